This is an optimization exercise on Yosys and OpenROAD, whose aim is small area, a short achievable clock period and few clock cycles per item, not a production implementation. At most, simulation tests tie the RTL to the original design; equivalence was not proved. Order is by start time. A run may have started before the one above it ended, and the first run may already hold edits. Some runs may be left out. An edit can pass the tests and still lose a function that they never use. Function not checked in runs 5 to 9 and 12: the RTL went through the layout flow alone.

<file path="design.v">
module csg_div #(
  parameter integer NUM_W     = 56,
  parameter integer DEN_W     = 43,
  parameter integer DIV_STEPS = 16
) (
  input  logic             clk,
  input  logic             rst_n,
  input  logic             start,
  input  logic [NUM_W-1:0] num,
  input  logic [DEN_W-1:0] den,
  output logic             done,
  output logic [DIV_STEPS-1:0] quo
);
  localparam integer SH_W  = DEN_W + DIV_STEPS - 1;
  localparam integer CNT_W = $clog2(DIV_STEPS);
  logic                 busy_r;
  logic                 done_r;
  logic [CNT_W-1:0]     cnt_r;
  logic [NUM_W-1:0]     rem_r;
  logic [SH_W-1:0]      dsh_r;
  logic [DIV_STEPS-1:0] quo_r;
  logic                 ge;
  assign ge   = {{(SH_W-NUM_W){1'b0}}, rem_r} >= dsh_r;
  assign done = done_r;
  assign quo  = quo_r;
  always_ff @(posedge clk) begin
    if (!rst_n) begin
      busy_r <= 1'b0;
      done_r <= 1'b0;
      cnt_r  <= '0;
    end else begin
      done_r <= 1'b0;
      if (start) begin
        busy_r <= 1'b1;
        cnt_r  <= '0;
      end else if (busy_r) begin
        cnt_r <= cnt_r + CNT_W'(1);
        if (cnt_r == CNT_W'(DIV_STEPS - 1)) begin
          busy_r <= 1'b0;
          done_r <= 1'b1;
        end
      end
    end
  end
  always_ff @(posedge clk) begin
    if (start) begin
      rem_r <= num;
      dsh_r <= {den, {(DIV_STEPS-1){1'b0}}};
      quo_r <= '0;
    end else if (busy_r) begin
      if (ge) rem_r <= rem_r - dsh_r[NUM_W-1:0];
      quo_r <= {quo_r[DIV_STEPS-2:0], ge};
      dsh_r <= dsh_r >> 1;
    end
  end
endmodule
module chiptune_sound_generator (
  input  logic        clk,
  input  logic        rst_n,
  input  logic        in_valid,
  output logic        in_stall,
  input  logic [1:0]  in_kind,
  input  logic [1:0]  in_voice,
  input  logic [23:0] in_phase_step,
  input  logic [3:0]  in_noise_rate,
  output logic        out_valid,
  input  logic        out_stall,
  output logic signed [15:0] out_sample,
  input  logic        psel,
  input  logic        penable,
  input  logic        pwrite,
  input  logic [4:0]  paddr,
  input  logic [31:0] pwdata,
  output logic [31:0] prdata,
  output logic        pready
);
  localparam integer PHASE_BITS = 24;
  localparam integer DIV_STEPS  = 16;
  localparam integer NUM_W      = 56;
  localparam integer DEN_W      = 43;
  localparam logic [PHASE_BITS:0] TRI_FULL = {1'b1, {PHASE_BITS{1'b0}}};
  localparam logic [NUM_W-1:0] SQ_NUM_K  = 56'd115056000;      
  localparam logic [DEN_W-1:0] SQ_DEN_K0 = 43'd812800;         
  localparam logic [NUM_W-1:0] TND_NUM_K = 56'd191748000;      
  localparam logic signed [43:0] TND_DEN_K0 = 44'sd5156183398400;  
  localparam logic [1:0] KIND_SAMPLE = 2'd0;
  localparam logic [1:0] KIND_FRAME = 2'd1;
  localparam logic [1:0] KIND_NOTE = 2'd2;
  localparam logic [1:0] KIND_REST = 2'd3;
  localparam logic [1:0] VOICE_SQ_A = 2'd0;
  localparam logic [1:0] VOICE_SQ_B = 2'd1;
  localparam logic [1:0] VOICE_TRI = 2'd2;
  localparam logic [1:0] VOICE_NOISE = 2'd3;
  localparam logic [2:0] REG_SQ_A_DUTY = 3'd0;
  localparam logic [2:0] REG_SQ_B_DUTY = 3'd1;
  localparam logic [2:0] REG_SQ_A_ENV = 3'd2;
  localparam logic [2:0] REG_SQ_B_ENV = 3'd3;
  localparam logic [2:0] REG_NOISE_ENV = 3'd4;
  localparam logic [2:0] ST_IDLE = 3'd0;
  localparam logic [2:0] ST_SQ_START = 3'd1;
  localparam logic [2:0] ST_SQ_WAIT = 3'd2;
  localparam logic [2:0] ST_TND_START = 3'd3;
  localparam logic [2:0] ST_TND_WAIT = 3'd4;
  localparam logic [2:0] ST_OUT = 3'd5;
  localparam logic [31:0] DUTY_ROWS = {8'b1111_1001, 8'b0001_1110,
                                           8'b0000_0110, 8'b0000_0010};
  localparam logic [191:0] NOISE_PERIODS = {
    12'd4068, 12'd2034, 12'd1016, 12'd762, 12'd508, 12'd380, 12'd254, 12'd202,
    12'd160, 12'd128, 12'd96, 12'd64, 12'd32, 12'd16, 12'd8, 12'd4};
  function automatic logic [8:0] env_step(input logic [8:0] e, input logic [3:0] period);
    logic [8:0] r;
    r = e;
    if (e[0]) begin
      r = {4'd15, period, 1'b0};
    end else if (e[8:5] != 4'd0) begin
      if (e[4:1] <= 4'd1) begin
        r[4:1] = period;
        r[8:5] = e[8:5] - 4'd1;
      end else begin
        r[4:1] = e[4:1] - 4'd1;
      end
    end
    env_step = r;
  endfunction
  logic [1:0] duty_a_r, duty_b_r;
  logic [3:0] env_per0_r, env_per1_r, env_per2_r;
  logic [PHASE_BITS-1:0] sq_phase0_r, sq_phase1_r;
  logic [PHASE_BITS-1:0] sq_step0_r, sq_step1_r;
  logic [PHASE_BITS-1:0] tri_phase_r, tri_step_r;
  logic                  tri_on_r;
  logic [8:0]            env0_r, env1_r, env2_r;   
  logic [14:0]           nz_shift_r;
  logic [3:0]            nz_rate_r;
  logic [11:0]           nz_count_r;
  logic [2:0] state_r, state_nxt;
  logic [4:0]         s_r;
  logic signed [13:0] t_r;
  logic [3:0]         n_r;
  logic signed [28:0] x_r;
  logic [15:0]        part_sq_r;
  logic               out_valid_r;
  logic signed [15:0] out_sample_r;
  logic in_acc, cfg_wr;
  logic [1:0] kind;
  logic [1:0] voice;
  assign kind     = in_kind;
  assign voice    = in_voice;
  assign in_stall = (state_r != ST_IDLE);
  assign in_acc   = in_valid && !in_stall;
  assign pready   = 1'b1;
  assign cfg_wr   = psel && penable && pwrite;
  assign out_valid  = out_valid_r;
  assign out_sample = out_sample_r;
  always_ff @(posedge clk) begin
    if (!rst_n) begin
      duty_a_r   <= 2'd1;
      duty_b_r   <= 2'd2;
      env_per0_r <= 4'd12;
      env_per1_r <= 4'd9;
      env_per2_r <= 4'd2;
    end else if (cfg_wr) begin
      case (paddr[4:2])
        REG_SQ_A_DUTY: duty_a_r   <= pwdata[1:0];
        REG_SQ_B_DUTY: duty_b_r   <= pwdata[1:0];
        REG_SQ_A_ENV:  env_per0_r <= pwdata[3:0];
        REG_SQ_B_ENV:  env_per1_r <= pwdata[3:0];
        REG_NOISE_ENV: env_per2_r <= pwdata[3:0];
        default: ;
      endcase
    end
  end
  always_comb begin
    prdata = '0;
    case (paddr[4:2])
      REG_SQ_A_DUTY: prdata = {30'd0, duty_a_r};
      REG_SQ_B_DUTY: prdata = {30'd0, duty_b_r};
      REG_SQ_A_ENV:  prdata = {28'd0, env_per0_r};
      REG_SQ_B_ENV:  prdata = {28'd0, env_per1_r};
      REG_NOISE_ENV: prdata = {28'd0, env_per2_r};
      default:       prdata = '0;
    endcase
  end
  logic [3:0]  lvl_a, lvl_b, lvl_n;
  logic [PHASE_BITS:0] tri_two, tri_dist;
  logic [9:0]  tri_a;
  logic signed [11:0] tri_v;
  logic signed [13:0] t_nxt;
  logic [12:0] nz_c;
  logic        nz_clk;
  logic [14:0] nz_shift_nxt;
  always_comb begin
    lvl_a = DUTY_ROWS[{duty_a_r, sq_phase0_r[PHASE_BITS-1 -: 3]}] ? env0_r[8:5] : 4'd0;
    lvl_b = DUTY_ROWS[{duty_b_r, sq_phase1_r[PHASE_BITS-1 -: 3]}] ? env1_r[8:5] : 4'd0;
    tri_two  = {tri_phase_r, 1'b0};
    tri_dist = tri_two[PHASE_BITS] ? (tri_two - TRI_FULL) : (TRI_FULL - tri_two);
    tri_a    = tri_dist[PHASE_BITS -: 10];
    tri_v    = $signed({1'b0, tri_a, 1'b0}) - 12'sd512;
    t_nxt    = tri_on_r ? 14'(14'(tri_v) * 14'sd15) : 14'sd0;
    nz_c   = {1'b0, nz_count_r} + 13'd1;
    nz_clk = nz_c >= {1'b0, NOISE_PERIODS[12*nz_rate_r +: 12]};
    nz_shift_nxt = nz_clk ? {nz_shift_r[0] ^ nz_shift_r[1], nz_shift_r[14:1]} : nz_shift_r;
    lvl_n  = nz_shift_nxt[0] ? env2_r[8:5] : 4'd0;
  end
  always_ff @(posedge clk) begin
    if (!rst_n) begin
      sq_phase0_r <= '0;
      sq_phase1_r <= '0;
      sq_step0_r  <= '0;
      sq_step1_r  <= '0;
      tri_phase_r <= '0;
      tri_step_r  <= '0;
      tri_on_r    <= 1'b1;
      env0_r      <= {4'd0, 4'd0, 1'b1};
      env1_r      <= {4'd0, 4'd0, 1'b1};
      env2_r      <= {4'd0, 4'd0, 1'b1};
      nz_shift_r  <= '0;
      nz_rate_r   <= '0;
      nz_count_r  <= '0;
    end else if (in_acc) begin
      case (kind)
        KIND_SAMPLE: begin
          sq_phase0_r <= sq_phase0_r + sq_step0_r;
          sq_phase1_r <= sq_phase1_r + sq_step1_r;
          if (tri_on_r) tri_phase_r <= tri_phase_r + tri_step_r;
          nz_shift_r <= nz_shift_nxt;
          nz_count_r <= nz_clk ? 12'd0 : nz_c[11:0];
        end
        KIND_FRAME: begin
          env0_r <= env_step(env0_r, env_per0_r);
          env1_r <= env_step(env1_r, env_per1_r);
          env2_r <= env_step(env2_r, env_per2_r);
        end
        KIND_NOTE: begin
          case (voice)
            VOICE_SQ_A: begin
              sq_step0_r     <= PHASE_BITS'(in_phase_step);
              sq_phase0_r    <= '0;
              env0_r[0] <= 1'b1;
            end
            VOICE_SQ_B: begin
              sq_step1_r     <= PHASE_BITS'(in_phase_step);
              sq_phase1_r    <= '0;
              env1_r[0] <= 1'b1;
            end
            VOICE_TRI: begin
              tri_on_r    <= 1'b1;
              tri_step_r  <= PHASE_BITS'(in_phase_step);
              tri_phase_r <= '0;
            end
            default: begin
              nz_shift_r <= 15'd1;
              nz_rate_r  <= in_noise_rate;
              env2_r[0] <= 1'b1;
            end
          endcase
        end
        default: begin
          case (voice)
            VOICE_SQ_A: env0_r[8:5] <= 4'd0;
            VOICE_SQ_B: env1_r[8:5] <= 4'd0;
            VOICE_TRI:  tri_on_r <= 1'b0;
            default:    env2_r[8:5] <= 4'd0;
          endcase
        end
      endcase
    end
  end
  logic div_start, div_done, sel_tnd, load_x, load_sq, load_out, out_free;
  logic [NUM_W-1:0] div_num;
  logic [DEN_W-1:0] div_den;
  logic [15:0]      div_quo;
  assign out_free = !out_valid_r || !out_stall;
  always_comb begin
    state_nxt = state_r;
    case (state_r)
      ST_IDLE:      if (in_acc && kind == KIND_SAMPLE) state_nxt = ST_SQ_START;
      ST_SQ_START:  state_nxt = ST_SQ_WAIT;
      ST_SQ_WAIT:   if (div_done) state_nxt = ST_TND_START;
      ST_TND_START: state_nxt = ST_TND_WAIT;
      ST_TND_WAIT:  if (div_done) state_nxt = ST_OUT;
      ST_OUT:       if (out_free) state_nxt = ST_IDLE;
      default:      state_nxt = ST_IDLE;
    endcase
  end
  always_comb begin
    div_start = 1'b0;
    sel_tnd   = 1'b0;
    load_x    = 1'b0;
    load_sq   = 1'b0;
    load_out  = 1'b0;
    case (state_r)
      ST_SQ_START: begin
        div_start = 1'b1;
        load_x    = 1'b1;
      end
      ST_SQ_WAIT:   load_sq = div_done;
      ST_TND_START: begin
        div_start = 1'b1;
        sel_tnd   = 1'b1;
      end
      ST_OUT:       load_out = out_free;
      default: ;
    endcase
  end
  always_ff @(posedge clk) begin
    if (!rst_n) state_r <= ST_IDLE;
    else        state_r <= state_nxt;
  end
  logic [27:0] x_abs;
  always_comb begin
    x_abs = x_r[28] ? 28'(-x_r) : 28'(x_r);
    if (sel_tnd) begin
      div_num = 56'(x_abs) * TND_NUM_K;
      div_den = 43'(TND_DEN_K0 + 44'(x_r) * 44'sd10000);
    end else begin
      div_num = 56'(s_r) * SQ_NUM_K;
      div_den = SQ_DEN_K0 + 43'(s_r) * 43'd10000;
    end
  end
  csg_div #(
    .NUM_W     (NUM_W),
    .DEN_W     (DEN_W),
    .DIV_STEPS (DIV_STEPS)
  ) u_div (
    .clk   (clk),
    .rst_n (rst_n),
    .start (div_start),
    .num   (div_num),
    .den   (div_den),
    .done  (div_done),
    .quo   (div_quo)
  );
  logic signed [16:0] part_tnd;
  logic signed [17:0] mix_sum;
  logic signed [15:0] mix_sat;
  always_comb begin
    part_tnd = x_r[28] ? -$signed({1'b0, div_quo}) : $signed({1'b0, div_quo});
    mix_sum  = 18'($signed({1'b0, part_sq_r})) + 18'(part_tnd);
    if (mix_sum > 18'sd32767)       mix_sat = 16'sh7FFF;
    else if (mix_sum < -18'sd32768) mix_sat = 16'sh8000;
    else                            mix_sat = mix_sum[15:0];
  end
  always_ff @(posedge clk) begin
    if (in_acc && kind == KIND_SAMPLE) begin
      s_r <= 5'(lvl_a) + 5'(lvl_b);
      t_r <= t_nxt;
      n_r <= lvl_n;
    end
    if (load_x)
      x_r <= 29'(29'(t_r) * 29'sd12241) + 29'($signed({25'd0, n_r}) * 29'sd4212224);
    if (load_sq)  part_sq_r <= div_quo;
    if (load_out) out_sample_r <= mix_sat;
  end
  always_ff @(posedge clk) begin
    if (!rst_n)        out_valid_r <= 1'b0;
    else if (load_out) out_valid_r <= 1'b1;
    else if (!out_stall) out_valid_r <= 1'b0;
  end
endmodule
</file>
<file path="run.sh">
#!/bin/bash
# synth_recipe.tcl (not shown) runs the flow's synth.tcl, then flattens the netlist and writes it again
# the make line also repeats each setting of config.mk as NAME=value (left out here)
make -C /OpenROAD-flow-scripts/flow DESIGN_CONFIG=/design/flow/config.mk WORK_HOME=/design/flow/orfs CLKGATE_MAP_FILE= SYNTH_SCRIPT=/design/flow/synth_recipe.tcl finish
</file>
<file path="config.mk">
export PLATFORM = sky130hd
export DESIGN_NAME = chiptune_sound_generator
export DESIGN_NICKNAME = chiptune_sound_generator
export VERILOG_FILES = /design/flow/design.v
export SDC_FILE = /design/flow/constraint.sdc
export NUM_CORES = 4
export LEC_CHECK = 0
export CAP_MARGIN = 20
export CORE_MARGIN = 2
export CORE_UTILIZATION = 40
export SLEW_MARGIN = 20
</file>
<file path="constraint.sdc">
create_clock -name core_clock -period 10.0 [get_ports {clk}]
set_input_delay 2.0000 -clock core_clock [delete_from_list [all_inputs] [get_ports {clk}]]
set_output_delay 2.0000 -clock core_clock [all_outputs]
set_load 0.01 [all_outputs]
</file>
==> run_results.csv, run 1 <==
group,metric,value,unit
logic_synthesis,synth-adder-area-share,36.5,%
floorplanning,rows,134,
critical_path,crit_type,"flop to flop",
place,gp_congestion,0.952,
floorplanning,die_h,370,um
route,drt_iter0_markers,2522,
logic_synthesis,synth.cell_area,0.0535,mm^2
clocking,clk_pin_slew_worst_paths,60,ps
clocking,cts_buffers,54,
critical_path,worstPathArrival,9740,ps
timing,slew-limit-headroom,28.0,%
critical_path,cp.required,10520,ps
floorplanning,die-area,0.137,mm^2
floorplanning,die_w,370,um
logic_synthesis,synth-compound-area-share,15.8,%
logic_synthesis,ys_seq_area_share,19.9,%
global_routing,grt.total_usage,19.8,%
logic_synthesis,async_flop_share,0,%
timing,fmax,108,MHz
clocking,cts_sinks,441,
floorplanning,core_area,0.133,mm^2
global_routing,grt_first_pass_wirelength,218,mm
clocking,cts.htree.levels,2,
finish,final_layout_size_suffix_gt1_share,3.90,%
critical_path,critPathLaunchType,"flop",
logic_synthesis,synthMuxAreaShare,1.45,%
timing,period_minus_slack,9220,ps
finish,areaGrowthSynthToFinish,8.12,%
critical_path,endpoint_kind,"flop",
finish,final_common_cell,"inv_1",
place,place_hpwl,112,mm
timing,fin_tns_setup,0,ps
logic_synthesis,avgSynthCellArea,9.06,um^2
finish,antenna_cells,0,
timing,fin_ws,779,ps
logic_synthesis,synth_comb_area_leader,"adder cells",
logic_synthesis,syn_inst,5909,
route,drc,0,
logic_synthesis,synth_top_area_share,18.3,%
route,dr_total_vias,40288,
clocking,clk_latency,650,ps
route,wl,136,mm
finish,nNetsFinal,7249,
clocking,cts_root_buf,"clkbuf_16",
critical_path,path_max_fanout,7,
timing,skew,36.3,ps
route,drt-wirelength-per-cell,17.7,um
timing,rsz0062_at_grt,"false",
logic_synthesis,yosysWarnings,2,
finish,final_cell_mix,"964 x inv_1, 782 x ha_1, 486 x fa_1",
critical_path,cpMaxStageDelayCell,"edfxtp_1",
logic_synthesis,synth_xor_area_share,6.26,%
timing,setup_violations,0,
timing,tightest_slew,1080,ps
global_routing,overflow,0,
global_routing,antenna_found_initial,10,
timing,period_share,92.2,%
global_routing,grt_max_degree,72,
global_routing,grt_pass1_vias,40396,
run,cap_violations,0,
logic_synthesis,ys_seq_elements,441,
place,port_buffers,67,
logic_synthesis,synth_cell_type_count,108,
logic_synthesis,synth_edf_count,181,
critical_path,critPathMaxStageDelay,620,ps
run_status,status,"finished clean",
worst_hold_path,hp-class,"flop to flop",
logic_synthesis,ys_top_cells_by_area,"ha_1 18%, fa_1 18%, edfxtp_1 10%",
clocking,clockBufferDepth,3,
route,ant_nets,0,
floorplanning,ios,127,
logic_synthesis,synth_ff_type,"dfxtp_1",
logic_synthesis,yosys.area.top_type,"ha_1",
timing,drv_slew,0,
route,viasPerCell,5.22,
place,post-place-ws,515,ps
route,drt_pass1_iterations,5,
logic_synthesis,yosys.area_share.simple,11.6,%
floorplanning,start_util,40.2,%
timing,finalHoldViolations,0,
clocking,cts_tree,"done",
[Yosys cell counts (21+ instances only)]
master    count
a211oi_1     23
a21boi_0     80
a21o_1      189
a21oi_1     336
a22oi_1      49
a31oi_1      31
and2_1       59
and3_1       40
buf_4        30
clkbuf_1    159
dfxtp_1     260
edfxtp_1    181
fa_1        486
ha_1        782
inv_1       965
mux2i_1      74
nand2_1     405
nand2b_1     60
nand3_1     111
nand4_1      57
nor2_1      268
nor2b_1      79
nor3_1       66
o211ai_1     28
o21a_1       39
o21ai_0     267
o21bai_1     46
o22ai_1      21
o31ai_1      23
or2_2        25
or3_1        30
xnor2_1     245
xor2_1      134
[state kept, by name, indices dropped and copies added (netlist names), 12 cells and up]
signal	flops
x_r	28
sq_phase1_r	24
sq_step0_r	24
t_r	13
nz_shift_r	15
u_div.rem_r	56
out_sample_r	16
sq_step1_r	24
u_div.dsh_r	58
part_sq_r	16
tri_step_r	24
u_div.quo_r	16
sq_phase0_r	24
tri_phase_r	24
nz_count_r	12
[per-stage QoR]
step / utilization, % / cells / hold slack (ps) / instance area, um^2
after floorplan: - / 5936 / 432 / 53600
after global placement: 42.1 / 7615 / 443 / 56000
after detailed placement: 42.1 / 7616 / 455 / 56000
after CTS: 43.4 / 7713 / 463 / 57800
after global routing: 43.5 / 7714 / 476 / 57900
final: 43.5 / 7714 / 459 / 57900
[repair_timing]
action	CTS	global route
endpoints found under the hold margin	0	0
setup buffers	0	0
resized for setup	0	1
hold buffers	0	0
setup endpoints to repair	0	1
[area by class of cell]
cell class / instances / area, um^2
clock buffers: 71 / 1530
repair buffers: 122 / 1090
flip-flops and latches: 441 / 10600
fillers: 13112 / 75300
inverters: 969 / 3640
clock inverters: 26 / 273
multi-input cells: 4317 / 38500
well taps: 1768 / 2210
[cells by family after synthesis]
family                   Yosys count
AO/OA/AOI/OAI                   1291
adder cells (fa/ha/maj)         1270
AND/OR/NAND/NOR                 1269
buffers and inverters           1178
flip-flops                       441
XOR/XNOR                         381
multiplexers                      77
other                              2
[critical path: cells and delay by family (launching register included)]
kind | cells | cell delay, ps
adders and majority gates | 9 | 4320
AOI/OAI and AO/OA | 9 | 1860
and+or+nand+nor | 6 | 800
xor gates and xnor gates | 2 | 760
buffers and inverters | 6 | 720
DFF | 1 | 620
[path summary, 6_finish.rpt]
kind	start	endpoint	slack, ps	cells past startpoint
max	x_r[3]$_DFFE_PP_	u_div.rem_r[55]$_DFFE_PP_	780	32
min	tri_step_r[2]$_SDFFE_PN0P_	tri_step_r[2]$_SDFFE_PN0P_	460	2
max reg2reg	x_r[3]$_DFFE_PP_	u_div.rem_r[55]$_DFFE_PP_	780	32
min reg2reg	tri_step_r[2]$_SDFFE_PN0P_	tri_step_r[2]$_SDFFE_PN0P_	460	2
[per-layer routing]
metal  global-route usage, %  wire length [um]
met2                    33.2             63100
met4                    6.12              4490
met3                    2.74              6720
met1                    26.5             62000
met5                       0                73
Testbench counts, summed over its fixed seeds: cycles 288,216, items 7,530.
Power of run 1 is not shown: default switching activity piles up to over one toggle a cycle in this logic, so the estimate is an artifact.
==> inputs of run 2 (changes only) <==
==> design.v (replaced) <==
module csg_mix (
  input  logic        clk,
  input  logic        rst_n,
  input  logic        adv,
  input  logic        c_v,
  input  logic [4:0]  c_s,
  input  logic [9:0]  c_a,
  input  logic [3:0]  c_n,
  output logic        f_v,
  output logic signed [15:0] f_sum
);
  logic        p_sg;
  logic [10:0] p_sgsum;
  logic [9:0]  p_at;
  logic [24:0] p_g0, p_g1, p_g2, p_t, p_s1, p_c1, p_r0s, p_r0c, p_d;
  logic [10:0] p_dhi;
  logic [18:0] p_td;
  logic        p_cp, p_cm;
  always_comb begin
    case (c_n)
      4'd0: p_sgsum = {1'b0, c_a} + 11'h700;
      4'd1: p_sgsum = {1'b0, c_a} + 11'h70b;
      4'd2: p_sgsum = {1'b0, c_a} + 11'h716;
      4'd3: p_sgsum = {1'b0, c_a} + 11'h722;
      4'd4: p_sgsum = {1'b0, c_a} + 11'h72d;
      4'd5: p_sgsum = {1'b0, c_a} + 11'h739;
      4'd6: p_sgsum = {1'b0, c_a} + 11'h744;
      4'd7: p_sgsum = {1'b0, c_a} + 11'h750;
      4'd8: p_sgsum = {1'b0, c_a} + 11'h75b;
      4'd9: p_sgsum = {1'b0, c_a} + 11'h767;
      4'd10: p_sgsum = {1'b0, c_a} + 11'h772;
      4'd11: p_sgsum = {1'b0, c_a} + 11'h77e;
      4'd12: p_sgsum = {1'b0, c_a} + 11'h789;
      4'd13: p_sgsum = {1'b0, c_a} + 11'h795;
      4'd14: p_sgsum = {1'b0, c_a} + 11'h7a0;
      4'd15: p_sgsum = {1'b0, c_a} + 11'h7ac;
      default: p_sgsum = '0;
    endcase
    p_sg = p_sgsum[10];
    p_at = p_sg ? ~c_a : c_a;
    case (p_at[2:0])
      3'd0: p_g0 = 25'h0;
      3'd1: p_g0 = 25'h12ba;
      3'd2: p_g0 = 25'h2573;
      3'd3: p_g0 = 25'h382d;
      3'd4: p_g0 = 25'h4ae7;
      3'd5: p_g0 = 25'h5da1;
      3'd6: p_g0 = 25'h705a;
      3'd7: p_g0 = 25'h8314;
      default: p_g0 = '0;
    endcase
    case (p_at[5:3])
      3'd0: p_g1 = 25'h0;
      3'd1: p_g1 = 25'h95ce;
      3'd2: p_g1 = 25'h12b9b;
      3'd3: p_g1 = 25'h1c169;
      3'd4: p_g1 = 25'h25736;
      3'd5: p_g1 = 25'h2ed04;
      3'd6: p_g1 = 25'h382d2;
      3'd7: p_g1 = 25'h4189f;
      default: p_g1 = '0;
    endcase
    case (p_at[8:6])
      3'd0: p_g2 = 25'h0;
      3'd1: p_g2 = 25'h4ae6d;
      3'd2: p_g2 = 25'h95cda;
      3'd3: p_g2 = 25'he0b46;
      3'd4: p_g2 = 25'h12b9b3;
      3'd5: p_g2 = 25'h176820;
      3'd6: p_g2 = 25'h1c168d;
      3'd7: p_g2 = 25'h20c4fa;
      default: p_g2 = '0;
    endcase
    case ({p_sg, c_n, c_a[9]})
      6'd0: p_t = 25'h1ed464d;
      6'd1: p_t = 25'h12b9b3;
      6'd2: p_t = 25'h1ee1d16;
      6'd3: p_t = 25'h13907c;
      6'd4: p_t = 25'h1eef3df;
      6'd5: p_t = 25'h146745;
      6'd6: p_t = 25'h1efcaa8;
      6'd7: p_t = 25'h153e0e;
      6'd8: p_t = 25'h1f0a171;
      6'd9: p_t = 25'h1614d7;
      6'd10: p_t = 25'h1f1783a;
      6'd11: p_t = 25'h16eba0;
      6'd12: p_t = 25'h1f24f03;
      6'd13: p_t = 25'h17c269;
      6'd14: p_t = 25'h1f325cc;
      6'd15: p_t = 25'h189932;
      6'd16: p_t = 25'h1f3fc95;
      6'd17: p_t = 25'h196ffb;
      6'd18: p_t = 25'h1f4d35e;
      6'd19: p_t = 25'h1a46c4;
      6'd20: p_t = 25'h1f5aa27;
      6'd21: p_t = 25'h1b1d8d;
      6'd22: p_t = 25'h1f680f0;
      6'd23: p_t = 25'h1bf456;
      6'd24: p_t = 25'h1f757b9;
      6'd25: p_t = 25'h1ccb1f;
      6'd26: p_t = 25'h1f82e82;
      6'd27: p_t = 25'h1da1e8;
      6'd28: p_t = 25'h1f9054b;
      6'd29: p_t = 25'h1e78b1;
      6'd30: p_t = 25'h1f9dc14;
      6'd31: p_t = 25'h1f4f7a;
      6'd32: p_t = 25'h1ed5907;
      6'd33: p_t = 25'h1ed5907;
      6'd34: p_t = 25'h1ec823e;
      6'd35: p_t = 25'h1ec823e;
      6'd36: p_t = 25'h1ebab75;
      6'd37: p_t = 25'h1ebab75;
      6'd38: p_t = 25'h1ead4ac;
      6'd39: p_t = 25'h1ead4ac;
      6'd40: p_t = 25'h1e9fde3;
      6'd41: p_t = 25'h1e9fde3;
      6'd42: p_t = 25'h1e9271a;
      6'd43: p_t = 25'h1e9271a;
      6'd44: p_t = 25'h1e85051;
      6'd45: p_t = 25'h1e85051;
      6'd46: p_t = 25'h1e77988;
      6'd47: p_t = 25'h1e77988;
      6'd48: p_t = 25'h1e6a2bf;
      6'd49: p_t = 25'h1e6a2bf;
      6'd50: p_t = 25'h1e5cbf6;
      6'd51: p_t = 25'h1e5cbf6;
      6'd52: p_t = 25'h1e4f52d;
      6'd53: p_t = 25'h1e4f52d;
      6'd54: p_t = 25'h1e41e64;
      6'd55: p_t = 25'h1e41e64;
      6'd56: p_t = 25'h1e3479b;
      6'd57: p_t = 25'h1e3479b;
      6'd58: p_t = 25'h1e270d2;
      6'd59: p_t = 25'h1e270d2;
      6'd60: p_t = 25'h1e19a09;
      6'd61: p_t = 25'h1e19a09;
      6'd62: p_t = 25'h1e0c340;
      6'd63: p_t = 25'h1e0c340;
      default: p_t = '0;
    endcase
    case (c_n)
      4'd0: p_td = 19'h47c13;
      4'd1: p_td = 19'h4878c;
      4'd2: p_td = 19'h49304;
      4'd3: p_td = 19'h49e7c;
      4'd4: p_td = 19'h4a9f5;
      4'd5: p_td = 19'h4b56d;
      4'd6: p_td = 19'h4c0e5;
      4'd7: p_td = 19'h4cc5e;
      4'd8: p_td = 19'h4d7d6;
      4'd9: p_td = 19'h4e34f;
      4'd10: p_td = 19'h4eec7;
      4'd11: p_td = 19'h4fa3f;
      4'd12: p_td = 19'h505b8;
      4'd13: p_td = 19'h51130;
      4'd14: p_td = 19'h51ca9;
      4'd15: p_td = 19'h52821;
      default: p_td = '0;
    endcase
    p_s1  = p_g0 ^ p_g1 ^ p_g2;
    p_c1  = ((p_g0 & p_g1) | (p_g0 & p_g2) | (p_g1 & p_g2)) << 1;
    p_r0s = p_s1 ^ p_c1 ^ p_t;
    p_r0c = ((p_s1 & p_c1) | (p_s1 & p_t) | (p_c1 & p_t)) << 1;
    p_dhi = p_td[18:8] + {1'b0, c_a};
    p_d   = {3'd0, p_dhi, p_td[7:0], 3'd0};
    p_cp = 1'b0;
    p_cm = 1'b0;
    case ({c_a, c_n})
      14'd671: p_cm = 1'b1;
      14'd1325: p_cm = 1'b1;
      14'd1788: p_cm = 1'b1;
      14'd2107: p_cp = 1'b1;
      14'd3768: p_cm = 1'b1;
      14'd4779: p_cp = 1'b1;
      14'd4893: p_cm = 1'b1;
      14'd5277: p_cm = 1'b1;
      14'd5844: p_cp = 1'b1;
      14'd6918: p_cm = 1'b1;
      14'd7222: p_cm = 1'b1;
      14'd7417: p_cm = 1'b1;
      default: ;
    endcase
  end
  logic [24:0] r0_s, r0_c;
  logic r0_p, r0_n;
  logic [24:0] r1_s, r1_c;
  logic r1_p, r1_n;
  logic [24:0] r2_s, r2_c;
  logic r2_p, r2_n;
  logic [24:0] r3_s, r3_c;
  logic r3_p, r3_n;
  logic [24:0] r4_s, r4_c;
  logic r4_p, r4_n;
  logic [24:0] r5_s, r5_c;
  logic r5_p, r5_n;
  logic [24:0] r6_s, r6_c;
  logic r6_p, r6_n;
  logic [24:0] r7_s, r7_c;
  logic r7_p, r7_n;
  logic [24:0] r8_s, r8_c;
  logic r8_p, r8_n;
  logic [24:0] r9_s, r9_c;
  logic r9_p, r9_n;
  logic [24:0] r10_s, r10_c;
  logic r10_p, r10_n;
  logic [24:0] r11_s, r11_c;
  logic r11_p, r11_n;
  logic [24:0] r12_s, r12_c;
  logic r12_p, r12_n;
  csg_div #(.WT(25), .L(22), .T(1)) u_srt0 (.s_in(p_r0s), .c_in(p_r0c), .d_in(p_d),
    .s_out(r0_s), .c_out(r0_c), .qp(r0_p), .qn(r0_n));
  logic b0_v, b0_sg, b0_cp, b0_cm;
  logic [4:0] b0_sq;
  logic [24:0] b0_s, b0_c, b0_d;
  logic [0:0] b0_qp, b0_qn;
  always_ff @(posedge clk) begin
    if (!rst_n) b0_v <= 1'b0;
    else if (adv) b0_v <= c_v;
  end
  always_ff @(posedge clk) begin
    if (adv) begin
      b0_s[24:1] <= r0_s[24:1];
      b0_c[24:1] <= r0_c[24:1];
      b0_d[21:2] <= p_d[21:2];
      b0_sg <= p_sg;
      b0_sq <= c_s;
      b0_cp <= p_cp;
      b0_cm <= p_cm;
      b0_qp <= {r0_p};
      b0_qn <= {r0_n};
    end
  end
  assign b0_s[0:0] = '0;
  assign b0_c[0:0] = '0;
  assign b0_d[24:22] = '0;
  assign b0_d[1:0] = '0;
  csg_div #(.WT(25), .L(22), .T(2)) u_srt1 (.s_in(b0_s), .c_in(b0_c), .d_in(b0_d),
    .s_out(r1_s), .c_out(r1_c), .qp(r1_p), .qn(r1_n));
  csg_div #(.WT(25), .L(22), .T(3)) u_srt2 (.s_in(r1_s), .c_in(r1_c), .d_in(b0_d),
    .s_out(r2_s), .c_out(r2_c), .qp(r2_p), .qn(r2_n));
  csg_div #(.WT(25), .L(22), .T(4)) u_srt3 (.s_in(r2_s), .c_in(r2_c), .d_in(b0_d),
    .s_out(r3_s), .c_out(r3_c), .qp(r3_p), .qn(r3_n));
  logic b1_v, b1_sg, b1_cp, b1_cm;
  logic [4:0] b1_sq;
  logic [24:0] b1_s, b1_c, b1_d;
  logic [3:0] b1_qp, b1_qn;
  always_ff @(posedge clk) begin
    if (!rst_n) b1_v <= 1'b0;
    else if (adv) b1_v <= b0_v;
  end
  always_ff @(posedge clk) begin
    if (adv) begin
      b1_s[24:4] <= r3_s[24:4];
      b1_c[24:4] <= r3_c[24:4];
      b1_d[21:5] <= b0_d[21:5];
      b1_sg <= b0_sg;
      b1_sq <= b0_sq;
      b1_cp <= b0_cp;
      b1_cm <= b0_cm;
      b1_qp <= {b0_qp, r1_p, r2_p, r3_p};
      b1_qn <= {b0_qn, r1_n, r2_n, r3_n};
    end
  end
  assign b1_s[3:0] = '0;
  assign b1_c[3:0] = '0;
  assign b1_d[24:22] = '0;
  assign b1_d[4:0] = '0;
  csg_div #(.WT(25), .L(22), .T(5)) u_srt4 (.s_in(b1_s), .c_in(b1_c), .d_in(b1_d),
    .s_out(r4_s), .c_out(r4_c), .qp(r4_p), .qn(r4_n));
  csg_div #(.WT(25), .L(22), .T(6)) u_srt5 (.s_in(r4_s), .c_in(r4_c), .d_in(b1_d),
    .s_out(r5_s), .c_out(r5_c), .qp(r5_p), .qn(r5_n));
  csg_div #(.WT(25), .L(22), .T(7)) u_srt6 (.s_in(r5_s), .c_in(r5_c), .d_in(b1_d),
    .s_out(r6_s), .c_out(r6_c), .qp(r6_p), .qn(r6_n));
  logic b2_v, b2_sg, b2_cp, b2_cm;
  logic [4:0] b2_sq;
  logic [24:0] b2_s, b2_c, b2_d;
  logic [6:0] b2_qp, b2_qn;
  always_ff @(posedge clk) begin
    if (!rst_n) b2_v <= 1'b0;
    else if (adv) b2_v <= b1_v;
  end
  always_ff @(posedge clk) begin
    if (adv) begin
      b2_s[24:7] <= r6_s[24:7];
      b2_c[24:7] <= r6_c[24:7];
      b2_d[21:8] <= b1_d[21:8];
      b2_sg <= b1_sg;
      b2_sq <= b1_sq;
      b2_cp <= b1_cp;
      b2_cm <= b1_cm;
      b2_qp <= {b1_qp, r4_p, r5_p, r6_p};
      b2_qn <= {b1_qn, r4_n, r5_n, r6_n};
    end
  end
  assign b2_s[6:0] = '0;
  assign b2_c[6:0] = '0;
  assign b2_d[24:22] = '0;
  assign b2_d[7:0] = '0;
  csg_div #(.WT(25), .L(22), .T(8)) u_srt7 (.s_in(b2_s), .c_in(b2_c), .d_in(b2_d),
    .s_out(r7_s), .c_out(r7_c), .qp(r7_p), .qn(r7_n));
  csg_div #(.WT(25), .L(22), .T(9)) u_srt8 (.s_in(r7_s), .c_in(r7_c), .d_in(b2_d),
    .s_out(r8_s), .c_out(r8_c), .qp(r8_p), .qn(r8_n));
  csg_div #(.WT(25), .L(22), .T(10)) u_srt9 (.s_in(r8_s), .c_in(r8_c), .d_in(b2_d),
    .s_out(r9_s), .c_out(r9_c), .qp(r9_p), .qn(r9_n));
  logic b3_v, b3_sg, b3_cp, b3_cm;
  logic [4:0] b3_sq;
  logic [24:0] b3_s, b3_c, b3_d;
  logic [9:0] b3_qp, b3_qn;
  always_ff @(posedge clk) begin
    if (!rst_n) b3_v <= 1'b0;
    else if (adv) b3_v <= b2_v;
  end
  always_ff @(posedge clk) begin
    if (adv) begin
      b3_s[24:10] <= r9_s[24:10];
      b3_c[24:10] <= r9_c[24:10];
      b3_d[21:11] <= b2_d[21:11];
      b3_sg <= b2_sg;
      b3_sq <= b2_sq;
      b3_cp <= b2_cp;
      b3_cm <= b2_cm;
      b3_qp <= {b2_qp, r7_p, r8_p, r9_p};
      b3_qn <= {b2_qn, r7_n, r8_n, r9_n};
    end
  end
  assign b3_s[9:0] = '0;
  assign b3_c[9:0] = '0;
  assign b3_d[24:22] = '0;
  assign b3_d[10:0] = '0;
  csg_div #(.WT(25), .L(22), .T(11)) u_srt10 (.s_in(b3_s), .c_in(b3_c), .d_in(b3_d),
    .s_out(r10_s), .c_out(r10_c), .qp(r10_p), .qn(r10_n));
  csg_div #(.WT(25), .L(22), .T(12)) u_srt11 (.s_in(r10_s), .c_in(r10_c), .d_in(b3_d),
    .s_out(r11_s), .c_out(r11_c), .qp(r11_p), .qn(r11_n));
  csg_div #(.WT(25), .L(22), .T(13)) u_srt12 (.s_in(r11_s), .c_in(r11_c), .d_in(b3_d),
    .s_out(r12_s), .c_out(r12_c), .qp(r12_p), .qn(r12_n));
  logic b4_v, b4_sg, b4_cp, b4_cm;
  logic [4:0] b4_sq;
  logic [24:0] b4_s, b4_c, b4_d;
  logic [12:0] b4_qp, b4_qn;
  always_ff @(posedge clk) begin
    if (!rst_n) b4_v <= 1'b0;
    else if (adv) b4_v <= b3_v;
  end
  always_ff @(posedge clk) begin
    if (adv) begin
      b4_s[24:13] <= r12_s[24:13];
      b4_c[24:13] <= r12_c[24:13];
      b4_sg <= b3_sg;
      b4_sq <= b3_sq;
      b4_cp <= b3_cp;
      b4_cm <= b3_cm;
      b4_qp <= {b3_qp, r10_p, r11_p, r12_p};
      b4_qn <= {b3_qn, r10_n, r11_n, r12_n};
    end
  end
  assign b4_s[12:0] = '0;
  assign b4_c[12:0] = '0;
  assign b4_d = '0;
  logic [24:0] f_rem;
  logic        f_neg;
  logic signed [15:0] f_q, f_pt;
  logic [11:0] f_psq;
  always_comb begin
    f_rem = b4_s + b4_c;
    f_neg = f_rem[24];
    f_q   = $signed({3'b0, b4_qp}) - $signed({3'b0, b4_qn})
          - 16'(f_neg) + 16'(b4_cp) - 16'(b4_cm);
    f_pt  = b4_sg ? -f_q : f_q;
    case (b4_sq)
      5'd0: f_psq = 12'd0;
      5'd1: f_psq = 12'd139;
      5'd2: f_psq = 12'd276;
      5'd3: f_psq = 12'd409;
      5'd4: f_psq = 12'd539;
      5'd5: f_psq = 12'd666;
      5'd6: f_psq = 12'd790;
      5'd7: f_psq = 12'd912;
      5'd8: f_psq = 12'd1030;
      5'd9: f_psq = 12'd1146;
      5'd10: f_psq = 12'd1260;
      5'd11: f_psq = 12'd1371;
      5'd12: f_psq = 12'd1480;
      5'd13: f_psq = 12'd1586;
      5'd14: f_psq = 12'd1690;
      5'd15: f_psq = 12'd1792;
      5'd16: f_psq = 12'd1892;
      5'd17: f_psq = 12'd1990;
      5'd18: f_psq = 12'd2086;
      5'd19: f_psq = 12'd2179;
      5'd20: f_psq = 12'd2272;
      5'd21: f_psq = 12'd2362;
      5'd22: f_psq = 12'd2450;
      5'd23: f_psq = 12'd2537;
      5'd24: f_psq = 12'd2622;
      5'd25: f_psq = 12'd2706;
      5'd26: f_psq = 12'd2788;
      5'd27: f_psq = 12'd2868;
      5'd28: f_psq = 12'd2947;
      5'd29: f_psq = 12'd3025;
      5'd30: f_psq = 12'd3101;
      5'd31: f_psq = 12'd0;
      default: f_psq = '0;
    endcase
    f_sum = $signed({4'b0, f_psq}) + f_pt;
  end
  assign f_v = b4_v;
endmodule
module csg_div #(
  parameter integer WT = 25,
  parameter integer L  = 22,
  parameter integer T  = 1
) (
  input  logic [WT-1:0] s_in,
  input  logic [WT-1:0] c_in,
  input  logic [WT-1:0] d_in,
  output logic [WT-1:0] s_out,
  output logic [WT-1:0] c_out,
  output logic          qp,
  output logic          qn
);
  localparam logic [WT-1:0] MASK = {WT{1'b1}} << T;
  logic [WT-1:0] s2, c2, dj, y, mj;
  logic [WT-L:0] est;
  always_comb begin
    s2  = {s_in[WT-2:0], 1'b0} & MASK;
    c2  = {c_in[WT-2:0], 1'b0} & MASK;
    dj  = d_in & MASK;
    est = s2[WT-1:L-1] + c2[WT-1:L-1];
    qp  = !est[WT-L];
    qn  = est[WT-L] && !(&est);
    y   = ({WT{qp}} & ~dj & MASK) | ({WT{qn}} & dj);
    mj  = (s2 & c2) | (s2 & y) | (c2 & y);
    s_out = s2 ^ c2 ^ y;
    c_out = {mj[WT-2:0], 1'b0} | (WT'(qp) << T);
  end
endmodule
module chiptune_sound_generator (
  input  logic        clk,
  input  logic        rst_n,
  input  logic        in_valid,
  output logic        in_stall,
  input  logic [1:0]  in_kind,
  input  logic [1:0]  in_voice,
  input  logic [23:0] in_phase_step,
  input  logic [3:0]  in_noise_rate,
  output logic        out_valid,
  input  logic        out_stall,
  output logic signed [15:0] out_sample,
  input  logic        psel,
  input  logic        penable,
  input  logic        pwrite,
  input  logic [4:0]  paddr,
  input  logic [31:0] pwdata,
  output logic [31:0] prdata,
  output logic        pready
);
  localparam logic [31:0] DUTY_ROWS = {8'b1111_1001, 8'b0001_1110,
                                       8'b0000_0110, 8'b0000_0010};
  localparam logic [191:0] NOISE_PERIODS = {
    12'd4068, 12'd2034, 12'd1016, 12'd762, 12'd508, 12'd380, 12'd254, 12'd202,
    12'd160, 12'd128, 12'd96, 12'd64, 12'd32, 12'd16, 12'd8, 12'd4};
  function automatic logic [8:0] env_step(input logic [8:0] e, input logic [3:0] period);
    logic [8:0] r;
    r = e;
    if (e[0]) begin
      r = {4'd15, period, 1'b0};
    end else if (e[8:5] != 4'd0) begin
      if (e[4:1] <= 4'd1) begin
        r[4:1] = period;
        r[8:5] = e[8:5] - 4'd1;
      end else begin
        r[4:1] = e[4:1] - 4'd1;
      end
    end
    env_step = r;
  endfunction
  logic [1:0] duty_a_r, duty_b_r;
  logic [3:0] env_per0_r, env_per1_r, env_per2_r;
  logic [23:0] sq_phase0_r, sq_phase1_r, sq_step0_r, sq_step1_r;
  logic [23:0] tri_phase_r, tri_step_r;
  logic        tri_on_r;
  logic [8:0]  env0_r, env1_r, env2_r;
  logic [14:0] nz_shift_r;
  logic [3:0]  nz_rate_r;
  logic [11:0] nz_count_r;
  logic        in_stall_r;
  logic        out_valid_r;
  logic signed [15:0] out_sample_r;
  logic [2:0]  paddr_r;
  logic in_acc, cfg_wr, adv, cap;
  assign in_stall = in_stall_r;
  assign in_acc   = in_valid && !in_stall_r;
  assign cap      = in_acc && (in_kind == 2'd0);
  assign pready   = 1'b1;
  assign cfg_wr   = psel && penable && pwrite;
  assign out_valid  = out_valid_r;
  assign out_sample = out_sample_r;
  assign adv      = !(out_valid_r && out_stall);
  always_ff @(posedge clk) begin
    if (!rst_n) begin
      duty_a_r   <= 2'd1;
      duty_b_r   <= 2'd2;
      env_per0_r <= 4'd12;
      env_per1_r <= 4'd9;
      env_per2_r <= 4'd2;
    end else if (cfg_wr) begin
      case (paddr[4:2])
        3'd0: duty_a_r   <= pwdata[1:0];
        3'd1: duty_b_r   <= pwdata[1:0];
        3'd2: env_per0_r <= pwdata[3:0];
        3'd3: env_per1_r <= pwdata[3:0];
        3'd4: env_per2_r <= pwdata[3:0];
        default: ;
      endcase
    end
  end
  always_ff @(posedge clk) paddr_r <= paddr[4:2];
  always_comb begin
    prdata = '0;
    case (paddr_r)
      3'd0: prdata[1:0] = duty_a_r;
      3'd1: prdata[1:0] = duty_b_r;
      3'd2: prdata[3:0] = env_per0_r;
      3'd3: prdata[3:0] = env_per1_r;
      3'd4: prdata[3:0] = env_per2_r;
      default: ;
    endcase
  end
  logic [3:0]  lvl_a, lvl_b, lvl_n;
  logic [9:0]  tri_a;
  logic [12:0] nz_c;
  logic        nz_clk;
  logic [14:0] nz_shift_nxt;
  logic [4:0]  s_new;
  always_comb begin
    lvl_a = DUTY_ROWS[{duty_a_r, sq_phase0_r[23:21]}] ? env0_r[8:5] : 4'd0;
    lvl_b = DUTY_ROWS[{duty_b_r, sq_phase1_r[23:21]}] ? env1_r[8:5] : 4'd0;
    s_new = 5'(lvl_a) + 5'(lvl_b);
    if (!tri_on_r)            tri_a = 10'd256;
    else if (tri_phase_r[23]) tri_a = {1'b0, tri_phase_r[22:14]};
    else tri_a = 10'd512 - (10'(tri_phase_r[22:14]) + 10'(|tri_phase_r[13:0]));
    nz_c   = {1'b0, nz_count_r} + 13'd1;
    nz_clk = nz_c >= {1'b0, NOISE_PERIODS[12*nz_rate_r +: 12]};
    nz_shift_nxt = nz_clk ? {nz_shift_r[0] ^ nz_shift_r[1], nz_shift_r[14:1]} : nz_shift_r;
    lvl_n  = nz_shift_nxt[0] ? env2_r[8:5] : 4'd0;
  end
  always_ff @(posedge clk) begin
    if (!rst_n) begin
      sq_phase0_r <= '0;
      sq_phase1_r <= '0;
      sq_step0_r  <= '0;
      sq_step1_r  <= '0;
      tri_phase_r <= '0;
      tri_step_r  <= '0;
      tri_on_r    <= 1'b1;
      env0_r      <= 9'd1;
      env1_r      <= 9'd1;
      env2_r      <= 9'd1;
      nz_shift_r  <= '0;
      nz_rate_r   <= '0;
      nz_count_r  <= '0;
    end else if (in_acc) begin
      case (in_kind)
        2'd0: begin
          sq_phase0_r <= sq_phase0_r + sq_step0_r;
          sq_phase1_r <= sq_phase1_r + sq_step1_r;
          if (tri_on_r) tri_phase_r <= tri_phase_r + tri_step_r;
          nz_shift_r <= nz_shift_nxt;
          nz_count_r <= nz_clk ? 12'd0 : nz_c[11:0];
        end
        2'd1: begin
          env0_r <= env_step(env0_r, env_per0_r);
          env1_r <= env_step(env1_r, env_per1_r);
          env2_r <= env_step(env2_r, env_per2_r);
        end
        2'd2: begin
          case (in_voice)
            2'd0: begin
              sq_step0_r  <= in_phase_step;
              sq_phase0_r <= '0;
              env0_r[0]   <= 1'b1;
            end
            2'd1: begin
              sq_step1_r  <= in_phase_step;
              sq_phase1_r <= '0;
              env1_r[0]   <= 1'b1;
            end
            2'd2: begin
              tri_on_r    <= 1'b1;
              tri_step_r  <= in_phase_step;
              tri_phase_r <= '0;
            end
            default: begin
              nz_shift_r <= 15'd1;
              nz_rate_r  <= in_noise_rate;
              env2_r[0]  <= 1'b1;
            end
          endcase
        end
        default: begin
          case (in_voice)
            2'd0: env0_r[8:5] <= 4'd0;
            2'd1: env1_r[8:5] <= 4'd0;
            2'd2: tri_on_r <= 1'b0;
            default: env2_r[8:5] <= 4'd0;
          endcase
        end
      endcase
    end
  end
  logic       c_v, k_v;
  logic [4:0] c_s, k_s;
  logic [9:0] c_a, k_a;
  logic [3:0] c_n, k_n;
  always_ff @(posedge clk) begin
    if (!rst_n) begin
      c_v <= 1'b0;
      k_v <= 1'b0;
      in_stall_r <= 1'b0;
    end else begin
      in_stall_r <= !adv;
      if (adv) begin
        c_v <= k_v || cap;
        k_v <= 1'b0;
      end else if (cap) begin
        k_v <= 1'b1;
      end
    end
  end
  always_ff @(posedge clk) begin
    if (adv) begin
      c_s <= k_v ? k_s : s_new;
      c_a <= k_v ? k_a : tri_a;
      c_n <= k_v ? k_n : lvl_n;
    end
    if (!adv && cap) begin
      k_s <= s_new;
      k_a <= tri_a;
      k_n <= lvl_n;
    end
  end
  logic        f_v;
  logic signed [15:0] f_sum;
  csg_mix u_mix (.clk(clk), .rst_n(rst_n), .adv(adv), .c_v(c_v), .c_s(c_s), .c_a(c_a),
                 .c_n(c_n), .f_v(f_v), .f_sum(f_sum));
  always_ff @(posedge clk) begin
    if (!rst_n)   out_valid_r <= 1'b0;
    else if (adv) out_valid_r <= f_v;
  end
  always_ff @(posedge clk) begin
    if (adv) out_sample_r <= f_sum;
  end
endmodule
==> run 2 against run 1 <==
Register-to-register slack improved by 510 ps; clock-buffer cell count rose by 33; final area down 18%; still clean on timing, DRC and antenna; critical path type unchanged; sequential share of layout area up 17 points; non-clock buffer count shrank 6; critical path depth unchanged; first-iteration DRC count down 23%; core utilization increased by 1.1 points; wire length is 32% lower; sequential cell count rose by 210; worst setup slack better by 510 ps; final cell count is 24% lower.
==> run_results.csv, run 2 <==
group,metric,value,unit
logic_synthesis,ys_top_cells_by_area,"edfxtp_1 27%, fa_1 12%, dfxtp_1 12%",
worst_hold_path,holdPathStages,0,
critical_path,cpMaxStageDelayCell,"xnor2_2",
finish,multi_input_area,0.0236,mm^2
clocking,cts_tree,"done",
floorplanning,die_h,332,um
finish,fillers,10141,
clocking,cts.htree.levels,3,
global_routing,overflow,0,
finish,seq_area,0.0170,mm^2
logic_synthesis,synth.cell_area,0.0430,mm^2
floorplanning,ios,127,
logic_synthesis,synth.most_common_cell,"nand2_1",
critical_path,critPathMaxStageDelay,780,ps
worst_hold_path,hp-class,"flop to flop",
clocking,cts_buffers,73,
place,place_hpwl,68.3,mm
floorplanning,core_area,0.107,mm^2
route,viasPerCell,5.12,
finish,nNetsFinal,4990,
clocking,cts_root_buf,"clkbuf_16",
finish,final_common_cell,"nand2_1",
critical_path,critPathLaunchType,"flop",
floorplanning,die-area,0.110,mm^2
timing,drv_slew,0,
timing,fmax,115,MHz
logic_synthesis,avgSynthCellArea,9.88,um^2
place,gp_congestion,0.853,
critical_path,crit_type,"flop to flop",
timing,fin_tns_setup,0,ps
logic_synthesis,synth_cell_type_count,91,
floorplanning,rows,120,
logic_synthesis,synth_edf_count,392,
logic_synthesis,synth_top_area_share,27.4,%
timing,fin_ws,1290,ps
place,post-place-ws,1110,ps
finish,final_cell_mix,"452 x nand2_1, 447 x inv_1, 392 x edfxtp_1",
critical_path,cp.required,10340,ps
timing,tightest_slew,1060,ps
logic_synthesis,ys_seq_area_share,39.5,%
timing,period_minus_slack,8710,ps
route,drc,0,
critical_path,endpoint_kind,"flop",
critical_path,rr_worst_depth,32,
timing,finalHoldViolations,0,
clocking,cts_resized,0,
clocking,cts_sinks,651,
critical_path,worstPathArrival,9050,ps
logic_synthesis,ys_seq_elements,651,
route,drt_iter0_markers,1941,
route,ant_nets,0,
logic_synthesis,synth_common_cells,"452 x nand2_1, 448 x inv_1, 392 x edfxtp_1",
clocking,post_cts_buffers,0,
finish,areaGrowthSynthToFinish,10.7,%
critical_path,cp_common_cell,"a21oi_1",
global_routing,grt.total_usage,16.8,%
timing,slew-limit-headroom,29.4,%
floorplanning,start_util,40.3,%
clocking,clk_pin_slew_worst_paths,60,ps
place,port_buffers,67,
critical_path,path_max_fanout,19,
global_routing,grt_max_degree,99,
logic_synthesis,syn_inst,4351,
timing,skew,34.7,ps
clocking,cts_hold_buf,0,
run_status,status,"finished clean",
route,drt-wirelength-per-cell,15.8,um
run,cap_violations,0,
clocking,clk_latency,630,ps
logic_synthesis,yosys.area.top_type,"edfxtp_1",
route,wl,92.2,mm
logic_synthesis,async_flop_share,0,%
finish,final_layout_size_suffix_gt1_share,5.13,%
logic_synthesis,synth_ff_type,"edfxtp_1",
timing,rsz0062_at_grt,"false",
timing,setup_violations,0,
clocking,clockBufferDepth,3,
global_routing,antenna_found_initial,0,
global_routing,grt_first_pass_wirelength,153,mm
logic_synthesis,yosysWarnings,33,
route,drt_pass1_iterations,5,
global_routing,grt_pass1_vias,29336,
timing,period_share,87.1,%
critical_path,reg2reg_slack,1290,ps
route,dr_total_vias,29844,
floorplanning,die_w,332,um
[run 2: changes by cell type in the layout (fill, tap and decap cells not counted), moves of 38 or more]
cell / delta
inv_1: -517
xnor2_1: -116
nand2_1: +48
ha_1: -496
a21o_1: -114
xor2_1: -69
edfxtp_1: +211
fa_1: -223
nor2_1: +38
nand4_1: -46
[run 2: layout make-up]
class | count | share of cell area [%]
inverter | 453 | 3.59
multi-input combinational | 3070 | 49.6
tap | 1403 | 3.69
sequential | 651 | 35.6
timing repair buffer | 116 | 2.18
clock buffer | 104 | 4.44
clock inverter | 32 | 0.923
antenna | 1 | 0.00526
[run 2: through the flow]
| stage | cell area, um^2 | hold slack (ps) | instances | utilization, % |
|---|---|---|---|---|
| 2_1_floorplan | 43100 | 400 | 4378 | - |
| 3_3_place_gp | 45000 | 400 | 5693 | 42.2 |
| 3_5_place_dp | 45000 | 405 | 5693 | 42.2 |
| 4_1_cts | 47600 | 408 | 5829 | 44.6 |
| 5_1_grt | 47600 | 421 | 5829 | 44.6 |
| 6_report | 47600 | 411 | 5830 | 44.6 |
[run 2: final timing paths]
check | to | from
worst max-delay path | u_mix.b2_s[18]$_DFFE_PN_ | u_mix.b1_c[21]$_DFFE_PN_
worst min-delay path | u_mix.b1_cm$_DFFE_PN_ | u_mix.b0_cm$_DFFE_PN_
worst max register to register | u_mix.b2_s[18]$_DFFE_PN_ | u_mix.b1_c[21]$_DFFE_PN_
worst min register to register | u_mix.b1_cm$_DFFE_PN_ | u_mix.b0_cm$_DFFE_PN_
[run 2: per-layer routing]
layer	track usage [%]	routed length, um	vias to the layer above	part of all wire (%)
met5	0	0	-	0
met4	4.59	2010	0	2.2
met3	1.72	2750	128	3.0
met2	28.4	44200	444	48
met1	22.9	43200	14333	47
li1	-	-	14939	-
[run 2: cells by family after synthesis]
kind of cell               Yosys count  share of synthesized area (%)
buffers and inverters              657                           6.04
xor gates and xnor gates           196                           4.05
and+or+nand+nor                   1135                           11.9
muxes                               95                           2.35
AOI/OAI and AO/OA                 1065                           15.6
DFF                                651                           39.5
adders and majority gates          550                           20.6
other                                2                         0.0175
[run 2: worst max-delay path, delay by kind of cell (launching register included)]
kind | cells | cell delay [ps]
buffers and inverters | 8 | 1690
AOI/OAI and AO/OA | 11 | 1840
DFF | 1 | 440
and+or+nand+nor | 2 | 610
adders and majority gates | 6 | 2480
xor gates and xnor gates | 5 | 1360
Testbench counts for the RTL of run 2, summed over its fixed seeds: cycles 9,654, items 7,530.
Power of run 2 is left out for the same reason.
==> inputs of run 3 (changes only) <==
--- a/config.mk
+++ b/config.mk
@@ -5,7 +5,9 @@
 export SDC_FILE = /design/flow/constraint.sdc
 export NUM_CORES = 4
 export LEC_CHECK = 0
+export ABC_CLOCK_PERIOD_IN_PS = 5000
 export CAP_MARGIN = 20
 export CORE_MARGIN = 2
 export CORE_UTILIZATION = 40
+export SETUP_SLACK_MARGIN = 3
 export SLEW_MARGIN = 20
==> run 3 against run 2 <==
Wire length up 4.7%; die area unchanged; via count up 2.3%.
==> run_results.csv, run 3 <==
group,metric,value,unit
logic_synthesis,synthMuxAreaShare,2.35,%
logic_synthesis,syn_inst,4351,
route,drt_pass1_iterations,5,
clocking,cts_sinks,651,
finish,antenna_cells,0,
floorplanning,ios,127,
critical_path,critPathMaxStageDelay,460,ps
finish,final_cell_mix,"445 x nand2_1, 436 x inv_1, 392 x edfxtp_1",
global_routing,grt_max_degree,80,
critical_path,cp_common_cell,"a21o_1",
global_routing,overflow,0,
logic_synthesis,synth_cell_type_count,91,
timing,fin_tns_setup,0,ps
route,viasPerCell,5.17,
route,dr_total_vias,30538,
place,port_buffers,67,
logic_synthesis,synth_top_area_share,27.4,%
clocking,cts_tree,"done",
global_routing,antenna_found_initial,2,
logic_synthesis,yosysWarnings,33,
floorplanning,rows,120,
logic_synthesis,avgSynthCellArea,9.88,um^2
clocking,cts_buffers,74,
run,cap_violations,0,
critical_path,endpoint_kind,"flop",
worst_hold_path,hp-class,"flop to flop",
critical_path,cpMaxStageDelayCell,"fa_1",
floorplanning,die_h,332,um
finish,areaGrowthSynthToFinish,13.9,%
floorplanning,core_area,0.107,mm^2
logic_synthesis,ys_top_cells_by_area,"edfxtp_1 27%, fa_1 12%, dfxtp_1 12%",
logic_synthesis,synth.most_common_cell,"nand2_1",
timing,fmax,149,MHz
logic_synthesis,async_flop_share,0,%
critical_path,path_max_fanout,4,
clocking,clockBufferDepth,3,
finish,final_common_cell,"nand2_1",
critical_path,r2r_start,"u_mix.b4_s[14]$_DFFE_PN_",
global_routing,grt_pass1_vias,29051,
logic_synthesis,synth-adder-area-share,20.6,%
logic_synthesis,synth-compound-area-share,15.6,%
critical_path,timing.rr.end,"out_sample_r[15]$_DFFE_PN_",
worst_hold_path,holdPathStages,0,
finish,final_layout_size_suffix_gt1_share,9.60,%
critical_path,reg2reg_slack,3270,ps
global_routing,grt_first_pass_wirelength,156,mm
logic_synthesis,synth_ff_type,"edfxtp_1",
logic_synthesis,synth.cell_area,0.0430,mm^2
floorplanning,die_w,332,um
run_status,status,"finished clean",
timing,period_minus_slack,6730,ps
critical_path,rr_worst_depth,29,
route,drc,0,
timing,rsz0062_at_grt,"false",
logic_synthesis,synth_xor_area_share,4.05,%
logic_synthesis,ys_seq_elements,651,
timing,tightest_slew,1080,ps
route,drt_iter0_markers,1757,
timing,skew,36.4,ps
logic_synthesis,yosys.area.top_type,"edfxtp_1",
clocking,clk_latency,640,ps
clocking,cts.htree.levels,3,
timing,setup_violations,0,
critical_path,crit_type,"flop to flop",
route,drt-wirelength-per-cell,16.3,um
place,place_hpwl,69.1,mm
timing,slew-limit-headroom,28.0,%
logic_synthesis,yosys.area_share.simple,11.9,%
timing,period_share,67.3,%
logic_synthesis,synth_edf_count,392,
worst_hold_path,hold_start,"u_mix.b1_qp[3]$_DFFE_PN_",
critical_path,critPathLaunchType,"flop",
timing,finalHoldViolations,0,
critical_path,worstPathArrival,7090,ps
clocking,clk_pin_slew_worst_paths,60,ps
logic_synthesis,synth_comb_area_leader,"adder cells",
floorplanning,start_util,40.3,%
route,wl,96.5,mm
route,ant_nets,0,
clocking,cts_root_buf,"clkbuf_16",
logic_synthesis,synth_common_cells,"452 x nand2_1, 448 x inv_1, 392 x edfxtp_1",
timing,drv_slew,0,
floorplanning,die-area,0.110,mm^2
global_routing,grt.total_usage,17.2,%
critical_path,cp.required,10360,ps
finish,nNetsFinal,5074,
clocking,cts_hold_buf,0,
place,gp_congestion,0.838,
logic_synthesis,ys_seq_area_share,39.5,%
worst_hold_path,worstHoldEndpoint,"u_mix.b2_qp[6]$_DFFE_PN_",
run 3: cell types whose count changed in the layout (fill, tap and decap cells not counted), moves of 8 or more:
| cell | before | now |
|---|---|---|
| o21ai_0 | 238 | 225 |
| o21ai_1 | 9 | 17 |
| ha_1 | 286 | 278 |
| buf_4 | 50 | 102 |
| buf_6 | 0 | 15 |
| xnor2_1 | 128 | 113 |
| clkinvlp_4 | 1 | 16 |
| xnor2_2 | 2 | 15 |
| a31oi_4 | 0 | 8 |
| a21oi_1 | 320 | 273 |
| inv_1 | 447 | 436 |
| a21oi_2 | 0 | 46 |
run 3: kinds of logic after synthesis:
kind of cell               count (synthesis)
buffers and inverters                    657
DFF                                      651
other                                      2
muxes                                     95
adders and majority gates                550
and+or+nand+nor                         1135
AOI/OAI and AO/OA                       1065
xor gates and xnor gates                 196
run 3: worst max-delay path by stage:
stage,to,cells after the start,startpoint
2_1_floorplan,u_mix.b2_s[21]$_DFFE_PN_,31,u_mix.b1_c[21]$_DFFE_PN_
3_3_place_gp,u_mix.b1_s[9]$_DFFE_PN_,33,u_mix.b0_c[21]$_DFFE_PN_
3_5_place_dp,u_mix.b1_s[4]$_DFFE_PN_,33,u_mix.b0_c[21]$_DFFE_PN_
4_1_cts,out_sample_r[14]$_DFFE_PN_,29,u_mix.b4_c[14]$_DFFE_PN_
5_1_grt,out_sample_r[15]$_DFFE_PN_,29,u_mix.b4_s[14]$_DFFE_PN_
6_report,out_sample_r[15]$_DFFE_PN_,29,u_mix.b4_s[14]$_DFFE_PN_
run 3: worst max-delay path: cells and delay by family (launching register included):
family | cells | cell delay (ps)
adders and majority gates | 6 | 1870
DFF | 1 | 370
AOI/OAI and AO/OA | 14 | 2210
and+or+nand+nor | 6 | 1590
xor gates and xnor gates | 3 | 440
run 3: cell type report:
| cell class | instances | area, um^2 |
|---|---|---|
| clock buffers | 96 | 2080 |
| fillers | 9962 | 57800 |
| clock inverters | 40 | 348 |
| repair buffers | 196 | 1780 |
| repair inverters | 2 | 10.0 |
| well taps | 1403 | 1760 |
| flip-flops and latches | 651 | 17000 |
| multi-input cells | 3071 | 24300 |
| inverters | 453 | 1740 |
run 3: what timing repair did:
action	4_1_cts	5_1_grt
gates resized for setup	65	113
setup endpoints to repair	178	155
setup buffers	36	41
cloned	6	2
pin swaps	16	57
run 3: per-stage QoR:
step           cell area (um^2)  hold WS (ps)  utilization (%)  cells  setup WS [ps]
4_1_cts                   48100           418             45.1   5868           3000
5_1_grt                   49000           421             45.9   5912           2960
3_3_place_gp              45100           401             42.2   5689           1550
2_1_floorplan             43200           400                -   4378           3000
6_report                  49000           417             45.9   5912           3270
3_5_place_dp              45100           405             42.3   5690           1450
run 3: per-layer routing:
metal  wire (um)  vias up  global-route usage (%)
met2       46700      487                    29.1
li1            -    15126                       -
met4        1920        0                    3.89
met3        3210      142                    2.20
met1       44700    14783                    23.5
met5           0        -                       0
Power of run 3 is left out for the same reason.
==> inputs of run 4 (changes only) <==
--- a/config.mk
+++ b/config.mk
@@ -5,9 +5,9 @@
 export SDC_FILE = /design/flow/constraint.sdc
 export NUM_CORES = 4
 export LEC_CHECK = 0
-export ABC_CLOCK_PERIOD_IN_PS = 5000
+export ABC_CLOCK_PERIOD_IN_PS = 3000
 export CAP_MARGIN = 20
 export CORE_MARGIN = 2
 export CORE_UTILIZATION = 40
-export SETUP_SLACK_MARGIN = 3
+export SETUP_SLACK_MARGIN = 5
 export SLEW_MARGIN = 20
==> run 4 against run 3 <==
Maximum frequency increased by 3.7%; clock-buffer cell count stayed put; final area grew 9.1%; first-iteration DRC count is 23% higher; non-clock buffer count grew 192; core utilization is 4.2 points higher; synthesized area stayed put; wire length up 8.2%; register-to-register slack improved by 240 ps; critical endpoint is now u_mix.b4_s[13]$_DFFE_PN_; highest routed layer unchanged.
==> run_results.csv, run 4 <==
group,metric,value,unit
run_status,status,"finished clean",
timing,rsz0062_at_grt,"true",
floorplanning,ios,127,
timing,period_minus_slack,6490,ps
global_routing,grt.total_usage,18.2,%
finish,final_layout_size_suffix_gt1_share,20.0,%
clocking,clk_pin_slew_worst_paths,60,ps
floorplanning,rows,120,
timing,slew-limit-headroom,31.4,%
global_routing,grt_pass1_vias,30790,
timing,tightest_slew,1030,ps
global_routing,grt_max_degree,160,
global_routing,antenna_found_initial,1,
timing,fin_tns_setup,0,ps
place,dpl_cell_area,0.0459,mm^2
logic_synthesis,async_flop_share,0,%
global_routing,grt_first_pass_wirelength,163,mm
place,place_hpwl,69.5,mm
clocking,cts_root_buf,"clkbuf_16",
route,dr_total_vias,31527,
critical_path,path_max_fanout,4,
logic_synthesis,synth_cell_type_count,91,
logic_synthesis,ys_top_cells_by_area,"edfxtp_1 27%, fa_1 12%, dfxtp_1 12%",
critical_path,critPathLaunchType,"flop",
logic_synthesis,synth_edf_count,392,
logic_synthesis,synth.cell_area,0.0430,mm^2
finish,fin_util,50.0,%
logic_synthesis,synth.most_common_cell,"nand2_1",
place,gp_congestion,0.833,
critical_path,worst-path-buf-inv,27,
finish,final_common_cell,"nand2_1",
finish,fin_area,0.0534,mm^2
clocking,cts_buffers,73,
critical_path,endpoint_kind,"flop",
clocking,clockBufferDepth,3,
floorplanning,core_area,0.107,mm^2
clocking,cts_tree,"done",
critical_path,worstPathArrival,6870,ps
global_routing,overflow,0,
clocking,clk_latency,640,ps
logic_synthesis,yosysWarnings,33,
critical_path,critPathMaxStageDelay,560,ps
finish,nNetsFinal,5271,
floorplanning,start_util,40.3,%
timing,setup_violations,0,
timing,skew,31.3,ps
route,drt_iter0_markers,2155,
logic_synthesis,synth_common_cells,"452 x nand2_1, 448 x inv_1, 392 x edfxtp_1",
critical_path,path_delay_family,"buffers and inverters",
route,wl,104,mm
logic_synthesis,avgSynthCellArea,9.88,um^2
critical_path,cp_common_cell,"buf_6",
timing,finalHoldViolations,0,
logic_synthesis,synth_ff_type,"edfxtp_1",
route,drt_pass1_iterations,6,
timing,fmax,154,MHz
run,cap_violations,0,
logic_synthesis,synth_top_area_share,27.4,%
route,viasPerCell,5.16,
finish,areaGrowthSynthToFinish,24.2,%
critical_path,cp.required,10370,ps
finish,final_cell_mix,"436 x nand2_1, 399 x inv_1, 392 x edfxtp_1",
floorplanning,die_h,332,um
clocking,cts_sinks,651,
route,ant_nets,0,
timing,drv_slew,0,
floorplanning,die-area,0.110,mm^2
logic_synthesis,ys_seq_elements,651,
route,drc,0,
logic_synthesis,yosys.area.top_type,"edfxtp_1",
logic_synthesis,syn_inst,4351,
logic_synthesis,ys_seq_area_share,39.5,%
critical_path,crit_type,"flop to flop",
critical_path,cpMaxStageDelayCell,"fa_2",
route,drt-wirelength-per-cell,17.1,um
timing,period_share,64.9,%
place,port_buffers,67,
clocking,cts.htree.levels,3,
worst_hold_path,hp-class,"flop to flop",
floorplanning,die_w,332,um
[run 4: cell counts after synthesis]
No cell type changed its count.
[run 4: path summary, 6_finish.rpt]
path	endpoint	from	slack, ps	cells past startpoint
worst min-delay path	u_mix.b3_cp$_DFFE_PN_	u_mix.b2_cp$_DFFE_PN_	390	0
worst min register to register	u_mix.b3_cp$_DFFE_PN_	u_mix.b2_cp$_DFFE_PN_	390	0
worst max register to register	u_mix.b4_s[13]$_DFFE_PN_	u_mix.b3_s[21]$_DFFE_PN_	3510	40
worst max-delay path	u_mix.b4_s[13]$_DFFE_PN_	u_mix.b3_s[21]$_DFFE_PN_	3510	40
[run 4: cell type report]
type,count,area [um^2]
Antenna cell,1,2.50
Clock buffer,96,2130
Timing Repair Buffer,388,4040
Multi-Input combinational cell,3078,26300
Inverter,453,1800
Fill cell,9438,53400
Timing Repair inverter,1,5.00
Clock inverter,36,367
Sequential cell,651,17000
Tap cell,1403,1760
[run 4: kinds of logic after synthesis]
logic type / Yosys count / share of synthesized area (%)
compound gates: 1065 / 15.6
xor+xnor: 196 / 4.05
fa+ha+maj: 550 / 20.6
buf+inv: 657 / 6.04
flops: 651 / 39.5
mux: 95 / 2.35
other cells: 2 / 0.0175
simple gates: 1135 / 11.9
[run 4: timing repair]
item	4_1_cts	5_1_grt
pin swaps	141	154
setup endpoints to repair	192	199
cloned	25	5
setup buffers	182	76
hold buffers	0	0
resized for setup	337	177
[run 4: metal layers]
| layer | track usage, % | share of wire (%) | vias up |
|---|---|---|---|
| met4 | 6.35 | 3.3 | 0 |
| li1 | - | - | 15559 |
| met5 | 0 | 0 | - |
| met3 | 2.59 | 3.6 | 174 |
| met2 | 31.1 | 49 | 589 |
| met1 | 23.6 | 45 | 15205 |
[run 4: stage by stage]
stage / setup slack [ps] / instances / hold slack [ps]
floorplan: 3320 / 4378 / 400
global placement: 1860 / 5682 / 401
detailed placement: 1740 / 5684 / 405
CTS: 3420 / 6023 / 390
global route: 3220 / 6106 / 394
finish: 3510 / 6107 / 395
[run 4: worst reg2reg max path, delay by kind of cell, from the launching register on]
kind	cells	cell delay [ps]
buffers and inverters	27	2830
DFF	1	410
AOI/OAI and AO/OA	6	970
adders and majority gates	4	1510
xor gates and xnor gates	3	510
Power of run 4 is left out for the same reason.
==> inputs of run 5 (changes only) <==
--- a/design.v
+++ b/design.v
@@ -358,14 +358,27 @@
   assign b4_d = '0;
   logic [24:0] f_rem;
   logic        f_neg;
-  logic signed [15:0] f_q, f_pt;
+  logic [15:0] f_x, f_y, f_ka, f_kb, f_a, f_b, f_p;
   logic [11:0] f_psq;
   always_comb begin
     f_rem = b4_s + b4_c;
     f_neg = f_rem[24];
-    f_q   = $signed({3'b0, b4_qp}) - $signed({3'b0, b4_qn})
-          - 16'(f_neg) + 16'(b4_cp) - 16'(b4_cm);
-    f_pt  = b4_sg ? -f_q : f_q;
+    f_x   = b4_sg ? ~{3'b0, b4_qp} : {3'b0, b4_qp};
+    f_y   = b4_sg ? {3'b0, b4_qn} : ~{3'b0, b4_qn};
+    case ({b4_sg, b4_cp, b4_cm})
+      3'b010:  begin f_ka = 16'd2; f_kb = 16'd1; end
+      3'b001:  begin f_ka = 16'd0; f_kb = 16'hffff; end
+      3'b110:  begin f_ka = 16'd0; f_kb = 16'd1; end
+      3'b101:  begin f_ka = 16'd2; f_kb = 16'd3; end
+      3'b100:  begin f_ka = 16'd1; f_kb = 16'd2; end
+      default: begin f_ka = 16'd1; f_kb = 16'd0; end
+    endcase
+    f_p   = {4'b0, f_psq} + f_x + f_y;
+    f_a   = f_p + f_ka;
+    f_b   = f_p + f_kb;
+    f_sum = f_neg ? f_b : f_a;
+  end
+  always_comb begin
     case (b4_sq)
       5'd0: f_psq = 12'd0;
       5'd1: f_psq = 12'd139;
@@ -401,7 +414,6 @@
       5'd31: f_psq = 12'd0;
       default: f_psq = '0;
     endcase
-    f_sum = $signed({4'b0, f_psq}) + f_pt;
   end
   assign f_v = b4_v;
 endmodule
@@ -420,15 +432,20 @@
 );
   localparam logic [WT-1:0] MASK = {WT{1'b1}} << T;
   logic [WT-1:0] s2, c2, dj, y, mj;
-  logic [WT-L:0] est;
+  logic [WT-L:0] ea, eb, est;
+  logic          neg, zer;
   always_comb begin
     s2  = {s_in[WT-2:0], 1'b0} & MASK;
     c2  = {c_in[WT-2:0], 1'b0} & MASK;
     dj  = d_in & MASK;
-    est = s2[WT-1:L-1] + c2[WT-1:L-1];
-    qp  = !est[WT-L];
-    qn  = est[WT-L] && !(&est);
-    y   = ({WT{qp}} & ~dj & MASK) | ({WT{qn}} & dj);
+    ea  = s2[WT-1:L-1];
+    eb  = c2[WT-1:L-1];
+    est = ea + eb;
+    neg = est[WT-L];
+    zer = &(ea ^ eb);            
+    qp  = !neg;
+    qn  = neg && !zer;
+    y   = {WT{!zer}} & (neg ? dj : (~dj & MASK));
     mj  = (s2 & c2) | (s2 & y) | (c2 & y);
     s_out = s2 ^ c2 ^ y;
     c_out = {mj[WT-2:0], 1'b0} | (WT'(qp) << T);
@@ -483,19 +500,20 @@
   logic [14:0] nz_shift_r;
   logic [3:0]  nz_rate_r;
   logic [11:0] nz_count_r;
-  logic        in_stall_r;
+  logic        o_kv;
+  logic [15:0] o_ks;
   logic        out_valid_r;
   logic signed [15:0] out_sample_r;
-  logic [2:0]  paddr_r;
+  logic [3:0]  prdata_r;
   logic in_acc, cfg_wr, adv, cap;
-  assign in_stall = in_stall_r;
-  assign in_acc   = in_valid && !in_stall_r;
+  assign in_stall = k_v;
+  assign in_acc   = in_valid && !k_v;
   assign cap      = in_acc && (in_kind == 2'd0);
   assign pready   = 1'b1;
   assign cfg_wr   = psel && penable && pwrite;
   assign out_valid  = out_valid_r;
   assign out_sample = out_sample_r;
-  assign adv      = !(out_valid_r && out_stall);
+  assign adv      = !o_kv;
   always_ff @(posedge clk) begin
     if (!rst_n) begin
       duty_a_r   <= 2'd1;
@@ -514,18 +532,17 @@
       endcase
     end
   end
-  always_ff @(posedge clk) paddr_r <= paddr[4:2];
-  always_comb begin
-    prdata = '0;
-    case (paddr_r)
-      3'd0: prdata[1:0] = duty_a_r;
-      3'd1: prdata[1:0] = duty_b_r;
-      3'd2: prdata[3:0] = env_per0_r;
-      3'd3: prdata[3:0] = env_per1_r;
-      3'd4: prdata[3:0] = env_per2_r;
-      default: ;
+  always_ff @(posedge clk) begin
+    case (paddr[4:2])
+      3'd0: prdata_r <= {2'd0, duty_a_r};
+      3'd1: prdata_r <= {2'd0, duty_b_r};
+      3'd2: prdata_r <= env_per0_r;
+      3'd3: prdata_r <= env_per1_r;
+      3'd4: prdata_r <= env_per2_r;
+      default: prdata_r <= 4'd0;
     endcase
   end
+  assign prdata = {28'd0, prdata_r};
   logic [3:0]  lvl_a, lvl_b, lvl_n;
   logic [9:0]  tri_a;
   logic [12:0] nz_c;
@@ -609,6 +626,7 @@
     end
   end
   logic       c_v, k_v;
+  logic       o_free;
   logic [4:0] c_s, k_s;
   logic [9:0] c_a, k_a;
   logic [3:0] c_n, k_n;
@@ -616,9 +634,7 @@
     if (!rst_n) begin
       c_v <= 1'b0;
       k_v <= 1'b0;
-      in_stall_r <= 1'b0;
     end else begin
-      in_stall_r <= !adv;
       if (adv) begin
         c_v <= k_v || cap;
         k_v <= 1'b0;
@@ -643,11 +659,20 @@
   logic signed [15:0] f_sum;
   csg_mix u_mix (.clk(clk), .rst_n(rst_n), .adv(adv), .c_v(c_v), .c_s(c_s), .c_a(c_a),
                  .c_n(c_n), .f_v(f_v), .f_sum(f_sum));
+  assign o_free = !out_valid_r || !out_stall;
   always_ff @(posedge clk) begin
-    if (!rst_n)   out_valid_r <= 1'b0;
-    else if (adv) out_valid_r <= f_v;
+    if (!rst_n) begin
+      out_valid_r <= 1'b0;
+      o_kv        <= 1'b0;
+    end else if (o_free) begin
+      out_valid_r <= o_kv || f_v;
+      o_kv        <= 1'b0;
+    end else if (adv && f_v) begin
+      o_kv        <= 1'b1;
+    end
   end
   always_ff @(posedge clk) begin
-    if (adv) out_sample_r <= f_sum;
+    if (o_free) out_sample_r <= o_kv ? o_ks : f_sum;
+    if (!o_free && adv) o_ks <= f_sum;
   end
 endmodule
--- a/config.mk
+++ b/config.mk
@@ -5,9 +5,9 @@
 export SDC_FILE = /design/flow/constraint.sdc
 export NUM_CORES = 4
 export LEC_CHECK = 0
-export ABC_CLOCK_PERIOD_IN_PS = 3000
+export ABC_CLOCK_PERIOD_IN_PS = 5000
 export CAP_MARGIN = 20
 export CORE_MARGIN = 2
 export CORE_UTILIZATION = 40
-export SETUP_SLACK_MARGIN = 5
+export SETUP_SLACK_MARGIN = 3
 export SLEW_MARGIN = 20
==> run 5 against run 4 <==
Clock skew is essentially flat; first-iteration DRC count shrank 14%; global-route usage shrank 1.1 points; highest routed layer is now met5; maximum frequency shrank 2.2%; final cell count shrank 1.2%; synthesized cell count grew 2.6%; critical path depth shrank 16; still clean; clock-buffer cell count shrank 4; worst setup slack lost 150 ps; wire length shrank 4.5%; synthesized area grew 4.7%; via count shrank 2.2%.
==> run_results.csv, run 5 <==
group,metric,value,unit
run_status,status,"finished clean",
clocking,cts_tree,"done",
clocking,cts_root_buf,"clkbuf_16",
finish,seq_area,0.0175,mm^2
route,viasPerCell,5.11,
floorplanning,core_area,0.112,mm^2
logic_synthesis,synth_ff_type,"edfxtp_1",
timing,skew,31.4,ps
global_routing,grt_first_pass_wirelength,162,mm
finish,fillers,10657,
logic_synthesis,yosys.area.top_type,"edfxtp_1",
floorplanning,ios,127,
finish,final_layout_size_suffix_gt1_share,6.88,%
clocking,clk_pin_slew_worst_paths,60,ps
logic_synthesis,ys_seq_elements,668,
critical_path,path_max_fanout,20,
timing,period_share,66.4,%
clocking,cts.htree.levels,3,
clocking,cts_hold_buf,0,
timing,tightest_slew,1010,ps
global_routing,grt_max_degree,88,
finish,areaGrowthSynthToFinish,11.4,%
logic_synthesis,synth_top_area_share,27.2,%
timing,drv_slew,0,
clocking,cts_sinks,668,
critical_path,endpoint_kind,"flop",
logic_synthesis,ys_top_cells_by_area,"edfxtp_1 27%, fa_1 12%, dfxtp_1 12%",
timing,period_minus_slack,6640,ps
floorplanning,die_h,339,um
timing,setup_violations,0,
finish,final_cell_mix,"485 x nand2_1, 408 x edfxtp_1, 391 x inv_1",
clocking,clockBufferDepth,3,
clocking,cts_buffers,76,
logic_synthesis,ys_seq_area_share,38.8,%
floorplanning,start_util,40.2,%
route,ant_nets,0,
run,cap_violations,0,
finish,multi_input_area,0.0253,mm^2
logic_synthesis,syn_inst,4462,
finish,antenna_cells,0,
route,drt-wirelength-per-cell,16.5,um
place,gp_congestion,0.868,
floorplanning,die_w,339,um
route,drt_pass1_iterations,8,
timing,finalHoldViolations,0,
logic_synthesis,synth_edf_count,408,
global_routing,grt_pass1_vias,30272,
timing,rsz0062_at_grt,"false",
route,dr_total_vias,30842,
place,port_buffers,67,
logic_synthesis,async_flop_share,0,%
finish,nNetsFinal,5085,
logic_synthesis,avgSynthCellArea,10.1,um^2
worst_hold_path,hp-class,"flop to flop",
critical_path,critPathLaunchType,"flop",
logic_synthesis,synth_common_cells,"485 x nand2_1, 408 x edfxtp_1, 394 x inv_1",
floorplanning,die-area,0.115,mm^2
place,place_hpwl,73.2,mm
critical_path,crit_type,"flop to flop",
floorplanning,rows,123,
clocking,clk_latency,630,ps
critical_path,cp.required,10380,ps
global_routing,overflow,0,
timing,slew-limit-headroom,32.3,%
global_routing,antenna_found_initial,1,
critical_path,worstPathArrival,7020,ps
global_routing,grt.total_usage,17.2,%
timing,fmax,151,MHz
route,drc,0,
timing,fin_tns_setup,0,ps
logic_synthesis,synth.cell_area,0.0450,mm^2
finish,final_common_cell,"nand2_1",
route,wl,99.6,mm
logic_synthesis,synth_cell_type_count,100,
logic_synthesis,synth.most_common_cell,"nand2_1",
logic_synthesis,yosysWarnings,33,
route,drt_iter0_markers,1845,
run 5: stage by stage:
stage               setup WS [ps]  utilization, %  cells  area, um^2  hold slack (ps)
floorplan                    3050               -   4489       45100              400
global placement             2360            42.0   5884       47100              401
detailed placement           2230            42.0   5885       47100              405
CTS                          3010            44.5   6029       49900              387
global route                 2980            44.7   6035       50100              405
finish                       3360            44.7   6035       50100              396
run 5: path summary, 6_finish.rpt:
check,from,depth (start not counted),slack (ps),end
hold / removal,u_mix.b1_cm$_DFFE_PN_,0,400,u_mix.b2_cm$_DFFE_PN_
setup / recovery,u_mix.b1_c[21]$_DFFE_PN_,24,3360,u_mix.b2_s[21]$_DFFE_PN_
hold reg to reg,u_mix.b1_cm$_DFFE_PN_,0,400,u_mix.b2_cm$_DFFE_PN_
setup reg to reg,u_mix.b1_c[21]$_DFFE_PN_,24,3360,u_mix.b2_s[21]$_DFFE_PN_
run 5: layout make-up:
cell class	count	area share (%)
inverter	400	3.06
sequential	668	34.8
timing repair buffer	131	2.53
multi-input combinational	3197	50.5
tap	1500	3.74
clock inverter	47	1.30
clock buffer	92	4.08
run 5: logic make-up (layout without fill, tap and decap cells):
logic type      count (synthesis)  after routing  share of synthesized area (%)
compound gates                912            912                           13.3
xor+xnor                      346            346                           6.92
fa+ha+maj                     539            539                           19.3
buf+inv                       624            670                           5.57
flops                         668            668                           38.8
mux                           168            168                           3.88
other cells                     2             29                         0.0167
simple gates                 1203           1203                           12.2
run 5: critical path: stages (launching register included):
cell and delay, ps:
edfxtp_1 430, ha_1 340, a21o_1 210, a21oi_2 310, xnor2_4 230, inv_4 200, xnor2_1 170, nor2_1 120
fa_1 450, ha_1 340, a21o_1 170, a21o_1 310, xnor2_4 200, xor2_1 160, nand2_1 90, fa_1 620
inv_1 60, ha_1 310, a21o_1 180, a21oi_2 120, buf_4 320, xnor2_1 170, mux2_2 360, fa_1 480
inv_1 40
run 5: routing by layer:
| layer | GRT usage [%] | up-vias | part of all wire, % |
|---|---|---|---|
| met5 | 0 | - | 0.0090 |
| met4 | 5.19 | 2 | 2.9 |
| met3 | 2.31 | 158 | 3.5 |
| met2 | 28.6 | 533 | 47 |
| met1 | 23.2 | 14851 | 46 |
| li1 | - | 15298 | - |
run 5: timing repair:
action	in CTS	in global routing
hold endpoints to repair	0	0
setup buffers	5	4
gates resized for setup	14	40
gates cloned	0	2
setup endpoints to repair	95	119
pin swaps	1	2
Power of run 5 is left out for the same reason.
==> inputs of run 6 (changes only) <==
--- a/design.v
+++ b/design.v
@@ -207,165 +207,234 @@
   logic r11_p, r11_n;
   logic [24:0] r12_s, r12_c;
   logic r12_p, r12_n;
-  csg_div #(.WT(25), .L(22), .T(1)) u_srt0 (.s_in(p_r0s), .c_in(p_r0c), .d_in(p_d),
-    .s_out(r0_s), .c_out(r0_c), .qp(r0_p), .qn(r0_n));
   logic b0_v, b0_sg, b0_cp, b0_cm;
   logic [4:0] b0_sq;
   logic [24:0] b0_s, b0_c, b0_d;
-  logic [0:0] b0_qp, b0_qn;
   always_ff @(posedge clk) begin
     if (!rst_n) b0_v <= 1'b0;
     else if (adv) b0_v <= c_v;
   end
   always_ff @(posedge clk) begin
     if (adv) begin
-      b0_s[24:1] <= r0_s[24:1];
-      b0_c[24:1] <= r0_c[24:1];
-      b0_d[21:2] <= p_d[21:2];
+      b0_s[24:0] <= p_r0s[24:0];
+      b0_c[24:0] <= p_r0c[24:0];
+      b0_d[21:0] <= p_d[21:0];
       b0_sg <= p_sg;
       b0_sq <= c_s;
       b0_cp <= p_cp;
       b0_cm <= p_cm;
-      b0_qp <= {r0_p};
-      b0_qn <= {r0_n};
     end
   end
-  assign b0_s[0:0] = '0;
-  assign b0_c[0:0] = '0;
   assign b0_d[24:22] = '0;
-  assign b0_d[1:0] = '0;
-  csg_div #(.WT(25), .L(22), .T(2)) u_srt1 (.s_in(b0_s), .c_in(b0_c), .d_in(b0_d),
+  csg_div #(.WT(25), .L(22), .T(1)) u_srt0 (.s_in(b0_s), .c_in(b0_c), .d_in(b0_d),
+    .s_out(r0_s), .c_out(r0_c), .qp(r0_p), .qn(r0_n));
+  csg_div #(.WT(25), .L(22), .T(2)) u_srt1 (.s_in(r0_s), .c_in(r0_c), .d_in(b0_d),
     .s_out(r1_s), .c_out(r1_c), .qp(r1_p), .qn(r1_n));
-  csg_div #(.WT(25), .L(22), .T(3)) u_srt2 (.s_in(r1_s), .c_in(r1_c), .d_in(b0_d),
-    .s_out(r2_s), .c_out(r2_c), .qp(r2_p), .qn(r2_n));
-  csg_div #(.WT(25), .L(22), .T(4)) u_srt3 (.s_in(r2_s), .c_in(r2_c), .d_in(b0_d),
-    .s_out(r3_s), .c_out(r3_c), .qp(r3_p), .qn(r3_n));
   logic b1_v, b1_sg, b1_cp, b1_cm;
   logic [4:0] b1_sq;
   logic [24:0] b1_s, b1_c, b1_d;
-  logic [3:0] b1_qp, b1_qn;
+  logic [1:0] b1_qp, b1_qn;
   always_ff @(posedge clk) begin
     if (!rst_n) b1_v <= 1'b0;
     else if (adv) b1_v <= b0_v;
   end
   always_ff @(posedge clk) begin
     if (adv) begin
-      b1_s[24:4] <= r3_s[24:4];
-      b1_c[24:4] <= r3_c[24:4];
-      b1_d[21:5] <= b0_d[21:5];
+      b1_s[24:2] <= r1_s[24:2];
+      b1_c[24:2] <= r1_c[24:2];
+      b1_d[21:3] <= b0_d[21:3];
       b1_sg <= b0_sg;
       b1_sq <= b0_sq;
       b1_cp <= b0_cp;
       b1_cm <= b0_cm;
-      b1_qp <= {b0_qp, r1_p, r2_p, r3_p};
-      b1_qn <= {b0_qn, r1_n, r2_n, r3_n};
+      b1_qp <= {r0_p, r1_p};
+      b1_qn <= {r0_n, r1_n};
     end
   end
-  assign b1_s[3:0] = '0;
-  assign b1_c[3:0] = '0;
+  assign b1_s[1:0] = '0;
+  assign b1_c[1:0] = '0;
   assign b1_d[24:22] = '0;
-  assign b1_d[4:0] = '0;
-  csg_div #(.WT(25), .L(22), .T(5)) u_srt4 (.s_in(b1_s), .c_in(b1_c), .d_in(b1_d),
-    .s_out(r4_s), .c_out(r4_c), .qp(r4_p), .qn(r4_n));
-  csg_div #(.WT(25), .L(22), .T(6)) u_srt5 (.s_in(r4_s), .c_in(r4_c), .d_in(b1_d),
-    .s_out(r5_s), .c_out(r5_c), .qp(r5_p), .qn(r5_n));
-  csg_div #(.WT(25), .L(22), .T(7)) u_srt6 (.s_in(r5_s), .c_in(r5_c), .d_in(b1_d),
-    .s_out(r6_s), .c_out(r6_c), .qp(r6_p), .qn(r6_n));
+  assign b1_d[2:0] = '0;
+  csg_div #(.WT(25), .L(22), .T(3)) u_srt2 (.s_in(b1_s), .c_in(b1_c), .d_in(b1_d),
+    .s_out(r2_s), .c_out(r2_c), .qp(r2_p), .qn(r2_n));
+  csg_div #(.WT(25), .L(22), .T(4)) u_srt3 (.s_in(r2_s), .c_in(r2_c), .d_in(b1_d),
+    .s_out(r3_s), .c_out(r3_c), .qp(r3_p), .qn(r3_n));
   logic b2_v, b2_sg, b2_cp, b2_cm;
   logic [4:0] b2_sq;
   logic [24:0] b2_s, b2_c, b2_d;
-  logic [6:0] b2_qp, b2_qn;
+  logic [3:0] b2_qp, b2_qn;
   always_ff @(posedge clk) begin
     if (!rst_n) b2_v <= 1'b0;
     else if (adv) b2_v <= b1_v;
   end
   always_ff @(posedge clk) begin
     if (adv) begin
-      b2_s[24:7] <= r6_s[24:7];
-      b2_c[24:7] <= r6_c[24:7];
-      b2_d[21:8] <= b1_d[21:8];
+      b2_s[24:4] <= r3_s[24:4];
+      b2_c[24:4] <= r3_c[24:4];
+      b2_d[21:5] <= b1_d[21:5];
       b2_sg <= b1_sg;
       b2_sq <= b1_sq;
       b2_cp <= b1_cp;
       b2_cm <= b1_cm;
-      b2_qp <= {b1_qp, r4_p, r5_p, r6_p};
-      b2_qn <= {b1_qn, r4_n, r5_n, r6_n};
+      b2_qp <= {b1_qp, r2_p, r3_p};
+      b2_qn <= {b1_qn, r2_n, r3_n};
     end
   end
-  assign b2_s[6:0] = '0;
-  assign b2_c[6:0] = '0;
+  assign b2_s[3:0] = '0;
+  assign b2_c[3:0] = '0;
   assign b2_d[24:22] = '0;
-  assign b2_d[7:0] = '0;
-  csg_div #(.WT(25), .L(22), .T(8)) u_srt7 (.s_in(b2_s), .c_in(b2_c), .d_in(b2_d),
-    .s_out(r7_s), .c_out(r7_c), .qp(r7_p), .qn(r7_n));
-  csg_div #(.WT(25), .L(22), .T(9)) u_srt8 (.s_in(r7_s), .c_in(r7_c), .d_in(b2_d),
-    .s_out(r8_s), .c_out(r8_c), .qp(r8_p), .qn(r8_n));
-  csg_div #(.WT(25), .L(22), .T(10)) u_srt9 (.s_in(r8_s), .c_in(r8_c), .d_in(b2_d),
-    .s_out(r9_s), .c_out(r9_c), .qp(r9_p), .qn(r9_n));
+  assign b2_d[4:0] = '0;
+  csg_div #(.WT(25), .L(22), .T(5)) u_srt4 (.s_in(b2_s), .c_in(b2_c), .d_in(b2_d),
+    .s_out(r4_s), .c_out(r4_c), .qp(r4_p), .qn(r4_n));
+  csg_div #(.WT(25), .L(22), .T(6)) u_srt5 (.s_in(r4_s), .c_in(r4_c), .d_in(b2_d),
+    .s_out(r5_s), .c_out(r5_c), .qp(r5_p), .qn(r5_n));
   logic b3_v, b3_sg, b3_cp, b3_cm;
   logic [4:0] b3_sq;
   logic [24:0] b3_s, b3_c, b3_d;
-  logic [9:0] b3_qp, b3_qn;
+  logic [5:0] b3_qp, b3_qn;
   always_ff @(posedge clk) begin
     if (!rst_n) b3_v <= 1'b0;
     else if (adv) b3_v <= b2_v;
   end
   always_ff @(posedge clk) begin
     if (adv) begin
-      b3_s[24:10] <= r9_s[24:10];
-      b3_c[24:10] <= r9_c[24:10];
-      b3_d[21:11] <= b2_d[21:11];
+      b3_s[24:6] <= r5_s[24:6];
+      b3_c[24:6] <= r5_c[24:6];
+      b3_d[21:7] <= b2_d[21:7];
       b3_sg <= b2_sg;
       b3_sq <= b2_sq;
       b3_cp <= b2_cp;
       b3_cm <= b2_cm;
-      b3_qp <= {b2_qp, r7_p, r8_p, r9_p};
-      b3_qn <= {b2_qn, r7_n, r8_n, r9_n};
+      b3_qp <= {b2_qp, r4_p, r5_p};
+      b3_qn <= {b2_qn, r4_n, r5_n};
     end
   end
-  assign b3_s[9:0] = '0;
-  assign b3_c[9:0] = '0;
+  assign b3_s[5:0] = '0;
+  assign b3_c[5:0] = '0;
   assign b3_d[24:22] = '0;
-  assign b3_d[10:0] = '0;
-  csg_div #(.WT(25), .L(22), .T(11)) u_srt10 (.s_in(b3_s), .c_in(b3_c), .d_in(b3_d),
-    .s_out(r10_s), .c_out(r10_c), .qp(r10_p), .qn(r10_n));
-  csg_div #(.WT(25), .L(22), .T(12)) u_srt11 (.s_in(r10_s), .c_in(r10_c), .d_in(b3_d),
-    .s_out(r11_s), .c_out(r11_c), .qp(r11_p), .qn(r11_n));
-  csg_div #(.WT(25), .L(22), .T(13)) u_srt12 (.s_in(r11_s), .c_in(r11_c), .d_in(b3_d),
-    .s_out(r12_s), .c_out(r12_c), .qp(r12_p), .qn(r12_n));
+  assign b3_d[6:0] = '0;
+  csg_div #(.WT(25), .L(22), .T(7)) u_srt6 (.s_in(b3_s), .c_in(b3_c), .d_in(b3_d),
+    .s_out(r6_s), .c_out(r6_c), .qp(r6_p), .qn(r6_n));
+  csg_div #(.WT(25), .L(22), .T(8)) u_srt7 (.s_in(r6_s), .c_in(r6_c), .d_in(b3_d),
+    .s_out(r7_s), .c_out(r7_c), .qp(r7_p), .qn(r7_n));
   logic b4_v, b4_sg, b4_cp, b4_cm;
   logic [4:0] b4_sq;
   logic [24:0] b4_s, b4_c, b4_d;
-  logic [12:0] b4_qp, b4_qn;
+  logic [7:0] b4_qp, b4_qn;
   always_ff @(posedge clk) begin
     if (!rst_n) b4_v <= 1'b0;
     else if (adv) b4_v <= b3_v;
   end
   always_ff @(posedge clk) begin
     if (adv) begin
-      b4_s[24:13] <= r12_s[24:13];
-      b4_c[24:13] <= r12_c[24:13];
+      b4_s[24:8] <= r7_s[24:8];
+      b4_c[24:8] <= r7_c[24:8];
+      b4_d[21:9] <= b3_d[21:9];
       b4_sg <= b3_sg;
       b4_sq <= b3_sq;
       b4_cp <= b3_cp;
       b4_cm <= b3_cm;
-      b4_qp <= {b3_qp, r10_p, r11_p, r12_p};
-      b4_qn <= {b3_qn, r10_n, r11_n, r12_n};
+      b4_qp <= {b3_qp, r6_p, r7_p};
+      b4_qn <= {b3_qn, r6_n, r7_n};
+    end
+  end
+  assign b4_s[7:0] = '0;
+  assign b4_c[7:0] = '0;
+  assign b4_d[24:22] = '0;
+  assign b4_d[8:0] = '0;
+  csg_div #(.WT(25), .L(22), .T(9)) u_srt8 (.s_in(b4_s), .c_in(b4_c), .d_in(b4_d),
+    .s_out(r8_s), .c_out(r8_c), .qp(r8_p), .qn(r8_n));
+  csg_div #(.WT(25), .L(22), .T(10)) u_srt9 (.s_in(r8_s), .c_in(r8_c), .d_in(b4_d),
+    .s_out(r9_s), .c_out(r9_c), .qp(r9_p), .qn(r9_n));
+  logic b5_v, b5_sg, b5_cp, b5_cm;
+  logic [4:0] b5_sq;
+  logic [24:0] b5_s, b5_c, b5_d;
+  logic [9:0] b5_qp, b5_qn;
+  always_ff @(posedge clk) begin
+    if (!rst_n) b5_v <= 1'b0;
+    else if (adv) b5_v <= b4_v;
+  end
+  always_ff @(posedge clk) begin
+    if (adv) begin
+      b5_s[24:10] <= r9_s[24:10];
+      b5_c[24:10] <= r9_c[24:10];
+      b5_d[21:11] <= b4_d[21:11];
+      b5_sg <= b4_sg;
+      b5_sq <= b4_sq;
+      b5_cp <= b4_cp;
+      b5_cm <= b4_cm;
+      b5_qp <= {b4_qp, r8_p, r9_p};
+      b5_qn <= {b4_qn, r8_n, r9_n};
+    end
+  end
+  assign b5_s[9:0] = '0;
+  assign b5_c[9:0] = '0;
+  assign b5_d[24:22] = '0;
+  assign b5_d[10:0] = '0;
+  csg_div #(.WT(25), .L(22), .T(11)) u_srt10 (.s_in(b5_s), .c_in(b5_c), .d_in(b5_d),
+    .s_out(r10_s), .c_out(r10_c), .qp(r10_p), .qn(r10_n));
+  csg_div #(.WT(25), .L(22), .T(12)) u_srt11 (.s_in(r10_s), .c_in(r10_c), .d_in(b5_d),
+    .s_out(r11_s), .c_out(r11_c), .qp(r11_p), .qn(r11_n));
+  logic b6_v, b6_sg, b6_cp, b6_cm;
+  logic [4:0] b6_sq;
+  logic [24:0] b6_s, b6_c, b6_d;
+  logic [11:0] b6_qp, b6_qn;
+  always_ff @(posedge clk) begin
+    if (!rst_n) b6_v <= 1'b0;
+    else if (adv) b6_v <= b5_v;
+  end
+  always_ff @(posedge clk) begin
+    if (adv) begin
+      b6_s[24:12] <= r11_s[24:12];
+      b6_c[24:12] <= r11_c[24:12];
+      b6_d[21:13] <= b5_d[21:13];
+      b6_sg <= b5_sg;
+      b6_sq <= b5_sq;
+      b6_cp <= b5_cp;
+      b6_cm <= b5_cm;
+      b6_qp <= {b5_qp, r10_p, r11_p};
+      b6_qn <= {b5_qn, r10_n, r11_n};
+    end
+  end
+  assign b6_s[11:0] = '0;
+  assign b6_c[11:0] = '0;
+  assign b6_d[24:22] = '0;
+  assign b6_d[12:0] = '0;
+  csg_div #(.WT(25), .L(22), .T(13)) u_srt12 (.s_in(b6_s), .c_in(b6_c), .d_in(b6_d),
+    .s_out(r12_s), .c_out(r12_c), .qp(r12_p), .qn(r12_n));
+  logic b7_v, b7_sg, b7_cp, b7_cm;
+  logic [4:0] b7_sq;
+  logic [24:0] b7_s, b7_c, b7_d;
+  logic [12:0] b7_qp, b7_qn;
+  always_ff @(posedge clk) begin
+    if (!rst_n) b7_v <= 1'b0;
+    else if (adv) b7_v <= b6_v;
+  end
+  always_ff @(posedge clk) begin
+    if (adv) begin
+      b7_s[24:13] <= r12_s[24:13];
+      b7_c[24:13] <= r12_c[24:13];
+      b7_sg <= b6_sg;
+      b7_sq <= b6_sq;
+      b7_cp <= b6_cp;
+      b7_cm <= b6_cm;
+      b7_qp <= {b6_qp, r12_p};
+      b7_qn <= {b6_qn, r12_n};
     end
   end
-  assign b4_s[12:0] = '0;
-  assign b4_c[12:0] = '0;
-  assign b4_d = '0;
+  assign b7_s[12:0] = '0;
+  assign b7_c[12:0] = '0;
+  assign b7_d = '0;
   logic [24:0] f_rem;
   logic        f_neg;
   logic [15:0] f_x, f_y, f_ka, f_kb, f_a, f_b, f_p;
   logic [11:0] f_psq;
   always_comb begin
-    f_rem = b4_s + b4_c;
+    f_rem = b7_s + b7_c;
     f_neg = f_rem[24];
-    f_x   = b4_sg ? ~{3'b0, b4_qp} : {3'b0, b4_qp};
-    f_y   = b4_sg ? {3'b0, b4_qn} : ~{3'b0, b4_qn};
-    case ({b4_sg, b4_cp, b4_cm})
+    f_x   = b7_sg ? ~{3'b0, b7_qp} : {3'b0, b7_qp};
+    f_y   = b7_sg ? {3'b0, b7_qn} : ~{3'b0, b7_qn};
+    case ({b7_sg, b7_cp, b7_cm})
       3'b010:  begin f_ka = 16'd2; f_kb = 16'd1; end
       3'b001:  begin f_ka = 16'd0; f_kb = 16'hffff; end
       3'b110:  begin f_ka = 16'd0; f_kb = 16'd1; end
@@ -379,7 +448,7 @@
     f_sum = f_neg ? f_b : f_a;
   end
   always_comb begin
-    case (b4_sq)
+    case (b7_sq)
       5'd0: f_psq = 12'd0;
       5'd1: f_psq = 12'd139;
       5'd2: f_psq = 12'd276;
@@ -415,7 +484,7 @@
       default: f_psq = '0;
     endcase
   end
-  assign f_v = b4_v;
+  assign f_v = b7_v;
 endmodule
 module csg_div #(
   parameter integer WT = 25,
--- a/config.mk
+++ b/config.mk
@@ -5,9 +5,9 @@
 export SDC_FILE = /design/flow/constraint.sdc
 export NUM_CORES = 4
 export LEC_CHECK = 0
-export ABC_CLOCK_PERIOD_IN_PS = 5000
+export ABC_CLOCK_PERIOD_IN_PS = 4000
 export CAP_MARGIN = 20
 export CORE_MARGIN = 2
 export CORE_UTILIZATION = 40
-export SETUP_SLACK_MARGIN = 3
+export SETUP_SLACK_MARGIN = 5
 export SLEW_MARGIN = 20
==> run 6 against run 5 <==
Critical path depth fell by 5; final area rose by 11%; via count rose by 1.8%; register-to-register slack improved by 1800 ps; clock-buffer cell count rose by 39; synthesized cell count fell by 1.6%.
==> run_results.csv, run 6 <==
group,metric,value,unit
logic_synthesis,synth_cell_type_count,91,
clocking,clk_pin_slew_worst_paths,60,ps
worst_hold_path,hp-class,"flop to flop",
place,port_buffers,67,
global_routing,grt_max_degree,157,
worst_hold_path,worstHoldEndpoint,"u_mix.b0_d[6]$_DFFE_PN_",
global_routing,grt_pass1_vias,30876,
critical_path,worstPathArrival,5240,ps
finish,final_layout_size_suffix_gt1_share,7.91,%
timing,period_minus_slack,4830,ps
timing,period_share,48.3,%
finish,fin_cells,6140,
finish,antenna_cells,0,
timing,fin_tns_setup,0,ps
clocking,cts_hold_buf,0,
route,viasPerCell,5.11,
timing,slew-limit-headroom,26.1,%
floorplanning,core_area,0.122,mm^2
logic_synthesis,synth.most_common_cell,"edfxtp_1",
route,drt-wirelength-per-cell,16.8,um
worst_hold_path,hold_start,"u_mix.p_td[3]$_DFF_P_",
floorplanning,die_w,355,um
logic_synthesis,ys_seq_area_share,48.0,%
floorplanning,rows,128,
logic_synthesis,async_flop_share,0,%
run,cap_violations,0,
logic_synthesis,yosys.area.top_type,"edfxtp_1",
finish,areaGrowthSynthToFinish,12.2,%
timing,tightest_slew,1110,ps
critical_path,cp.required,10410,ps
timing,skew,26.0,ps
route,dr_total_vias,31396,
logic_synthesis,synth_ff_type,"edfxtp_1",
floorplanning,die_h,355,um
clocking,cts_tree,"done",
critical_path,timing.rr.end,"out_sample_r[15]$_DFFE_PP_",
critical_path,r2r_start,"u_mix.b7_sg$_DFFE_PN_",
worst_hold_path,holdPathStages,0,
clocking,clockBufferDepth,3,
clocking,cts_buffers,93,
finish,final_cell_mix,"613 x edfxtp_1, 444 x nand2_1, 317 x nor2_1",
clocking,cts_sinks,876,
logic_synthesis,synth_edf_count,613,
logic_synthesis,synth_top_area_share,37.3,%
global_routing,antenna_found_initial,1,
route,wl,103,mm
timing,drv_slew,0,
logic_synthesis,synth.cell_area,0.0494,mm^2
critical_path,crit_type,"flop to flop",
logic_synthesis,ys_top_cells_by_area,"edfxtp_1 37%, dfxtp_1 11%, fa_1 11%",
place,place_hpwl,72.6,mm
route,ant_nets,0,
global_routing,grt.total_usage,16.2,%
finish,final_common_cell,"edfxtp_1",
clocking,cts_root_buf,"clkbuf_16",
floorplanning,start_util,40.4,%
timing,fmax,207,MHz
route,drt_pass1_iterations,7,
logic_synthesis,avgSynthCellArea,11.2,um^2
timing,finalHoldViolations,0,
critical_path,critPathLaunchType,"flop",
global_routing,overflow,0,
logic_synthesis,synth_common_cells,"613 x edfxtp_1, 446 x nand2_1, 325 x nor2_1",
logic_synthesis,ys_seq_elements,876,
finish,nNetsFinal,5033,
route,drt_iter0_markers,2062,
logic_synthesis,syn_inst,4391,
critical_path,path_max_fanout,7,
place,gp_congestion,0.837,
critical_path,reg2reg_slack,5170,ps
clocking,cts.htree.levels,3,
logic_synthesis,yosysWarnings,42,
critical_path,endpoint_kind,"flop",
run_status,status,"finished clean",
global_routing,grt_first_pass_wirelength,166,mm
route,drc,0,
timing,setup_violations,0,
critical_path,rr_worst_depth,19,
place,placed_cells,5938,
timing,rsz0062_at_grt,"true",
floorplanning,ios,127,
floorplanning,die-area,0.126,mm^2
clocking,clk_latency,670,ps
-- run 6: critical path: stages (launching register included) --
cell and delay [ps]:
edfxtp_1 420, buf_12 180, xor2_2 180, fa_2 490
ha_4 190, fa_2 400, a21o_1 200, a211oi_2 260
o21ai_2 100, and3_1 190, nor2_1 120, ha_1 280
nand2_2 120, nor2_2 60, and3_1 150, a221o_1 350
a31o_4 240, a31o_1 180, xnor3_1 200, mux2_4 280
-- run 6: worst max-delay path by stage --
| stage | slack [ps] | start | end |
|---|---|---|---|
| floorplan | 5020 | u_mix.b7_sg$_DFFE_PN_ | out_sample_r[15]$_DFFE_PP_ |
| global placement | 3520 | c_n[0]$_DFFE_PN_ | u_mix.b0_s[2]$_DFFE_PN_ |
| detailed placement | 3450 | c_n[0]$_DFFE_PN_ | u_mix.b0_s[2]$_DFFE_PN_ |
| CTS | 5020 | c_n[2]$_DFFE_PN_ | u_mix.b0_s[2]$_DFFE_PN_ |
| global route | 4910 | u_mix.b7_sg$_DFFE_PN_ | out_sample_r[15]$_DFFE_PP_ |
| finish | 5170 | u_mix.b7_sg$_DFFE_PN_ | out_sample_r[15]$_DFFE_PP_ |
-- run 6: final cells by class --
| class | count | area (um^2) |
|---|---|---|
| Clock buffer | 131 | 2530 |
| Fill cell | 11201 | 66800 |
| Tap cell | 1625 | 2030 |
| Clock inverter | 43 | 463 |
| Timing Repair Buffer | 143 | 1410 |
| Inverter | 273 | 1080 |
| Sequential cell | 876 | 23700 |
| Multi-Input combinational cell | 3049 | 24200 |
-- run 6: logic make-up after synthesis --
group	after synthesis	synth area share, %
AOI/OAI and AO/OA	890	11.6
adders and majority gates	522	17.2
xor gates and xnor gates	295	5.31
and+or+nand+nor	1174	10.8
other	2	0.0152
DFF	876	48.0
muxes	139	3.03
buffers and inverters	493	4.05
-- run 6: stage by stage --
step | cell area, um^2 | setup WS, ps | util (%) | hold slack [ps]
floorplan | 49500 | 5020 | - | 386
global placement | 51700 | 3520 | 42.3 | 386
detailed placement | 51700 | 3450 | 42.3 | 392
CTS | 55000 | 5020 | 45.0 | 378
global route | 55400 | 4910 | 45.3 | 387
finish | 55400 | 5170 | 45.3 | 386
-- run 6: layer usage --
layer  global-route usage, %  vias to the layer above  routed length [um]
met5                       0                        -                   0
met4                    4.68                        0                2840
met3                    2.06                      161                3370
met2                    27.3                      541               49200
met1                    21.8                    15269               47500
li1                        -                    15425                   -
-- run 6: what timing repair did --
action                                  4_1_cts  5_1_grt
setup buffers                                15       10
gates resized for setup                      37       50
endpoints found under the setup margin       53       95
pin swaps                                    10       24
gates cloned                                  1        2
Power of run 6 is left out for the same reason.
==> inputs of run 7 (changes only) <==
--- a/config.mk
+++ b/config.mk
@@ -5,9 +5,11 @@
 export SDC_FILE = /design/flow/constraint.sdc
 export NUM_CORES = 4
 export LEC_CHECK = 0
+export ABC_AREA = 1
 export ABC_CLOCK_PERIOD_IN_PS = 4000
 export CAP_MARGIN = 20
 export CORE_MARGIN = 2
 export CORE_UTILIZATION = 40
+export CTS_BUF_LIST = sky130_fd_sc_hd__clkbuf_4 sky130_fd_sc_hd__clkbuf_8
 export SETUP_SLACK_MARGIN = 5
 export SLEW_MARGIN = 20
==> run 7 against run 6 <==
Sequential cell count is the same; core utilization down 0.40 points; wire length is 9.0% higher; synthesized area decreased by 0.78%; synthesized cell count is 15% higher; via count up 9.8%; hold slack improved by 7.1 ps; final cell count rose by 12%; worst setup slack better by 130 ps; critical path type unchanged; critical endpoint is now u_mix.b1_s[21]$_DFFE_PN_.
==> run_results.csv, run 7 <==
group,metric,value,unit
run_status,status,"finished clean",
logic_synthesis,yosys.area_share.simple,14.6,%
clocking,cts_root_buf,"clkbuf_8",
place,place_hpwl,82.2,mm
timing,rsz0062_at_grt,"true",
clocking,clockBufferDepth,3,
logic_synthesis,avgSynthCellArea,9.74,um^2
floorplanning,die-area,0.125,mm^2
floorplanning,start_util,40.2,%
critical_path,cp-endpoint,"u_mix.b1_s[21]$_DFFE_PN_",
timing,period_minus_slack,4700,ps
logic_synthesis,yosysWarnings,42,
clocking,clk_pin_slew_worst_paths,60,ps
clocking,cts.htree.levels,4,
critical_path,critPathMaxStageDelay,540,ps
route,dr_total_vias,34461,
finish,final_layout_size_suffix_gt1_share,7.86,%
route,drc,0,
route,wl,112,mm
route,viasPerCell,4.99,
timing,tightest_slew,1030,ps
logic_synthesis,synth-compound-area-share,11.8,%
logic_synthesis,syn_inst,5029,
logic_synthesis,synth.cell_area,0.0490,mm^2
logic_synthesis,synth_cell_type_count,62,
critical_path,critPathLaunchType,"flop",
finish,nNetsFinal,5756,
logic_synthesis,ys_seq_area_share,48.3,%
critical_path,reg2reg_slack,5300,ps
clocking,clk_latency,850,ps
route,drt_pass1_iterations,5,
timing,setup_violations,0,
global_routing,grt.total_usage,17.9,%
critical_path,timing.rr.end,"u_mix.b1_s[21]$_DFFE_PN_",
floorplanning,rows,128,
clocking,cts_tree,"done",
route,drt_iter0_markers,2284,
critical_path,crit_path_cell_trace,"ha_1, inv_1, a21oi_1, nand2_1, xnor2_4, nand2_4, clkinvlp_4, fa_1, ha_1, a21oi_1, nand2_1, xor2_2, inv_1, nand2_4, clkinvlp_4, buf_4, buf_4, a21oi_1, fa_1, inv_1",
global_routing,grt_first_pass_wirelength,181,mm
logic_synthesis,synthMuxAreaShare,0.0204,%
timing,slew-limit-headroom,31.4,%
logic_synthesis,synth_common_cells,"905 x nand2_1, 613 x edfxtp_1, 571 x inv_1",
global_routing,grt_max_degree,174,
worst_hold_path,hp-class,"flop to flop",
place,port_buffers,67,
logic_synthesis,ys_seq_elements,876,
place,post-place-ws,4240,ps
place,gp_congestion,0.876,
clocking,cts_sinks,876,
logic_synthesis,synth.most_common_cell,"nand2_1",
floorplanning,die_w,354,um
clocking,cts_buffers,146,
logic_synthesis,synth_ff_type,"edfxtp_1",
logic_synthesis,synth-adder-area-share,17.3,%
timing,fin_tns_setup,0,ps
critical_path,path_max_fanout,21,
timing,fmax,213,MHz
global_routing,antenna_found_initial,4,
clocking,cts_hold_buf,0,
finish,final_common_cell,"nand2_1",
floorplanning,die_h,354,um
critical_path,rr_worst_depth,20,
critical_path,worstPathArrival,5290,ps
critical_path,endpoint_kind,"flop",
logic_synthesis,async_flop_share,0,%
timing,skew,34.7,ps
timing,period_share,47.0,%
route,drt-wirelength-per-cell,16.2,um
finish,final_cell_mix,"897 x nand2_1, 613 x edfxtp_1, 564 x inv_1",
critical_path,cpMaxStageDelayCell,"fa_1",
run,cap_violations,0,
timing,fin_ws,5300,ps
timing,finalHoldViolations,0,
critical_path,cp.required,10590,ps
critical_path,crit_type,"flop to flop",
logic_synthesis,synth_xor_area_share,1.71,%
global_routing,grt_pass1_vias,33944,
critical_path,crit_start,"u_mix.b0_s[22]$_DFFE_PN_",
floorplanning,core_area,0.122,mm^2
route,ant_nets,0,
logic_synthesis,synth_comb_area_leader,"adder cells",
logic_synthesis,synth_top_area_share,37.6,%
finish,areaGrowthSynthToFinish,11.6,%
logic_synthesis,yosys.area.top_type,"edfxtp_1",
floorplanning,ios,127,
timing,drv_slew,0,
global_routing,overflow,0,
logic_synthesis,ys_top_cells_by_area,"edfxtp_1 38%, dfxtp_1 11%, fa_1 11%",
logic_synthesis,synth_edf_count,613,
critical_path,r2r_start,"u_mix.b0_s[22]$_DFFE_PN_",
==> run 7: changes by cell type after synthesis, moves of 97 or more <==
cell      previous run  this run
nand2_1            446       905
inv_1              269       571
o21ai_0            191       445
a21oi_1            230       448
nand3_1             87       280
xnor2_1            198        32
nor2b_1            102         0
a21boi_0           102         5
==> run 7: logic make-up after synthesis <==
logic type	Yosys count
and+or+nand+nor	1692
AOI/OAI and AO/OA	1084
DFF	876
buffers and inverters	758
adders and majority gates	521
xor gates and xnor gates	95
other	2
muxes	1
==> run 7: worst min-delay path by stage <==
| stage | start | to | slack (ps) | cells after the start |
|---|---|---|---|---|
| 2_1_floorplan | u_mix.p_td[7]$_DFF_P_ | u_mix.b0_d[10]$_DFFE_PN_ | 390 | 0 |
| 3_3_place_gp | u_mix.p_td[3]$_DFF_P_ | u_mix.b0_d[6]$_DFFE_PN_ | 390 | 0 |
| 3_5_place_dp | u_mix.p_td[3]$_DFF_P_ | u_mix.b0_d[6]$_DFFE_PN_ | 390 | 0 |
| 4_1_cts | u_mix.b2_sq[2]$_DFFE_PN_ | u_mix.b3_sq[2]$_DFFE_PN_ | 380 | 0 |
| 5_1_grt | u_mix.b2_sq[2]$_DFFE_PN_ | u_mix.b3_sq[2]$_DFFE_PN_ | 410 | 0 |
| 6_report | u_mix.b2_sq[2]$_DFFE_PN_ | u_mix.b3_sq[2]$_DFFE_PN_ | 390 | 0 |
==> run 7: final cells by class <==
cell class	instances	area, um^2
fillers	11677	67000
multi-input cells	3424	22500
repair buffers	119	1110
repair inverters	3	20.0
diodes	2	5.00
clock buffers	217	2640
inverters	589	2250
clock inverters	49	459
flip-flops and latches	876	23700
well taps	1625	2030
==> run 7: critical path, delay by kind of cell, from the launching register on <==
family          cells  cell delay, ps
fa+ha+maj           4            1710
buf+inv             7             830
flops               1             500
xor+xnor            2             490
simple gates        4             560
compound gates      3             380
==> run 7: what timing repair did <==
item	CTS	global route
gates cloned	4	1
endpoints found under the hold margin	0	0
endpoints found under the setup margin	98	150
resized for setup	14	23
pin swaps	2	2
setup buffers	7	12
==> run 7: layer usage <==
layer | GRT usage (%) | vias to the layer above | wire [um]
li1 | - | 17285 | -
met1 | 23.1 | 16350 | 50100
met2 | 30.5 | 658 | 55200
met3 | 2.82 | 166 | 3970
met4 | 6.14 | 2 | 2910
met5 | 0 | - | 13
==> run 7: stage by stage <==
step           hold WS (ps)  util (%)  instance area (um^2)  std cells
2_1_floorplan           386         -                 49100       5056
3_3_place_gp            389      42.1                 51200       6611
3_5_place_dp            389      42.1                 51200       6611
4_1_cts                 379      44.8                 54500       6888
5_1_grt                 407      44.9                 54700       6904
6_report                394      44.9                 54700       6904
Power of run 7 is not shown: the default activity estimate is doubtful for this run.
==> inputs of run 8 (changes only) <==
--- a/config.mk
+++ b/config.mk
@@ -5,7 +5,6 @@
 export SDC_FILE = /design/flow/constraint.sdc
 export NUM_CORES = 4
 export LEC_CHECK = 0
-export ABC_AREA = 1
 export ABC_CLOCK_PERIOD_IN_PS = 4000
 export CAP_MARGIN = 20
 export CORE_MARGIN = 2
==> run 8 against run 7 <==
Still clean on timing, DRC and antenna; worst setup slack got worse by 180 ps; via count decreased by 8.0%; hold slack improved by 10 ps; critical endpoint is now out_sample_r[15]$_DFFE_PP_; largest cell class is now multi-input combinational cells.
==> run_results.csv, run 8 <==
group,metric,value,unit
floorplanning,die_w,355,um
global_routing,grt_first_pass_wirelength,167,mm
global_routing,overflow,0,
finish,areaGrowthSynthToFinish,12.3,%
timing,fin_ws,5120,ps
run,cap_violations,0,
logic_synthesis,syn_inst,4391,
critical_path,worstPathArrival,5450,ps
logic_synthesis,synth_edf_count,613,
critical_path,cp.required,10570,ps
critical_path,critPathLaunchType,"flop",
global_routing,grt_pass1_vias,31422,
logic_synthesis,synth.cell_area,0.0494,mm^2
logic_synthesis,yosysWarnings,42,
logic_synthesis,synth_common_cells,"613 x edfxtp_1, 446 x nand2_1, 325 x nor2_1",
timing,fmax,205,MHz
route,viasPerCell,5.08,
finish,final_cell_mix,"613 x edfxtp_1, 444 x nand2_1, 317 x nor2_1",
floorplanning,start_util,40.4,%
worst_hold_path,hp-class,"flop to flop",
place,port_buffers,67,
timing,holdWs,404,ps
critical_path,crit_path_cell_trace,"buf_12, xor2_2, fa_1, ha_2, fa_2, a21o_1, a211oi_2, o21ai_2, and3_1, nor2_1, ha_1, nand2_2, nor2_2, and3_1, a221o_1, a31o_4, a31o_1, xnor3_1, mux2_4",
route,drt_pass1_iterations,5,
global_routing,antenna_found_initial,3,
place,place_hpwl,72.6,mm
clocking,cts.htree.levels,4,
critical_path,timing.rr.end,"out_sample_r[15]$_DFFE_PP_",
critical_path,rr_worst_depth,19,
logic_synthesis,async_flop_share,0,%
run_status,status,"finished clean",
floorplanning,core_area,0.122,mm^2
place,gp_congestion,0.837,
logic_synthesis,synth_cell_type_count,91,
timing,drv_slew,0,
floorplanning,die_h,355,um
finish,nNetsFinal,5091,
route,drt-wirelength-per-cell,16.6,um
clocking,cts_hold_buf,0,
finish,final_layout_size_suffix_gt1_share,10.2,%
worst_hold_path,hold_start,"u_mix.p_td[3]$_DFF_P_",
clocking,clk_latency,840,ps
timing,rsz0062_at_grt,"true",
route,drc,0,
route,drt_iter0_markers,1988,
timing,period_share,48.8,%
timing,finalHoldViolations,0,
clocking,cts_buffers,148,
route,ant_nets,0,
finish,fillers,11265,
logic_synthesis,ys_top_cells_by_area,"edfxtp_1 37%, dfxtp_1 11%, fa_1 11%",
logic_synthesis,ys_seq_elements,876,
logic_synthesis,synth.most_common_cell,"edfxtp_1",
critical_path,cpMaxStageDelayCell,"fa_1",
timing,fin_tns_setup,0,ps
critical_path,critPathMaxStageDelay,460,ps
timing,tightest_slew,1080,ps
critical_path,crit_type,"flop to flop",
timing,slew-limit-headroom,28.3,%
clocking,clk_pin_slew_worst_paths,60,ps
critical_path,r2r_start,"u_mix.b7_sg$_DFFE_PN_",
global_routing,grt.total_usage,16.3,%
timing,setup_violations,0,
critical_path,crit_start,"u_mix.b7_sg$_DFFE_PN_",
floorplanning,ios,127,
clocking,cts_sinks,876,
timing,period_minus_slack,4880,ps
logic_synthesis,yosys.area.top_type,"edfxtp_1",
critical_path,reg2reg_slack,5120,ps
logic_synthesis,synth_top_area_share,37.3,%
logic_synthesis,avgSynthCellArea,11.2,um^2
finish,final_common_cell,"edfxtp_1",
floorplanning,rows,128,
clocking,cts_tree,"done",
global_routing,grt_max_degree,157,
route,dr_total_vias,31706,
timing,skew,26.2,ps
clocking,cts_root_buf,"clkbuf_8",
critical_path,path_max_fanout,7,
floorplanning,die-area,0.126,mm^2
logic_synthesis,ys_seq_area_share,48.0,%
worst_hold_path,worstHoldEndpoint,"u_mix.b0_d[6]$_DFFE_PN_",
logic_synthesis,synth_ff_type,"edfxtp_1",
clocking,clockBufferDepth,3,
critical_path,cp_common_cell,"and3_1",
critical_path,endpoint_kind,"flop",
route,wl,103,mm
worst_hold_path,holdPathStages,0,
place,post-place-ws,3450,ps
-- run 8: cell count changes after synthesis, moves of 51 or more --
cell / before / now
nand2_1: 905 / 446
inv_1: 571 / 269
o21ai_0: 445 / 191
a21oi_1: 448 / 230
nand3_1: 280 / 87
xnor2_1: 32 / 198
nor2b_1: 0 / 102
a21boi_0: 5 / 102
mux2i_1: 1 / 94
a21o_1: 14 / 68
clkbuf_1: 100 / 151
-- run 8: cell type report --
class / instances / area [um^2] / share of cell area (%)
Antenna cell: 4 / 10.0 / 0.0181
Clock buffer: 203 / 2520 / 4.56
Clock inverter: 61 / 524 / 0.946
Inverter: 273 / 1070 / 1.93
Multi-Input combinational cell: 3049 / 24200 / 43.6
Sequential cell: 876 / 23700 / 42.7
Tap cell: 1625 / 2030 / 3.67
Timing Repair Buffer: 146 / 1430 / 2.57
-- run 8: worst max path at each step --
stage	to	slack (ps)	cells past startpoint
finish	out_sample_r[15]$_DFFE_PP_	5120	19
global route	out_sample_r[15]$_DFFE_PP_	4910	19
CTS	u_mix.b0_s[2]$_DFFE_PN_	5030	17
detailed placement	u_mix.b0_s[2]$_DFFE_PN_	3450	18
global placement	u_mix.b0_s[2]$_DFFE_PN_	3520	18
floorplan	out_sample_r[15]$_DFFE_PP_	5020	22
-- run 8: worst max-delay path: cells and delay by family, from the launching register on --
| family | cells | cell delay (ps) |
|---|---|---|
| compound gates | 6 | 1370 |
| fa+ha+maj | 4 | 1340 |
| simple gates | 5 | 630 |
| flops | 1 | 420 |
| xor+xnor | 2 | 380 |
| mux | 1 | 280 |
| buf+inv | 1 | 180 |
-- run 8: kinds of logic after synthesis --
kind of cell	after synthesis	share of synthesized area, %
AO/OA/AOI/OAI	890	11.6
XOR/XNOR	295	5.31
adder cells (fa/ha/maj)	522	17.2
buffers and inverters	493	4.05
flip-flops	876	48.0
multiplexers	139	3.03
other	2	0.0152
AND/OR/NAND/NOR	1174	10.8
-- run 8: metrics by stage --
stage	instances	cell area (um^2)	utilization, %
4_1_cts	6219	55000	45.0
5_1_grt	6235	55400	45.3
6_report	6237	55400	45.4
3_3_place_gp	5938	51700	42.3
2_1_floorplan	4418	49500	-
3_5_place_dp	5938	51700	42.3
-- run 8: repair_timing --
| item | in CTS | in global routing |
|---|---|---|
| pin swaps | 10 | 24 |
| cloned | 1 | 2 |
| endpoints found under the setup margin | 50 | 89 |
| resized for setup | 35 | 42 |
| setup buffers | 16 | 12 |
-- run 8: per-layer routing --
metal	vias to the layer above	GRT usage (%)	part of all wire [%]
li1	15547	-	-
met1	15389	21.7	46
met2	603	27.2	48
met3	167	2.57	3.7
met4	0	5.53	2.5
met5	-	0	0
Power of run 8 is left out: the tool's default activity adds up to more than one toggle a clock period on the data nets, which glitch-free logic cannot reach.
==> inputs of run 9 (changes only) <==
--- a/design.v
+++ b/design.v
@@ -6,37 +6,18 @@
   input  logic [4:0]  c_s,
   input  logic [9:0]  c_a,
   input  logic [3:0]  c_n,
+  input  logic        c_sg,
   output logic        f_v,
   output logic signed [15:0] f_sum
 );
   logic        p_sg;
-  logic [10:0] p_sgsum;
   logic [9:0]  p_at;
   logic [24:0] p_g0, p_g1, p_g2, p_t, p_s1, p_c1, p_r0s, p_r0c, p_d;
   logic [10:0] p_dhi;
   logic [18:0] p_td;
   logic        p_cp, p_cm;
   always_comb begin
-    case (c_n)
-      4'd0: p_sgsum = {1'b0, c_a} + 11'h700;
-      4'd1: p_sgsum = {1'b0, c_a} + 11'h70b;
-      4'd2: p_sgsum = {1'b0, c_a} + 11'h716;
-      4'd3: p_sgsum = {1'b0, c_a} + 11'h722;
-      4'd4: p_sgsum = {1'b0, c_a} + 11'h72d;
-      4'd5: p_sgsum = {1'b0, c_a} + 11'h739;
-      4'd6: p_sgsum = {1'b0, c_a} + 11'h744;
-      4'd7: p_sgsum = {1'b0, c_a} + 11'h750;
-      4'd8: p_sgsum = {1'b0, c_a} + 11'h75b;
-      4'd9: p_sgsum = {1'b0, c_a} + 11'h767;
-      4'd10: p_sgsum = {1'b0, c_a} + 11'h772;
-      4'd11: p_sgsum = {1'b0, c_a} + 11'h77e;
-      4'd12: p_sgsum = {1'b0, c_a} + 11'h789;
-      4'd13: p_sgsum = {1'b0, c_a} + 11'h795;
-      4'd14: p_sgsum = {1'b0, c_a} + 11'h7a0;
-      4'd15: p_sgsum = {1'b0, c_a} + 11'h7ac;
-      default: p_sgsum = '0;
-    endcase
-    p_sg = p_sgsum[10];
+    p_sg = c_sg;
     p_at = p_sg ? ~c_a : c_a;
     case (p_at[2:0])
       3'd0: p_g0 = 25'h0;
@@ -207,234 +188,215 @@
   logic r11_p, r11_n;
   logic [24:0] r12_s, r12_c;
   logic r12_p, r12_n;
+  csg_div #(.WT(25), .L(22), .T(1)) u_srt0 (.s_in(p_r0s), .c_in(p_r0c), .d_in(p_d),
+    .s_out(r0_s), .c_out(r0_c), .qp(r0_p), .qn(r0_n));
+  csg_div #(.WT(25), .L(22), .T(2)) u_srt1 (.s_in(r0_s), .c_in(r0_c), .d_in(p_d),
+    .s_out(r1_s), .c_out(r1_c), .qp(r1_p), .qn(r1_n));
   logic b0_v, b0_sg, b0_cp, b0_cm;
   logic [4:0] b0_sq;
   logic [24:0] b0_s, b0_c, b0_d;
+  logic [1:0] b0_qp, b0_qn;
   always_ff @(posedge clk) begin
     if (!rst_n) b0_v <= 1'b0;
     else if (adv) b0_v <= c_v;
   end
   always_ff @(posedge clk) begin
     if (adv) begin
-      b0_s[24:0] <= p_r0s[24:0];
-      b0_c[24:0] <= p_r0c[24:0];
-      b0_d[21:0] <= p_d[21:0];
+      b0_s[24:2] <= r1_s[24:2];
+      b0_c[24:2] <= r1_c[24:2];
+      b0_d[21:3] <= p_d[21:3];
       b0_sg <= p_sg;
       b0_sq <= c_s;
       b0_cp <= p_cp;
       b0_cm <= p_cm;
+      b0_qp <= {r0_p, r1_p};
+      b0_qn <= {r0_n, r1_n};
     end
   end
+  assign b0_s[1:0] = '0;
+  assign b0_c[1:0] = '0;
   assign b0_d[24:22] = '0;
-  csg_div #(.WT(25), .L(22), .T(1)) u_srt0 (.s_in(b0_s), .c_in(b0_c), .d_in(b0_d),
-    .s_out(r0_s), .c_out(r0_c), .qp(r0_p), .qn(r0_n));
-  csg_div #(.WT(25), .L(22), .T(2)) u_srt1 (.s_in(r0_s), .c_in(r0_c), .d_in(b0_d),
-    .s_out(r1_s), .c_out(r1_c), .qp(r1_p), .qn(r1_n));
+  assign b0_d[2:0] = '0;
+  csg_div #(.WT(25), .L(22), .T(3)) u_srt2 (.s_in(b0_s), .c_in(b0_c), .d_in(b0_d),
+    .s_out(r2_s), .c_out(r2_c), .qp(r2_p), .qn(r2_n));
+  csg_div #(.WT(25), .L(22), .T(4)) u_srt3 (.s_in(r2_s), .c_in(r2_c), .d_in(b0_d),
+    .s_out(r3_s), .c_out(r3_c), .qp(r3_p), .qn(r3_n));
   logic b1_v, b1_sg, b1_cp, b1_cm;
   logic [4:0] b1_sq;
   logic [24:0] b1_s, b1_c, b1_d;
-  logic [1:0] b1_qp, b1_qn;
+  logic [3:0] b1_qp, b1_qn;
   always_ff @(posedge clk) begin
     if (!rst_n) b1_v <= 1'b0;
     else if (adv) b1_v <= b0_v;
   end
   always_ff @(posedge clk) begin
     if (adv) begin
-      b1_s[24:2] <= r1_s[24:2];
-      b1_c[24:2] <= r1_c[24:2];
-      b1_d[21:3] <= b0_d[21:3];
+      b1_s[24:4] <= r3_s[24:4];
+      b1_c[24:4] <= r3_c[24:4];
+      b1_d[21:5] <= b0_d[21:5];
       b1_sg <= b0_sg;
       b1_sq <= b0_sq;
       b1_cp <= b0_cp;
       b1_cm <= b0_cm;
-      b1_qp <= {r0_p, r1_p};
-      b1_qn <= {r0_n, r1_n};
+      b1_qp <= {b0_qp, r2_p, r3_p};
+      b1_qn <= {b0_qn, r2_n, r3_n};
     end
   end
-  assign b1_s[1:0] = '0;
-  assign b1_c[1:0] = '0;
+  assign b1_s[3:0] = '0;
+  assign b1_c[3:0] = '0;
   assign b1_d[24:22] = '0;
-  assign b1_d[2:0] = '0;
-  csg_div #(.WT(25), .L(22), .T(3)) u_srt2 (.s_in(b1_s), .c_in(b1_c), .d_in(b1_d),
-    .s_out(r2_s), .c_out(r2_c), .qp(r2_p), .qn(r2_n));
-  csg_div #(.WT(25), .L(22), .T(4)) u_srt3 (.s_in(r2_s), .c_in(r2_c), .d_in(b1_d),
-    .s_out(r3_s), .c_out(r3_c), .qp(r3_p), .qn(r3_n));
+  assign b1_d[4:0] = '0;
+  csg_div #(.WT(25), .L(22), .T(5)) u_srt4 (.s_in(b1_s), .c_in(b1_c), .d_in(b1_d),
+    .s_out(r4_s), .c_out(r4_c), .qp(r4_p), .qn(r4_n));
+  csg_div #(.WT(25), .L(22), .T(6)) u_srt5 (.s_in(r4_s), .c_in(r4_c), .d_in(b1_d),
+    .s_out(r5_s), .c_out(r5_c), .qp(r5_p), .qn(r5_n));
   logic b2_v, b2_sg, b2_cp, b2_cm;
   logic [4:0] b2_sq;
   logic [24:0] b2_s, b2_c, b2_d;
-  logic [3:0] b2_qp, b2_qn;
+  logic [5:0] b2_qp, b2_qn;
   always_ff @(posedge clk) begin
     if (!rst_n) b2_v <= 1'b0;
     else if (adv) b2_v <= b1_v;
   end
   always_ff @(posedge clk) begin
     if (adv) begin
-      b2_s[24:4] <= r3_s[24:4];
-      b2_c[24:4] <= r3_c[24:4];
-      b2_d[21:5] <= b1_d[21:5];
+      b2_s[24:6] <= r5_s[24:6];
+      b2_c[24:6] <= r5_c[24:6];
+      b2_d[21:7] <= b1_d[21:7];
       b2_sg <= b1_sg;
       b2_sq <= b1_sq;
       b2_cp <= b1_cp;
       b2_cm <= b1_cm;
-      b2_qp <= {b1_qp, r2_p, r3_p};
-      b2_qn <= {b1_qn, r2_n, r3_n};
+      b2_qp <= {b1_qp, r4_p, r5_p};
+      b2_qn <= {b1_qn, r4_n, r5_n};
     end
   end
-  assign b2_s[3:0] = '0;
-  assign b2_c[3:0] = '0;
+  assign b2_s[5:0] = '0;
+  assign b2_c[5:0] = '0;
   assign b2_d[24:22] = '0;
-  assign b2_d[4:0] = '0;
-  csg_div #(.WT(25), .L(22), .T(5)) u_srt4 (.s_in(b2_s), .c_in(b2_c), .d_in(b2_d),
-    .s_out(r4_s), .c_out(r4_c), .qp(r4_p), .qn(r4_n));
-  csg_div #(.WT(25), .L(22), .T(6)) u_srt5 (.s_in(r4_s), .c_in(r4_c), .d_in(b2_d),
-    .s_out(r5_s), .c_out(r5_c), .qp(r5_p), .qn(r5_n));
+  assign b2_d[6:0] = '0;
+  csg_div #(.WT(25), .L(22), .T(7)) u_srt6 (.s_in(b2_s), .c_in(b2_c), .d_in(b2_d),
+    .s_out(r6_s), .c_out(r6_c), .qp(r6_p), .qn(r6_n));
+  csg_div #(.WT(25), .L(22), .T(8)) u_srt7 (.s_in(r6_s), .c_in(r6_c), .d_in(b2_d),
+    .s_out(r7_s), .c_out(r7_c), .qp(r7_p), .qn(r7_n));
   logic b3_v, b3_sg, b3_cp, b3_cm;
   logic [4:0] b3_sq;
   logic [24:0] b3_s, b3_c, b3_d;
-  logic [5:0] b3_qp, b3_qn;
+  logic [7:0] b3_qp, b3_qn;
   always_ff @(posedge clk) begin
     if (!rst_n) b3_v <= 1'b0;
     else if (adv) b3_v <= b2_v;
   end
   always_ff @(posedge clk) begin
     if (adv) begin
-      b3_s[24:6] <= r5_s[24:6];
-      b3_c[24:6] <= r5_c[24:6];
-      b3_d[21:7] <= b2_d[21:7];
+      b3_s[24:8] <= r7_s[24:8];
+      b3_c[24:8] <= r7_c[24:8];
+      b3_d[21:9] <= b2_d[21:9];
       b3_sg <= b2_sg;
       b3_sq <= b2_sq;
       b3_cp <= b2_cp;
       b3_cm <= b2_cm;
-      b3_qp <= {b2_qp, r4_p, r5_p};
-      b3_qn <= {b2_qn, r4_n, r5_n};
+      b3_qp <= {b2_qp, r6_p, r7_p};
+      b3_qn <= {b2_qn, r6_n, r7_n};
     end
   end
-  assign b3_s[5:0] = '0;
-  assign b3_c[5:0] = '0;
+  assign b3_s[7:0] = '0;
+  assign b3_c[7:0] = '0;
   assign b3_d[24:22] = '0;
-  assign b3_d[6:0] = '0;
-  csg_div #(.WT(25), .L(22), .T(7)) u_srt6 (.s_in(b3_s), .c_in(b3_c), .d_in(b3_d),
-    .s_out(r6_s), .c_out(r6_c), .qp(r6_p), .qn(r6_n));
-  csg_div #(.WT(25), .L(22), .T(8)) u_srt7 (.s_in(r6_s), .c_in(r6_c), .d_in(b3_d),
-    .s_out(r7_s), .c_out(r7_c), .qp(r7_p), .qn(r7_n));
+  assign b3_d[8:0] = '0;
+  csg_div #(.WT(25), .L(22), .T(9)) u_srt8 (.s_in(b3_s), .c_in(b3_c), .d_in(b3_d),
+    .s_out(r8_s), .c_out(r8_c), .qp(r8_p), .qn(r8_n));
+  csg_div #(.WT(25), .L(22), .T(10)) u_srt9 (.s_in(r8_s), .c_in(r8_c), .d_in(b3_d),
+    .s_out(r9_s), .c_out(r9_c), .qp(r9_p), .qn(r9_n));
   logic b4_v, b4_sg, b4_cp, b4_cm;
   logic [4:0] b4_sq;
   logic [24:0] b4_s, b4_c, b4_d;
-  logic [7:0] b4_qp, b4_qn;
+  logic [9:0] b4_qp, b4_qn;
   always_ff @(posedge clk) begin
     if (!rst_n) b4_v <= 1'b0;
     else if (adv) b4_v <= b3_v;
   end
   always_ff @(posedge clk) begin
     if (adv) begin
-      b4_s[24:8] <= r7_s[24:8];
-      b4_c[24:8] <= r7_c[24:8];
-      b4_d[21:9] <= b3_d[21:9];
+      b4_s[24:10] <= r9_s[24:10];
+      b4_c[24:10] <= r9_c[24:10];
+      b4_d[21:11] <= b3_d[21:11];
       b4_sg <= b3_sg;
       b4_sq <= b3_sq;
       b4_cp <= b3_cp;
       b4_cm <= b3_cm;
-      b4_qp <= {b3_qp, r6_p, r7_p};
-      b4_qn <= {b3_qn, r6_n, r7_n};
+      b4_qp <= {b3_qp, r8_p, r9_p};
+      b4_qn <= {b3_qn, r8_n, r9_n};
     end
   end
-  assign b4_s[7:0] = '0;
-  assign b4_c[7:0] = '0;
+  assign b4_s[9:0] = '0;
+  assign b4_c[9:0] = '0;
   assign b4_d[24:22] = '0;
-  assign b4_d[8:0] = '0;
-  csg_div #(.WT(25), .L(22), .T(9)) u_srt8 (.s_in(b4_s), .c_in(b4_c), .d_in(b4_d),
-    .s_out(r8_s), .c_out(r8_c), .qp(r8_p), .qn(r8_n));
-  csg_div #(.WT(25), .L(22), .T(10)) u_srt9 (.s_in(r8_s), .c_in(r8_c), .d_in(b4_d),
-    .s_out(r9_s), .c_out(r9_c), .qp(r9_p), .qn(r9_n));
+  assign b4_d[10:0] = '0;
+  csg_div #(.WT(25), .L(22), .T(11)) u_srt10 (.s_in(b4_s), .c_in(b4_c), .d_in(b4_d),
+    .s_out(r10_s), .c_out(r10_c), .qp(r10_p), .qn(r10_n));
+  csg_div #(.WT(25), .L(22), .T(12)) u_srt11 (.s_in(r10_s), .c_in(r10_c), .d_in(b4_d),
+    .s_out(r11_s), .c_out(r11_c), .qp(r11_p), .qn(r11_n));
   logic b5_v, b5_sg, b5_cp, b5_cm;
   logic [4:0] b5_sq;
   logic [24:0] b5_s, b5_c, b5_d;
-  logic [9:0] b5_qp, b5_qn;
+  logic [11:0] b5_qp, b5_qn;
   always_ff @(posedge clk) begin
     if (!rst_n) b5_v <= 1'b0;
     else if (adv) b5_v <= b4_v;
   end
   always_ff @(posedge clk) begin
     if (adv) begin
-      b5_s[24:10] <= r9_s[24:10];
-      b5_c[24:10] <= r9_c[24:10];
-      b5_d[21:11] <= b4_d[21:11];
+      b5_s[24:12] <= r11_s[24:12];
+      b5_c[24:12] <= r11_c[24:12];
+      b5_d[21:13] <= b4_d[21:13];
       b5_sg <= b4_sg;
       b5_sq <= b4_sq;
       b5_cp <= b4_cp;
       b5_cm <= b4_cm;
-      b5_qp <= {b4_qp, r8_p, r9_p};
-      b5_qn <= {b4_qn, r8_n, r9_n};
+      b5_qp <= {b4_qp, r10_p, r11_p};
+      b5_qn <= {b4_qn, r10_n, r11_n};
     end
   end
-  assign b5_s[9:0] = '0;
-  assign b5_c[9:0] = '0;
+  assign b5_s[11:0] = '0;
+  assign b5_c[11:0] = '0;
   assign b5_d[24:22] = '0;
-  assign b5_d[10:0] = '0;
-  csg_div #(.WT(25), .L(22), .T(11)) u_srt10 (.s_in(b5_s), .c_in(b5_c), .d_in(b5_d),
-    .s_out(r10_s), .c_out(r10_c), .qp(r10_p), .qn(r10_n));
-  csg_div #(.WT(25), .L(22), .T(12)) u_srt11 (.s_in(r10_s), .c_in(r10_c), .d_in(b5_d),
-    .s_out(r11_s), .c_out(r11_c), .qp(r11_p), .qn(r11_n));
+  assign b5_d[12:0] = '0;
+  csg_div #(.WT(25), .L(22), .T(13)) u_srt12 (.s_in(b5_s), .c_in(b5_c), .d_in(b5_d),
+    .s_out(r12_s), .c_out(r12_c), .qp(r12_p), .qn(r12_n));
   logic b6_v, b6_sg, b6_cp, b6_cm;
   logic [4:0] b6_sq;
   logic [24:0] b6_s, b6_c, b6_d;
-  logic [11:0] b6_qp, b6_qn;
+  logic [12:0] b6_qp, b6_qn;
   always_ff @(posedge clk) begin
     if (!rst_n) b6_v <= 1'b0;
     else if (adv) b6_v <= b5_v;
   end
   always_ff @(posedge clk) begin
     if (adv) begin
-      b6_s[24:12] <= r11_s[24:12];
-      b6_c[24:12] <= r11_c[24:12];
-      b6_d[21:13] <= b5_d[21:13];
+      b6_s[24:13] <= r12_s[24:13];
+      b6_c[24:13] <= r12_c[24:13];
       b6_sg <= b5_sg;
       b6_sq <= b5_sq;
       b6_cp <= b5_cp;
       b6_cm <= b5_cm;
-      b6_qp <= {b5_qp, r10_p, r11_p};
-      b6_qn <= {b5_qn, r10_n, r11_n};
-    end
-  end
-  assign b6_s[11:0] = '0;
-  assign b6_c[11:0] = '0;
-  assign b6_d[24:22] = '0;
-  assign b6_d[12:0] = '0;
-  csg_div #(.WT(25), .L(22), .T(13)) u_srt12 (.s_in(b6_s), .c_in(b6_c), .d_in(b6_d),
-    .s_out(r12_s), .c_out(r12_c), .qp(r12_p), .qn(r12_n));
-  logic b7_v, b7_sg, b7_cp, b7_cm;
-  logic [4:0] b7_sq;
-  logic [24:0] b7_s, b7_c, b7_d;
-  logic [12:0] b7_qp, b7_qn;
-  always_ff @(posedge clk) begin
-    if (!rst_n) b7_v <= 1'b0;
-    else if (adv) b7_v <= b6_v;
-  end
-  always_ff @(posedge clk) begin
-    if (adv) begin
-      b7_s[24:13] <= r12_s[24:13];
-      b7_c[24:13] <= r12_c[24:13];
-      b7_sg <= b6_sg;
-      b7_sq <= b6_sq;
-      b7_cp <= b6_cp;
-      b7_cm <= b6_cm;
-      b7_qp <= {b6_qp, r12_p};
-      b7_qn <= {b6_qn, r12_n};
+      b6_qp <= {b5_qp, r12_p};
+      b6_qn <= {b5_qn, r12_n};
     end
   end
-  assign b7_s[12:0] = '0;
-  assign b7_c[12:0] = '0;
-  assign b7_d = '0;
+  assign b6_s[12:0] = '0;
+  assign b6_c[12:0] = '0;
+  assign b6_d = '0;
   logic [24:0] f_rem;
   logic        f_neg;
   logic [15:0] f_x, f_y, f_ka, f_kb, f_a, f_b, f_p;
   logic [11:0] f_psq;
   always_comb begin
-    f_rem = b7_s + b7_c;
+    f_rem = b6_s + b6_c;
     f_neg = f_rem[24];
-    f_x   = b7_sg ? ~{3'b0, b7_qp} : {3'b0, b7_qp};
-    f_y   = b7_sg ? {3'b0, b7_qn} : ~{3'b0, b7_qn};
-    case ({b7_sg, b7_cp, b7_cm})
+    f_x   = b6_sg ? ~{3'b0, b6_qp} : {3'b0, b6_qp};
+    f_y   = b6_sg ? {3'b0, b6_qn} : ~{3'b0, b6_qn};
+    case ({b6_sg, b6_cp, b6_cm})
       3'b010:  begin f_ka = 16'd2; f_kb = 16'd1; end
       3'b001:  begin f_ka = 16'd0; f_kb = 16'hffff; end
       3'b110:  begin f_ka = 16'd0; f_kb = 16'd1; end
@@ -448,7 +410,7 @@
     f_sum = f_neg ? f_b : f_a;
   end
   always_comb begin
-    case (b7_sq)
+    case (b6_sq)
       5'd0: f_psq = 12'd0;
       5'd1: f_psq = 12'd139;
       5'd2: f_psq = 12'd276;
@@ -484,7 +446,7 @@
       default: f_psq = '0;
     endcase
   end
-  assign f_v = b7_v;
+  assign f_v = b6_v;
 endmodule
 module csg_div #(
   parameter integer WT = 25,
@@ -575,8 +537,8 @@
   logic signed [15:0] out_sample_r;
   logic [3:0]  prdata_r;
   logic in_acc, cfg_wr, adv, cap;
-  assign in_stall = k_v;
-  assign in_acc   = in_valid && !k_v;
+  assign in_stall = o_kv;
+  assign in_acc   = in_valid && !o_kv;
   assign cap      = in_acc && (in_kind == 2'd0);
   assign pready   = 1'b1;
   assign cfg_wr   = psel && penable && pwrite;
@@ -694,40 +656,52 @@
       endcase
     end
   end
-  logic       c_v, k_v;
+  logic       c_v;
   logic       o_free;
-  logic [4:0] c_s, k_s;
-  logic [9:0] c_a, k_a;
-  logic [3:0] c_n, k_n;
+  logic [4:0] c_s;
+  logic [9:0] c_a;
+  logic [3:0] c_n;
+  logic       c_sg;
+  logic [10:0] sg_sum;
+  logic       sg_new;
+  always_comb begin
+    case (env2_r[8:5])
+      4'd0: sg_sum = {1'b0, tri_a} + 11'h700;
+      4'd1: sg_sum = {1'b0, tri_a} + 11'h70b;
+      4'd2: sg_sum = {1'b0, tri_a} + 11'h716;
+      4'd3: sg_sum = {1'b0, tri_a} + 11'h722;
+      4'd4: sg_sum = {1'b0, tri_a} + 11'h72d;
+      4'd5: sg_sum = {1'b0, tri_a} + 11'h739;
+      4'd6: sg_sum = {1'b0, tri_a} + 11'h744;
+      4'd7: sg_sum = {1'b0, tri_a} + 11'h750;
+      4'd8: sg_sum = {1'b0, tri_a} + 11'h75b;
+      4'd9: sg_sum = {1'b0, tri_a} + 11'h767;
+      4'd10: sg_sum = {1'b0, tri_a} + 11'h772;
+      4'd11: sg_sum = {1'b0, tri_a} + 11'h77e;
+      4'd12: sg_sum = {1'b0, tri_a} + 11'h789;
+      4'd13: sg_sum = {1'b0, tri_a} + 11'h795;
+      4'd14: sg_sum = {1'b0, tri_a} + 11'h7a0;
+      4'd15: sg_sum = {1'b0, tri_a} + 11'h7ac;
+      default: sg_sum = '0;
+    endcase
+    sg_new = nz_shift_nxt[0] ? sg_sum[10] : (tri_a[9:8] == 2'd0);
+  end
   always_ff @(posedge clk) begin
-    if (!rst_n) begin
-      c_v <= 1'b0;
-      k_v <= 1'b0;
-    end else begin
-      if (adv) begin
-        c_v <= k_v || cap;
-        k_v <= 1'b0;
-      end else if (cap) begin
-        k_v <= 1'b1;
-      end
-    end
+    if (!rst_n)   c_v <= 1'b0;
+    else if (adv) c_v <= cap;
   end
   always_ff @(posedge clk) begin
     if (adv) begin
-      c_s <= k_v ? k_s : s_new;
-      c_a <= k_v ? k_a : tri_a;
-      c_n <= k_v ? k_n : lvl_n;
-    end
-    if (!adv && cap) begin
-      k_s <= s_new;
-      k_a <= tri_a;
-      k_n <= lvl_n;
+      c_s  <= s_new;
+      c_a  <= tri_a;
+      c_n  <= lvl_n;
+      c_sg <= sg_new;
     end
   end
   logic        f_v;
   logic signed [15:0] f_sum;
   csg_mix u_mix (.clk(clk), .rst_n(rst_n), .adv(adv), .c_v(c_v), .c_s(c_s), .c_a(c_a),
-                 .c_n(c_n), .f_v(f_v), .f_sum(f_sum));
+                 .c_n(c_n), .c_sg(c_sg), .f_v(f_v), .f_sum(f_sum));
   assign o_free = !out_valid_r || !out_stall;
   always_ff @(posedge clk) begin
     if (!rst_n) begin
--- a/config.mk
+++ b/config.mk
@@ -5,6 +5,7 @@
 export SDC_FILE = /design/flow/constraint.sdc
 export NUM_CORES = 4
 export LEC_CHECK = 0
+export ABC_AREA = 1
 export ABC_CLOCK_PERIOD_IN_PS = 4000
 export CAP_MARGIN = 20
 export CORE_MARGIN = 2
==> run 9 against run 8 <==
Still clean; register-to-register slack got worse by 390 ps; final area decreased by 3.0%; sequential cell count decreased by 92; final cell count increased by 12%; critical path type unchanged; highest routed layer unchanged.
==> run_results.csv, run 9 <==
group,metric,value,unit
clocking,cts_root_buf,"clkbuf_8",
clocking,cts_sinks,784,
critical_path,timing.rr.end,"u_mix.b0_s[9]$_DFFE_PN_",
timing,slew-limit-headroom,32.0,%
clocking,clk_pin_slew_worst_paths,80,ps
timing,period_share,52.8,%
logic_synthesis,synth_edf_count,523,
route,drt-wirelength-per-cell,16.3,um
global_routing,grt_max_degree,122,
timing,rsz0062_at_grt,"true",
timing,finalHoldViolations,0,
critical_path,endpoint_kind,"flop",
finish,final_cell_mix,"925 x nand2_1, 735 x inv_1, 523 x edfxtp_1",
timing,fin_tns_setup,0,ps
logic_synthesis,syn_inst,5212,
place,gp_congestion,0.893,
critical_path,path_max_fanout,8,
logic_synthesis,synth_cell_type_count,67,
timing,tightest_slew,1020,ps
critical_path,r2r_start,"c_sg$_DFFE_PN_",
run,cap_violations,0,
finish,final_common_cell,"nand2_1",
clocking,clk_latency,810,ps
place,port_buffers,67,
logic_synthesis,synth_top_area_share,33.1,%
timing,drv_slew,0,
global_routing,overflow,0,
route,drc,0,
floorplanning,die-area,0.121,mm^2
logic_synthesis,synth_common_cells,"958 x nand2_1, 754 x inv_1, 523 x edfxtp_1",
global_routing,antenna_found_initial,5,
route,viasPerCell,5.06,
critical_path,cp_common_cell,"inv_2",
worst_hold_path,hp-class,"flop to flop",
clocking,clockBufferDepth,3,
critical_path,cp.required,10500,ps
timing,period_minus_slack,5280,ps
finish,final_layout_size_suffix_gt1_share,9.08,%
logic_synthesis,yosysWarnings,41,
logic_synthesis,ys_seq_elements,784,
floorplanning,rows,126,
critical_path,worstPathArrival,5770,ps
logic_synthesis,yosys.area.top_type,"edfxtp_1",
critical_path,critPathLaunchType,"flop",
logic_synthesis,async_flop_share,0,%
finish,areaGrowthSynthToFinish,13.2,%
run_status,status,"finished clean",
global_routing,grt_pass1_vias,34654,
critical_path,crit_start,"c_sg$_DFFE_PN_",
critical_path,reg2reg_slack,4720,ps
logic_synthesis,avgSynthCellArea,9.11,um^2
floorplanning,start_util,40.2,%
logic_synthesis,synth_ff_type,"edfxtp_1",
route,drt_pass1_iterations,5,
clocking,cts_buffers,135,
floorplanning,die_h,348,um
global_routing,grt.total_usage,18.9,%
route,dr_total_vias,35443,
logic_synthesis,synth.most_common_cell,"nand2_1",
timing,fmax,190,MHz
worst_hold_path,holdPathStages,0,
critical_path,cp-endpoint,"u_mix.b0_s[9]$_DFFE_PN_",
place,place_hpwl,83.7,mm
timing,skew,47.5,ps
logic_synthesis,ys_seq_area_share,44.1,%
logic_synthesis,synth.cell_area,0.0475,mm^2
finish,nNetsFinal,5968,
clocking,cts_tree,"done",
route,ant_nets,0,
global_routing,grt_first_pass_wirelength,185,mm
floorplanning,core_area,0.118,mm^2
route,wl,114,mm
clocking,cts.htree.levels,4,
logic_synthesis,ys_top_cells_by_area,"edfxtp_1 33%, dfxtp_1 11%, fa_1 11%",
critical_path,critPathMaxStageDelay,590,ps
route,drt_iter0_markers,2528,
critical_path,crit_type,"flop to flop",
critical_path,cpMaxStageDelayCell,"fa_1",
timing,setup_violations,0,
floorplanning,ios,127,
floorplanning,die_w,348,um
critical_path,rr_worst_depth,31,
[run 9: cell type report]
type / count / area, um^2
Antenna cell: 1 / 2.50
Clock buffer: 188 / 2340
Clock inverter: 54 / 477
Fill cell: 11169 / 64200
Inverter: 762 / 2890
Multi-Input combinational cell: 3526 / 23700
Sequential cell: 784 / 20900
Tap cell: 1536 / 1920
Timing Repair Buffer: 148 / 1440
Timing Repair inverter: 2 / 10.0
[run 9: worst max-delay path, delay by kind of cell (launching register included)]
family                     cells  cell delay (ps)
buffers and inverters          8              780
xor gates and xnor gates       2              380
AOI/OAI and AO/OA              2              120
DFF                            1              430
adders and majority gates      7             2230
and+or+nand+nor               12             1010
[run 9: cells by family after synthesis]
group	after synthesis	share of synthesized area, %
other cells	2	0.0158
compound gates	979	11.1
flops	784	44.1
fa+ha+maj	533	18.2
simple gates	1879	16.9
buf+inv	939	7.85
xor+xnor	96	1.81
[run 9: how the worst min path moves through the flow]
stage	start	to	slack, ps
after floorplan	c_s[0]$_DFFE_PN_	u_mix.b0_sq[0]$_DFFE_PN_	400
after global placement	u_mix.b1_sq[1]$_DFFE_PN_	u_mix.b2_sq[1]$_DFFE_PN_	400
after detailed placement	c_s[3]$_DFFE_PN_	u_mix.b0_sq[3]$_DFFE_PN_	400
after CTS	u_mix.b5_qp[5]$_DFFE_PN_	u_mix.b6_qp[6]$_DFFE_PN_	400
after global routing	u_mix.b0_sq[1]$_DFFE_PN_	u_mix.b1_sq[1]$_DFFE_PN_	410
final	u_mix.b5_qp[5]$_DFFE_PN_	u_mix.b6_qp[6]$_DFFE_PN_	410
[run 9: per-stage QoR]
step                util (%)  hold slack, ps  cell area, um^2  setup WS, ps  instances
finish                  45.6             409            53700          4720       7001
CTS                     45.2             405            53300          4800       6984
detailed placement      42.1             405            49600          3240       6695
floorplan                  -             400            47700          4990       5239
global placement        42.1             400            49600          3240       6695
global route            45.6             414            53700          4540       7001
[run 9: per-layer routing]
metal / GRT usage [%] / up-vias / wire length [um]
met2: 32.0 / 773 / 54800
met4: 5.83 / 0 / 2650
li1: - / 17675 / -
met3: 2.44 / 174 / 4440
met5: 0 / - / 0
met1: 25.1 / 16821 / 52300
[run 9: repair_timing]
action	in CTS	in global routing
hold buffers	0	0
pin swaps	24	42
resized for setup	85	62
endpoints found under the setup margin	65	115
setup buffers	36	11
gates cloned	11	4
Power of run 9 is left out for the same reason.
==> inputs of run 10 (changes only) <==
--- a/design.v
+++ b/design.v
@@ -190,179 +190,179 @@
   logic r12_p, r12_n;
   csg_div #(.WT(25), .L(22), .T(1)) u_srt0 (.s_in(p_r0s), .c_in(p_r0c), .d_in(p_d),
     .s_out(r0_s), .c_out(r0_c), .qp(r0_p), .qn(r0_n));
-  csg_div #(.WT(25), .L(22), .T(2)) u_srt1 (.s_in(r0_s), .c_in(r0_c), .d_in(p_d),
-    .s_out(r1_s), .c_out(r1_c), .qp(r1_p), .qn(r1_n));
   logic b0_v, b0_sg, b0_cp, b0_cm;
   logic [4:0] b0_sq;
   logic [24:0] b0_s, b0_c, b0_d;
-  logic [1:0] b0_qp, b0_qn;
+  logic [0:0] b0_qp, b0_qn;
   always_ff @(posedge clk) begin
     if (!rst_n) b0_v <= 1'b0;
     else if (adv) b0_v <= c_v;
   end
   always_ff @(posedge clk) begin
     if (adv) begin
-      b0_s[24:2] <= r1_s[24:2];
-      b0_c[24:2] <= r1_c[24:2];
-      b0_d[21:3] <= p_d[21:3];
+      b0_s[24:1] <= r0_s[24:1];
+      b0_c[24:1] <= r0_c[24:1];
+      b0_d[21:2] <= p_d[21:2];
       b0_sg <= p_sg;
       b0_sq <= c_s;
       b0_cp <= p_cp;
       b0_cm <= p_cm;
-      b0_qp <= {r0_p, r1_p};
-      b0_qn <= {r0_n, r1_n};
+      b0_qp <= {r0_p};
+      b0_qn <= {r0_n};
     end
   end
-  assign b0_s[1:0] = '0;
-  assign b0_c[1:0] = '0;
+  assign b0_s[0:0] = '0;
+  assign b0_c[0:0] = '0;
   assign b0_d[24:22] = '0;
-  assign b0_d[2:0] = '0;
-  csg_div #(.WT(25), .L(22), .T(3)) u_srt2 (.s_in(b0_s), .c_in(b0_c), .d_in(b0_d),
+  assign b0_d[1:0] = '0;
+  csg_div #(.WT(25), .L(22), .T(2)) u_srt1 (.s_in(b0_s), .c_in(b0_c), .d_in(b0_d),
+    .s_out(r1_s), .c_out(r1_c), .qp(r1_p), .qn(r1_n));
+  csg_div #(.WT(25), .L(22), .T(3)) u_srt2 (.s_in(r1_s), .c_in(r1_c), .d_in(b0_d),
     .s_out(r2_s), .c_out(r2_c), .qp(r2_p), .qn(r2_n));
-  csg_div #(.WT(25), .L(22), .T(4)) u_srt3 (.s_in(r2_s), .c_in(r2_c), .d_in(b0_d),
-    .s_out(r3_s), .c_out(r3_c), .qp(r3_p), .qn(r3_n));
   logic b1_v, b1_sg, b1_cp, b1_cm;
   logic [4:0] b1_sq;
   logic [24:0] b1_s, b1_c, b1_d;
-  logic [3:0] b1_qp, b1_qn;
+  logic [2:0] b1_qp, b1_qn;
   always_ff @(posedge clk) begin
     if (!rst_n) b1_v <= 1'b0;
     else if (adv) b1_v <= b0_v;
   end
   always_ff @(posedge clk) begin
     if (adv) begin
-      b1_s[24:4] <= r3_s[24:4];
-      b1_c[24:4] <= r3_c[24:4];
-      b1_d[21:5] <= b0_d[21:5];
+      b1_s[24:3] <= r2_s[24:3];
+      b1_c[24:3] <= r2_c[24:3];
+      b1_d[21:4] <= b0_d[21:4];
       b1_sg <= b0_sg;
       b1_sq <= b0_sq;
       b1_cp <= b0_cp;
       b1_cm <= b0_cm;
-      b1_qp <= {b0_qp, r2_p, r3_p};
-      b1_qn <= {b0_qn, r2_n, r3_n};
+      b1_qp <= {b0_qp, r1_p, r2_p};
+      b1_qn <= {b0_qn, r1_n, r2_n};
     end
   end
-  assign b1_s[3:0] = '0;
-  assign b1_c[3:0] = '0;
+  assign b1_s[2:0] = '0;
+  assign b1_c[2:0] = '0;
   assign b1_d[24:22] = '0;
-  assign b1_d[4:0] = '0;
-  csg_div #(.WT(25), .L(22), .T(5)) u_srt4 (.s_in(b1_s), .c_in(b1_c), .d_in(b1_d),
+  assign b1_d[3:0] = '0;
+  csg_div #(.WT(25), .L(22), .T(4)) u_srt3 (.s_in(b1_s), .c_in(b1_c), .d_in(b1_d),
+    .s_out(r3_s), .c_out(r3_c), .qp(r3_p), .qn(r3_n));
+  csg_div #(.WT(25), .L(22), .T(5)) u_srt4 (.s_in(r3_s), .c_in(r3_c), .d_in(b1_d),
     .s_out(r4_s), .c_out(r4_c), .qp(r4_p), .qn(r4_n));
-  csg_div #(.WT(25), .L(22), .T(6)) u_srt5 (.s_in(r4_s), .c_in(r4_c), .d_in(b1_d),
-    .s_out(r5_s), .c_out(r5_c), .qp(r5_p), .qn(r5_n));
   logic b2_v, b2_sg, b2_cp, b2_cm;
   logic [4:0] b2_sq;
   logic [24:0] b2_s, b2_c, b2_d;
-  logic [5:0] b2_qp, b2_qn;
+  logic [4:0] b2_qp, b2_qn;
   always_ff @(posedge clk) begin
     if (!rst_n) b2_v <= 1'b0;
     else if (adv) b2_v <= b1_v;
   end
   always_ff @(posedge clk) begin
     if (adv) begin
-      b2_s[24:6] <= r5_s[24:6];
-      b2_c[24:6] <= r5_c[24:6];
-      b2_d[21:7] <= b1_d[21:7];
+      b2_s[24:5] <= r4_s[24:5];
+      b2_c[24:5] <= r4_c[24:5];
+      b2_d[21:6] <= b1_d[21:6];
       b2_sg <= b1_sg;
       b2_sq <= b1_sq;
       b2_cp <= b1_cp;
       b2_cm <= b1_cm;
-      b2_qp <= {b1_qp, r4_p, r5_p};
-      b2_qn <= {b1_qn, r4_n, r5_n};
+      b2_qp <= {b1_qp, r3_p, r4_p};
+      b2_qn <= {b1_qn, r3_n, r4_n};
     end
   end
-  assign b2_s[5:0] = '0;
-  assign b2_c[5:0] = '0;
+  assign b2_s[4:0] = '0;
+  assign b2_c[4:0] = '0;
   assign b2_d[24:22] = '0;
-  assign b2_d[6:0] = '0;
-  csg_div #(.WT(25), .L(22), .T(7)) u_srt6 (.s_in(b2_s), .c_in(b2_c), .d_in(b2_d),
+  assign b2_d[5:0] = '0;
+  csg_div #(.WT(25), .L(22), .T(6)) u_srt5 (.s_in(b2_s), .c_in(b2_c), .d_in(b2_d),
+    .s_out(r5_s), .c_out(r5_c), .qp(r5_p), .qn(r5_n));
+  csg_div #(.WT(25), .L(22), .T(7)) u_srt6 (.s_in(r5_s), .c_in(r5_c), .d_in(b2_d),
     .s_out(r6_s), .c_out(r6_c), .qp(r6_p), .qn(r6_n));
-  csg_div #(.WT(25), .L(22), .T(8)) u_srt7 (.s_in(r6_s), .c_in(r6_c), .d_in(b2_d),
-    .s_out(r7_s), .c_out(r7_c), .qp(r7_p), .qn(r7_n));
   logic b3_v, b3_sg, b3_cp, b3_cm;
   logic [4:0] b3_sq;
   logic [24:0] b3_s, b3_c, b3_d;
-  logic [7:0] b3_qp, b3_qn;
+  logic [6:0] b3_qp, b3_qn;
   always_ff @(posedge clk) begin
     if (!rst_n) b3_v <= 1'b0;
     else if (adv) b3_v <= b2_v;
   end
   always_ff @(posedge clk) begin
     if (adv) begin
-      b3_s[24:8] <= r7_s[24:8];
-      b3_c[24:8] <= r7_c[24:8];
-      b3_d[21:9] <= b2_d[21:9];
+      b3_s[24:7] <= r6_s[24:7];
+      b3_c[24:7] <= r6_c[24:7];
+      b3_d[21:8] <= b2_d[21:8];
       b3_sg <= b2_sg;
       b3_sq <= b2_sq;
       b3_cp <= b2_cp;
       b3_cm <= b2_cm;
-      b3_qp <= {b2_qp, r6_p, r7_p};
-      b3_qn <= {b2_qn, r6_n, r7_n};
+      b3_qp <= {b2_qp, r5_p, r6_p};
+      b3_qn <= {b2_qn, r5_n, r6_n};
     end
   end
-  assign b3_s[7:0] = '0;
-  assign b3_c[7:0] = '0;
+  assign b3_s[6:0] = '0;
+  assign b3_c[6:0] = '0;
   assign b3_d[24:22] = '0;
-  assign b3_d[8:0] = '0;
-  csg_div #(.WT(25), .L(22), .T(9)) u_srt8 (.s_in(b3_s), .c_in(b3_c), .d_in(b3_d),
+  assign b3_d[7:0] = '0;
+  csg_div #(.WT(25), .L(22), .T(8)) u_srt7 (.s_in(b3_s), .c_in(b3_c), .d_in(b3_d),
+    .s_out(r7_s), .c_out(r7_c), .qp(r7_p), .qn(r7_n));
+  csg_div #(.WT(25), .L(22), .T(9)) u_srt8 (.s_in(r7_s), .c_in(r7_c), .d_in(b3_d),
     .s_out(r8_s), .c_out(r8_c), .qp(r8_p), .qn(r8_n));
-  csg_div #(.WT(25), .L(22), .T(10)) u_srt9 (.s_in(r8_s), .c_in(r8_c), .d_in(b3_d),
-    .s_out(r9_s), .c_out(r9_c), .qp(r9_p), .qn(r9_n));
   logic b4_v, b4_sg, b4_cp, b4_cm;
   logic [4:0] b4_sq;
   logic [24:0] b4_s, b4_c, b4_d;
-  logic [9:0] b4_qp, b4_qn;
+  logic [8:0] b4_qp, b4_qn;
   always_ff @(posedge clk) begin
     if (!rst_n) b4_v <= 1'b0;
     else if (adv) b4_v <= b3_v;
   end
   always_ff @(posedge clk) begin
     if (adv) begin
-      b4_s[24:10] <= r9_s[24:10];
-      b4_c[24:10] <= r9_c[24:10];
-      b4_d[21:11] <= b3_d[21:11];
+      b4_s[24:9] <= r8_s[24:9];
+      b4_c[24:9] <= r8_c[24:9];
+      b4_d[21:10] <= b3_d[21:10];
       b4_sg <= b3_sg;
       b4_sq <= b3_sq;
       b4_cp <= b3_cp;
       b4_cm <= b3_cm;
-      b4_qp <= {b3_qp, r8_p, r9_p};
-      b4_qn <= {b3_qn, r8_n, r9_n};
+      b4_qp <= {b3_qp, r7_p, r8_p};
+      b4_qn <= {b3_qn, r7_n, r8_n};
     end
   end
-  assign b4_s[9:0] = '0;
-  assign b4_c[9:0] = '0;
+  assign b4_s[8:0] = '0;
+  assign b4_c[8:0] = '0;
   assign b4_d[24:22] = '0;
-  assign b4_d[10:0] = '0;
-  csg_div #(.WT(25), .L(22), .T(11)) u_srt10 (.s_in(b4_s), .c_in(b4_c), .d_in(b4_d),
+  assign b4_d[9:0] = '0;
+  csg_div #(.WT(25), .L(22), .T(10)) u_srt9 (.s_in(b4_s), .c_in(b4_c), .d_in(b4_d),
+    .s_out(r9_s), .c_out(r9_c), .qp(r9_p), .qn(r9_n));
+  csg_div #(.WT(25), .L(22), .T(11)) u_srt10 (.s_in(r9_s), .c_in(r9_c), .d_in(b4_d),
     .s_out(r10_s), .c_out(r10_c), .qp(r10_p), .qn(r10_n));
-  csg_div #(.WT(25), .L(22), .T(12)) u_srt11 (.s_in(r10_s), .c_in(r10_c), .d_in(b4_d),
-    .s_out(r11_s), .c_out(r11_c), .qp(r11_p), .qn(r11_n));
   logic b5_v, b5_sg, b5_cp, b5_cm;
   logic [4:0] b5_sq;
   logic [24:0] b5_s, b5_c, b5_d;
-  logic [11:0] b5_qp, b5_qn;
+  logic [10:0] b5_qp, b5_qn;
   always_ff @(posedge clk) begin
     if (!rst_n) b5_v <= 1'b0;
     else if (adv) b5_v <= b4_v;
   end
   always_ff @(posedge clk) begin
     if (adv) begin
-      b5_s[24:12] <= r11_s[24:12];
-      b5_c[24:12] <= r11_c[24:12];
-      b5_d[21:13] <= b4_d[21:13];
+      b5_s[24:11] <= r10_s[24:11];
+      b5_c[24:11] <= r10_c[24:11];
+      b5_d[21:12] <= b4_d[21:12];
       b5_sg <= b4_sg;
       b5_sq <= b4_sq;
       b5_cp <= b4_cp;
       b5_cm <= b4_cm;
-      b5_qp <= {b4_qp, r10_p, r11_p};
-      b5_qn <= {b4_qn, r10_n, r11_n};
+      b5_qp <= {b4_qp, r9_p, r10_p};
+      b5_qn <= {b4_qn, r9_n, r10_n};
     end
   end
-  assign b5_s[11:0] = '0;
-  assign b5_c[11:0] = '0;
+  assign b5_s[10:0] = '0;
+  assign b5_c[10:0] = '0;
   assign b5_d[24:22] = '0;
-  assign b5_d[12:0] = '0;
-  csg_div #(.WT(25), .L(22), .T(13)) u_srt12 (.s_in(b5_s), .c_in(b5_c), .d_in(b5_d),
+  assign b5_d[11:0] = '0;
+  csg_div #(.WT(25), .L(22), .T(12)) u_srt11 (.s_in(b5_s), .c_in(b5_c), .d_in(b5_d),
+    .s_out(r11_s), .c_out(r11_c), .qp(r11_p), .qn(r11_n));
+  csg_div #(.WT(25), .L(22), .T(13)) u_srt12 (.s_in(r11_s), .c_in(r11_c), .d_in(b5_d),
     .s_out(r12_s), .c_out(r12_c), .qp(r12_p), .qn(r12_n));
   logic b6_v, b6_sg, b6_cp, b6_cm;
   logic [4:0] b6_sq;
@@ -380,8 +380,8 @@
       b6_sq <= b5_sq;
       b6_cp <= b5_cp;
       b6_cm <= b5_cm;
-      b6_qp <= {b5_qp, r12_p};
-      b6_qn <= {b5_qn, r12_n};
+      b6_qp <= {b5_qp, r11_p, r12_p};
+      b6_qn <= {b5_qn, r11_n, r12_n};
     end
   end
   assign b6_s[12:0] = '0;
--- a/config.mk
+++ b/config.mk
@@ -10,6 +10,6 @@
 export CAP_MARGIN = 20
 export CORE_MARGIN = 2
 export CORE_UTILIZATION = 40
-export CTS_BUF_LIST = sky130_fd_sc_hd__clkbuf_4 sky130_fd_sc_hd__clkbuf_8
+export CTS_CLUSTER_SIZE = 40
 export SETUP_SLACK_MARGIN = 5
 export SLEW_MARGIN = 20
==> run 10 against run 9 <==
Final cell count is 3.0% lower; first-iteration DRC count is 11% lower; critical path depth is 16 lower; wire length is 4.6% lower; synthesized cell count is 1.3% lower; hold slack worse by 12 ps; non-clock buffer count is 46 lower; still clean on timing, DRC and antenna; global-route usage is 1.0 points lower.
==> run_results.csv, run 10 <==
group,metric,value,unit
run_status,status,"finished clean",
critical_path,reg2reg_slack,5280,ps
logic_synthesis,ys_seq_elements,789,
timing,slew-limit-headroom,34.6,%
critical_path,endpoint_kind,"flop",
floorplanning,die_w,350,um
finish,final_layout_size_suffix_gt1_share,5.19,%
floorplanning,die-area,0.122,mm^2
clocking,cts_sinks,789,
timing,period_minus_slack,4720,ps
worst_hold_path,worstHoldEndpoint,"u_mix.b4_qp[7]$_DFFE_PN_",
global_routing,overflow,0,
critical_path,critPathLaunchType,"flop",
critical_path,rr_worst_depth,15,
place,port_buffers,67,
global_routing,grt_first_pass_wirelength,177,mm
route,ant_nets,0,
place,place_hpwl,82.2,mm
timing,skew,48.0,ps
critical_path,timing.rr.end,"u_mix.b0_s[3]$_DFFE_PN_",
place,post-place-ws,4350,ps
timing,fmax,212,MHz
clocking,clockBufferDepth,3,
logic_synthesis,synth.most_common_cell,"nand2_1",
floorplanning,core_area,0.118,mm^2
timing,fin_tns_setup,0,ps
timing,fin_ws,5280,ps
finish,final_cell_mix,"929 x nand2_1, 667 x inv_1, 528 x edfxtp_1",
critical_path,worstPathArrival,5100,ps
clocking,clk_pin_slew_worst_paths,60,ps
clocking,cts.htree.levels,3,
critical_path,worst-path-buf-inv,3,
timing,rsz0062_at_grt,"true",
timing,tightest_slew,981,ps
critical_path,cpMaxStageDelayCell,"edfxtp_1",
clocking,clk_latency,670,ps
logic_synthesis,ys_top_cells_by_area,"edfxtp_1 33%, fa_1 11%, dfxtp_1 11%",
logic_synthesis,synth_cell_type_count,73,
global_routing,grt_max_degree,123,
critical_path,path_delay_family,"adder cells",
logic_synthesis,synth_common_cells,"935 x nand2_1, 669 x inv_1, 528 x edfxtp_1",
route,drt_pass1_iterations,7,
logic_synthesis,yosysWarnings,41,
floorplanning,die_h,350,um
clocking,cts_root_buf,"clkbuf_16",
clocking,cts_buffers,88,
logic_synthesis,syn_inst,5142,
critical_path,critPathMaxStageDelay,690,ps
worst_hold_path,hold_start,"u_mix.b3_qp[5]$_DFFE_PN_",
clocking,cts_hold_buf,0,
critical_path,r2r_start,"c_n[3]$_SDFFCE_PN0N_",
finish,final_common_cell,"nand2_1",
finish,nNetsFinal,5794,
worst_hold_path,hp-class,"flop to flop",
logic_synthesis,synth.cell_area,0.0478,mm^2
route,wl,109,mm
logic_synthesis,yosys.area.top_type,"edfxtp_1",
timing,drv_slew,0,
finish,fillers,11335,
timing,finalHoldViolations,0,
clocking,cts_tree,"done",
route,viasPerCell,5.07,
floorplanning,ios,127,
floorplanning,start_util,40.4,%
critical_path,crit_type,"flop to flop",
finish,multi_input_area,0.0234,mm^2
logic_synthesis,avgSynthCellArea,9.30,um^2
finish,areaGrowthSynthToFinish,10.7,%
place,gp_congestion,0.897,
worst_hold_path,holdPathStages,0,
logic_synthesis,async_flop_share,0,%
floorplanning,rows,126,
route,dr_total_vias,34449,
critical_path,crit_path_cell_trace,"nor2_2, inv_1, a21oi_1, a221o_1, o22ai_1, fa_1, ha_1, a31oi_1, or2_1, nand2_1, nor2_4, clkinvlp_4, buf_4, o21ai_0, fa_1",
route,drt_iter0_markers,2253,
route,drc,0,
timing,setup_violations,0,
timing,period_share,47.2,%
logic_synthesis,synth_edf_count,528,
route,drt-wirelength-per-cell,16.0,um
global_routing,grt_pass1_vias,33368,
finish,seq_area,0.0211,mm^2
run,cap_violations,0,
global_routing,grt.total_usage,17.8,%
global_routing,antenna_found_initial,1,
logic_synthesis,synth_top_area_share,33.2,%
critical_path,path_max_fanout,17,
logic_synthesis,synth_ff_type,"edfxtp_1",
critical_path,cp_common_cell,"fa_1",
critical_path,cp.required,10380,ps
logic_synthesis,ys_seq_area_share,44.1,%
run 10: logic make-up after synthesis:
| kind of cell | share of synthesized area, % |
|---|---|
| and+or+nand+nor | 17.2 |
| AOI/OAI and AO/OA | 11.5 |
| buffers and inverters | 7.34 |
| DFF | 44.1 |
| adders and majority gates | 18.1 |
| xor gates and xnor gates | 1.67 |
| other | 0.0157 |
| muxes | 0.0209 |
run 10: worst max path at each step:
stage                              from                       end  slack (ps)  cells after the start
6_report           c_n[3]$_SDFFCE_PN0N_   u_mix.b0_s[3]$_DFFE_PN_        5280                     15
4_1_cts        u_mix.b2_c[22]$_DFFE_PN_   u_mix.b3_s[7]$_DFFE_PN_        5000                     14
5_1_grt            c_n[3]$_SDFFCE_PN0N_   u_mix.b0_s[5]$_DFFE_PN_        5000                     15
3_3_place_gp       c_n[2]$_SDFFCE_PN0N_  u_mix.b0_s[21]$_DFFE_PN_        4220                     15
2_1_floorplan         o_kv$_SDFFE_PP0P_          c_a[0]$_DFFE_PN_        5080                      3
3_5_place_dp       c_n[2]$_SDFFCE_PN0N_   u_mix.b0_s[5]$_DFFE_PN_        4350                     15
run 10: per-layer routing:
metal	share of wire, %	vias to the layer above	track usage, %
met4	2.7	0	5.41
met3	3.7	153	2.16
met5	0	-	0
met1	45	16278	23.5
met2	48	661	30.7
li1	-	17357	-
run 10: timing repair:
item                       in CTS  in global routing
setup endpoints to repair      85                 94
resized for setup               8                 13
pin swaps                       0                  2
setup buffers                   3                  3
cloned                          1                  1
run 10: final cells by class:
| class | instances | area share, % |
|---|---|---|
| diodes | 1 | 0.00473 |
| clock buffers | 118 | 4.68 |
| clock inverters | 43 | 0.924 |
| inverters | 685 | 4.89 |
| multi-input cells | 3520 | 44.2 |
| flip-flops and latches | 789 | 39.8 |
| well taps | 1536 | 3.63 |
| repair buffers | 102 | 1.80 |
run 10: through the flow:
step / instances / hold WS, ps / utilization [%] / area, um^2
floorplan: 5169 / 400 / - / 47900
global placement: 6624 / 400 / 42.1 / 49800
detailed placement: 6624 / 405 / 42.1 / 49800
CTS: 6789 / 392 / 44.7 / 52800
global route: 6794 / 393 / 44.8 / 52900
finish: 6794 / 396 / 44.8 / 52900
run 10: worst reg2reg max path: stages, from the launching register on:
cell        delay (ps)
edfxtp_1           690
nor2_2             500
inv_1              300
a21oi_1            240
a221o_1            140
o22ai_1            160
fa_1               520
ha_1               200
a31oi_1            180
or2_1              120
nand2_1            120
nor2_4             260
clkinvlp_4         140
buf_4              200
o21ai_0            280
fa_1               430
Testbench counts for the RTL of run 10, summed over its fixed seeds: cycles 9,670, items 7,530.
Power of run 10 is left out for the same reason.
==> inputs of run 11 (changes only) <==
--- a/config.mk
+++ b/config.mk
@@ -10,6 +10,6 @@
 export CAP_MARGIN = 20
 export CORE_MARGIN = 2
 export CORE_UTILIZATION = 40
-export CTS_CLUSTER_SIZE = 40
+export CTS_BUF_LIST = sky130_fd_sc_hd__clkbuf_4 sky130_fd_sc_hd__clkbuf_8
 export SETUP_SLACK_MARGIN = 5
 export SLEW_MARGIN = 20
==> run 11 against run 10 <==
First-iteration DRC count down 2.7%; global-route usage up 0.19 points; largest cell class unchanged; core utilization about the same.
==> run_results.csv, run 11 <==
group,metric,value,unit
timing,tightest_slew,971,ps
logic_synthesis,synth_xor_area_share,1.67,%
run,cap_violations,0,
worst_hold_path,hp-class,"flop to flop",
place,dpl_cell_area,0.0498,mm^2
clocking,cts_hold_buf,0,
place,place_hpwl,82.2,mm
clocking,cts_sinks,789,
logic_synthesis,synth-compound-area-share,11.5,%
timing,fin_ws,5290,ps
route,drt-wirelength-per-cell,15.9,um
critical_path,crit_start,"c_n[3]$_SDFFCE_PN0N_",
timing,fmax,212,MHz
logic_synthesis,synth-adder-area-share,18.1,%
critical_path,cp-endpoint,"u_mix.b0_s[21]$_DFFE_PN_",
logic_synthesis,synth_comb_area_leader,"adder cells",
finish,areaGrowthSynthToFinish,10.7,%
route,drt_iter0_markers,2192,
floorplanning,ios,127,
timing,finalHoldViolations,0,
route,drc,0,
finish,final_layout_size_suffix_gt1_share,7.05,%
finish,nNetsFinal,5843,
logic_synthesis,ys_seq_elements,789,
logic_synthesis,synth_edf_count,528,
finish,fin_area,0.0529,mm^2
floorplanning,start_util,40.4,%
logic_synthesis,avgSynthCellArea,9.30,um^2
logic_synthesis,ys_seq_area_share,44.1,%
timing,fin_tns_setup,0,ps
clocking,clockBufferDepth,3,
logic_synthesis,yosys.area_share.simple,17.2,%
floorplanning,die_h,350,um
route,dr_total_vias,34807,
floorplanning,rows,126,
timing,slew-limit-headroom,34.4,%
global_routing,grt_first_pass_wirelength,178,mm
logic_synthesis,yosys.area.top_type,"edfxtp_1",
global_routing,grt_max_degree,123,
clocking,clk_latency,830,ps
logic_synthesis,synth_top_area_share,33.2,%
critical_path,r2r_start,"c_n[3]$_SDFFCE_PN0N_",
critical_path,cp.required,10550,ps
floorplanning,die_w,350,um
critical_path,path_max_fanout,17,
floorplanning,die-area,0.122,mm^2
route,drt_pass1_iterations,5,
place,post-place-ws,4350,ps
logic_synthesis,synth.cell_area,0.0478,mm^2
route,wl,110,mm
floorplanning,core_area,0.118,mm^2
logic_synthesis,ys_top_cells_by_area,"edfxtp_1 33%, fa_1 11%, dfxtp_1 11%",
logic_synthesis,yosysWarnings,41,
timing,skew,49.9,ps
place,port_buffers,67,
logic_synthesis,synth_cell_type_count,73,
critical_path,timing.rr.end,"u_mix.b0_s[21]$_DFFE_PN_",
timing,rsz0062_at_grt,"false",
critical_path,rr_worst_depth,14,
route,viasPerCell,5.06,
clocking,clk_pin_slew_worst_paths,60,ps
clocking,cts_root_buf,"clkbuf_8",
timing,drv_slew,0,
logic_synthesis,syn_inst,5142,
route,ant_nets,0,
clocking,cts_tree,"done",
timing,holdWs,384,ps
finish,final_cell_mix,"929 x nand2_1, 667 x inv_1, 528 x edfxtp_1",
global_routing,grt.total_usage,18.0,%
run_status,status,"finished clean",
logic_synthesis,synth.most_common_cell,"nand2_1",
logic_synthesis,synthMuxAreaShare,0.0209,%
global_routing,overflow,0,
finish,final_common_cell,"nand2_1",
global_routing,grt_pass1_vias,33913,
critical_path,critPathLaunchType,"flop",
place,gp_congestion,0.897,
critical_path,reg2reg_slack,5290,ps
logic_synthesis,synth_ff_type,"edfxtp_1",
critical_path,endpoint_kind,"flop",
clocking,cts_buffers,137,
critical_path,worstPathArrival,5260,ps
critical_path,crit_type,"flop to flop",
global_routing,antenna_found_initial,2,
timing,period_minus_slack,4710,ps
clocking,cts.htree.levels,4,
logic_synthesis,synth_common_cells,"935 x nand2_1, 669 x inv_1, 528 x edfxtp_1",
timing,setup_violations,0,
timing,period_share,47.1,%
finish,fillers,11401,
logic_synthesis,async_flop_share,0,%
-- run 11: area by class of cell --
cell class	instances	area [um^2]	share of cell area (%)
Antenna cell	2	5.00	0.00946
Clock buffer	201	2480	4.70
Clock inverter	48	455	0.861
Inverter	685	2590	4.89
Multi-Input combinational cell	3520	23400	44.3
Sequential cell	789	21100	39.9
Tap cell	1536	1920	3.63
Timing Repair Buffer	102	941	1.78
-- run 11: critical path, stage by stage (launching register included) --
cell and delay [ps]:
edfxtp_1 700, nand2_2 330, clkinv_1 350, a221o_1 450, o22ai_1 390, fa_1 320
ha_1 160, a31oi_1 90, or2_1 210, nand2_1 160, nand2_2 140, inv_1 380
nor2_1 80, a21oi_1 230, fa_1 440
-- run 11: through the flow --
| step | instances | util [%] |
|---|---|---|
| finish | 6883 | 44.7 |
| global route | 6883 | 44.7 |
| CTS | 6877 | 44.7 |
| detailed placement | 6624 | 42.1 |
| global placement | 6624 | 42.1 |
| floorplan | 5169 | - |
-- run 11: worst min path at each step --
stage,startpoint,to,slack [ps],cells after the start
floorplan,c_s[0]$_DFFE_PN_,u_mix.b0_sq[0]$_DFFE_PN_,400,0
global placement,u_mix.b0_sq[1]$_DFFE_PN_,u_mix.b1_sq[1]$_DFFE_PN_,400,0
detailed placement,u_mix.b1_cm$_DFFE_PN_,u_mix.b2_cm$_DFFE_PN_,400,0
CTS,u_mix.b2_cp$_DFFE_PN_,u_mix.b3_cp$_DFFE_PN_,380,0
global route,u_mix.b2_cp$_DFFE_PN_,u_mix.b3_cp$_DFFE_PN_,380,0
finish,u_mix.b2_cp$_DFFE_PN_,u_mix.b3_cp$_DFFE_PN_,380,0
-- run 11: timing repair --
item / in CTS / in global routing
setup buffers: 3 / 3
gates resized for setup: 10 / 12
pin swaps: 0 / 2
endpoints found under the setup margin: 88 / 74
cloned: 1 / 1
-- run 11: logic make-up after synthesis --
group / after synthesis
AOI/OAI and AO/OA: 1005
xor gates and xnor gates: 91
adders and majority gates: 532
buffers and inverters: 862
DFF: 789
muxes: 1
other: 2
and+or+nand+nor: 1860
-- run 11: metal layers --
| metal | wire, um | track usage [%] | vias to the layer above |
|---|---|---|---|
| met2 | 53000 | 30.8 | 709 |
| met5 | 0 | 0 | - |
| met3 | 4530 | 2.60 | 197 |
| met1 | 49300 | 23.3 | 16413 |
| li1 | - | - | 17488 |
| met4 | 2940 | 6.50 | 0 |
Power of run 11 is left out for the same reason.
==> inputs of run 12 (changes only) <==
--- a/design.v
+++ b/design.v
@@ -531,20 +531,18 @@
   logic [14:0] nz_shift_r;
   logic [3:0]  nz_rate_r;
   logic [11:0] nz_count_r;
-  logic        o_kv;
-  logic [15:0] o_ks;
   logic        out_valid_r;
   logic signed [15:0] out_sample_r;
   logic [3:0]  prdata_r;
   logic in_acc, cfg_wr, adv, cap;
-  assign in_stall = o_kv;
-  assign in_acc   = in_valid && !o_kv;
+  assign in_stall = out_valid_r && out_stall;
+  assign in_acc   = in_valid && !in_stall;
   assign cap      = in_acc && (in_kind == 2'd0);
   assign pready   = 1'b1;
   assign cfg_wr   = psel && penable && pwrite;
   assign out_valid  = out_valid_r;
   assign out_sample = out_sample_r;
-  assign adv      = !o_kv;
+  assign adv      = !in_stall;
   always_ff @(posedge clk) begin
     if (!rst_n) begin
       duty_a_r   <= 2'd1;
@@ -657,7 +655,6 @@
     end
   end
   logic       c_v;
-  logic       o_free;
   logic [4:0] c_s;
   logic [9:0] c_a;
   logic [3:0] c_n;
@@ -702,20 +699,11 @@
   logic signed [15:0] f_sum;
   csg_mix u_mix (.clk(clk), .rst_n(rst_n), .adv(adv), .c_v(c_v), .c_s(c_s), .c_a(c_a),
                  .c_n(c_n), .c_sg(c_sg), .f_v(f_v), .f_sum(f_sum));
-  assign o_free = !out_valid_r || !out_stall;
   always_ff @(posedge clk) begin
-    if (!rst_n) begin
-      out_valid_r <= 1'b0;
-      o_kv        <= 1'b0;
-    end else if (o_free) begin
-      out_valid_r <= o_kv || f_v;
-      o_kv        <= 1'b0;
-    end else if (adv && f_v) begin
-      o_kv        <= 1'b1;
-    end
+    if (!rst_n)   out_valid_r <= 1'b0;
+    else if (adv) out_valid_r <= f_v;
   end
   always_ff @(posedge clk) begin
-    if (o_free) out_sample_r <= o_kv ? o_ks : f_sum;
-    if (!o_free && adv) o_ks <= f_sum;
+    if (adv) out_sample_r <= f_sum;
   end
 endmodule
==> run 12 against run 11 <==
Sequential share of layout area grew 0.56 points; clock-buffer cell count shrank 9; sequential cell count shrank 17; wire length shrank 5.9%; maximum frequency shrank 0.31%; final area shrank 3.7%; final cell count shrank 3.9%; clock skew shrank 14 ps; core utilization shrank 0.14 points; via count shrank 5.3%.
==> run_results.csv, run 12 <==
group,metric,value,unit
timing,rsz0062_at_grt,"false",
logic_synthesis,synth_common_cells,"874 x nand2_1, 595 x inv_1, 512 x edfxtp_1",
critical_path,cp.required,8000,ps
critical_path,cp-endpoint,"in_stall",
place,place_hpwl,76.9,mm
run_status,status,"finished clean",
finish,nNetsFinal,5610,
critical_path,reg2reg_slack,5440,ps
clocking,cts_hold_buf,0,
critical_path,timing.rr.end,"u_mix.b1_s[22]$_DFFE_PN_",
timing,fin_ws,5280,ps
global_routing,overflow,0,
floorplanning,die-area,0.118,mm^2
timing,fmax,212,MHz
critical_path,endpoint_kind,"primary output",
floorplanning,die_h,343,um
logic_synthesis,synth.cell_area,0.0460,mm^2
timing,slew-limit-headroom,28.2,%
route,ant_nets,0,
timing,drv_slew,0,
logic_synthesis,ys_seq_elements,772,
critical_path,critPathMaxStageDelay,200,ps
finish,fin_util,44.6,%
floorplanning,start_util,40.3,%
finish,final_common_cell,"nand2_1",
clocking,clk_latency,810,ps
logic_synthesis,ys_top_cells_by_area,"edfxtp_1 33%, fa_1 11%, dfxtp_1 11%",
run,cap_violations,0,
clocking,cts_tree,"done",
logic_synthesis,avgSynthCellArea,9.38,um^2
logic_synthesis,synth_comb_area_leader,"adder cells",
route,wl,103,mm
worst_hold_path,holdPathStages,0,
logic_synthesis,synthMuxAreaShare,0,%
finish,final_layout_size_suffix_gt1_share,6.37,%
logic_synthesis,ys_seq_area_share,44.8,%
worst_hold_path,hp-class,"flop to flop",
floorplanning,die_w,343,um
critical_path,path_max_fanout,11,
timing,finalHoldViolations,0,
clocking,cts.htree.levels,4,
timing,setup_violations,0,
finish,areaGrowthSynthToFinish,10.8,%
logic_synthesis,synth_cell_type_count,63,
critical_path,rr_worst_depth,16,
clocking,clk_pin_slew_worst_paths,60,ps
place,gp_congestion,0.864,
critical_path,worstPathArrival,2720,ps
global_routing,grt_first_pass_wirelength,170,mm
route,drt-wirelength-per-cell,15.6,um
place,post-place-ws,3920,ps
logic_synthesis,syn_inst,4904,
timing,tightest_slew,1070,ps
floorplanning,core_area,0.114,mm^2
clocking,clockBufferDepth,3,
logic_synthesis,yosysWarnings,41,
logic_synthesis,yosys.area.top_type,"edfxtp_1",
clocking,cts_root_buf,"clkbuf_8",
timing,fin_tns_setup,0,ps
critical_path,crit_type,"input pin to primary output",
logic_synthesis,synth-compound-area-share,11.6,%
logic_synthesis,synth_top_area_share,33.4,%
floorplanning,rows,124,
global_routing,grt_max_degree,156,
timing,period_minus_slack,4720,ps
timing,skew,36.3,ps
critical_path,crit_cells,4,
logic_synthesis,async_flop_share,0,%
critical_path,worst-path-buf-inv,3,
clocking,cts_sinks,772,
logic_synthesis,synth_edf_count,512,
global_routing,grt_pass1_vias,32562,
critical_path,path_delay_family,"buffers and inverters",
place,port_buffers,67,
global_routing,antenna_found_initial,1,
global_routing,grt.total_usage,17.8,%
critical_path,crit_start,"out_stall",
logic_synthesis,synth-adder-area-share,18.8,%
route,dr_total_vias,32949,
critical_path,r2r_start,"u_mix.b0_s[22]$_DFFE_PN_",
floorplanning,ios,127,
logic_synthesis,synth.most_common_cell,"nand2_1",
finish,final_cell_mix,"866 x nand2_1, 593 x inv_1, 512 x edfxtp_1",
route,drc,0,
route,drt_pass1_iterations,5,
route,drt_iter0_markers,1948,
critical_path,crit_path_cell_trace,"clkbuf_4, nand2_8, clkinvlp_4, dlymetal6s2s_1",
clocking,cts_buffers,134,
route,viasPerCell,4.98,
timing,period_share,47.2,%
critical_path,cpMaxStageDelayCell,"dlymetal6s2s_1",
logic_synthesis,synth_ff_type,"edfxtp_1",
logic_synthesis,yosys.area_share.simple,15.9,%
critical_path,critPathLaunchType,"input pin",
logic_synthesis,synth_xor_area_share,2.03,%
## run 12: changes by cell type after synthesis, sizes merged, moves of 17 or more
cell,delta
nand3,-102
nor2,+93
inv,-77
nand2,-76
o21ai,+38
a21oi,-24
nand3b,-17
## run 12: what timing repair did
| action | 4_1_cts | 5_1_grt |
|---|---|---|
| setup endpoints to repair | 109 | 136 |
| gates cloned | 0 | 1 |
| gates resized for setup | 15 | 18 |
| setup buffers | 1 | 7 |
| pin swaps | 1 | 0 |
## run 12: worst min-delay path by stage
stage                                  start                       end
floorplan                   c_s[0]$_DFFE_PN_  u_mix.b0_sq[0]$_DFFE_PN_
finish                 u_mix.b3_cm$_DFFE_PN_     u_mix.b4_cm$_DFFE_PN_
global placement    u_mix.b2_sq[2]$_DFFE_PN_  u_mix.b3_sq[2]$_DFFE_PN_
CTS                 u_mix.b3_qn[0]$_DFFE_PN_  u_mix.b4_qn[2]$_DFFE_PN_
detailed placement  u_mix.b0_sq[2]$_DFFE_PN_  u_mix.b1_sq[2]$_DFFE_PN_
global route        u_mix.b5_qn[3]$_DFFE_PN_  u_mix.b6_qn[5]$_DFFE_PN_
## run 12: through the flow
step                instances  instance area, um^2  hold WS [ps]
global placement         6369                48000           400
detailed placement       6369                48000           405
global route             6614                50900           409
CTS                      6605                50800           405
finish                   6614                50900           407
floorplan                4931                46100           400
## run 12: area by class of cell
class | count | area, um^2
Antenna cell | 1 | 2.50
Clock buffer | 192 | 2350
Clock inverter | 43 | 414
Fill cell | 10983 | 63300
Inverter | 605 | 2280
Multi-Input combinational cell | 3387 | 22500
Sequential cell | 772 | 20600
Tap cell | 1512 | 1890
Timing Repair Buffer | 102 | 948
## run 12: layer usage
layer	global-route usage (%)	share of wire (%)
met2	31.3	49
met3	2.53	3.7
met1	22.7	45
met5	0	0
met4	5.52	2.4
## run 12: kinds of logic (layout without fill, tap and decap cells)
group	Yosys count	count (layout)
simple gates	1730	1731
compound gates	996	996
buf+inv	773	942
flops	772	772
fa+ha+maj	532	532
xor+xnor	99	99
other cells	2	30
## run 12: worst register-to-register path, stage by stage, from the launching register on
cell	delay [ps]
edfxtp_1	370
ha_1	350
a21oi_1	140
nand2_1	90
xor2_2	390
nand2_2	350
inv_1	260
fa_1	450
ha_1	360
a21oi_1	160
nand2_1	90
inv_1	80
nand2_1	60
nand2_2	370
nand2_1	180
fa_1	550
inv_1	30
Power of run 12 is left out for the same reason.
==> inputs of run 13 (changes only) <==
--- a/design.v
+++ b/design.v
@@ -147,17 +147,27 @@
     p_cp = 1'b0;
     p_cm = 1'b0;
     case ({c_a, c_n})
-      14'd671: p_cm = 1'b1;
+      14'd510: p_cp = 1'b1;
       14'd1325: p_cm = 1'b1;
-      14'd1788: p_cm = 1'b1;
+      14'd1915: p_cp = 1'b1;
       14'd2107: p_cp = 1'b1;
+      14'd2379: p_cp = 1'b1;
+      14'd2714: p_cp = 1'b1;
+      14'd2724: p_cp = 1'b1;
+      14'd2779: p_cp = 1'b1;
+      14'd2801: p_cp = 1'b1;
+      14'd2992: p_cp = 1'b1;
+      14'd3098: p_cp = 1'b1;
+      14'd3590: p_cp = 1'b1;
+      14'd3675: p_cp = 1'b1;
+      14'd3747: p_cp = 1'b1;
       14'd3768: p_cm = 1'b1;
-      14'd4779: p_cp = 1'b1;
-      14'd4893: p_cm = 1'b1;
-      14'd5277: p_cm = 1'b1;
+      14'd5642: p_cp = 1'b1;
       14'd5844: p_cp = 1'b1;
+      14'd6849: p_cp = 1'b1;
       14'd6918: p_cm = 1'b1;
       14'd7222: p_cm = 1'b1;
+      14'd7362: p_cm = 1'b1;
       14'd7417: p_cm = 1'b1;
       default: ;
     endcase
@@ -188,7 +198,7 @@
   logic r11_p, r11_n;
   logic [24:0] r12_s, r12_c;
   logic r12_p, r12_n;
-  csg_div #(.WT(25), .L(22), .T(1)) u_srt0 (.s_in(p_r0s), .c_in(p_r0c), .d_in(p_d),
+  csg_div #(.WT(25), .L(22), .T(2)) u_srt0 (.s_in(p_r0s), .c_in(p_r0c), .d_in(p_d),
     .s_out(r0_s), .c_out(r0_c), .qp(r0_p), .qn(r0_n));
   logic b0_v, b0_sg, b0_cp, b0_cm;
   logic [4:0] b0_sq;
@@ -200,9 +210,9 @@
   end
   always_ff @(posedge clk) begin
     if (adv) begin
-      b0_s[24:1] <= r0_s[24:1];
-      b0_c[24:1] <= r0_c[24:1];
-      b0_d[21:2] <= p_d[21:2];
+      b0_s[24:2] <= r0_s[24:2];
+      b0_c[24:2] <= r0_c[24:2];
+      b0_d[21:3] <= p_d[21:3];
       b0_sg <= p_sg;
       b0_sq <= c_s;
       b0_cp <= p_cp;
@@ -211,13 +221,13 @@
       b0_qn <= {r0_n};
     end
   end
-  assign b0_s[0:0] = '0;
-  assign b0_c[0:0] = '0;
+  assign b0_s[1:0] = '0;
+  assign b0_c[1:0] = '0;
   assign b0_d[24:22] = '0;
-  assign b0_d[1:0] = '0;
-  csg_div #(.WT(25), .L(22), .T(2)) u_srt1 (.s_in(b0_s), .c_in(b0_c), .d_in(b0_d),
+  assign b0_d[2:0] = '0;
+  csg_div #(.WT(25), .L(22), .T(3)) u_srt1 (.s_in(b0_s), .c_in(b0_c), .d_in(b0_d),
     .s_out(r1_s), .c_out(r1_c), .qp(r1_p), .qn(r1_n));
-  csg_div #(.WT(25), .L(22), .T(3)) u_srt2 (.s_in(r1_s), .c_in(r1_c), .d_in(b0_d),
+  csg_div #(.WT(25), .L(22), .T(4)) u_srt2 (.s_in(r1_s), .c_in(r1_c), .d_in(b0_d),
     .s_out(r2_s), .c_out(r2_c), .qp(r2_p), .qn(r2_n));
   logic b1_v, b1_sg, b1_cp, b1_cm;
   logic [4:0] b1_sq;
@@ -229,9 +239,9 @@
   end
   always_ff @(posedge clk) begin
     if (adv) begin
-      b1_s[24:3] <= r2_s[24:3];
-      b1_c[24:3] <= r2_c[24:3];
-      b1_d[21:4] <= b0_d[21:4];
+      b1_s[24:4] <= r2_s[24:4];
+      b1_c[24:4] <= r2_c[24:4];
+      b1_d[21:5] <= b0_d[21:5];
       b1_sg <= b0_sg;
       b1_sq <= b0_sq;
       b1_cp <= b0_cp;
@@ -240,13 +250,13 @@
       b1_qn <= {b0_qn, r1_n, r2_n};
     end
   end
-  assign b1_s[2:0] = '0;
-  assign b1_c[2:0] = '0;
+  assign b1_s[3:0] = '0;
+  assign b1_c[3:0] = '0;
   assign b1_d[24:22] = '0;
-  assign b1_d[3:0] = '0;
-  csg_div #(.WT(25), .L(22), .T(4)) u_srt3 (.s_in(b1_s), .c_in(b1_c), .d_in(b1_d),
+  assign b1_d[4:0] = '0;
+  csg_div #(.WT(25), .L(22), .T(5)) u_srt3 (.s_in(b1_s), .c_in(b1_c), .d_in(b1_d),
     .s_out(r3_s), .c_out(r3_c), .qp(r3_p), .qn(r3_n));
-  csg_div #(.WT(25), .L(22), .T(5)) u_srt4 (.s_in(r3_s), .c_in(r3_c), .d_in(b1_d),
+  csg_div #(.WT(25), .L(22), .T(6)) u_srt4 (.s_in(r3_s), .c_in(r3_c), .d_in(b1_d),
     .s_out(r4_s), .c_out(r4_c), .qp(r4_p), .qn(r4_n));
   logic b2_v, b2_sg, b2_cp, b2_cm;
   logic [4:0] b2_sq;
@@ -258,9 +268,9 @@
   end
   always_ff @(posedge clk) begin
     if (adv) begin
-      b2_s[24:5] <= r4_s[24:5];
-      b2_c[24:5] <= r4_c[24:5];
-      b2_d[21:6] <= b1_d[21:6];
+      b2_s[24:6] <= r4_s[24:6];
+      b2_c[24:6] <= r4_c[24:6];
+      b2_d[21:7] <= b1_d[21:7];
       b2_sg <= b1_sg;
       b2_sq <= b1_sq;
       b2_cp <= b1_cp;
@@ -269,13 +279,13 @@
       b2_qn <= {b1_qn, r3_n, r4_n};
     end
   end
-  assign b2_s[4:0] = '0;
-  assign b2_c[4:0] = '0;
+  assign b2_s[5:0] = '0;
+  assign b2_c[5:0] = '0;
   assign b2_d[24:22] = '0;
-  assign b2_d[5:0] = '0;
-  csg_div #(.WT(25), .L(22), .T(6)) u_srt5 (.s_in(b2_s), .c_in(b2_c), .d_in(b2_d),
+  assign b2_d[6:0] = '0;
+  csg_div #(.WT(25), .L(22), .T(7)) u_srt5 (.s_in(b2_s), .c_in(b2_c), .d_in(b2_d),
     .s_out(r5_s), .c_out(r5_c), .qp(r5_p), .qn(r5_n));
-  csg_div #(.WT(25), .L(22), .T(7)) u_srt6 (.s_in(r5_s), .c_in(r5_c), .d_in(b2_d),
+  csg_div #(.WT(25), .L(22), .T(8)) u_srt6 (.s_in(r5_s), .c_in(r5_c), .d_in(b2_d),
     .s_out(r6_s), .c_out(r6_c), .qp(r6_p), .qn(r6_n));
   logic b3_v, b3_sg, b3_cp, b3_cm;
   logic [4:0] b3_sq;
@@ -287,9 +297,9 @@
   end
   always_ff @(posedge clk) begin
     if (adv) begin
-      b3_s[24:7] <= r6_s[24:7];
-      b3_c[24:7] <= r6_c[24:7];
-      b3_d[21:8] <= b2_d[21:8];
+      b3_s[24:8] <= r6_s[24:8];
+      b3_c[24:8] <= r6_c[24:8];
+      b3_d[21:9] <= b2_d[21:9];
       b3_sg <= b2_sg;
       b3_sq <= b2_sq;
       b3_cp <= b2_cp;
@@ -298,13 +308,13 @@
       b3_qn <= {b2_qn, r5_n, r6_n};
     end
   end
-  assign b3_s[6:0] = '0;
-  assign b3_c[6:0] = '0;
+  assign b3_s[7:0] = '0;
+  assign b3_c[7:0] = '0;
   assign b3_d[24:22] = '0;
-  assign b3_d[7:0] = '0;
-  csg_div #(.WT(25), .L(22), .T(8)) u_srt7 (.s_in(b3_s), .c_in(b3_c), .d_in(b3_d),
+  assign b3_d[8:0] = '0;
+  csg_div #(.WT(25), .L(22), .T(9)) u_srt7 (.s_in(b3_s), .c_in(b3_c), .d_in(b3_d),
     .s_out(r7_s), .c_out(r7_c), .qp(r7_p), .qn(r7_n));
-  csg_div #(.WT(25), .L(22), .T(9)) u_srt8 (.s_in(r7_s), .c_in(r7_c), .d_in(b3_d),
+  csg_div #(.WT(25), .L(22), .T(10)) u_srt8 (.s_in(r7_s), .c_in(r7_c), .d_in(b3_d),
     .s_out(r8_s), .c_out(r8_c), .qp(r8_p), .qn(r8_n));
   logic b4_v, b4_sg, b4_cp, b4_cm;
   logic [4:0] b4_sq;
@@ -316,9 +326,9 @@
   end
   always_ff @(posedge clk) begin
     if (adv) begin
-      b4_s[24:9] <= r8_s[24:9];
-      b4_c[24:9] <= r8_c[24:9];
-      b4_d[21:10] <= b3_d[21:10];
+      b4_s[24:10] <= r8_s[24:10];
+      b4_c[24:10] <= r8_c[24:10];
+      b4_d[21:11] <= b3_d[21:11];
       b4_sg <= b3_sg;
       b4_sq <= b3_sq;
       b4_cp <= b3_cp;
@@ -327,13 +337,13 @@
       b4_qn <= {b3_qn, r7_n, r8_n};
     end
   end
-  assign b4_s[8:0] = '0;
-  assign b4_c[8:0] = '0;
+  assign b4_s[9:0] = '0;
+  assign b4_c[9:0] = '0;
   assign b4_d[24:22] = '0;
-  assign b4_d[9:0] = '0;
-  csg_div #(.WT(25), .L(22), .T(10)) u_srt9 (.s_in(b4_s), .c_in(b4_c), .d_in(b4_d),
+  assign b4_d[10:0] = '0;
+  csg_div #(.WT(25), .L(22), .T(11)) u_srt9 (.s_in(b4_s), .c_in(b4_c), .d_in(b4_d),
     .s_out(r9_s), .c_out(r9_c), .qp(r9_p), .qn(r9_n));
-  csg_div #(.WT(25), .L(22), .T(11)) u_srt10 (.s_in(r9_s), .c_in(r9_c), .d_in(b4_d),
+  csg_div #(.WT(25), .L(22), .T(12)) u_srt10 (.s_in(r9_s), .c_in(r9_c), .d_in(b4_d),
     .s_out(r10_s), .c_out(r10_c), .qp(r10_p), .qn(r10_n));
   logic b5_v, b5_sg, b5_cp, b5_cm;
   logic [4:0] b5_sq;
@@ -345,9 +355,9 @@
   end
   always_ff @(posedge clk) begin
     if (adv) begin
-      b5_s[24:11] <= r10_s[24:11];
-      b5_c[24:11] <= r10_c[24:11];
-      b5_d[21:12] <= b4_d[21:12];
+      b5_s[24:12] <= r10_s[24:12];
+      b5_c[24:12] <= r10_c[24:12];
+      b5_d[21:13] <= b4_d[21:13];
       b5_sg <= b4_sg;
       b5_sq <= b4_sq;
       b5_cp <= b4_cp;
@@ -356,13 +366,13 @@
       b5_qn <= {b4_qn, r9_n, r10_n};
     end
   end
-  assign b5_s[10:0] = '0;
-  assign b5_c[10:0] = '0;
+  assign b5_s[11:0] = '0;
+  assign b5_c[11:0] = '0;
   assign b5_d[24:22] = '0;
-  assign b5_d[11:0] = '0;
-  csg_div #(.WT(25), .L(22), .T(12)) u_srt11 (.s_in(b5_s), .c_in(b5_c), .d_in(b5_d),
+  assign b5_d[12:0] = '0;
+  csg_div #(.WT(25), .L(22), .T(13)) u_srt11 (.s_in(b5_s), .c_in(b5_c), .d_in(b5_d),
     .s_out(r11_s), .c_out(r11_c), .qp(r11_p), .qn(r11_n));
-  csg_div #(.WT(25), .L(22), .T(13)) u_srt12 (.s_in(r11_s), .c_in(r11_c), .d_in(b5_d),
+  csg_div #(.WT(25), .L(22), .T(14)) u_srt12 (.s_in(r11_s), .c_in(r11_c), .d_in(b5_d),
     .s_out(r12_s), .c_out(r12_c), .qp(r12_p), .qn(r12_n));
   logic b6_v, b6_sg, b6_cp, b6_cm;
   logic [4:0] b6_sq;
@@ -374,8 +384,8 @@
   end
   always_ff @(posedge clk) begin
     if (adv) begin
-      b6_s[24:13] <= r12_s[24:13];
-      b6_c[24:13] <= r12_c[24:13];
+      b6_s[24:14] <= r12_s[24:14];
+      b6_c[24:14] <= r12_c[24:14];
       b6_sg <= b5_sg;
       b6_sq <= b5_sq;
       b6_cp <= b5_cp;
@@ -384,8 +394,8 @@
       b6_qn <= {b5_qn, r11_n, r12_n};
     end
   end
-  assign b6_s[12:0] = '0;
-  assign b6_c[12:0] = '0;
+  assign b6_s[13:0] = '0;
+  assign b6_c[13:0] = '0;
   assign b6_d = '0;
   logic [24:0] f_rem;
   logic        f_neg;
==> run 13 against run 12 <==
Worst setup slack worse by 230 ps; synthesized cell count up 0.71%; final area down 0.85%; register-to-register slack worse by 160 ps; first-iteration DRC count up 13%; global-route usage up 0.90 points; synthesized area down 1.2%; clock-buffer cell count up 3; sequential share of layout area down 0.78 points.
==> run_results.csv, run 13 <==
group,metric,value,unit
finish,final_layout_size_suffix_gt1_share,6.89,%
logic_synthesis,ys_seq_elements,753,
logic_synthesis,synth_common_cells,"946 x nand2_1, 575 x inv_1, 493 x edfxtp_1",
clocking,cts_sinks,753,
logic_synthesis,synth_top_area_share,32.6,%
floorplanning,ios,127,
global_routing,grt_max_degree,94,
logic_synthesis,async_flop_share,0,%
critical_path,path_delay_family,"buffers and inverters",
place,placed_cells,6411,
critical_path,worstPathArrival,2950,ps
clocking,clk_pin_slew_worst_paths,60,ps
route,drc,0,
global_routing,overflow,0,
finish,areaGrowthSynthToFinish,11.1,%
route,drt_iter0_markers,2192,
finish,fin_area,0.0505,mm^2
critical_path,cpMaxStageDelayCell,"clkdlybuf4s50_1",
logic_synthesis,synth_edf_count,493,
timing,setup_violations,0,
timing,finalHoldViolations,0,
route,viasPerCell,5.05,
finish,seq_area,0.0200,mm^2
place,dpl_cell_area,0.0476,mm^2
finish,fillers,10979,
timing,slew-limit-headroom,35.5,%
run_status,status,"finished clean",
critical_path,critPathMaxStageDelay,540,ps
place,place_hpwl,80.9,mm
timing,rsz0062_at_grt,"true",
critical_path,crit_path_cell_trace,"buf_4, nand2_8, inv_16, clkdlybuf4s50_1",
global_routing,grt_first_pass_wirelength,175,mm
clocking,cts_buffers,131,
floorplanning,die_h,341,um
timing,drv_slew,0,
timing,tightest_slew,961,ps
route,drt-wirelength-per-cell,16.2,um
finish,final_common_cell,"nand2_1",
logic_synthesis,synth_ff_type,"edfxtp_1",
timing,fmax,202,MHz
logic_synthesis,syn_inst,4939,
clocking,cts.htree.levels,4,
clocking,clk_latency,800,ps
clocking,cts_root_buf,"clkbuf_8",
global_routing,grt_pass1_vias,33226,
logic_synthesis,ys_seq_area_share,44.0,%
clocking,clockBufferDepth,3,
route,wl,108,mm
clocking,cts_hold_buf,0,
floorplanning,rows,123,
clocking,cts_tree,"done",
run,cap_violations,0,
critical_path,endpoint_kind,"primary output",
route,ant_nets,0,
timing,skew,36.3,ps
logic_synthesis,synth_cell_type_count,64,
floorplanning,core_area,0.113,mm^2
logic_synthesis,ys_top_cells_by_area,"edfxtp_1 33%, dfxtp_1 11%, fa_1 11%",
logic_synthesis,avgSynthCellArea,9.20,um^2
floorplanning,start_util,40.3,%
finish,fin_cells,6665,
place,port_buffers,67,
global_routing,antenna_found_initial,1,
timing,fin_tns_setup,0,ps
global_routing,grt.total_usage,18.7,%
logic_synthesis,yosysWarnings,41,
route,dr_total_vias,33635,
critical_path,path_max_fanout,3,
timing,period_share,49.5,%
timing,period_minus_slack,4950,ps
logic_synthesis,yosys.area.top_type,"edfxtp_1",
worst_hold_path,hp-class,"flop to flop",
logic_synthesis,synth.most_common_cell,"nand2_1",
critical_path,critPathLaunchType,"input pin",
critical_path,cp.required,8000,ps
place,gp_congestion,0.918,
critical_path,crit_type,"input pin to primary output",
finish,final_cell_mix,"942 x nand2_1, 571 x inv_1, 493 x edfxtp_1",
route,drt_pass1_iterations,8,
floorplanning,die_w,341,um
critical_path,worst-path-buf-inv,3,
floorplanning,die-area,0.116,mm^2
finish,multi_input_area,0.0226,mm^2
logic_synthesis,synth.cell_area,0.0454,mm^2
finish,nNetsFinal,5649,
## run 13: changes by cell type after synthesis, moves of 14 or more
cell and change:
nand4_1 +25, nand2_1 +72, inv_1 -20, a21oi_1 -18, nor2_1 +21, o21ai_0 -20
o21ai_1 -15, edfxtp_1 -19, nand3_1 -14
## run 13: what timing repair did
item,in CTS,in global routing
setup endpoints to repair,17,68
cloned,2,1
gates resized for setup,16,7
pin swaps,1,0
setup buffers,3,8
## run 13: logic make-up (layout without fill, tap and decap cells)
kind of cell,Yosys count,after routing,share of synthesized area (%)
xor gates and xnor gates,101,101,1.95
and+or+nand+nor,1865,1867,17.6
adders and majority gates,515,515,18.3
DFF,753,753,44.0
other,2,30,0.0165
AOI/OAI and AO/OA,956,956,11.4
buffers and inverters,745,941,6.60
muxes,2,2,0.0441
## run 13: worst paths after layout
check,startpoint,endpoint,slack [ps],cells past startpoint
max,out_stall,in_stall,5050,4
min reg2reg,u_mix.b4_qp[3]$_DFFE_PN_,u_mix.b5_qp[5]$_DFFE_PN_,410,0
max reg2reg,c_a[9]$_DFFE_PN_,u_mix.b0_s[21]$_DFFE_PN_,5280,18
min,u_mix.b4_qp[3]$_DFFE_PN_,u_mix.b5_qp[5]$_DFFE_PN_,410,0
## run 13: layout make-up
cell class / count / area share (%)
clock inverter: 44 / 0.741
clock buffer: 195 / 4.70
timing repair buffer: 109 / 1.95
antenna: 1 / 0.00496
timing repair inverter: 1 / 0.00991
sequential: 753 / 39.6
tap: 1500 / 3.72
multi-input combinational: 3470 / 44.8
inverter: 592 / 4.48
## run 13: through the flow
| step | util, % | worst slack (ps) | hold slack [ps] |
|---|---|---|---|
| finish | 44.8 | 5050 | 407 |
| floorplan | - | 5320 | 400 |
| detailed placement | 42.2 | 3790 | 405 |
| global placement | 42.2 | 3820 | 400 |
| global route | 44.8 | 4990 | 413 |
| CTS | 44.7 | 4920 | 403 |
## run 13: metal layers
layer	wire, um	GRT usage, %	up-vias	share of wire (%)
met5	0	0	-	0
met4	2490	5.72	0	2.3
met3	4360	3.00	175	4.0
met2	54000	33.0	670	50
met1	47400	23.4	15924	44
li1	-	-	16866	-
Testbench counts for the RTL of run 13, summed over its fixed seeds: cycles 9,670, items 7,530.
Power of run 13 is not shown: the default activity estimate is doubtful for this run.
==> inputs of run 14 (changes only) <==
--- a/config.mk
+++ b/config.mk
@@ -9,7 +9,8 @@
 export ABC_CLOCK_PERIOD_IN_PS = 4000
 export CAP_MARGIN = 20
 export CORE_MARGIN = 2
-export CORE_UTILIZATION = 40
+export CORE_UTILIZATION = 55
 export CTS_BUF_LIST = sky130_fd_sc_hd__clkbuf_4 sky130_fd_sc_hd__clkbuf_8
+export HOLD_SLACK_MARGIN = 0.05
 export SETUP_SLACK_MARGIN = 5
 export SLEW_MARGIN = 20
==> run 14 against run 13 <==
Sequential cell count did not move; register-to-register slack lost 20 ps; non-clock buffer count stayed put; first-iteration DRC count rose by 4.2%; global-route usage increased by 6.8 points; die area decreased by 27%; wire length is 0.46% lower; clock skew is 5.9 ps lower; hold slack worse by 3.1 ps; clock-buffer cell count is 6 lower; largest cell class unchanged.
==> run_results.csv, run 14 <==
group,metric,value,unit
run_status,status,"finished clean",
logic_synthesis,ys_seq_elements,753,
route,wl_met2,49.9,mm
place,port_buffers,67,
timing,fmax,206,MHz
route,top_layer_used,"met4",
finish,multi_input_area,0.0226,mm^2
place,place_hpwl,81.1,mm
logic_synthesis,avgSynthCellArea,9.20,um^2
finish,fin_util,60.9,%
finish,nNetsFinal,5648,
finish,final_cell_mix,"942 x nand2_1, 571 x inv_1, 493 x edfxtp_1",
critical_path,endpoint_kind,"primary output",
worst_hold_path,hp-class,"flop to flop",
timing,period_share,48.6,%
critical_path,cp.required,8000,ps
floorplanning,die_w,291,um
finish,fin_cells,6226,
place,placed_cells,5977,
timing,rsz0062_at_grt,"true",
timing,drv_slew,0,
logic_synthesis,synth_ff_type,"edfxtp_1",
logic_synthesis,ys_top_cells_by_area,"edfxtp_1 33%, dfxtp_1 11%, fa_1 11%",
finish,fillers,7181,
logic_synthesis,synth.most_common_cell,"nand2_1",
clocking,cts.htree.levels,4,
route,drt_iter0_markers,2284,
finish,areaGrowthSynthToFinish,9.79,%
timing,period_minus_slack,4860,ps
critical_path,path_max_fanout,2,
logic_synthesis,synth_cell_type_count,64,
clocking,clk_latency,790,ps
finish,final_common_cell,"nand2_1",
global_routing,grt.total_usage,25.5,%
critical_path,reg2reg_slack,5260,ps
clocking,cts_sinks,753,
floorplanning,rows,105,
route,viasPerCell,5.44,
critical_path,rr_worst_depth,17,
clocking,clockBufferDepth,3,
clocking,cts_tree,"done",
global_routing,overflow,0,
timing,fin_tns_setup,0,ps
floorplanning,start_util,55.4,%
worst_hold_path,hold_start,"u_mix.b4_sq[3]$_DFFE_PN_",
route,drt_pass1_iterations,6,
timing,finalHoldViolations,0,
worst_hold_path,holdPathStages,0,
timing,tightest_slew,1080,ps
global_routing,grt_first_pass_wirelength,173,mm
route,drt-wirelength-per-cell,17.3,um
logic_synthesis,synth.cell_area,0.0454,mm^2
logic_synthesis,syn_inst,4939,
timing,setup_violations,0,
logic_synthesis,synth_top_area_share,32.6,%
clocking,cts_hold_buf,0,
clocking,cts_root_buf,"clkbuf_8",
clocking,clk_pin_slew_worst_paths,60,ps
logic_synthesis,yosysWarnings,41,
logic_synthesis,ys_seq_area_share,44.0,%
route,met3WireLength,5.14,mm
floorplanning,die_h,291,um
route,ant_nets,0,
run,cap_violations,0,
place,post-place-ws,4090,ps
route,wl_met1,50.0,mm
route,dr_total_vias,33858,
route,wl,108,mm
timing,skew,30.4,ps
global_routing,grt_max_degree,155,
critical_path,worstPathArrival,2860,ps
critical_path,r2r_start,"c_sg$_DFFE_PN_",
logic_synthesis,synth_edf_count,493,
clocking,cts_buffers,131,
timing,slew-limit-headroom,26.8,%
place,gp_congestion,0.946,
floorplanning,ios,127,
finish,seq_area,0.0200,mm^2
timing,fin_ws,5140,ps
critical_path,timing.rr.end,"u_mix.b0_s[10]$_DFFE_PN_",
critical_path,critPathLaunchType,"input pin",
logic_synthesis,async_flop_share,0,%
global_routing,antenna_found_initial,2,
route,drc,0,
finish,final_layout_size_suffix_gt1_share,6.72,%
logic_synthesis,synth_common_cells,"946 x nand2_1, 575 x inv_1, 493 x edfxtp_1",
worst_hold_path,worstHoldEndpoint,"u_mix.b5_sq[3]$_DFFE_PN_",
global_routing,grt_pass1_vias,32320,
floorplanning,die-area,0.0849,mm^2
logic_synthesis,yosys.area.top_type,"edfxtp_1",
floorplanning,core_area,0.0820,mm^2
critical_path,crit_type,"input pin to primary output",
run 14: what timing repair did:
action | in CTS | in global routing
cloned | 0 | 2
pin swaps | 1 | 1
setup buffers | 5 | 10
hold endpoints to repair | 0 | 0
resized for setup | 11 | 13
endpoints found under the setup margin | 40 | 84
run 14: stage by stage:
stage | hold slack, ps | cell area [um^2]
floorplan | 400 | 45600
global placement | 400 | 47000
detailed placement | 405 | 47000
CTS | 405 | 49800
global route | 412 | 49900
finish | 404 | 49900
run 14: cell families (layout without fill, tap and decap cells):
kind of cell | Yosys count | in the layout | synth area share, %
other | 2 | 33 | 0.0165
AOI/OAI and AO/OA | 956 | 956 | 11.4
muxes | 2 | 2 | 0.0441
and+or+nand+nor | 1865 | 1866 | 17.6
DFF | 753 | 753 | 44.0
adders and majority gates | 515 | 515 | 18.3
buffers and inverters | 745 | 930 | 6.60
xor gates and xnor gates | 101 | 101 | 1.95
run 14: layout make-up:
type / count / area share, %
antenna: 4 / 0.0201
clock buffer: 189 / 4.66
clock inverter: 39 / 0.680
inverter: 592 / 4.53
multi-input combinational: 3469 / 45.3
sequential: 753 / 40.1
tap: 1070 / 2.68
timing repair buffer: 109 / 1.99
timing repair inverter: 1 / 0.0100
run 14: worst max path at each step:
stage                     cells past startpoint                  endpoint  slack (ps)           start
after global placement                        4                  in_stall        4090       out_stall
after global routing                         17  u_mix.b0_s[10]$_DFFE_PN_        4940  c_sg$_DFFE_PN_
after floorplan                              10     u_mix.p_td[8]$_DFF_P_        5320       out_stall
after CTS                                     4                  in_stall        4960       out_stall
final                                         4                  in_stall        5140       out_stall
after detailed placement                      4                  in_stall        4090       out_stall
run 14: metal layers:
layer,up-vias,global-route usage (%)
met1,16037,35.8
met5,-,0
li1,16838,-
met4,0,8.22
met2,796,40.9
met3,187,3.73
run 14: critical path, stage by stage:
cell and delay [ps]:
clkbuf_2 140, nand2_8 100, inv_16 80, clkdlybuf4s50_1 530
Power of run 14 is not shown: the default activity estimate is doubtful for this run.
==> inputs of run 15 (changes only) <==
--- a/config.mk
+++ b/config.mk
@@ -6,11 +6,10 @@
 export NUM_CORES = 4
 export LEC_CHECK = 0
 export ABC_AREA = 1
-export ABC_CLOCK_PERIOD_IN_PS = 4000
+export ABC_CLOCK_PERIOD_IN_PS = 10000
 export CAP_MARGIN = 20
 export CORE_MARGIN = 2
-export CORE_UTILIZATION = 55
+export CORE_UTILIZATION = 40
 export CTS_BUF_LIST = sky130_fd_sc_hd__clkbuf_4 sky130_fd_sc_hd__clkbuf_8
-export HOLD_SLACK_MARGIN = 0.05
 export SETUP_SLACK_MARGIN = 5
 export SLEW_MARGIN = 20
==> run 15 against run 14 <==
Worst setup slack lost 98 ps; via count shrank 0.66%; synthesized area is the same; critical path depth is the same; clock skew grew 5.9 ps; largest cell class unchanged; highest routed layer unchanged.
==> run_results.csv, run 15 <==
group,metric,value,unit
floorplanning,die-area,0.116,mm^2
timing,setup_violations,0,
logic_synthesis,synth_common_cells,"946 x nand2_1, 575 x inv_1, 493 x edfxtp_1",
route,drt-wirelength-per-cell,16.2,um
logic_synthesis,synth_comb_area_leader,"adder cells",
finish,fin_area,0.0505,mm^2
global_routing,grt_first_pass_wirelength,175,mm
floorplanning,die_h,341,um
timing,finalHoldViolations,0,
worst_hold_path,hp-class,"flop to flop",
finish,final_cell_mix,"942 x nand2_1, 571 x inv_1, 493 x edfxtp_1",
route,drc,0,
logic_synthesis,synth.most_common_cell,"nand2_1",
route,drt_pass1_iterations,8,
floorplanning,start_util,40.3,%
timing,rsz0062_at_grt,"true",
run,cap_violations,0,
critical_path,cp.required,8000,ps
floorplanning,die_w,341,um
clocking,cts_sinks,753,
critical_path,endpoint_kind,"primary output",
logic_synthesis,synth_edf_count,493,
logic_synthesis,synthMuxAreaShare,0.0441,%
logic_synthesis,synth.cell_area,0.0454,mm^2
logic_synthesis,yosys.area.top_type,"edfxtp_1",
logic_synthesis,synth_xor_area_share,1.95,%
logic_synthesis,ys_top_cells_by_area,"edfxtp_1 33%, dfxtp_1 11%, fa_1 11%",
clocking,cts_root_buf,"clkbuf_8",
place,post-place-ws,3790,ps
logic_synthesis,synth_ff_type,"edfxtp_1",
logic_synthesis,yosys.area_share.simple,17.6,%
logic_synthesis,syn_inst,4939,
clocking,clk_pin_slew_worst_paths,60,ps
global_routing,overflow,0,
critical_path,critPathMaxStageDelay,540,ps
finish,final_layout_size_suffix_gt1_share,6.89,%
critical_path,worstPathArrival,2950,ps
timing,fmax,202,MHz
place,dpl_cell_area,0.0476,mm^2
global_routing,grt.total_usage,18.7,%
logic_synthesis,yosysWarnings,41,
timing,period_share,49.5,%
critical_path,worst-path-buf-inv,3,
global_routing,grt_max_degree,94,
finish,fin_util,44.8,%
floorplanning,core_area,0.113,mm^2
logic_synthesis,avgSynthCellArea,9.20,um^2
timing,fin_ws,5050,ps
timing,fin_tns_setup,0,ps
floorplanning,ios,127,
critical_path,crit_type,"input pin to primary output",
finish,final_common_cell,"nand2_1",
clocking,cts.htree.levels,4,
finish,multi_input_area,0.0226,mm^2
route,dr_total_vias,33635,
route,drt_iter0_markers,2192,
critical_path,crit_path_cell_trace,"buf_4, nand2_8, inv_16, clkdlybuf4s50_1",
logic_synthesis,ys_seq_area_share,44.0,%
run_status,status,"finished clean",
global_routing,grt_pass1_vias,33226,
finish,nNetsFinal,5649,
clocking,clk_latency,800,ps
finish,fillers,10979,
finish,seq_area,0.0200,mm^2
logic_synthesis,synth-compound-area-share,11.4,%
critical_path,critPathLaunchType,"input pin",
clocking,cts_tree,"done",
route,ant_nets,0,
global_routing,antenna_found_initial,1,
timing,skew,36.3,ps
timing,period_minus_slack,4950,ps
route,viasPerCell,5.05,
logic_synthesis,async_flop_share,0,%
critical_path,cpMaxStageDelayCell,"clkdlybuf4s50_1",
place,gp_congestion,0.918,
timing,slew-limit-headroom,35.5,%
clocking,clockBufferDepth,3,
logic_synthesis,synth_cell_type_count,64,
clocking,cts_hold_buf,0,
timing,drv_slew,0,
clocking,cts_buffers,131,
finish,areaGrowthSynthToFinish,11.1,%
place,place_hpwl,80.9,mm
floorplanning,rows,123,
route,wl,108,mm
timing,tightest_slew,961,ps
place,port_buffers,67,
logic_synthesis,ys_seq_elements,753,
critical_path,path_delay_family,"buffers and inverters",
critical_path,path_max_fanout,3,
logic_synthesis,synth-adder-area-share,18.3,%
logic_synthesis,synth_top_area_share,32.6,%
==> run 15: cell count changes in the layout (fill, tap and decap cells not counted), moves of 2 or more <==
cell / change
clkbuf_4: +6
diode_2: -3
inv_8: +3
nor2_1: +3
nor2_2: -3
bufinv_16: -2
clkinv_8: +2
nand2_4: +2
==> run 15: path summary, 6_finish.rpt <==
check,start,to,slack (ps),depth (start not counted)
hold / removal,u_mix.b4_qp[3]$_DFFE_PN_,u_mix.b5_qp[5]$_DFFE_PN_,410,0
hold reg to reg,u_mix.b4_qp[3]$_DFFE_PN_,u_mix.b5_qp[5]$_DFFE_PN_,410,0
setup reg to reg,c_a[9]$_DFFE_PN_,u_mix.b0_s[21]$_DFFE_PN_,5280,18
setup / recovery,out_stall,in_stall,5050,4
==> run 15: timing repair <==
item / in CTS / in global routing
resized for setup: 16 / 7
pin swaps: 1 / 0
setup buffers: 3 / 8
cloned: 2 / 1
setup endpoints to repair: 17 / 68
==> run 15: cells by family after synthesis <==
family / Yosys count
buffers and inverters: 745
and+or+nand+nor: 1865
xor gates and xnor gates: 101
adders and majority gates: 515
DFF: 753
muxes: 2
other: 2
AOI/OAI and AO/OA: 956
==> run 15: metrics by stage <==
stage               hold slack, ps  cells
floorplan                      400   4966
global placement               400   6411
detailed placement             405   6411
CTS                            403   6655
global route                   413   6665
finish                         407   6665
==> run 15: area by class of cell <==
type                    count  share of cell area [%]
clock buffers             195                    4.70
flip-flops and latches    753                    39.6
repair buffers            109                    1.95
multi-input cells        3470                    44.8
repair inverters            1                 0.00991
diodes                      1                 0.00496
well taps                1500                    3.72
clock inverters            44                   0.741
inverters                 592                    4.48
==> run 15: routing by layer <==
| metal | global-route usage, % | vias up | part of all wire [%] | wire length, um |
|---|---|---|---|---|
| met4 | 5.72 | 0 | 2.3 | 2490 |
| met5 | 0 | - | 0 | 0 |
| met2 | 33.0 | 670 | 50 | 54000 |
| met1 | 23.4 | 15924 | 44 | 47400 |
| li1 | - | 16866 | - | - |
| met3 | 3.00 | 175 | 4.0 | 4360 |
Power of run 15 is not shown: the default activity estimate is doubtful for this run.
==> inputs of run 16 (changes only) <==
--- a/design.v
+++ b/design.v
@@ -203,7 +203,7 @@
   logic b0_v, b0_sg, b0_cp, b0_cm;
   logic [4:0] b0_sq;
   logic [24:0] b0_s, b0_c, b0_d;
-  logic [0:0] b0_qp, b0_qn;
+  logic signed [1:0] b0_q;
   always_ff @(posedge clk) begin
     if (!rst_n) b0_v <= 1'b0;
     else if (adv) b0_v <= c_v;
@@ -217,8 +217,7 @@
       b0_sq <= c_s;
       b0_cp <= p_cp;
       b0_cm <= p_cm;
-      b0_qp <= {r0_p};
-      b0_qn <= {r0_n};
+      b0_q <= $signed({1'b0, {r0_p}}) - $signed({1'b0, {r0_n}});
     end
   end
   assign b0_s[1:0] = '0;
@@ -232,7 +231,7 @@
   logic b1_v, b1_sg, b1_cp, b1_cm;
   logic [4:0] b1_sq;
   logic [24:0] b1_s, b1_c, b1_d;
-  logic [2:0] b1_qp, b1_qn;
+  logic signed [3:0] b1_q;
   always_ff @(posedge clk) begin
     if (!rst_n) b1_v <= 1'b0;
     else if (adv) b1_v <= b0_v;
@@ -246,8 +245,7 @@
       b1_sq <= b0_sq;
       b1_cp <= b0_cp;
       b1_cm <= b0_cm;
-      b1_qp <= {b0_qp, r1_p, r2_p};
-      b1_qn <= {b0_qn, r1_n, r2_n};
+      b1_q <= $signed({b0_q, {r1_p, r2_p}}) - $signed({1'b0, {r1_n, r2_n}});
     end
   end
   assign b1_s[3:0] = '0;
@@ -261,7 +259,7 @@
   logic b2_v, b2_sg, b2_cp, b2_cm;
   logic [4:0] b2_sq;
   logic [24:0] b2_s, b2_c, b2_d;
-  logic [4:0] b2_qp, b2_qn;
+  logic signed [5:0] b2_q;
   always_ff @(posedge clk) begin
     if (!rst_n) b2_v <= 1'b0;
     else if (adv) b2_v <= b1_v;
@@ -275,8 +273,7 @@
       b2_sq <= b1_sq;
       b2_cp <= b1_cp;
       b2_cm <= b1_cm;
-      b2_qp <= {b1_qp, r3_p, r4_p};
-      b2_qn <= {b1_qn, r3_n, r4_n};
+      b2_q <= $signed({b1_q, {r3_p, r4_p}}) - $signed({1'b0, {r3_n, r4_n}});
     end
   end
   assign b2_s[5:0] = '0;
@@ -290,7 +287,7 @@
   logic b3_v, b3_sg, b3_cp, b3_cm;
   logic [4:0] b3_sq;
   logic [24:0] b3_s, b3_c, b3_d;
-  logic [6:0] b3_qp, b3_qn;
+  logic signed [7:0] b3_q;
   always_ff @(posedge clk) begin
     if (!rst_n) b3_v <= 1'b0;
     else if (adv) b3_v <= b2_v;
@@ -304,8 +301,7 @@
       b3_sq <= b2_sq;
       b3_cp <= b2_cp;
       b3_cm <= b2_cm;
-      b3_qp <= {b2_qp, r5_p, r6_p};
-      b3_qn <= {b2_qn, r5_n, r6_n};
+      b3_q <= $signed({b2_q, {r5_p, r6_p}}) - $signed({1'b0, {r5_n, r6_n}});
     end
   end
   assign b3_s[7:0] = '0;
@@ -319,7 +315,7 @@
   logic b4_v, b4_sg, b4_cp, b4_cm;
   logic [4:0] b4_sq;
   logic [24:0] b4_s, b4_c, b4_d;
-  logic [8:0] b4_qp, b4_qn;
+  logic signed [9:0] b4_q;
   always_ff @(posedge clk) begin
     if (!rst_n) b4_v <= 1'b0;
     else if (adv) b4_v <= b3_v;
@@ -333,8 +329,7 @@
       b4_sq <= b3_sq;
       b4_cp <= b3_cp;
       b4_cm <= b3_cm;
-      b4_qp <= {b3_qp, r7_p, r8_p};
-      b4_qn <= {b3_qn, r7_n, r8_n};
+      b4_q <= $signed({b3_q, {r7_p, r8_p}}) - $signed({1'b0, {r7_n, r8_n}});
     end
   end
   assign b4_s[9:0] = '0;
@@ -348,7 +343,7 @@
   logic b5_v, b5_sg, b5_cp, b5_cm;
   logic [4:0] b5_sq;
   logic [24:0] b5_s, b5_c, b5_d;
-  logic [10:0] b5_qp, b5_qn;
+  logic signed [11:0] b5_q;
   always_ff @(posedge clk) begin
     if (!rst_n) b5_v <= 1'b0;
     else if (adv) b5_v <= b4_v;
@@ -362,8 +357,7 @@
       b5_sq <= b4_sq;
       b5_cp <= b4_cp;
       b5_cm <= b4_cm;
-      b5_qp <= {b4_qp, r9_p, r10_p};
-      b5_qn <= {b4_qn, r9_n, r10_n};
+      b5_q <= $signed({b4_q, {r9_p, r10_p}}) - $signed({1'b0, {r9_n, r10_n}});
     end
   end
   assign b5_s[11:0] = '0;
@@ -377,7 +371,7 @@
   logic b6_v, b6_sg, b6_cp, b6_cm;
   logic [4:0] b6_sq;
   logic [24:0] b6_s, b6_c, b6_d;
-  logic [12:0] b6_qp, b6_qn;
+  logic signed [13:0] b6_q;
   always_ff @(posedge clk) begin
     if (!rst_n) b6_v <= 1'b0;
     else if (adv) b6_v <= b5_v;
@@ -390,8 +384,7 @@
       b6_sq <= b5_sq;
       b6_cp <= b5_cp;
       b6_cm <= b5_cm;
-      b6_qp <= {b5_qp, r11_p, r12_p};
-      b6_qn <= {b5_qn, r11_n, r12_n};
+      b6_q <= $signed({b5_q, {r11_p, r12_p}}) - $signed({1'b0, {r11_n, r12_n}});
     end
   end
   assign b6_s[13:0] = '0;
@@ -399,22 +392,21 @@
   assign b6_d = '0;
   logic [24:0] f_rem;
   logic        f_neg;
-  logic [15:0] f_x, f_y, f_ka, f_kb, f_a, f_b, f_p;
+  logic [15:0] f_x, f_ka, f_kb, f_a, f_b, f_p;
   logic [11:0] f_psq;
   always_comb begin
     f_rem = b6_s + b6_c;
     f_neg = f_rem[24];
-    f_x   = b6_sg ? ~{3'b0, b6_qp} : {3'b0, b6_qp};
-    f_y   = b6_sg ? {3'b0, b6_qn} : ~{3'b0, b6_qn};
+    f_x   = 16'(b6_sg ? ~b6_q : b6_q);
     case ({b6_sg, b6_cp, b6_cm})
-      3'b010:  begin f_ka = 16'd2; f_kb = 16'd1; end
-      3'b001:  begin f_ka = 16'd0; f_kb = 16'hffff; end
+      3'b010:  begin f_ka = 16'd1; f_kb = 16'd0; end
+      3'b001:  begin f_ka = 16'hffff; f_kb = 16'hfffe; end
       3'b110:  begin f_ka = 16'd0; f_kb = 16'd1; end
       3'b101:  begin f_ka = 16'd2; f_kb = 16'd3; end
       3'b100:  begin f_ka = 16'd1; f_kb = 16'd2; end
-      default: begin f_ka = 16'd1; f_kb = 16'd0; end
+      default: begin f_ka = 16'd0; f_kb = 16'hffff; end
     endcase
-    f_p   = {4'b0, f_psq} + f_x + f_y;
+    f_p   = {4'b0, f_psq} + f_x;
     f_a   = f_p + f_ka;
     f_b   = f_p + f_kb;
     f_sum = f_neg ? f_b : f_a;
--- a/config.mk
+++ b/config.mk
@@ -6,7 +6,7 @@
 export NUM_CORES = 4
 export LEC_CHECK = 0
 export ABC_AREA = 1
-export ABC_CLOCK_PERIOD_IN_PS = 10000
+export ABC_CLOCK_PERIOD_IN_PS = 4000
 export CAP_MARGIN = 20
 export CORE_MARGIN = 2
 export CORE_UTILIZATION = 40
==> run 16 against run 15 <==
Critical path depth unchanged; global-route usage shrank 1.3 points; clock-buffer cell count decreased by 10; non-clock buffer count shrank 22; maximum frequency increased by 0.37%; hold slack got worse by 8.1 ps; clock skew rose by 20 ps.
==> run_results.csv, run 16 <==
group,metric,value,unit
run_status,status,"finished clean",
logic_synthesis,synth_cell_type_count,69,
clocking,cts_tree,"done",
route,drt-wirelength-per-cell,15.3,um
logic_synthesis,yosys.area.top_type,"edfxtp_1",
clocking,clk_latency,770,ps
logic_synthesis,synth_common_cells,"832 x nand2_1, 585 x inv_1, 460 x a21oi_1",
critical_path,crit_type,"input pin to primary output",
logic_synthesis,avgSynthCellArea,9.04,um^2
clocking,cts_root_buf,"clkbuf_8",
critical_path,path_delay_family,"buffers and inverters",
clocking,clockBufferDepth,3,
route,drc,0,
place,port_buffers,67,
critical_path,worstPathArrival,2940,ps
critical_path,crit_path_cell_trace,"buf_4, nand2_8, clkinv_16, clkdlybuf4s50_1",
floorplanning,start_util,40.4,%
global_routing,overflow,0,
finish,seq_area,0.0190,mm^2
critical_path,worst-path-buf-inv,3,
logic_synthesis,synth.cell_area,0.0448,mm^2
timing,setup_violations,0,
global_routing,grt_max_degree,132,
floorplanning,die_h,339,um
finish,final_common_cell,"nand2_1",
floorplanning,die_w,339,um
critical_path,cpMaxStageDelayCell,"clkdlybuf4s50_1",
critical_path,cp.required,8000,ps
clocking,cts.htree.levels,3,
logic_synthesis,synth_edf_count,458,
timing,tightest_slew,1010,ps
floorplanning,ios,127,
route,dr_total_vias,33402,
route,drt_pass1_iterations,6,
timing,slew-limit-headroom,32.8,%
finish,nNetsFinal,5617,
logic_synthesis,yosysWarnings,41,
finish,multi_input_area,0.0229,mm^2
critical_path,critPathMaxStageDelay,540,ps
timing,period_share,49.4,%
place,place_hpwl,76.3,mm
finish,final_layout_size_suffix_gt1_share,7.21,%
logic_synthesis,syn_inst,4958,
global_routing,grt_pass1_vias,32609,
floorplanning,core_area,0.111,mm^2
finish,final_cell_mix,"829 x nand2_1, 585 x inv_1, 460 x a21oi_1",
timing,fmax,203,MHz
logic_synthesis,async_flop_share,0,%
clocking,cts_sinks,718,
route,viasPerCell,5.05,
critical_path,path_max_fanout,18,
global_routing,grt_first_pass_wirelength,165,mm
logic_synthesis,synth_top_area_share,30.7,%
timing,period_minus_slack,4940,ps
logic_synthesis,ys_seq_elements,718,
timing,finalHoldViolations,0,
critical_path,endpoint_kind,"primary output",
run,cap_violations,0,
floorplanning,die-area,0.115,mm^2
global_routing,antenna_found_initial,2,
timing,skew,56.7,ps
clocking,cts_hold_buf,0,
route,wl,101,mm
floorplanning,rows,122,
logic_synthesis,synth.most_common_cell,"nand2_1",
worst_hold_path,hp-class,"flop to flop",
place,gp_congestion,0.910,
route,ant_nets,0,
timing,rsz0062_at_grt,"false",
finish,fillers,10739,
global_routing,grt.total_usage,17.4,%
timing,fin_tns_setup,0,ps
logic_synthesis,synth_ff_type,"edfxtp_1",
clocking,cts_buffers,119,
critical_path,critPathLaunchType,"input pin",
finish,areaGrowthSynthToFinish,10.6,%
route,drt_iter0_markers,2138,
logic_synthesis,ys_seq_area_share,42.3,%
timing,drv_slew,0,
clocking,clk_pin_slew_worst_paths,60,ps
logic_synthesis,ys_top_cells_by_area,"edfxtp_1 31%, dfxtp_1 12%, fa_1 11%",
run 16: layout make-up:
type | count | area share [%]
timing repair buffer | 87 | 1.70
multi-input combinational | 3505 | 46.3
antenna | 2 | 0.0101
clock inverter | 32 | 0.667
sequential | 718 | 38.3
clock buffer | 185 | 4.67
inverter | 603 | 4.63
tap | 1488 | 3.76
run 16: what timing repair did:
item	in CTS	in global routing
setup buffers	0	2
endpoints found under the setup margin	23	46
cloned	2	0
pin swaps	1	0
endpoints found under the hold margin	0	0
gates resized for setup	12	7
run 16: worst reg2reg max path: stages (launching register included):
cell and delay [ps]:
edfxtp_1 500, buf_4 300, xnor2_2 330, inv_1 140, ha_1 360, o21ai_0 180
inv_1 70, ha_1 220, fa_1 450, ha_1 210, a31oi_1 190, or2_1 120
nand2_1 100, nor2_1 220, clkinv_2 320, o21ai_0 360, fa_1 460
run 16: cell families after synthesis:
kind of cell / Yosys count / synth area share, %
other cells: 2 / 0.0168
flops: 718 / 42.3
fa+ha+maj: 507 / 18.1
xor+xnor: 115 / 2.26
compound gates: 1087 / 13.1
simple gates: 1748 / 16.9
buf+inv: 764 / 6.88
mux: 17 / 0.394
run 16: final timing paths:
path / from / end / slack (ps) / cells past startpoint
setup / recovery: out_stall / in_stall / 5060 / 4
hold / removal: u_mix.b3_sq[3]$_DFFE_PN_ / u_mix.b4_sq[3]$_DFFE_PN_ / 400 / 0
setup reg to reg: c_sg$_DFFE_PN_ / u_mix.b0_s[3]$_DFFE_PN_ / 5240 / 16
hold reg to reg: u_mix.b3_sq[3]$_DFFE_PN_ / u_mix.b4_sq[3]$_DFFE_PN_ / 400 / 0
run 16: stage by stage:
stage | setup slack (ps) | instance area, um^2 | hold slack, ps | utilization [%] | std cells
floorplan | 5370 | 44900 | 400 | - | 4985
CTS | 4890 | 49500 | 397 | 44.6 | 6615
finish | 5060 | 49500 | 399 | 44.7 | 6620
global placement | 3800 | 46800 | 402 | 42.2 | 6396
detailed placement | 3810 | 46800 | 405 | 42.2 | 6396
global route | 4980 | 49500 | 395 | 44.7 | 6619
run 16: per-layer routing:
| metal | wire length (um) | global-route usage, % | part of all wire, % | up-vias |
|---|---|---|---|---|
| li1 | - | - | - | 16864 |
| met1 | 45900 | 22.6 | 45 | 15677 |
| met2 | 49200 | 30.3 | 49 | 705 |
| met3 | 3930 | 2.15 | 3.9 | 156 |
| met4 | 2260 | 4.94 | 2.2 | 0 |
| met5 | 0 | 0 | 0 | - |
Testbench counts for the RTL of run 16, summed over its fixed seeds: cycles 9,670, items 7,530.
Power of run 16 is not shown: the default activity estimate is doubtful for this run.
==> inputs of run 17 (changes only) <==
--- a/config.mk
+++ b/config.mk
@@ -6,10 +6,9 @@
 export NUM_CORES = 4
 export LEC_CHECK = 0
 export ABC_AREA = 1
-export ABC_CLOCK_PERIOD_IN_PS = 4000
 export CAP_MARGIN = 20
 export CORE_MARGIN = 2
 export CORE_UTILIZATION = 40
-export CTS_BUF_LIST = sky130_fd_sc_hd__clkbuf_4 sky130_fd_sc_hd__clkbuf_8
+export CTS_BUF_LIST = sky130_fd_sc_hd__clkbuf_8
 export SETUP_SLACK_MARGIN = 5
 export SLEW_MARGIN = 20
==> run 17 against run 16 <==
Via count fell by 0.12%; synthesized area did not move; critical path type unchanged; wire length about the same; final area fell by 0.28%; die area is the same.
==> run_results.csv, run 17 <==
group,metric,value,unit
logic_synthesis,ys_seq_elements,718,
clocking,cts.htree.levels,3,
finish,final_cell_mix,"829 x nand2_1, 622 x inv_1, 460 x a21oi_1",
timing,rsz0062_at_grt,"false",
timing,finalHoldViolations,0,
global_routing,grt_pass1_vias,32607,
critical_path,worstPathArrival,2940,ps
critical_path,crit_type,"input pin to primary output",
logic_synthesis,synth.most_common_cell,"nand2_1",
route,drt_pass1_iterations,6,
logic_synthesis,synth_ff_type,"edfxtp_1",
route,drc,0,
timing,period_minus_slack,4940,ps
floorplanning,die-area,0.115,mm^2
run_status,status,"finished clean",
clocking,cts_sinks,718,
floorplanning,start_util,40.4,%
clocking,cts_buffers,119,
place,gp_congestion,0.910,
global_routing,overflow,0,
global_routing,grt_first_pass_wirelength,166,mm
finish,final_common_cell,"nand2_1",
timing,drv_slew,0,
floorplanning,ios,127,
place,post-place-ws,3810,ps
floorplanning,core_area,0.111,mm^2
timing,setup_violations,0,
timing,slew-limit-headroom,33.4,%
route,ant_nets,0,
finish,nNetsFinal,5617,
finish,final_layout_size_suffix_gt1_share,6.49,%
timing,skew,55.9,ps
floorplanning,rows,122,
route,dr_total_vias,33361,
logic_synthesis,ys_top_cells_by_area,"edfxtp_1 31%, dfxtp_1 12%, fa_1 11%",
timing,period_share,49.4,%
logic_synthesis,syn_inst,4958,
clocking,clk_latency,770,ps
clocking,clockBufferDepth,3,
logic_synthesis,synth_cell_type_count,69,
route,drt_iter0_markers,2202,
floorplanning,die_w,339,um
route,viasPerCell,5.04,
timing,fin_ws,5060,ps
timing,tightest_slew,999,ps
logic_synthesis,synth_top_area_share,30.7,%
floorplanning,die_h,339,um
worst_hold_path,hp-class,"flop to flop",
global_routing,grt.total_usage,17.4,%
finish,areaGrowthSynthToFinish,10.2,%
logic_synthesis,yosysWarnings,41,
logic_synthesis,synth_edf_count,458,
timing,fin_tns_setup,0,ps
clocking,cts_tree,"done",
logic_synthesis,avgSynthCellArea,9.04,um^2
logic_synthesis,ys_seq_area_share,42.3,%
clocking,cts_root_buf,"clkbuf_8",
clocking,clk_pin_slew_worst_paths,60,ps
clocking,cts_hold_buf,0,
place,port_buffers,67,
timing,fmax,203,MHz
global_routing,antenna_found_initial,2,
critical_path,endpoint_kind,"primary output",
critical_path,critPathLaunchType,"input pin",
route,drt-wirelength-per-cell,15.3,um
logic_synthesis,synth_common_cells,"832 x nand2_1, 585 x inv_1, 460 x a21oi_1",
logic_synthesis,synth.cell_area,0.0448,mm^2
place,place_hpwl,76.3,mm
critical_path,cp.required,8000,ps
run,cap_violations,0,
logic_synthesis,async_flop_share,0,%
route,wl,101,mm
logic_synthesis,yosys.area.top_type,"edfxtp_1",
critical_path,reg2reg_slack,5240,ps
critical_path,path_max_fanout,18,
global_routing,grt_max_degree,132,
[run 17: cell counts after synthesis]
No cell type changed its count.
[run 17: cells by family after synthesis]
kind of cell,Yosys count,share of synthesized area [%]
flip-flops,718,42.3
multiplexers,17,0.394
XOR/XNOR,115,2.26
buffers and inverters,764,6.88
adder cells (fa/ha/maj),507,18.1
other,2,0.0168
AO/OA/AOI/OAI,1087,13.1
AND/OR/NAND/NOR,1748,16.9
[run 17: through the flow]
stage	std cells	instance area, um^2	hold WS (ps)	utilization, %
global route	6619	49400	395	44.6
detailed placement	6396	46800	405	42.2
CTS	6615	49300	397	44.5
global placement	6396	46800	402	42.2
finish	6620	49400	398	44.6
floorplan	4985	44900	400	-
[run 17: path summary, 6_finish.rpt]
path                            start                        to  depth (start not counted)
max                         out_stall                  in_stall                          4
min          u_mix.b3_sq[3]$_DFFE_PN_  u_mix.b4_sq[3]$_DFFE_PN_                          0
max reg2reg            c_sg$_DFFE_PN_   u_mix.b0_s[3]$_DFFE_PN_                         16
min reg2reg  u_mix.b3_sq[3]$_DFFE_PN_  u_mix.b4_sq[3]$_DFFE_PN_                          0
[run 17: what timing repair did]
action | CTS | global route
pin swaps | 1 | 0
cloned | 2 | 0
gates resized for setup | 11 | 10
endpoints found under the setup margin | 23 | 46
setup buffers | 0 | 2
[run 17: area by class of cell]
type / instances / area, um^2
Inverter: 603 / 2290
Multi-Input combinational cell: 3505 / 22900
Timing Repair Buffer: 87 / 840
Tap cell: 1488 / 1860
Antenna cell: 2 / 5.00
Clock buffer: 148 / 2040
Clock inverter: 69 / 469
Sequential cell: 718 / 19000
Fill cell: 10760 / 61400
[run 17: critical path: stages]
cell             delay, ps
buf_4                  170
nand2_8                100
clkinv_16              120
clkdlybuf4s50_1        540
[run 17: metal layers]
layer  track usage, %  wire length, um  part of all wire, %
met5                0                0                    0
met1             22.6            45600                   45
met3             2.15             4200                  4.1
met2             30.3            49200                   49
met4             4.91             2250                  2.2
Power of run 17 is not shown: the default activity estimate is doubtful for this run.
==> inputs of run 18 (changes only) <==
--- a/design.v
+++ b/design.v
@@ -537,14 +537,14 @@
   logic signed [15:0] out_sample_r;
   logic [3:0]  prdata_r;
   logic in_acc, cfg_wr, adv, cap;
-  assign in_stall = out_valid_r && out_stall;
-  assign in_acc   = in_valid && !in_stall;
+  assign in_stall = out_stall;
+  assign in_acc   = in_valid && !out_stall;
   assign cap      = in_acc && (in_kind == 2'd0);
   assign pready   = 1'b1;
   assign cfg_wr   = psel && penable && pwrite;
   assign out_valid  = out_valid_r;
   assign out_sample = out_sample_r;
-  assign adv      = !in_stall;
+  assign adv      = !(out_valid_r && out_stall);
   always_ff @(posedge clk) begin
     if (!rst_n) begin
       duty_a_r   <= 2'd1;
==> run 18 against run 17 <==
Die area increased by 0.35%; critical path depth shrank 2; hold slack improved by 16 ps; largest cell class unchanged.
==> run_results.csv, run 18 <==
group,metric,value,unit
logic_synthesis,synth.most_common_cell,"nand2_1",
floorplanning,die_h,339,um
critical_path,path_delay_family,"buffers and inverters",
floorplanning,rows,122,
worst_hold_path,holdPathStages,0,
logic_synthesis,syn_inst,4987,
timing,period_share,48.7,%
run_status,status,"finished clean",
critical_path,critPathMaxStageDelay,570,ps
timing,fmax,205,MHz
timing,period_minus_slack,4870,ps
finish,final_cell_mix,"831 x nand2_1, 698 x inv_1, 523 x a21oi_1",
logic_synthesis,yosysWarnings,41,
route,viasPerCell,5.05,
place,port_buffers,67,
critical_path,crit_type,"input pin to primary output",
logic_synthesis,synth_cell_type_count,67,
logic_synthesis,synth_common_cells,"833 x nand2_1, 660 x inv_1, 523 x a21oi_1",
run,cap_violations,0,
logic_synthesis,async_flop_share,0,%
timing,slew-limit-headroom,27.9,%
route,drt-wirelength-per-cell,15.6,um
critical_path,cpMaxStageDelayCell,"clkdlybuf4s50_1",
finish,fillers,10843,
clocking,cts_buffers,131,
logic_synthesis,avgSynthCellArea,9.02,um^2
critical_path,reg2reg_slack,5300,ps
clocking,clk_pin_slew_worst_paths,60,ps
floorplanning,die-area,0.115,mm^2
clocking,cts_root_buf,"clkbuf_8",
critical_path,path_max_fanout,3,
route,drc,0,
global_routing,grt.total_usage,18.1,%
timing,fin_tns_setup,0,ps
route,ant_nets,0,
timing,rsz0062_at_grt,"true",
logic_synthesis,synth_edf_count,458,
critical_path,crit_start,"out_stall",
timing,skew,46.4,ps
clocking,cts_hold_buf,0,
global_routing,grt_max_degree,182,
global_routing,overflow,0,
logic_synthesis,synth_top_area_share,30.6,%
global_routing,antenna_found_initial,2,
route,wl,104,mm
logic_synthesis,ys_seq_area_share,42.2,%
finish,nNetsFinal,5668,
critical_path,worst-path-buf-inv,2,
global_routing,grt_first_pass_wirelength,171,mm
finish,areaGrowthSynthToFinish,10.4,%
critical_path,timing.rr.end,"u_mix.b3_s[21]$_DFFE_PN_",
route,drt_iter0_markers,2175,
critical_path,crit_path_cell_trace,"dlygate4sd2_1, clkdlybuf4s50_1",
worst_hold_path,hp-class,"flop to flop",
clocking,cts_sinks,718,
logic_synthesis,synth_ff_type,"edfxtp_1",
finish,final_layout_size_suffix_gt1_share,6.66,%
place,place_hpwl,78.2,mm
critical_path,r2r_start,"u_mix.b2_s[22]$_DFFE_PN_",
global_routing,grt_pass1_vias,33036,
timing,finalHoldViolations,0,
logic_synthesis,ys_seq_elements,718,
floorplanning,core_area,0.111,mm^2
logic_synthesis,ys_top_cells_by_area,"edfxtp_1 31%, dfxtp_1 12%, fa_1 11%",
clocking,cts.htree.levels,4,
route,dr_total_vias,33736,
clocking,cts_tree,"done",
route,drt_pass1_iterations,5,
critical_path,worstPathArrival,2870,ps
timing,setup_violations,0,
floorplanning,ios,127,
floorplanning,die_w,339,um
critical_path,critPathLaunchType,"input pin",
critical_path,cp.required,8000,ps
logic_synthesis,yosys.area.top_type,"edfxtp_1",
worst_hold_path,worstHoldEndpoint,"u_mix.b5_sq[1]$_DFFE_PN_",
place,post-place-ws,4630,ps
floorplanning,start_util,40.5,%
worst_hold_path,hold_start,"u_mix.b4_sq[1]$_DFFE_PN_",
timing,fin_ws,5130,ps
place,gp_congestion,0.916,
timing,drv_slew,0,
timing,tightest_slew,1080,ps
clocking,clockBufferDepth,3,
logic_synthesis,synth.cell_area,0.0450,mm^2
clocking,clk_latency,810,ps
finish,final_common_cell,"nand2_1",
critical_path,endpoint_kind,"primary output",
finish,fin_util,44.7,%
critical_path,rr_worst_depth,20,
place,placed_cells,6427,
finish,fin_cells,6681,
run 18: cell count changes after synthesis, moves of 9 or more:
cell     previous run  this run
a21oi_1           460       523
o21ai_2            21        12
nand3_1           240       254
nand3_2             8        17
nor2_1            440       323
inv_1             585       660
run 18: worst max-delay path by stage:
| stage | to | depth (start not counted) |
|---|---|---|
| global route | u_mix.b3_s[21]$_DFFE_PN_ | 20 |
| detailed placement | u_mix.f_psq[6]$_DFF_P_ | 11 |
| floorplan | u_mix.p_td[6]$_DFF_P_ | 7 |
| finish | in_stall | 2 |
| global placement | u_mix.f_psq[6]$_DFF_P_ | 11 |
| CTS | u_mix.b0_s[18]$_DFFE_PN_ | 17 |
run 18: what timing repair did:
action | 4_1_cts | 5_1_grt
endpoints found under the setup margin | 36 | 69
cloned | 0 | 1
gates resized for setup | 2 | 10
setup buffers | 0 | 12
endpoints found under the hold margin | 0 | 0
run 18: per-stage QoR:
step                      area [um^2]  hold slack, ps
final                           49600             414
after detailed placement        47000             405
after global routing            49600             415
after global placement          47000             402
after CTS                       49500             412
after floorplan                 45100             400
run 18: metal layers:
layer  share of wire [%]  global-route usage, %
met5                   0                      0
met2                  48                   30.7
met4                 2.5                   6.28
met1                  46                   23.6
met3                 3.5                   2.44
run 18: logic make-up after synthesis:
group	after synthesis	share of synthesized area, %
xor+xnor	109	2.12
other cells	2	0.0167
mux	16	0.362
compound gates	1152	13.7
buf+inv	836	7.41
fa+ha+maj	507	18.1
simple gates	1647	16.1
flops	718	42.2
run 18: final cells by class:
cell class | count | area [um^2] | area share [%]
Clock inverter | 102 | 584 | 1.18
Timing Repair inverter | 1 | 5.00 | 0.0101
Tap cell | 1488 | 1860 | 3.75
Inverter | 673 | 2550 | 5.13
Sequential cell | 718 | 19000 | 38.2
Antenna cell | 1 | 2.50 | 0.00504
Timing Repair Buffer | 100 | 950 | 1.91
Multi-Input combinational cell | 3460 | 22800 | 46.0
Clock buffer | 138 | 1900 | 3.83
Testbench counts for the RTL of run 18, summed over its fixed seeds: cycles 9,670, items 7,530.
Power of run 18 is not shown: the default activity estimate is doubtful for this run.
==> inputs of run 19 (changes only) <==
--- a/config.mk
+++ b/config.mk
@@ -10,5 +10,5 @@
 export CORE_MARGIN = 2
 export CORE_UTILIZATION = 40
 export CTS_BUF_LIST = sky130_fd_sc_hd__clkbuf_8
-export SETUP_SLACK_MARGIN = 5
+export SETUP_SLACK_MARGIN = 4.5
 export SLEW_MARGIN = 20
==> run 19 against run 18 <==
Critical endpoint is now u_mix.b0_s[21]$_DFFE_PN_; hold slack worse by 5.9 ps; first-iteration DRC count down 10%; via count about the same; worst setup slack worse by 310 ps; sequential share of layout area about the same; synthesized cell count unchanged; global-route usage up 0.14 points; clock skew about the same; critical path depth up 14.
==> run_results.csv, run 19 <==
group,metric,value,unit
logic_synthesis,synth.cell_area,0.0450,mm^2
clocking,cts.htree.levels,4,
critical_path,timing.rr.end,"u_mix.b0_s[21]$_DFFE_PN_",
timing,period_minus_slack,5180,ps
floorplanning,die-area,0.115,mm^2
finish,nNetsFinal,5655,
finish,fillers,10852,
logic_synthesis,synth_edf_count,458,
floorplanning,start_util,40.5,%
place,port_buffers,67,
clocking,cts_buffers,130,
critical_path,rr_worst_depth,16,
logic_synthesis,synth_top_area_share,30.6,%
floorplanning,ios,127,
place,gp_congestion,0.928,
logic_synthesis,synth_common_cells,"833 x nand2_1, 660 x inv_1, 523 x a21oi_1",
finish,final_layout_size_suffix_gt1_share,6.26,%
timing,finalHoldViolations,0,
route,drt-wirelength-per-cell,15.7,um
global_routing,grt_pass1_vias,32813,
floorplanning,die_h,339,um
critical_path,r2r_start,"c_a[9]$_DFFE_PN_",
finish,multi_input_area,0.0228,mm^2
logic_synthesis,yosys.area.top_type,"edfxtp_1",
logic_synthesis,async_flop_share,0,%
timing,rsz0062_at_grt,"false",
clocking,clk_pin_slew_worst_paths,60,ps
timing,fin_tns_setup,0,ps
finish,final_common_cell,"nand2_1",
clocking,clk_latency,810,ps
critical_path,critPathLaunchType,"flop",
worst_hold_path,holdPathStages,0,
timing,period_share,51.8,%
route,drt_pass1_iterations,8,
finish,areaGrowthSynthToFinish,10.3,%
logic_synthesis,ys_top_cells_by_area,"edfxtp_1 31%, dfxtp_1 12%, fa_1 11%",
clocking,cts_hold_buf,0,
floorplanning,die_w,339,um
finish,seq_area,0.0190,mm^2
logic_synthesis,synth_ff_type,"edfxtp_1",
run_status,status,"finished clean",
route,viasPerCell,5.06,
route,drc,0,
worst_hold_path,hp-class,"flop to flop",
route,drt_iter0_markers,1950,
timing,tightest_slew,964,ps
run,cap_violations,0,
route,dr_total_vias,33703,
logic_synthesis,yosysWarnings,41,
clocking,clockBufferDepth,3,
timing,slew-limit-headroom,35.7,%
timing,skew,46.5,ps
critical_path,crit_type,"flop to flop",
finish,final_cell_mix,"832 x nand2_1, 694 x inv_1, 523 x a21oi_1",
timing,fmax,193,MHz
global_routing,overflow,0,
global_routing,antenna_found_initial,2,
logic_synthesis,synth_cell_type_count,67,
clocking,cts_tree,"done",
route,ant_nets,0,
timing,setup_violations,0,
clocking,cts_sinks,718,
place,place_hpwl,78.6,mm
clocking,cts_root_buf,"clkbuf_8",
logic_synthesis,synth.most_common_cell,"nand2_1",
critical_path,crit_start,"c_a[9]$_DFFE_PN_",
global_routing,grt.total_usage,18.2,%
critical_path,cp-endpoint,"u_mix.b0_s[21]$_DFFE_PN_",
critical_path,endpoint_kind,"flop",
critical_path,worstPathArrival,5680,ps
global_routing,grt_max_degree,169,
critical_path,cp.required,10500,ps
logic_synthesis,syn_inst,4987,
logic_synthesis,ys_seq_area_share,42.2,%
timing,drv_slew,0,
critical_path,path_max_fanout,18,
global_routing,grt_first_pass_wirelength,171,mm
logic_synthesis,ys_seq_elements,718,
logic_synthesis,avgSynthCellArea,9.02,um^2
floorplanning,rows,122,
route,wl,105,mm
critical_path,reg2reg_slack,4820,ps
floorplanning,core_area,0.111,mm^2
==> run 19: cell count changes in the layout (fill, tap and decap cells not counted), moves of 2 or more <==
cell	change
clkinv_2	-13
xnor2_2	-2
inv_1	-4
buf_4	-11
clkinv_1	+4
bufinv_16	+4
clkbuf_8	+3
xnor2_1	+2
==> run 19: cell families (layout without fill, tap and decap cells) <==
| logic type | count (synthesis) | in the layout | synth area share (%) |
|---|---|---|---|
| other | 2 | 31 | 0.0167 |
| AND/OR/NAND/NOR | 1647 | 1647 | 16.1 |
| buffers and inverters | 836 | 996 | 7.41 |
| AO/OA/AOI/OAI | 1152 | 1152 | 13.7 |
| adder cells (fa/ha/maj) | 507 | 507 | 18.1 |
| XOR/XNOR | 109 | 109 | 2.12 |
| multiplexers | 16 | 16 | 0.362 |
| flip-flops | 718 | 718 | 42.2 |
==> run 19: repair_timing <==
action                     4_1_cts  5_1_grt
setup buffers                    0        0
setup endpoints to repair        0        3
resized for setup                0        1
==> run 19: metal layers <==
| metal | global-route usage (%) | vias to the layer above | routed length [um] |
|---|---|---|---|
| met5 | 0 | - | 0 |
| met4 | 5.72 | 0 | 2550 |
| met3 | 2.77 | 166 | 4280 |
| met2 | 31.1 | 685 | 50500 |
| met1 | 23.7 | 15832 | 47400 |
| li1 | - | 17020 | - |
==> run 19: how the worst min path moves through the flow <==
stage,startpoint,endpoint,slack [ps]
6_report,u_mix.b0_cp$_DFFE_PN_,u_mix.b1_cp$_DFFE_PN_,410
5_1_grt,u_mix.b0_cp$_DFFE_PN_,u_mix.b1_cp$_DFFE_PN_,420
4_1_cts,u_mix.b0_cp$_DFFE_PN_,u_mix.b1_cp$_DFFE_PN_,410
3_5_place_dp,u_mix.b4_sq[2]$_DFFE_PN_,u_mix.b5_sq[2]$_DFFE_PN_,400
3_3_place_gp,u_mix.b2_sq[0]$_DFFE_PN_,u_mix.b3_sq[0]$_DFFE_PN_,400
2_1_floorplan,c_s[0]$_DFFE_PN_,u_mix.b0_sq[0]$_DFFE_PN_,400
==> run 19: critical path, stage by stage, from the launching register on <==
cell and delay, ps:
edfxtp_1 700, clkinvlp_4 460, ha_1 410, nor2_1 350, nand2_1 100, nand3_1 110
o22ai_1 170, fa_1 560, ha_1 210, a31oi_1 190, or2_2 130, nand2_1 90
nand2_1 110, clkinv_1 460, nand2_1 200, o21ai_0 140, fa_1 520
==> run 19: layout make-up <==
type                            count  area share (%)
Tap cell                         1488            3.75
Inverter                          673            5.11
Multi-Input combinational cell   3460            45.9
Sequential cell                   718            38.2
Clock inverter                     93            1.32
Timing Repair Buffer               89            1.74
Antenna cell                        2          0.0101
Clock buffer                      141            3.91
==> run 19: per-stage QoR <==
stage	util, %	cell area [um^2]	setup WS [ps]	hold slack [ps]	cells
2_1_floorplan	-	45100	4780	400	5014
3_3_place_gp	42.3	47000	4620	401	6427
3_5_place_dp	42.3	47000	4600	405	6427
4_1_cts	44.6	49600	4720	411	6661
5_1_grt	44.6	49600	4550	417	6664
6_report	44.6	49600	4820	408	6664
Power of run 19 is not shown: the default activity estimate is doubtful for this run.
==> inputs of run 20 (changes only) <==
--- a/design.v
+++ b/design.v
@@ -119,25 +119,7 @@
       6'd63: p_t = 25'h1e0c340;
       default: p_t = '0;
     endcase
-    case (c_n)
-      4'd0: p_td = 19'h47c13;
-      4'd1: p_td = 19'h4878c;
-      4'd2: p_td = 19'h49304;
-      4'd3: p_td = 19'h49e7c;
-      4'd4: p_td = 19'h4a9f5;
-      4'd5: p_td = 19'h4b56d;
-      4'd6: p_td = 19'h4c0e5;
-      4'd7: p_td = 19'h4cc5e;
-      4'd8: p_td = 19'h4d7d6;
-      4'd9: p_td = 19'h4e34f;
-      4'd10: p_td = 19'h4eec7;
-      4'd11: p_td = 19'h4fa3f;
-      4'd12: p_td = 19'h505b8;
-      4'd13: p_td = 19'h51130;
-      4'd14: p_td = 19'h51ca9;
-      4'd15: p_td = 19'h52821;
-      default: p_td = '0;
-    endcase
+    p_td = 19'({19'h52821, 19'h51ca9, 19'h51130, 19'h505b8, 19'h4fa3f, 19'h4eec7, 19'h4e34f, 19'h4d7d6, 19'h4cc5e, 19'h4c0e5, 19'h4b56d, 19'h4a9f5, 19'h49e7c, 19'h49304, 19'h4878c, 19'h47c13} >> (19 * c_n));
     p_s1  = p_g0 ^ p_g1 ^ p_g2;
     p_c1  = ((p_g0 & p_g1) | (p_g0 & p_g2) | (p_g1 & p_g2)) << 1;
     p_r0s = p_s1 ^ p_c1 ^ p_t;
@@ -411,43 +393,8 @@
     f_b   = f_p + f_kb;
     f_sum = f_neg ? f_b : f_a;
   end
-  always_comb begin
-    case (b6_sq)
-      5'd0: f_psq = 12'd0;
-      5'd1: f_psq = 12'd139;
-      5'd2: f_psq = 12'd276;
-      5'd3: f_psq = 12'd409;
-      5'd4: f_psq = 12'd539;
-      5'd5: f_psq = 12'd666;
-      5'd6: f_psq = 12'd790;
-      5'd7: f_psq = 12'd912;
-      5'd8: f_psq = 12'd1030;
-      5'd9: f_psq = 12'd1146;
-      5'd10: f_psq = 12'd1260;
-      5'd11: f_psq = 12'd1371;
-      5'd12: f_psq = 12'd1480;
-      5'd13: f_psq = 12'd1586;
-      5'd14: f_psq = 12'd1690;
-      5'd15: f_psq = 12'd1792;
-      5'd16: f_psq = 12'd1892;
-      5'd17: f_psq = 12'd1990;
-      5'd18: f_psq = 12'd2086;
-      5'd19: f_psq = 12'd2179;
-      5'd20: f_psq = 12'd2272;
-      5'd21: f_psq = 12'd2362;
-      5'd22: f_psq = 12'd2450;
-      5'd23: f_psq = 12'd2537;
-      5'd24: f_psq = 12'd2622;
-      5'd25: f_psq = 12'd2706;
-      5'd26: f_psq = 12'd2788;
-      5'd27: f_psq = 12'd2868;
-      5'd28: f_psq = 12'd2947;
-      5'd29: f_psq = 12'd3025;
-      5'd30: f_psq = 12'd3101;
-      5'd31: f_psq = 12'd0;
-      default: f_psq = '0;
-    endcase
-  end
+  localparam logic [383:0] PSQ = {12'd0, 12'd3101, 12'd3025, 12'd2947, 12'd2868, 12'd2788, 12'd2706, 12'd2622, 12'd2537, 12'd2450, 12'd2362, 12'd2272, 12'd2179, 12'd2086, 12'd1990, 12'd1892, 12'd1792, 12'd1690, 12'd1586, 12'd1480, 12'd1371, 12'd1260, 12'd1146, 12'd1030, 12'd912, 12'd790, 12'd666, 12'd539, 12'd409, 12'd276, 12'd139, 12'd0};
+  assign f_psq = PSQ[12*b6_sq +: 12];
   assign f_v = b6_v;
 endmodule
 module csg_div #(
--- a/config.mk
+++ b/config.mk
@@ -10,5 +10,5 @@
 export CORE_MARGIN = 2
 export CORE_UTILIZATION = 40
 export CTS_BUF_LIST = sky130_fd_sc_hd__clkbuf_8
-export SETUP_SLACK_MARGIN = 4.5
+export SETUP_SLACK_MARGIN = 5
 export SLEW_MARGIN = 20
==> run 20 against run 19 <==
Synthesized cell count decreased by 1.6%; hold slack got worse by 12 ps; maximum frequency increased by 5.2%; clock-buffer cell count decreased by 11.
==> run_results.csv, run 20 <==
group,metric,value,unit
run_status,status,"finished clean",
timing,fin_tns_setup,0,ps
global_routing,antenna_found_initial,2,
logic_synthesis,ys_seq_elements,690,
global_routing,grt_first_pass_wirelength,172,mm
clocking,cts_buffers,119,
floorplanning,die-area,0.113,mm^2
timing,fin_ws,5080,ps
timing,skew,61.2,ps
finish,final_common_cell,"nand2_1",
timing,tightest_slew,1060,ps
place,place_hpwl,80.3,mm
logic_synthesis,synth_common_cells,"833 x nand2_1, 592 x inv_1, 561 x a21oi_1",
global_routing,overflow,0,
floorplanning,die_h,336,um
critical_path,cp-endpoint,"in_stall",
clocking,cts.htree.levels,3,
clocking,cts_root_buf,"clkbuf_8",
place,post-place-ws,4280,ps
floorplanning,start_util,40.4,%
clocking,clockBufferDepth,3,
finish,final_layout_size_suffix_gt1_share,6.82,%
logic_synthesis,ys_seq_area_share,41.8,%
critical_path,crit_path_cell_trace,"dlygate4sd2_1, clkdlybuf4s50_1",
floorplanning,die_w,336,um
critical_path,r2r_start,"u_mix.b6_sq[1]$_DFFE_PN_",
critical_path,critPathMaxStageDelay,590,ps
finish,multi_input_area,0.0228,mm^2
finish,areaGrowthSynthToFinish,10.9,%
global_routing,gr-usage-met1,25.4,%
global_routing,globalRouteMet3Util,2.66,%
global_routing,grtUsageMet2,31.3,%
logic_synthesis,ys_top_cells_by_area,"edfxtp_1 31%, fa_1 11%, dfxtp_1 11%",
finish,fin_util,44.8,%
timing,rsz0062_at_grt,"false",
floorplanning,core_area,0.109,mm^2
route,drt-wirelength-per-cell,16.4,um
floorplanning,ios,127,
critical_path,rr_worst_depth,22,
route,wl,107,mm
critical_path,worst-path-buf-inv,2,
route,dr_total_vias,33457,
global_routing,grt_max_degree,218,
route,drt_iter0_markers,2350,
logic_synthesis,synth.most_common_cell,"nand2_1",
finish,seq_area,0.0184,mm^2
global_routing,grt-busiest-layer,"met2",
critical_path,cpMaxStageDelayCell,"clkdlybuf4s50_1",
logic_synthesis,async_flop_share,0,%
critical_path,crit_cells,2,
critical_path,path_max_fanout,3,
timing,finalHoldViolations,0,
clocking,clk_pin_slew_worst_paths,60,ps
timing,slew-limit-headroom,29.6,%
clocking,cts_sinks,690,
clocking,cts_tree,"done",
critical_path,endpoint_kind,"primary output",
route,drc,0,
route,viasPerCell,5.12,
timing,period_share,49.2,%
timing,setup_violations,0,
finish,nNetsFinal,5598,
logic_synthesis,syn_inst,4908,
logic_synthesis,yosysWarnings,41,
floorplanning,rows,121,
timing,period_minus_slack,4920,ps
place,gp_congestion,0.933,
critical_path,path_delay_family,"buffers and inverters",
finish,fillers,10500,
logic_synthesis,synth_edf_count,458,
logic_synthesis,avgSynthCellArea,8.98,um^2
route,drt_pass1_iterations,6,
worst_hold_path,hp-class,"flop to flop",
finish,final_cell_mix,"827 x nand2_1, 613 x inv_1, 560 x a21oi_1",
critical_path,critPathLaunchType,"input pin",
global_routing,grt.total_usage,18.9,%
critical_path,crit_start,"out_stall",
timing,fmax,203,MHz
logic_synthesis,synth_ff_type,"edfxtp_1",
logic_synthesis,synth_cell_type_count,65,
logic_synthesis,synth.cell_area,0.0441,mm^2
critical_path,crit_type,"input pin to primary output",
logic_synthesis,yosys.area.top_type,"edfxtp_1",
global_routing,grt_pass1_vias,32613,
place,port_buffers,67,
critical_path,cp.required,8000,ps
route,ant_nets,0,
clocking,clk_latency,790,ps
logic_synthesis,synth_top_area_share,31.2,%
run,cap_violations,0,
timing,drv_slew,0,
timing,holdWs,396,ps
critical_path,timing.rr.end,"out_sample_r[15]$_DFFE_PN_",
critical_path,worstPathArrival,2920,ps
critical_path,reg2reg_slack,5300,ps
[run 20: per-stage QoR]
stage,instance area [um^2],instances
2_1_floorplan,44200,4935
3_3_place_gp,46000,6274
3_5_place_dp,46000,6274
4_1_cts,48500,6499
5_1_grt,48900,6534
6_report,48900,6534
[run 20: area by class of cell]
class	instances	share of cell area [%]
Sequential cell	690	37.7
Clock inverter	93	1.33
Antenna cell	2	0.0102
Inverter	614	4.77
Timing Repair Buffer	118	2.25
Clock buffer	130	3.66
Timing Repair inverter	1	0.0102
Multi-Input combinational cell	3472	46.7
Tap cell	1414	3.62
[run 20: what timing repair did]
| item | in CTS | in global routing |
|---|---|---|
| hold buffers | 0 | 0 |
| setup buffers | 2 | 31 |
| gates cloned | 0 | 1 |
| resized for setup | 10 | 28 |
| pin swaps | 0 | 2 |
| setup endpoints to repair | 44 | 73 |
[run 20: per-layer routing]
layer / wire [um] / vias to the layer above / part of all wire [%]
met2: 49500 / 726 / 46
met5: 0 / - / 0
li1: - / 16880 / -
met4: 3060 / 0 / 2.9
met1: 49400 / 15672 / 46
met3: 4900 / 179 / 4.6
[run 20: logic make-up (layout without fill, tap and decap cells)]
family / after synthesis / in the layout / share of synthesized area [%]
buffers and inverters: 773 / 956 / 7.02
adders and majority gates: 506 / 506 / 18.4
and+or+nand+nor: 1669 / 1669 / 16.4
AOI/OAI and AO/OA: 1152 / 1152 / 14.0
other: 2 / 31 / 0.0170
muxes: 5 / 5 / 0.119
xor gates and xnor gates: 111 / 111 / 2.21
DFF: 690 / 690 / 41.8
[run 20: worst min-delay path by stage]
stage / start / endpoint / slack [ps] / cells past startpoint
after floorplan: c_s[0]$_DFFE_PN_ / u_mix.b0_sq[0]$_DFFE_PN_ / 400 / 0
after global placement: u_mix.b2_sq[1]$_DFFE_PN_ / u_mix.b3_sq[1]$_DFFE_PN_ / 400 / 0
after detailed placement: u_mix.b1_sq[2]$_DFFE_PN_ / u_mix.b2_sq[2]$_DFFE_PN_ / 400 / 0
after CTS: u_mix.b3_sq[1]$_DFFE_PN_ / u_mix.b4_sq[1]$_DFFE_PN_ / 400 / 0
after global routing: u_mix.b3_sq[1]$_DFFE_PN_ / u_mix.b4_sq[1]$_DFFE_PN_ / 410 / 0
final: u_mix.b3_sq[1]$_DFFE_PN_ / u_mix.b4_sq[1]$_DFFE_PN_ / 400 / 0
Testbench counts for the RTL of run 20, summed over its fixed seeds: cycles 9,670, items 7,530.
Power of run 20 is not shown: the default activity estimate is doubtful for this run.
==> inputs of run 21 (changes only) <==
--- a/design.v
+++ b/design.v
@@ -484,8 +484,8 @@
   logic signed [15:0] out_sample_r;
   logic [3:0]  prdata_r;
   logic in_acc, cfg_wr, adv, cap;
-  assign in_stall = out_stall;
-  assign in_acc   = in_valid && !out_stall;
+  assign in_stall = in_stall_r;
+  assign in_acc   = in_valid && !in_stall_r;
   assign cap      = in_acc && (in_kind == 2'd0);
   assign pready   = 1'b1;
   assign cfg_wr   = psel && penable && pwrite;
@@ -603,11 +603,11 @@
       endcase
     end
   end
-  logic       c_v;
-  logic [4:0] c_s;
-  logic [9:0] c_a;
-  logic [3:0] c_n;
-  logic       c_sg;
+  logic       c_v, k_v, in_stall_r;
+  logic [4:0] c_s, k_s;
+  logic [9:0] c_a, k_a;
+  logic [3:0] c_n, k_n;
+  logic       c_sg, k_sg;
   logic [10:0] sg_sum;
   logic       sg_new;
   always_comb begin
@@ -633,15 +633,32 @@
     sg_new = nz_shift_nxt[0] ? sg_sum[10] : (tri_a[9:8] == 2'd0);
   end
   always_ff @(posedge clk) begin
-    if (!rst_n)   c_v <= 1'b0;
-    else if (adv) c_v <= cap;
+    if (!rst_n) begin
+      c_v <= 1'b0;
+      k_v <= 1'b0;
+      in_stall_r <= 1'b0;
+    end else begin
+      in_stall_r <= !adv;
+      if (adv) begin
+        c_v <= k_v || cap;
+        k_v <= 1'b0;
+      end else if (cap) begin
+        k_v <= 1'b1;
+      end
+    end
   end
   always_ff @(posedge clk) begin
     if (adv) begin
-      c_s  <= s_new;
-      c_a  <= tri_a;
-      c_n  <= lvl_n;
-      c_sg <= sg_new;
+      c_s  <= k_v ? k_s  : s_new;
+      c_a  <= k_v ? k_a  : tri_a;
+      c_n  <= k_v ? k_n  : lvl_n;
+      c_sg <= k_v ? k_sg : sg_new;
+    end
+    if (!adv && cap) begin
+      k_s  <= s_new;
+      k_a  <= tri_a;
+      k_n  <= lvl_n;
+      k_sg <= sg_new;
     end
   end
   logic        f_v;
==> run 21 against run 20 <==
First-iteration DRC count is 3.2% lower; global-route usage is 1.2 points lower; via count is 0.16% higher; synthesized area is 2.0% higher; sequential share of layout area is 1.3 points higher; register-to-register slack hardly changed; core utilization is 0.23 points higher.
==> run_results.csv, run 21 <==
group,metric,value,unit
floorplanning,die_h,339,um
logic_synthesis,synth_top_area_share,31.9,%
run_status,status,"finished clean",
logic_synthesis,yosys.area_share.simple,16.4,%
clocking,cts_buffers,132,
logic_synthesis,synthMuxAreaShare,0.120,%
route,ant_nets,0,
timing,finalHoldViolations,0,
logic_synthesis,synth.cell_area,0.0449,mm^2
route,top_layer_used,"met4",
clocking,clk_latency,820,ps
finish,final_layout_size_suffix_gt1_share,6.45,%
floorplanning,start_util,40.5,%
logic_synthesis,ys_seq_area_share,43.4,%
route,viasPerCell,5.01,
worst_hold_path,hold_start,"u_mix.b5_sq[3]$_DFFE_PN_",
route,drc,0,
place,port_buffers,67,
worst_hold_path,hp-class,"flop to flop",
global_routing,overflow,0,
critical_path,path_max_fanout,8,
timing,setup_violations,0,
logic_synthesis,syn_inst,4981,
place,gp_congestion,0.895,
timing,fin_tns_setup,0,ps
critical_path,worstPathArrival,5230,ps
finish,nNetsFinal,5677,
clocking,cts.htree.levels,4,
timing,period_share,47.0,%
logic_synthesis,synth-adder-area-share,18.1,%
critical_path,endpoint_kind,"flop",
floorplanning,core_area,0.111,mm^2
finish,final_cell_mix,"951 x nand2_1, 657 x inv_1, 491 x a21oi_1",
timing,rsz0062_at_grt,"true",
logic_synthesis,ys_seq_elements,734,
place,dpl_cell_area,0.0469,mm^2
critical_path,r2r_start,"c_sg$_DFFE_PN_",
critical_path,cp.required,10530,ps
global_routing,antenna_found_initial,3,
floorplanning,die_w,339,um
logic_synthesis,synth_xor_area_share,2.49,%
global_routing,grt_max_degree,165,
logic_synthesis,synth_ff_type,"edfxtp_1",
logic_synthesis,async_flop_share,0,%
route,drt_pass1_iterations,7,
critical_path,crit_type,"flop to flop",
clocking,cts_hold_buf,0,
timing,skew,33.3,ps
global_routing,grt_first_pass_wirelength,167,mm
global_routing,grt.total_usage,17.7,%
logic_synthesis,synth_cell_type_count,60,
route,wl_met1,47.9,mm
logic_synthesis,synth.most_common_cell,"nand2_1",
timing,tightest_slew,1020,ps
finish,fin_util,45.0,%
logic_synthesis,synth_common_cells,"965 x nand2_1, 625 x inv_1, 492 x a21oi_1",
critical_path,crit_start,"c_sg$_DFFE_PN_",
floorplanning,die-area,0.115,mm^2
logic_synthesis,ys_top_cells_by_area,"edfxtp_1 32%, dfxtp_1 11%, fa_1 11%",
logic_synthesis,avgSynthCellArea,9.02,um^2
clocking,cts_sinks,734,
clocking,clockBufferDepth,3,
route,drt_iter0_markers,2274,
floorplanning,ios,127,
logic_synthesis,synth_comb_area_leader,"adder cells",
finish,final_common_cell,"nand2_1",
route,wl_met2,48.4,mm
timing,slew-limit-headroom,31.7,%
clocking,clk_pin_slew_worst_paths,60,ps
timing,holdWs,414,ps
logic_synthesis,yosysWarnings,41,
run,cap_violations,0,
global_routing,grt_pass1_vias,32278,
place,place_hpwl,76.1,mm
timing,period_minus_slack,4700,ps
finish,areaGrowthSynthToFinish,11.3,%
logic_synthesis,yosys.area.top_type,"edfxtp_1",
route,wl,103,mm
route,drt-wirelength-per-cell,15.5,um
clocking,cts_root_buf,"clkbuf_8",
floorplanning,rows,122,
route,met3WireLength,4.61,mm
logic_synthesis,synth_edf_count,478,
clocking,cts_tree,"done",
critical_path,critPathLaunchType,"flop",
logic_synthesis,synth-compound-area-share,12.4,%
finish,fin_area,0.0500,mm^2
timing,drv_slew,0,
route,dr_total_vias,33510,
timing,fmax,213,MHz
[run 21: cell count changes after synthesis, moves of 33 or more]
| cell | change |
|---|---|
| nor2_1 | -55 |
| a21oi_1 | -69 |
| inv_1 | +33 |
| nand3_1 | +53 |
| o21ai_1 | -37 |
| nand2_1 | +132 |
[run 21: layout make-up]
type,instances,area (um^2)
antenna,4,10.0
clock buffer,144,1980
clock inverter,90,578
fill,10702,61000
inverter,639,2410
multi-input combinational,3466,22600
sequential,734,19500
tap,1488,1860
timing repair buffer,120,1090
timing repair inverter,1,5.00
[run 21: cell families (layout without fill, tap and decap cells)]
family,count (synthesis),in the layout
buffers and inverters,811,994
AOI/OAI and AO/OA,1044,1044
muxes,5,5
and+or+nand+nor,1752,1755
DFF,734,734
xor gates and xnor gates,126,126
other,2,33
adders and majority gates,507,507
[run 21: path summary, 6_finish.rpt]
check,depth (start not counted),endpoint,slack [ps]
worst max register to register,23,u_mix.b0_s[8]$_DFFE_PN_,5300
worst max-delay path,23,u_mix.b0_s[8]$_DFFE_PN_,5300
worst min-delay path,0,u_mix.b6_sq[3]$_DFFE_PN_,410
worst min register to register,0,u_mix.b6_sq[3]$_DFFE_PN_,410
[run 21: what timing repair did]
action                     in CTS  in global routing
gates resized for setup        19                 38
cloned                          1                  3
pin swaps                       1                  8
setup buffers                   7                 24
setup endpoints to repair     105                120
hold endpoints to repair        0                  0
[run 21: critical path, cell delays in order (launching register included)]
cell,delay (ps)
edfxtp_1,500
buf_4,190
xnor2_2,310
inv_1,140
ha_1,320
nand2_1,150
o21ai_0,110
ha_1,210
inv_1,80
fa_1,170
inv_1,60
ha_1,170
nand2_1,70
nand2_1,60
a21oi_1,130
inv_1,60
or2_2,280
nand2_2,200
inv_1,140
nor2_4,160
clkinvlp_4,100
buf_4,170
o21ai_0,210
fa_1,450
[run 21: through the flow]
stage          setup WS, ps  std cells
6_report               5300       6686
5_1_grt                4890       6686
4_1_cts                5000       6655
3_5_place_dp           4110       6413
3_3_place_gp           4190       6413
2_1_floorplan          5010       5008
[run 21: metal layers]
metal / vias to the layer above / track usage [%]
met5: - / 0
met2: 712 / 28.9
li1: 16946 / -
met3: 181 / 2.59
met4: 0 / 6.16
met1: 15671 / 24.0
Testbench counts for the RTL of run 21, summed over its fixed seeds: cycles 9,670, items 7,530.
Power of run 21 is left out: the tool's default activity adds up to more than one toggle a clock period on the data nets, which glitch-free logic cannot reach.

==> what the ideal ports hide <==
The results above use ideal ports. As a check the final layouts listed here were re-extracted and re-timed, cells and wires unchanged. Step 1: set_driving_cell puts a clkbuf_16 on clk and a buf_2 on each other input, an assumption about the parent block. Step 2 adds t to the input delays and takes it off the output delays; t is the mean of the earliest and latest rising clock arrival at the registers after step 1. Input paths then give back, and output paths get back, about the clock's delay inside the block. Three values: no drivers, after step 1, after step 2; two values: the first two.
run | shift t [ns] | setup slack, ns | clock arrival spread, ns
run 1 | 0.704 | 0.779 / 0.779 / 0.779 | 0.040 / 0.040
run 2 | 0.672 | 1.292 / 1.292 / 1.292 | 0.040 / 0.040
run 3 | 0.683 | 3.267 / 3.267 / 3.267 | 0.043 / 0.043
run 4 | 0.681 | 3.505 / 3.505 / 3.505 | 0.035 / 0.034
run 5 | 0.683 | 3.358 / 3.358 / 3.358 | 0.037 / 0.037
run 6 | 0.724 | 5.165 / 5.165 / 4.648 | 0.026 / 0.026
run 7 | 0.891 | 5.295 / 5.295 / 5.032 | 0.041 / 0.041
run 8 | 0.883 | 5.119 / 5.119 / 4.351 | 0.030 / 0.030
run 9 | 0.847 | 4.725 / 4.725 / 4.725 | 0.055 / 0.054
run 10 | 0.708 | 5.281 / 5.281 / 5.281 | 0.053 / 0.053
run 11 | 0.880 | 5.290 / 5.290 / 5.290 | 0.075 / 0.074
run 12 | 0.851 | 5.275 / 5.254 / 4.593 | 0.039 / 0.039
run 13 | 0.853 | 5.046 / 5.018 / 4.854 | 0.038 / 0.038
run 14 | 0.834 | 5.144 / 5.113 / 4.811 | 0.031 / 0.030
run 15 | 0.853 | 5.046 / 5.018 / 4.854 | 0.038 / 0.038
run 16 | 0.799 | 5.064 / 5.025 / 4.659 | 0.065 / 0.065
run 17 | 0.798 | 5.063 / 5.024 / 4.655 | 0.064 / 0.064
run 18 | 0.851 | 5.129 / 5.107 / 4.744 | 0.048 / 0.047
run 19 | 0.843 | 4.820 / 4.820 / 4.650 | 0.067 / 0.066
run 20 | 0.823 | 5.076 / 5.055 / 4.596 | 0.065 / 0.065
run 21 | 0.866 | 5.297 / 5.297 / 4.691 | 0.034 / 0.034
After both steps every run listed still meets setup and hold. The setup slack of run 8, which loses most, moves by 0.000 ns with the drivers and by -0.768 ns with both steps.
